This design comes from an exercise in tuning for small area and a short achievable clock period on the open sky130 flow, not from production work. At most, simulation tests tie the RTL to the original design; equivalence was not proved. Runs are listed by start time; runs that overlapped did not see each other's results, and the first one shown may already differ from the original design. Some runs may be left out. An edit can pass the tests and still lose a function that they never use. For runs 9, 14, 19, 22 and 23, only the layout was checked, not whether the RTL still works. Power and IR drop assume default switching activity.

===== flow/config.mk =====
export PLATFORM = sky130hd
export DESIGN_NAME = rgba8_tile_swizzle_downscale_unit
export DESIGN_NICKNAME = rgba8_tile_swizzle_downscale_unit
export VERILOG_FILES = /design/flow/design.v
export SDC_FILE = /design/flow/constraint.sdc
export NUM_CORES = 4
export LEC_CHECK = 0
export CAP_MARGIN = 20
export CORE_MARGIN = 2
export CORE_UTILIZATION = 40
export SLEW_MARGIN = 20

===== flow/constraint.sdc =====
create_clock -name core_clock -period 5.6 [get_ports {clk}]
set_input_delay 1.1200 -clock core_clock [delete_from_list [all_inputs] [get_ports {clk}]]
set_output_delay 1.1200 -clock core_clock [all_outputs]
set_load 0.01 [all_outputs]

===== flow/design.v =====
`timescale 1ns / 1ps
package swz_pkg;
  localparam int MAX_DIM    = 4096;
  localparam int FRAC_BITS  = 16;
  localparam int DIM_W      = 13;
  localparam int IDX_W      = 12;
  localparam int ACC_W      = 32;
  localparam int STEP_W     = 29;
  localparam int OFF_W      = 26;
  localparam int CFG_IDX_W  = 3;
  localparam int CFG_DATA_W = 32;
  localparam int TGT_W      = ACC_W - FRAC_BITS;
  localparam logic [CFG_IDX_W-1:0] REG_SOURCE_WIDTH  = 3'd0;
  localparam logic [CFG_IDX_W-1:0] REG_SOURCE_HEIGHT = 3'd1;
  localparam logic [CFG_IDX_W-1:0] REG_OUT_WIDTH     = 3'd2;
  localparam logic [CFG_IDX_W-1:0] REG_OUT_HEIGHT    = 3'd3;
  localparam logic [CFG_IDX_W-1:0] REG_STEP_X        = 3'd4;
  localparam logic [CFG_IDX_W-1:0] REG_STEP_Y        = 3'd5;
  localparam logic [CFG_IDX_W-1:0] REG_HAS_ALPHA     = 3'd6;
  localparam logic [7:0] ALPHA_OPAQUE = 8'd255;
  typedef struct packed {
    logic [IDX_W-1:0]  src_w_m1;
    logic [IDX_W-1:0]  src_h_m1;
    logic [DIM_W-1:0]  out_w;
    logic [DIM_W-1:0]  out_h;
    logic [IDX_W-1:0]  out_w_m1;
    logic [IDX_W-1:0]  out_h_m1;
    logic [STEP_W-1:0] step_x;
    logic [STEP_W-1:0] step_y;
    logic              has_alpha;
  } cfg_t;
  function automatic logic [ACC_W-1:0] sat_add(input logic [ACC_W-1:0] a,
                                               input logic [STEP_W-1:0] b);
    logic [ACC_W:0] s;
    begin
      s = {1'b0, a} + {{(ACC_W+1-STEP_W){1'b0}}, b};
      sat_add = s[ACC_W] ? {ACC_W{1'b1}} : s[ACC_W-1:0];
    end
  endfunction
  function automatic logic [OFF_W-1:0] tile_offset(input logic [IDX_W-1:0] x,
                                                   input logic [IDX_W-1:0] y,
                                                   input logic [DIM_W-1:0] w);
    logic [20:0] blk;
    logic [26:0] off;
    begin
      blk = 21'(y[IDX_W-1:2] * w[DIM_W-1:2]) + 21'(x[IDX_W-1:2]);
      off = {blk, 1'b0, y[1:0], x[1:0], 1'b0};
      tile_offset = off[OFF_W-1:0];
    end
  endfunction
endpackage
`timescale 1ns / 1ps
module swz_cfg_regs (
  input  logic          clk,
  input  logic          rst_n,
  input  logic                              cfg_wr_valid,
  output logic                              cfg_wr_ready,
  input  logic [swz_pkg::CFG_IDX_W-1:0]      cfg_wr_index,
  input  logic [swz_pkg::CFG_DATA_W-1:0]     cfg_wr_data,
  output swz_pkg::cfg_t cfg
);
  swz_pkg::cfg_t cfg_r;
  swz_pkg::cfg_t cfg_nxt;
  logic [swz_pkg::DIM_W-1:0] wr_dim;
  function automatic logic [swz_pkg::IDX_W-1:0] src_m1(input logic [swz_pkg::DIM_W-1:0] v);
    logic [swz_pkg::DIM_W-1:0] d;
    begin
      d = v - 13'd1;
      if (v == '0) begin
        src_m1 = '0;
      end else if (v > 13'(swz_pkg::MAX_DIM)) begin
        src_m1 = {swz_pkg::IDX_W{1'b1}};
      end else begin
        src_m1 = d[swz_pkg::IDX_W-1:0];
      end
    end
  endfunction
  function automatic logic [swz_pkg::DIM_W-1:0] out_clamp(input logic [swz_pkg::DIM_W-1:0] v);
    logic [swz_pkg::DIM_W-1:0] c;
    begin
      c = (v > 13'(swz_pkg::MAX_DIM)) ? 13'(swz_pkg::MAX_DIM) : v;
      out_clamp = {c[swz_pkg::DIM_W-1:2], 2'b00};
    end
  endfunction
  function automatic logic [swz_pkg::IDX_W-1:0] out_m1(input logic [swz_pkg::DIM_W-1:0] v);
    logic [swz_pkg::DIM_W-1:0] d;
    begin
      d = out_clamp(v) - 13'd1;
      out_m1 = d[swz_pkg::IDX_W-1:0];
    end
  endfunction
  assign cfg_wr_ready = 1'b1;
  assign wr_dim       = cfg_wr_data[swz_pkg::DIM_W-1:0];
  assign cfg          = cfg_r;
  always_comb begin
    cfg_nxt = cfg_r;
    if (cfg_wr_valid) begin
      case (cfg_wr_index)
        swz_pkg::REG_SOURCE_WIDTH:  cfg_nxt.src_w_m1 = src_m1(wr_dim);
        swz_pkg::REG_SOURCE_HEIGHT: cfg_nxt.src_h_m1 = src_m1(wr_dim);
        swz_pkg::REG_OUT_WIDTH: begin
          cfg_nxt.out_w    = out_clamp(wr_dim);
          cfg_nxt.out_w_m1 = out_m1(wr_dim);
        end
        swz_pkg::REG_OUT_HEIGHT: begin
          cfg_nxt.out_h    = out_clamp(wr_dim);
          cfg_nxt.out_h_m1 = out_m1(wr_dim);
        end
        swz_pkg::REG_STEP_X:    cfg_nxt.step_x    = cfg_wr_data[swz_pkg::STEP_W-1:0];
        swz_pkg::REG_STEP_Y:    cfg_nxt.step_y    = cfg_wr_data[swz_pkg::STEP_W-1:0];
        swz_pkg::REG_HAS_ALPHA: cfg_nxt.has_alpha = cfg_wr_data[0];
        default: ;
      endcase
    end
  end
  always_ff @(posedge clk) begin
    if (!rst_n) begin
      cfg_r.src_w_m1  <= '0;
      cfg_r.src_h_m1  <= '0;
      cfg_r.out_w     <= '0;
      cfg_r.out_h     <= '0;
      cfg_r.out_w_m1  <= {swz_pkg::IDX_W{1'b1}};
      cfg_r.out_h_m1  <= {swz_pkg::IDX_W{1'b1}};
      cfg_r.step_x    <= swz_pkg::STEP_W'(1 << swz_pkg::FRAC_BITS);
      cfg_r.step_y    <= swz_pkg::STEP_W'(1 << swz_pkg::FRAC_BITS);
      cfg_r.has_alpha <= 1'b0;
    end else begin
      cfg_r <= cfg_nxt;
    end
  end
endmodule
`timescale 1ns / 1ps
module rgba8_tile_swizzle_downscale_unit (
  input  logic       clk,
  input  logic       rst_n,
  input  logic        in_valid,
  output logic        in_ready,
  input  logic [7:0]  in_red,
  input  logic [7:0]  in_green,
  input  logic [7:0]  in_blue,
  input  logic [7:0]  in_alpha,
  output logic        out_valid,
  input  logic        out_ready,
  output logic [25:0] out_byte_offset,
  output logic [7:0]  out_alpha,
  output logic [7:0]  out_red,
  output logic [7:0]  out_green,
  output logic [7:0]  out_blue,
  output logic        out_frame_done,
  input  logic        cfg_valid,
  output logic        cfg_ready,
  input  logic [2:0]  cfg_index,
  input  logic [31:0] cfg_data
);
  swz_pkg::cfg_t cfg;
  logic [swz_pkg::IDX_W-1:0] src_col_r, src_col_nxt;
  logic [swz_pkg::IDX_W-1:0] src_row_r, src_row_nxt;
  logic [swz_pkg::DIM_W-1:0] dst_col_r, dst_col_nxt;
  logic [swz_pkg::DIM_W-1:0] dst_row_r, dst_row_nxt;
  logic [swz_pkg::ACC_W-1:0] col_acc_r, col_acc_nxt;
  logic [swz_pkg::ACC_W-1:0] row_acc_r, row_acc_nxt;
  logic                      out_valid_r;
  logic [swz_pkg::OFF_W-1:0] out_offset_r;
  logic [7:0]                out_alpha_r, out_red_r, out_green_r, out_blue_r;
  logic                      out_done_r;
  logic in_fire;
  logic row_sel, col_sel, emit;
  logic row_end, frame_end;
  logic last_pix;
  swz_cfg_regs u_cfg (
    .clk    (clk),
    .rst_n  (rst_n),
    .cfg_wr_valid (cfg_valid),
    .cfg_wr_ready (cfg_ready),
    .cfg_wr_index (cfg_index),
    .cfg_wr_data  (cfg_data),
    .cfg    (cfg)
  );
  assign in_ready = !out_valid_r || out_ready;
  assign in_fire      = in_valid && in_ready;
  assign row_sel = (dst_row_r < cfg.out_h) &&
                   (row_acc_r[swz_pkg::ACC_W-1:swz_pkg::FRAC_BITS] ==
                    swz_pkg::TGT_W'(src_row_r));
  assign col_sel = (dst_col_r < cfg.out_w) &&
                   (col_acc_r[swz_pkg::ACC_W-1:swz_pkg::FRAC_BITS] ==
                    swz_pkg::TGT_W'(src_col_r));
  assign emit      = row_sel && col_sel;
  assign row_end   = src_col_r >= cfg.src_w_m1;
  assign frame_end = row_end && (src_row_r >= cfg.src_h_m1);
  assign last_pix  = (dst_col_r == {1'b0, cfg.out_w_m1}) &&
                     (dst_row_r == {1'b0, cfg.out_h_m1});
  always_comb begin
    src_col_nxt = src_col_r;
    src_row_nxt = src_row_r;
    dst_col_nxt = dst_col_r;
    dst_row_nxt = dst_row_r;
    col_acc_nxt = col_acc_r;
    row_acc_nxt = row_acc_r;
    if (in_fire) begin
      if (col_sel) begin
        dst_col_nxt = dst_col_r + 13'd1;
        col_acc_nxt = swz_pkg::sat_add(col_acc_r, cfg.step_x);
      end
      if (row_end) begin
        src_col_nxt = '0;
        dst_col_nxt = '0;
        col_acc_nxt = '0;
        if (frame_end) begin
          src_row_nxt = '0;
          dst_row_nxt = '0;
          row_acc_nxt = '0;
        end else begin
          src_row_nxt = src_row_r + 12'd1;
          if (row_sel) begin
            dst_row_nxt = dst_row_r + 13'd1;
            row_acc_nxt = swz_pkg::sat_add(row_acc_r, cfg.step_y);
          end
        end
      end else begin
        src_col_nxt = src_col_r + 12'd1;
      end
    end
  end
  always_ff @(posedge clk) begin
    if (!rst_n) begin
      src_col_r   <= '0;
      src_row_r   <= '0;
      dst_col_r   <= '0;
      dst_row_r   <= '0;
      col_acc_r   <= '0;
      row_acc_r   <= '0;
      out_valid_r <= 1'b0;
    end else begin
      src_col_r <= src_col_nxt;
      src_row_r <= src_row_nxt;
      dst_col_r <= dst_col_nxt;
      dst_row_r <= dst_row_nxt;
      col_acc_r <= col_acc_nxt;
      row_acc_r <= row_acc_nxt;
      if (in_fire) begin
        out_valid_r <= emit;
      end else if (out_ready) begin
        out_valid_r <= 1'b0;
      end
    end
  end
  always_ff @(posedge clk) begin
    if (in_fire && emit) begin
      out_offset_r <= swz_pkg::tile_offset(dst_col_r[swz_pkg::IDX_W-1:0],
                                           dst_row_r[swz_pkg::IDX_W-1:0], cfg.out_w);
      out_alpha_r  <= cfg.has_alpha ? in_alpha : swz_pkg::ALPHA_OPAQUE;
      out_red_r    <= in_red;
      out_green_r  <= in_green;
      out_blue_r   <= in_blue;
      out_done_r   <= last_pix;
    end
  end
  assign out_valid           = out_valid_r;
  assign out_byte_offset = out_offset_r;
  assign out_alpha           = out_alpha_r;
  assign out_red             = out_red_r;
  assign out_green           = out_green_r;
  assign out_blue            = out_blue_r;
  assign out_frame_done      = out_done_r;
endmodule

===== flow/run.sh =====
#!/bin/bash
# synth_recipe.tcl (not shown) runs the flow's synth.tcl, then flattens the netlist and writes it again
# the make line also repeats each setting of config.mk as NAME=value (left out here)
make -C /OpenROAD-flow-scripts/flow DESIGN_CONFIG=/design/flow/config.mk WORK_HOME=/design/flow/orfs CLKGATE_MAP_FILE= SYNTH_SCRIPT=/design/flow/synth_recipe.tcl finish

==> results of run 1 <==
## critical path, delay by kind of cell (launching register included)
| family | cells | cell delay [ps] |
|---|---|---|
| AO/OA/AOI/OAI | 6 | 960 |
| buffers and inverters | 3 | 150 |
| flip-flops | 1 | 420 |
| XOR/XNOR | 1 | 70 |
| AND/OR/NAND/NOR | 4 | 630 |
| adder cells (fa/ha/maj) | 6 | 2900 |
## timing repair
item / CTS / global route
setup buffers: 0 / 1
setup endpoints to repair: 0 / 3
resized for setup: 0 / 11
## flip-flops by register name (all words and copies together), names as in the netlist, 8 cells and up
signal        count
u_cfg.cfg_r     125
col_acc_r        32
row_acc_r        32
out_offset_r     24
dst_col_r        13
dst_row_r        13
src_col_r        12
src_row_r        12
out_alpha_r       8
out_blue_r        8
out_green_r       8
out_red_r         8
## area by class of cell
class                           instances  share of cell area
Multi-Input combinational cell       1682               0.524
Sequential cell                       297               0.288
Timing Repair Buffer                  174              0.0721
Clock buffer                           47              0.0438
Tap cell                              615              0.0340
Inverter                              180              0.0298
Clock inverter                         15             0.00856
Antenna cell                            2            0.000221
## per-layer routing
metal	GRT usage	vias to the layer above
met5	0	-
met4	0.0545	6
met3	0.0298	72
met1	0.250	7360
li1	-	7782
met2	0.344	253
## cells in the mapped netlist, types with 11 or more instances
cell type,n,area (µm²)
nand2_1,415,1560
dfxtp_1,240,4800
inv_1,180,676
ha_1,165,2060
nor2_1,131,492
o21ai_0,104,521
a21boi_0,97,728
clkbuf_1,93,349
a21oi_1,82,410
xnor2_1,82,718
fa_1,81,1620
xor2_1,77,674
and2_1,76,475
edfxtp_1,57,1710
nand3_1,45,225
a21o_1,38,285
nand4_1,29,181
nand2b_1,28,175
nor2b_1,26,163
nor3_1,24,120
o211ai_1,24,180
and3_1,18,113
a31oi_1,17,106
o21a_1,13,97.6
o211a_1,11,110
## kinds of logic after synthesis
logic type / after synthesis / share of synthesized area
flip-flops: 297 / 0.335
AND/OR/NAND/NOR: 832 / 0.195
adder cells (fa/ha/maj): 247 / 0.190
multiplexers: 4 / 0.00206
XOR/XNOR: 159 / 0.0716
AO/OA/AOI/OAI: 437 / 0.148
other: 2 / 0.000386
buffers and inverters: 290 / 0.0580
## final timing paths
check,to,slack (ps),depth (start not counted)
max,out_offset_r[25],220,20
min,row_acc_r[7],440,2
max reg2reg,out_offset_r[25],220,20
min reg2reg,row_acc_r[7],440,2
## power groups by stage
| stage | logic [mW] | registers, mW | clock network (mW) |
|---|---|---|---|
| 5_1_grt | 0.387 | 2.23 | 2.51 |
| 2_1_floorplan | 0.203 | 2.27 | 0 |
| 3_5_place_dp | 0.350 | 2.28 | 0 |
| 3_3_place_gp | 0.343 | 2.28 | 0 |
| 6_report | 0.350 | 2.23 | 2.38 |
| 4_1_cts | 0.352 | 2.23 | 2.44 |
## metrics by stage
step / utilization / total power, mW / instances
2_1_floorplan: - / 2.48 / 2269
4_1_cts: 0.472 / 5.02 / 3009
6_report: 0.474 / 4.96 / 3012
3_3_place_gp: 0.447 / 2.62 / 2947
3_5_place_dp: 0.447 / 2.63 / 2947
5_1_grt: 0.473 / 5.14 / 3011
==> flow_metrics.py, run 1 <==
metrics = {
    "outcome": {
        "outcome": "timing/DRC/antenna clean",
    },
    "detailed_routing": {
        "num_vias": 15473,
        "ant_nets": 0,
        "vias_per_cell": 5.14,
        "dr.max_layer_used": "met5",
        "firstDrtPassIters": 7,
        "wirelength_um": 48600,
        "wl_per_cell_um": 16.1,
        "met2WireLength_um": 23700,
        "wl_met3_um": 2050,
        "first_iter_violations": 832,
        "wirelength_met1_um": 21900,
        "remaining_drc_errors": 0,
    },
    "critical_path": {
        "cp_common_cell": "fa_1",
        "cp.required_ps": 5880,
        "slowest_stage": "fa_1",
        "path_cells": "nand2_1, fa_1, fa_1, inv_1, fa_1, fa_1, inv_1, fa_1, inv_1, ha_1, and2_1, and3_1, a32o_1, a21oi_2, a211oi_2, nor2_1, a21oi_2, a21o_1, a21oi_2, xnor2_1",
        "max_stage_delay_ps": 550,
        "rr_startpoint": "u_cfg.cfg_r[100]",
        "arrival_ps": 5660,
        "critPathLaunchType": "flop",
        "critPathCaptureType": "flop",
        "crit_fanout": 5,
        "timing.critical_path.from": "u_cfg.cfg_r[100]",
        "crit_type": "reg -> reg",
    },
    "timing": {
        "fin_tns_setup_ps": 0,
        "finalWorstSetupSlack_ps": 222,
        "setup_viol": 0,
        "slew_viol_final": 0,
        "hold_slack_ps": 438,
        "final.setup_skew_ps": 13.9,
        "rsz0062_at_grt": "no",
        "finalHoldViolations": 0,
        "period_needed_ps": 5380,
        "period_share": 0.960,
        "tightest_slew_ps": 1030,
        "clock.fmax_mhz": 186,
        "relSlewSlack": 0.312,
    },
    "min_path": {
        "hold_path_class": "reg -> reg",
        "hp-start": "row_acc_r[7]",
    },
    "synth": {
        "syn-instance-count": 2268,
        "ys_seq_area_frac": 0.335,
        "async_flop_share": 0,
        "synth_ff_type": "dfxtp_1",
        "ys_ff_latch": 297,
        "synth-edff-count": 57,
        "syn_avg_cell_area_um2": 8.57,
        "ys_types": 74,
        "netlist_area_um2": 19400,
        "yosysWarnings": 2,
    },
    "cts": {
        "cts_made_buffers": 35,
        "htree_levels": 2,
        "cts.sinks": 297,
        "clkTransAtPathRegs_ps": 60,
        "cts_tree": "done",
        "cts_root_buf": "clkbuf_16",
        "postCtsHoldBufs": 0,
        "cts.path.max_buffers": 3,
        "clock_latency_ps": 550,
    },
    "floorplan": {
        "coreArea_um2": 47800,
        "row_count": 80,
        "dieArea_um2": 50400,
        "ios": 134,
        "initial_core_util": 0.406,
        "die_h_um": 224,
        "die-width_um": 224,
    },
    "power": {
        "p_per_area_nw_per_um2": 219,
        "power.switching_mw": 1.18,
        "switching_share": 0.237,
        "p_clk_frac": 0.479,
        "p_leak_nw": 9.68,
        "power_frac_comb": 0.071,
        "power_frac_seq": 0.450,
        "vdd_ir_drop_max_mv": 0.239,
        "p_int_mw": 3.78,
    },
    "global_route": {
        "antenna_found_initial": 5,
        "grt_max_degree": 88,
        "grt_overflow": 0,
        "grt_pass1_vias": 15417,
        "grt.total_usage": 0.196,
        "grt_pass1_wl_um": 79700,
    },
    "final_layout": {
        "multi_input_area_um2": 11900,
        "final-seq-area_um2": 6520,
        "final_common_cell": "nand2_1",
        "nets": 2688,
        "final_cell_mix": "nand2_1 (415), dfxtp_1 (236), inv_1 (179)",
        "n_fill_cell": 4671,
        "drive_gt1_frac": 0.0559,
        "final_area_um2": 22700,
        "area_growth_pct": 16.5,
    },
    "place": {
        "dp_slack_ps": 26.1,
        "placed_area_um2": 21400,
        "io_buffers": 127,
        "gp_congestion": 0.859,
        "hpwl_um": 36700,
    },
    "flow_run": {
        "drv_cap": 0,
    },
}
==> inputs of run 2 (changes only) <==
==> flow/design.v (replaced) <==
`timescale 1ns / 1ps
package swz_pkg;
  localparam int FRAC_BITS  = 16;
  localparam int IDX_W      = 12;
  localparam int STEP_W     = 29;
  localparam int SINT_W     = STEP_W - FRAC_BITS;   
  localparam int DIFF_W     = SINT_W + 1;           
  localparam int T4_W       = 11;                   
  localparam int RB_W       = 20;                   
  localparam int OFF_W      = 26;
  localparam int CFG_IDX_W  = 3;
  localparam int CFG_DATA_W = 32;
  localparam logic [CFG_IDX_W-1:0] REG_SOURCE_WIDTH  = 3'd0;
  localparam logic [CFG_IDX_W-1:0] REG_SOURCE_HEIGHT = 3'd1;
  localparam logic [CFG_IDX_W-1:0] REG_OUT_WIDTH     = 3'd2;
  localparam logic [CFG_IDX_W-1:0] REG_OUT_HEIGHT    = 3'd3;
  localparam logic [CFG_IDX_W-1:0] REG_STEP_X        = 3'd4;
  localparam logic [CFG_IDX_W-1:0] REG_STEP_Y        = 3'd5;
  localparam logic [CFG_IDX_W-1:0] REG_HAS_ALPHA     = 3'd6;
  localparam logic [7:0] ALPHA_OPAQUE = 8'd255;
  typedef struct packed {
    logic [IDX_W-1:0]  src_w_m1;
    logic [IDX_W-1:0]  src_h_m1;
    logic [T4_W-1:0]   out_w4m1;
    logic [T4_W-1:0]   out_h4m1;
    logic [STEP_W-1:0] step_x;
    logic [STEP_W-1:0] step_y;
    logic              has_alpha;
  } cfg_t;
endpackage
`timescale 1ns / 1ps
module swz_cfg_regs (
  input  logic          clk,
  input  logic          rst_n,
  input  logic                              cfg_wr_valid,
  output logic                              cfg_wr_ready,
  input  logic [swz_pkg::CFG_IDX_W-1:0]      cfg_wr_index,
  input  logic [swz_pkg::CFG_DATA_W-1:0]     cfg_wr_data,
  output swz_pkg::cfg_t cfg
);
  swz_pkg::cfg_t cfg_r;
  logic [12:0] wr_dim;
  logic [11:0] src_m1;
  logic [10:0] out_4m1;
  assign wr_dim = cfg_wr_data[12:0];
  assign src_m1 = wr_dim[12] ? 12'hFFF :
                  (wr_dim[11:0] == 12'd0) ? 12'd0 : wr_dim[11:0] - 12'd1;
  assign out_4m1 = wr_dim[12] ? 11'd1023 : {1'b0, wr_dim[11:2]} - 11'd1;
  assign cfg_wr_ready = 1'b1;
  assign cfg          = cfg_r;
  always_ff @(posedge clk) begin
    if (!rst_n) begin
      cfg_r.src_w_m1  <= '0;
      cfg_r.src_h_m1  <= '0;
      cfg_r.out_w4m1  <= '1;
      cfg_r.out_h4m1  <= '1;
      cfg_r.step_x    <= swz_pkg::STEP_W'(1 << swz_pkg::FRAC_BITS);
      cfg_r.step_y    <= swz_pkg::STEP_W'(1 << swz_pkg::FRAC_BITS);
      cfg_r.has_alpha <= 1'b0;
    end else if (cfg_wr_valid) begin
      case (cfg_wr_index)
        swz_pkg::REG_SOURCE_WIDTH:  cfg_r.src_w_m1  <= src_m1;
        swz_pkg::REG_SOURCE_HEIGHT: cfg_r.src_h_m1  <= src_m1;
        swz_pkg::REG_OUT_WIDTH:     cfg_r.out_w4m1  <= out_4m1;
        swz_pkg::REG_OUT_HEIGHT:    cfg_r.out_h4m1  <= out_4m1;
        swz_pkg::REG_STEP_X:        cfg_r.step_x    <= cfg_wr_data[swz_pkg::STEP_W-1:0];
        swz_pkg::REG_STEP_Y:        cfg_r.step_y    <= cfg_wr_data[swz_pkg::STEP_W-1:0];
        swz_pkg::REG_HAS_ALPHA:     cfg_r.has_alpha <= cfg_wr_data[0];
        default: ;
      endcase
    end
  end
endmodule
`timescale 1ns / 1ps
module rgba8_tile_swizzle_downscale_unit (
  input  logic       clk,
  input  logic       rst_n,
  input  logic        in_valid,
  output logic        in_ready,
  input  logic [7:0]  in_red,
  input  logic [7:0]  in_green,
  input  logic [7:0]  in_blue,
  input  logic [7:0]  in_alpha,
  output logic        out_valid,
  input  logic        out_ready,
  output logic [25:0] out_byte_offset,
  output logic [7:0]  out_alpha,
  output logic [7:0]  out_red,
  output logic [7:0]  out_green,
  output logic [7:0]  out_blue,
  output logic        out_frame_done,
  input  logic        cfg_valid,
  output logic        cfg_ready,
  input  logic [2:0]  cfg_index,
  input  logic [31:0] cfg_data
);
  localparam int FB = swz_pkg::FRAC_BITS;
  localparam int IW = swz_pkg::IDX_W;
  localparam int DW = swz_pkg::DIFF_W;
  localparam int SW = swz_pkg::SINT_W;
  localparam int RW = swz_pkg::RB_W;
  swz_pkg::cfg_t cfg;
  logic [IW-1:0] src_col_r, src_row_r;      
  logic [IW-1:0] dst_col_r, dst_row_r;      
  logic          col_full_r, row_full_r;    
  logic [FB-1:0] col_frac_r, row_frac_r;    
  logic [DW-1:0] col_dist_r, row_dist_r;    
  logic [RW-1:0] row_base_r;                
  logic                      out_valid_r;
  logic [swz_pkg::OFF_W-1:0] out_offset_r;
  logic [7:0]                out_alpha_r, out_red_r, out_green_r, out_blue_r;
  logic                      out_done_r;
  logic in_fire;
  logic row_sel, col_sel, emit;
  logic row_end, frame_end;
  logic col_last, row_last;
  logic [FB:0]   col_frac_sum, row_frac_sum;
  logic [DW-1:0] col_dist_sel, row_dist_sel;
  logic [RW-1:0] blk;
  swz_cfg_regs u_cfg (
    .clk    (clk),
    .rst_n  (rst_n),
    .cfg_wr_valid (cfg_valid),
    .cfg_wr_ready (cfg_ready),
    .cfg_wr_index (cfg_index),
    .cfg_wr_data  (cfg_data),
    .cfg    (cfg)
  );
  assign in_ready = !out_valid_r || out_ready;
  assign in_fire  = in_valid && in_ready;
  assign col_sel   = !col_full_r && !cfg.out_w4m1[10] && (col_dist_r == '0);
  assign row_sel   = !row_full_r && !cfg.out_h4m1[10] && (row_dist_r == '0);
  assign emit      = row_sel && col_sel;
  assign row_end   = src_col_r == cfg.src_w_m1;
  assign frame_end = row_end && (src_row_r == cfg.src_h_m1);
  assign col_last  = (dst_col_r[1:0] == 2'b11) && (dst_col_r[IW-1:2] == cfg.out_w4m1[9:0]);
  assign row_last  = (dst_row_r[1:0] == 2'b11) && (dst_row_r[IW-1:2] == cfg.out_h4m1[9:0]);
  assign col_frac_sum = {1'b0, col_frac_r} + {1'b0, cfg.step_x[FB-1:0]};
  assign row_frac_sum = {1'b0, row_frac_r} + {1'b0, cfg.step_y[FB-1:0]};
  assign col_dist_sel = {1'b0, cfg.step_x[FB+SW-1:FB]} - DW'(!col_frac_sum[FB]);
  assign row_dist_sel = {1'b0, cfg.step_y[FB+SW-1:FB]} - DW'(!row_frac_sum[FB]);
  assign blk = row_base_r + RW'(dst_col_r[IW-1:2]);
  always_ff @(posedge clk) begin
    if (!rst_n) begin
      src_col_r  <= '0;
      src_row_r  <= '0;
      dst_col_r  <= '0;
      dst_row_r  <= '0;
      col_full_r <= 1'b0;
      row_full_r <= 1'b0;
      col_frac_r <= '0;
      row_frac_r <= '0;
      col_dist_r <= '0;
      row_dist_r <= '0;
      row_base_r <= '0;
    end else if (in_fire) begin
      if (row_end) begin
        src_col_r  <= '0;
        dst_col_r  <= '0;
        col_full_r <= 1'b0;
        col_frac_r <= '0;
        col_dist_r <= '0;
        if (frame_end) begin
          src_row_r  <= '0;
          dst_row_r  <= '0;
          row_full_r <= 1'b0;
          row_frac_r <= '0;
          row_dist_r <= '0;
          row_base_r <= '0;
        end else begin
          src_row_r <= src_row_r + 1'b1;
          if (row_sel) begin
            dst_row_r  <= dst_row_r + 1'b1;
            row_full_r <= row_last;
            row_frac_r <= row_frac_sum[FB-1:0];
            row_dist_r <= row_dist_sel;
            if (dst_row_r[1:0] == 2'b11)
              row_base_r <= row_base_r + RW'(cfg.out_w4m1[9:0]) + 1'b1;
          end else begin
            row_dist_r <= row_dist_r - 1'b1;
          end
        end
      end else begin
        src_col_r <= src_col_r + 1'b1;
        if (col_sel) begin
          dst_col_r  <= dst_col_r + 1'b1;
          col_full_r <= col_last;
          col_frac_r <= col_frac_sum[FB-1:0];
          col_dist_r <= col_dist_sel;
        end else begin
          col_dist_r <= col_dist_r - 1'b1;
        end
      end
    end
  end
  always_ff @(posedge clk) begin
    if (!rst_n) begin
      out_valid_r <= 1'b0;
    end else if (in_ready) begin
      out_valid_r <= in_valid && emit;
    end
  end
  always_ff @(posedge clk) begin
    if (in_ready) begin
      out_offset_r <= {blk, 1'b0, dst_row_r[1:0], dst_col_r[1:0], 1'b0};
      out_alpha_r  <= cfg.has_alpha ? in_alpha : swz_pkg::ALPHA_OPAQUE;
      out_red_r    <= in_red;
      out_green_r  <= in_green;
      out_blue_r   <= in_blue;
      out_done_r   <= col_last && row_last;
    end
  end
  assign out_valid       = out_valid_r;
  assign out_byte_offset = out_offset_r;
  assign out_alpha       = out_alpha_r;
  assign out_red         = out_red_r;
  assign out_green       = out_green_r;
  assign out_blue        = out_blue_r;
  assign out_frame_done  = out_done_r;
endmodule
==> run 2 against run 1 <==
  * Clock power is essentially flat
  * Final cell count is 24% lower
  * Flip-flop and latch count fell by 4
  * Largest cell class unchanged
  * Largest power group unchanged
==> flow_metrics.py, run 2 <==
metrics = {
    "outcome": {
        "outcome": "timing/DRC/antenna clean",
    },
    "cts": {
        "htree_levels": 2,
        "post_cts_buffers": 0,
        "clkTransAtPathRegs_ps": 60,
        "cts.path.max_buffers": 3,
        "cts_made_buffers": 34,
        "cts.sinks": 293,
        "clock_latency_ps": 530,
        "cts_tree": "done",
        "postCtsHoldBufs": 0,
        "cts_root_buf": "clkbuf_16",
        "cts_resized": 0,
    },
    "floorplan": {
        "dieArea_um2": 38600,
        "coreArea_um2": 36500,
        "initial_core_util": 0.406,
        "ios": 134,
        "die-width_um": 197,
        "row_count": 70,
        "die_h_um": 197,
    },
    "critical_path": {
        "critPathLaunchType": "flop",
        "critPathCaptureType": "flop",
        "crit_type": "reg -> reg",
        "arrival_ps": 5170,
        "crit_fanout": 4,
        "cp.required_ps": 6050,
    },
    "global_route": {
        "use_met1": 0.265,
        "grt_pass1_wl_um": 61100,
        "grt_overflow": 0,
        "antenna_found_initial": 0,
        "grt_use_met2": 0.321,
        "use_met3": 0.0313,
        "top_usage_layer": "met2",
        "grt.total_usage": 0.194,
        "grt_pass1_vias": 11720,
        "grt_max_degree": 89,
    },
    "detailed_routing": {
        "first_iter_violations": 640,
        "wirelength_um": 37700,
        "wl_per_cell_um": 16.4,
        "ant_nets": 0,
        "firstDrtPassIters": 5,
        "remaining_drc_errors": 0,
        "vias_per_cell": 5.32,
        "num_vias": 12252,
    },
    "place": {
        "io_buffers": 127,
        "dp_slack_ps": 917,
        "hpwl_um": 26400,
        "gp_congestion": 0.841,
        "dp_cells": 2241,
    },
    "flow_run": {
        "drv_cap": 0,
    },
    "synth": {
        "synth_ff_type": "dfxtp_1",
        "async_flop_share": 0,
        "yosys.area.top_type": "dfxtp_1",
        "synth-edff-count": 57,
        "ys_seq_area_frac": 0.434,
        "syn-instance-count": 1713,
        "ys_types": 70,
        "synth_area_leaders": "dfxtp_1 (32%), edfxtp_1 (12%), nand2_1 (6.1%)",
        "ys_ff_latch": 293,
        "synth_top_area_frac": 0.319,
        "yosysMostFrequentCell": "nand2_1",
        "syn_avg_cell_area_um2": 8.66,
        "yosysWarnings": 2,
        "ys_top_cells_by_count": "nand2_1 (241), dfxtp_1 (236), nor2_1 (173)",
        "netlist_area_um2": 14800,
    },
    "final_layout": {
        "drive_gt1_frac": 0.0605,
        "top_register": "u_cfg.cfg_r",
        "antenna_cells": 0,
        "reg_top3": "u_cfg.cfg_r (105), out_offset_r (24), row_base_r (20)",
        "largest_reg_flops": 105,
        "final_common_cell": "nand2_1",
        "nets": 1950,
        "final_cells": 2303,
        "utilization": 0.485,
        "area_growth_pct": 19.4,
        "final_cell_mix": "nand2_1 (241), dfxtp_1 (236), nor2_1 (172)",
    },
    "timing": {
        "finalHoldViolations": 0,
        "slew_viol_final": 0,
        "setup_viol": 0,
        "period_share": 0.843,
        "final.setup_skew_ps": 29.1,
        "fin_tns_setup_ps": 0,
        "clock.fmax_mhz": 212,
        "period_needed_ps": 4720,
        "rsz0062_at_grt": "no",
        "relSlewSlack": 0.308,
        "finalWorstSetupSlack_ps": 879,
        "tightest_slew_ps": 1030,
    },
    "min_path": {
        "hold_path_class": "reg -> reg",
    },
    "power": {
        "p_leak_nw": 6.86,
        "p_per_area_nw_per_um2": 307,
        "vdd_ir_drop_max_mv": 0.209,
    },
}
-- run 2: changes by cell type in the layout (fill, tap and decap cells not counted), moves of 71 or more --
cell / delta
a21boi_0: -94
inv_1: -127
nand2_1: -174
fa_1: -77
ha_1: -100
and2_1: -71
-- run 2: cell type report --
cell class	instances	area, µm²
fillers	3482	18800
clock inverters	17	243
well taps	468	586
repair buffers	142	1380
flip-flops and latches	293	6440
multi-input cells	1285	7890
clock buffers	45	973
inverters	53	201
-- run 2: power breakdown --
part	switching, mW	total, mW	internal (mW)	leakage [nW]
Sequential	0.0678	2.29	2.22	2.54
Clock	0.914	2.38	1.47	0.599
Combinational	0.458	0.763	0.304	3.72
-- run 2: worst paths after layout --
kind / start / end / slack (ps) / cells past startpoint
hold reg to reg: row_frac_r[6] / row_frac_r[6] / 460 / 2
setup reg to reg: u_cfg.cfg_r[30] / col_dist_r[11] / 880 / 17
setup / recovery: u_cfg.cfg_r[30] / col_dist_r[11] / 880 / 17
hold / removal: row_frac_r[6] / row_frac_r[6] / 460 / 2
-- run 2: critical path, cell delays in order, from the launching register on --
cell	delay [ps]
dfxtp_1	310
ha_1	220
inv_1	70
fa_1	180
nor2b_1	80
o31a_1	270
o41a_1	460
a221oi_1	440
nor2_1	100
a211oi_1	350
ha_1	250
or3b_2	500
nor4_1	560
nand2_1	130
or2_2	320
a21oi_1	160
a31oi_1	70
o22ai_1	180
-- run 2: cell families after synthesis --
group,after synthesis,share of synthesized area
compound gates,359,0.150
xor+xnor,168,0.0992
fa+ha+maj,69,0.0602
buf+inv,136,0.0364
flops,293,0.434
mux,11,0.00784
other cells,2,0.000506
simple gates,675,0.212
-- run 2: routing by layer --
metal / vias to the layer above / share of wire
met5: - / 0
met4: 0 / 0.020
met3: 42 / 0.046
met2: 252 / 0.46
met1: 5781 / 0.48
li1: 6177 / -
-- run 2: through the flow --
stage                     hold slack [ps]  cell area [µm²]  power [mW]
final                                 460            17700        5.43
after global routing                  481            17700        5.66
after CTS                             463            17700        5.48
after detailed placement              455            16500        3.09
after global placement                447            16500        3.07
after floorplan                       436            14800        2.84
==> inputs of run 3 (changes only) <==
--- a/flow/design.v
+++ b/flow/design.v
@@ -6,3 +6,2 @@
   localparam int SINT_W     = STEP_W - FRAC_BITS;   
-  localparam int DIFF_W     = SINT_W + 1;           
   localparam int T4_W       = 11;                   
@@ -98,3 +97,3 @@
   localparam int IW = swz_pkg::IDX_W;
-  localparam int DW = swz_pkg::DIFF_W;
+  localparam int DW = swz_pkg::SINT_W;
   localparam int SW = swz_pkg::SINT_W;
@@ -107,2 +106,3 @@
   logic [DW-1:0] col_dist_r, row_dist_r;    
+  logic          col_cy_r, row_cy_r;        
   logic [RW-1:0] row_base_r;                
@@ -117,3 +117,2 @@
   logic [FB:0]   col_frac_sum, row_frac_sum;
-  logic [DW-1:0] col_dist_sel, row_dist_sel;
   logic [RW-1:0] blk;
@@ -130,4 +129,4 @@
   assign in_fire  = in_valid && in_ready;
-  assign col_sel   = !col_full_r && !cfg.out_w4m1[10] && (col_dist_r == '0);
-  assign row_sel   = !row_full_r && !cfg.out_h4m1[10] && (row_dist_r == '0);
+  assign col_sel   = !col_full_r && !cfg.out_w4m1[10] && (col_dist_r == DW'(!col_cy_r));
+  assign row_sel   = !row_full_r && !cfg.out_h4m1[10] && (row_dist_r == DW'(!row_cy_r));
   assign emit      = row_sel && col_sel;
@@ -139,4 +138,2 @@
   assign row_frac_sum = {1'b0, row_frac_r} + {1'b0, cfg.step_y[FB-1:0]};
-  assign col_dist_sel = {1'b0, cfg.step_x[FB+SW-1:FB]} - DW'(!col_frac_sum[FB]);
-  assign row_dist_sel = {1'b0, cfg.step_y[FB+SW-1:FB]} - DW'(!row_frac_sum[FB]);
   assign blk = row_base_r + RW'(dst_col_r[IW-1:2]);
@@ -154,2 +151,4 @@
       row_dist_r <= '0;
+      col_cy_r   <= 1'b1;
+      row_cy_r   <= 1'b1;
       row_base_r <= '0;
@@ -162,2 +161,3 @@
         col_dist_r <= '0;
+        col_cy_r   <= 1'b1;
         if (frame_end) begin
@@ -168,2 +168,3 @@
           row_dist_r <= '0;
+          row_cy_r   <= 1'b1;
           row_base_r <= '0;
@@ -175,3 +176,4 @@
             row_frac_r <= row_frac_sum[FB-1:0];
-            row_dist_r <= row_dist_sel;
+            row_dist_r <= cfg.step_y[FB+SW-1:FB];
+            row_cy_r   <= row_frac_sum[FB];
             if (dst_row_r[1:0] == 2'b11)
@@ -188,3 +190,4 @@
           col_frac_r <= col_frac_sum[FB-1:0];
-          col_dist_r <= col_dist_sel;
+          col_dist_r <= cfg.step_x[FB+SW-1:FB];
+          col_cy_r   <= col_frac_sum[FB];
         end else begin
--- a/flow/config.mk
+++ b/flow/config.mk
@@ -7,5 +7,6 @@
 export LEC_CHECK = 0
+export ABC_CLOCK_PERIOD_IN_PS = 2500
 export CAP_MARGIN = 20
 export CORE_MARGIN = 2
-export CORE_UTILIZATION = 40
+export CORE_UTILIZATION = 55
 export SLEW_MARGIN = 20
==> run 3 against run 2 <==
  * Wire length down 5.7%
  * Power down 9.0%
  * Global-route usage up 6.8 points
  * Cell area down 5.4%
  * Largest power group is now registers
  * Worst hold slack worse by 4.4 ps
  * Still clean
  * Combinational power down 2.8%
  * Count of clock-buffer cells in the layout unchanged
  * Sequential power about the same
==> flow_metrics.py, run 3 <==
metrics = {
    "outcome": {
        "outcome": "timing/DRC/antenna clean",
    },
    "timing": {
        "finalHoldViolations": 0,
        "setup_viol": 0,
        "rsz0062_at_grt": "no",
        "relSlewSlack": 0.309,
        "final.setup_skew_ps": 9.50,
        "clock.fmax_mhz": 265,
        "slew_viol_final": 0,
        "tightest_slew_ps": 1030,
        "fin_tns_setup_ps": 0,
        "period_share": 0.674,
        "period_needed_ps": 3780,
    },
    "cts": {
        "cts_tree": "done",
        "htree_levels": 1,
        "cts.path.max_buffers": 3,
        "cts_resized": 0,
        "clkTransAtPathRegs_ps": 60,
        "cts_made_buffers": 30,
        "post_cts_buffers": 0,
        "cts.sinks": 293,
        "clock_latency_ps": 550,
        "postCtsHoldBufs": 0,
        "cts_root_buf": "clkbuf_16",
    },
    "synth": {
        "netlist_area_um2": 14300,
        "yosysWarnings": 2,
        "async_flop_share": 0,
        "synth_ff_type": "dfxtp_1",
        "syn_avg_cell_area_um2": 8.83,
        "synth_area_leaders": "dfxtp_1 (33%), edfxtp_1 (12%), nand2_1 (6.0%)",
        "ys_top_cells_by_count": "dfxtp_1 (236), nand2_1 (229), nor2_1 (165)",
        "ys_seq_area_frac": 0.451,
        "ys_types": 62,
        "yosysMostFrequentCell": "dfxtp_1",
        "synth-edff-count": 57,
        "ys_ff_latch": 293,
        "synth_top_area_frac": 0.331,
        "syn-instance-count": 1616,
        "yosys.area.top_type": "dfxtp_1",
    },
    "critical_path": {
        "cp.required_ps": 4480,
        "critPathLaunchType": "primary input",
        "critPathCaptureType": "output port",
        "max_stage_delay_ps": 590,
        "path_cells": "clkdlybuf4s50_1, nand2b_2, buf_4, clkdlybuf4s50_1",
        "reg2reg_to": "col_cy_r",
        "slowest_stage": "clkdlybuf4s50_1",
        "crit_fanout": 17,
        "reg2regPathDepth": 8,
        "arrival_ps": 2660,
        "rr_startpoint": "col_dist_r[6]",
        "rrSetupSlack_ps": 2220,
        "crit_type": "in -> out",
        "cp_common_cell": "clkdlybuf4s50_1",
        "timing.critical_path.from": "out_ready",
        "critPathCapture": "in_ready",
    },
    "detailed_routing": {
        "num_vias": 11757,
        "wirelength_um": 35600,
        "ant_nets": 0,
        "remaining_drc_errors": 0,
        "vias_per_cell": 5.70,
        "firstDrtPassIters": 5,
        "wl_per_cell_um": 17.2,
        "first_iter_violations": 754,
    },
    "final_layout": {
        "top_register": "u_cfg.cfg_r",
        "reg_top3": "u_cfg.cfg_r (105), out_offset_r (24), row_base_r (20)",
        "nets": 1849,
        "final_cell_mix": "dfxtp_1 (236), nand2_1 (229), nor2_1 (164)",
        "area_growth_pct": 17.4,
        "n_fill_cell": 2152,
        "final_common_cell": "dfxtp_1",
        "drive_gt1_frac": 0.0485,
        "largest_reg_flops": 105,
    },
    "power": {
        "p_leak_nw": 6.73,
        "vdd_ir_drop_max_mv": 0.235,
        "p_total_mw": 4.94,
        "p_per_area_nw_per_um2": 295,
    },
    "global_route": {
        "grt.total_usage": 0.263,
        "grt_pass1_wl_um": 57100,
        "grt_overflow": 0,
        "antenna_found_initial": 1,
        "grt_pass1_vias": 10921,
        "grt_max_degree": 68,
    },
    "floorplan": {
        "ios": 134,
        "row_count": 58,
        "coreArea_um2": 25300,
        "initial_core_util": 0.563,
        "dieArea_um2": 27200,
        "die-width_um": 165,
        "die_h_um": 165,
    },
    "place": {
        "hpwl_um": 24900,
        "io_buffers": 127,
        "gp_congestion": 0.853,
    },
    "flow_run": {
        "drv_cap": 0,
    },
    "min_path": {
        "hold_path_class": "reg -> reg",
    },
}
-- run 3: cell types whose count changed after synthesis, moves of 12 or more --
cell	delta
inv_1	-28
a21oi_1	+13
nor3_1	-24
xnor2_1	-15
o21ai_0	-15
nand2_1	-12
-- run 3: kinds of logic (layout without fill, tap and decap cells) --
group	Yosys count	in the layout	synth area share
other cells	2	4	0.000526
compound gates	365	365	0.161
simple gates	623	623	0.199
fa+ha+maj	65	65	0.0591
mux	6	6	0.00421
flops	293	293	0.451
buf+inv	106	222	0.0289
xor+xnor	156	156	0.0958
-- run 3: report_power, final --
part           switching (mW)  internal, mW
registers              0.0620          2.22
clock network           0.817          1.10
logic                   0.443         0.298
total                    1.32          3.62
-- run 3: how the worst min path moves through the flow --
stage / cells past startpoint / from / end / slack, ps
5_1_grt: 2 / u_cfg.cfg_r[29] / u_cfg.cfg_r[29] / 470
4_1_cts: 2 / u_cfg.cfg_r[29] / u_cfg.cfg_r[29] / 460
3_5_place_dp: 2 / u_cfg.cfg_r[29] / u_cfg.cfg_r[29] / 450
6_report: 2 / u_cfg.cfg_r[29] / u_cfg.cfg_r[29] / 460
3_3_place_gp: 2 / col_frac_r[4] / col_frac_r[4] / 440
2_1_floorplan: 2 / u_cfg.cfg_r[20] / u_cfg.cfg_r[20] / 430
-- run 3: through the flow --
stage	std cells	util	hold slack, ps	worst slack [ps]	cell area [µm²]
6_report	2064	0.661	455	1820	16800
5_1_grt	2063	0.661	471	1780	16700
4_1_cts	2063	0.661	457	1800	16700
3_5_place_dp	2010	0.624	449	1780	15800
3_3_place_gp	2010	0.624	444	1820	15800
2_1_floorplan	1617	-	433	1250	14300
-- run 3: area by class of cell --
type | instances | area, µm² | share of cell area
Antenna cell | 1 | 2.50 | 0.000149
Multi-Input combinational cell | 1218 | 7450 | 0.445
Tap cell | 330 | 413 | 0.0246
Clock buffer | 45 | 901 | 0.0538
Timing Repair Buffer | 145 | 1420 | 0.0847
Inverter | 24 | 92.6 | 0.00553
Sequential cell | 293 | 6440 | 0.384
Clock inverter | 8 | 40.0 | 0.00239
-- run 3: critical path, delay by kind of cell --
kind | cells | cell delay [ps]
buf+inv | 3 | 1350
simple gates | 1 | 190
-- run 3: metal layers --
layer,part of all wire,global-route usage
met1,0.46,0.358
met2,0.46,0.444
met3,0.054,0.0321
met4,0.020,0.0652
met5,0.00037,0
==> inputs of run 4 (changes only) <==
--- a/flow/config.mk
+++ b/flow/config.mk
@@ -11,2 +11,3 @@
 export CORE_UTILIZATION = 55
+export SETUP_SLACK_MARGIN = 2.7
 export SLEW_MARGIN = 20
==> run 4 against run 3 <==
  * Register-to-register slack gained 490 ps
  * Critical path type is now reg -> reg
  * Clock skew increased by 2.9 ps
  * Final cell count is 1.1% higher
  * Still clean on timing, DRC and antenna
==> flow_metrics.py, run 4 <==
metrics = {
    "critical_path": {
        "crit_fanout": 8,
        "crit_type": "reg -> reg",
        "critPathLaunchType": "flop",
        "critPathCaptureType": "flop",
        "arrival_ps": 3330,
        "cp.required_ps": 6040,
    },
    "final_layout": {
        "drive_gt1_frac": 0.0849,
        "largest_reg_flops": 105,
        "area_growth_pct": 22.2,
        "n_fill_cell": 2081,
        "final_area_um2": 17400,
        "nets": 1867,
        "final_common_cell": "dfxtp_1",
        "final_cell_mix": "dfxtp_1 (236), nand2_1 (227), nor2_1 (162)",
        "final-seq-area_um2": 6440,
        "top_register": "u_cfg.cfg_r",
        "final_cells": 2087,
        "multi_input_area_um2": 7800,
        "reg_top3": "u_cfg.cfg_r (105), out_offset_r (24), row_base_r (20)",
    },
    "synth": {
        "synth_area_leaders": "dfxtp_1 (33%), edfxtp_1 (12%), nand2_1 (6.0%)",
        "ys_ff_latch": 293,
        "syn_avg_cell_area_um2": 8.83,
        "yosysWarnings": 2,
        "ys_types": 62,
        "netlist_area_um2": 14300,
        "synth-edff-count": 57,
        "yosys.area.top_type": "dfxtp_1",
        "syn-instance-count": 1616,
        "ys_seq_area_frac": 0.451,
        "yosysMostFrequentCell": "dfxtp_1",
        "async_flop_share": 0,
        "synth_ff_type": "dfxtp_1",
        "synth_top_area_frac": 0.331,
        "ys_top_cells_by_count": "dfxtp_1 (236), nand2_1 (229), nor2_1 (165)",
    },
    "power": {
        "p_int_mw": 4.03,
        "power.switching_mw": 1.45,
        "vdd_ir_drop_max_mv": 0.306,
        "p_per_area_nw_per_um2": 314,
        "p_leak_nw": 6.98,
        "power_frac_comb": 0.151,
        "power_frac_seq": 0.417,
        "switching_share": 0.265,
        "p_clk_frac": 0.432,
    },
    "floorplan": {
        "coreArea_um2": 25300,
        "dieArea_um2": 27200,
        "die-width_um": 165,
        "ios": 134,
        "die_h_um": 165,
        "initial_core_util": 0.563,
        "row_count": 58,
    },
    "global_route": {
        "antenna_found_initial": 0,
        "grt_overflow": 0,
        "grt_pass1_wl_um": 58700,
        "grt.total_usage": 0.273,
        "grt_max_degree": 58,
        "grt_pass1_vias": 11412,
    },
    "timing": {
        "slew_viol_final": 0,
        "tightest_slew_ps": 1250,
        "final.setup_skew_ps": 12.4,
        "rsz0062_at_grt": "yes",
        "setup_viol": 0,
        "fin_tns_setup_ps": 0,
        "period_needed_ps": 2890,
        "finalHoldViolations": 0,
        "period_share": 0.517,
        "relSlewSlack": 0.163,
        "clock.fmax_mhz": 345,
    },
    "place": {
        "dp_cells": 2008,
        "io_buffers": 127,
        "hpwl_um": 25600,
        "gp_congestion": 0.869,
        "placed_area_um2": 15800,
    },
    "cts": {
        "cts_root_buf": "clkbuf_16",
        "clkTransAtPathRegs_ps": 60,
        "cts.path.max_buffers": 3,
        "clock_latency_ps": 510,
        "cts.sinks": 293,
        "cts_made_buffers": 34,
        "postCtsHoldBufs": 0,
        "cts_tree": "done",
        "htree_levels": 2,
    },
    "detailed_routing": {
        "first_iter_violations": 1010,
        "firstDrtPassIters": 5,
        "num_vias": 12044,
        "remaining_drc_errors": 0,
        "wl_per_cell_um": 18.0,
        "vias_per_cell": 5.77,
        "wirelength_um": 37600,
        "ant_nets": 0,
    },
    "outcome": {
        "outcome": "timing/DRC/antenna clean",
    },
    "min_path": {
        "hold_path_class": "reg -> reg",
    },
    "flow_run": {
        "drv_cap": 0,
    },
}
## run 4: cell counts after synthesis
No cell type changed its count.
## run 4: critical path: stages, from the launching register on
cell	delay [ps]
dfxtp_1	360
or3_4	430
or4_4	480
or4_4	500
a211o_4	410
or4_1	490
a21oi_1	150
## run 4: cell families (layout without fill, tap and decap cells)
group / after synthesis / in the layout / synth area share
simple gates: 623 / 624 / 0.199
mux: 6 / 6 / 0.00421
buf+inv: 106 / 241 / 0.0289
compound gates: 365 / 368 / 0.161
xor+xnor: 156 / 156 / 0.0958
other cells: 2 / 4 / 0.000526
fa+ha+maj: 65 / 65 / 0.0591
flops: 293 / 293 / 0.451
## run 4: layout make-up
class / instances / share of cell area
antenna: 1 / 0.000144
clock inverter: 15 / 0.0118
multi-input combinational: 1222 / 0.448
clock buffer: 47 / 0.0576
tap: 330 / 0.0237
inverter: 24 / 0.00524
timing repair buffer: 155 / 0.0844
sequential: 293 / 0.369
## run 4: worst paths after layout
check | startpoint | to | slack (ps) | depth (start not counted)
min | col_frac_r[4] | col_frac_r[4] | 460 | 2
max | row_dist_r[8] | row_base_r[9] | 2710 | 6
max reg2reg | row_dist_r[8] | row_base_r[9] | 2710 | 6
min reg2reg | col_frac_r[4] | col_frac_r[4] | 460 | 2
## run 4: layer usage
layer  wire length, µm  track usage  share of wire  up-vias
li1                  -            -              -     5974
met1             16700        0.359           0.44     5657
met2             17300        0.446           0.46      342
met3              2460       0.0507          0.065       71
met4              1160        0.106          0.031        0
met5                 0            0              0        -
## run 4: power groups by stage
stage | Sequential [mW] | Combinational, mW | Clock (mW)
after CTS | 2.28 | 0.783 | 2.41
final | 2.28 | 0.829 | 2.37
after floorplan | 2.31 | 0.512 | 0
after global placement | 2.32 | 0.731 | 0
after global routing | 2.29 | 0.912 | 2.49
after detailed placement | 2.33 | 0.746 | 0
## run 4: metrics by stage
step	utilization	power [mW]	hold WS, ps	setup slack [ps]
2_1_floorplan	-	2.83	433	2700
3_3_place_gp	0.624	3.05	442	1780
3_5_place_dp	0.624	3.07	448	1730
4_1_cts	0.677	5.47	456	2600
5_1_grt	0.688	5.70	479	2650
6_report	0.688	5.48	457	2710
## run 4: what timing repair did
action,4_1_cts,5_1_grt
endpoints found under the setup margin,129,91
gates cloned,3,1
setup buffers,3,8
resized for setup,29,37
pin swaps,5,6
==> inputs of run 5 (changes only) <==
--- a/flow/config.mk
+++ b/flow/config.mk
@@ -11,2 +11,5 @@
 export CORE_UTILIZATION = 55
+export CTS_BUF_LIST = sky130_fd_sc_hd__clkbuf_8
+export CTS_CLUSTER_DIAMETER = 50
+export CTS_CLUSTER_SIZE = 12
 export SETUP_SLACK_MARGIN = 2.7
==> run 5 against run 4 <==
  * Still clean on timing, DRC and antenna
  * Global-route usage decreased by 0.23 points
  * Final cell count increased by 0.34%
  * Cell area decreased by 2.5%
  * Area after synthesis unchanged
  * Worst setup slack got worse by 63 ps
==> flow_metrics.py, run 5 <==
metrics = {
    "detailed_routing": {
        "remaining_drc_errors": 0,
        "dr.max_layer_used": "met4",
        "wl_met3_um": 2470,
        "num_vias": 12056,
        "first_iter_violations": 903,
        "wl_per_cell_um": 17.7,
        "wirelength_um": 37100,
        "met2WireLength_um": 17000,
        "vias_per_cell": 5.76,
        "firstDrtPassIters": 5,
        "ant_nets": 0,
        "wirelength_met1_um": 16600,
    },
    "timing": {
        "tightest_slew_ps": 1170,
        "fin_tns_setup_ps": 0,
        "period_needed_ps": 2960,
        "relSlewSlack": 0.218,
        "period_share": 0.528,
        "finalHoldViolations": 0,
        "setup_viol": 0,
        "final.setup_skew_ps": 28.4,
        "slew_viol_final": 0,
        "clock.fmax_mhz": 338,
        "rsz0062_at_grt": "yes",
    },
    "global_route": {
        "grt_max_degree": 58,
        "grt_pass1_wl_um": 58300,
        "antenna_found_initial": 0,
        "grt_overflow": 0,
        "grt_pass1_vias": 11292,
        "grt.total_usage": 0.271,
    },
    "floorplan": {
        "ios": 134,
        "row_count": 58,
        "die-width_um": 165,
        "coreArea_um2": 25300,
        "die_h_um": 165,
        "dieArea_um2": 27200,
        "initial_core_util": 0.563,
    },
    "final_layout": {
        "reg_top3": "u_cfg.cfg_r (105), out_offset_r (24), row_base_r (20)",
        "nets": 1873,
        "largest_reg_flops": 105,
        "drive_gt1_frac": 0.0846,
        "top_register": "u_cfg.cfg_r",
        "final_area_um2": 17000,
        "final_cell_mix": "dfxtp_1 (235), nand2_1 (227), nor2_1 (162)",
        "n_fill_cell": 2143,
        "final_common_cell": "dfxtp_1",
        "area_growth_pct": 19.2,
    },
    "outcome": {
        "outcome": "timing/DRC/antenna clean",
    },
    "power": {
        "p_clk_frac": 0.350,
        "p_int_mw": 3.43,
        "p_per_area_nw_per_um2": 283,
        "power_frac_comb": 0.175,
        "vdd_ir_drop_max_mv": 0.215,
        "p_leak_nw": 6.85,
        "switching_share": 0.286,
        "power.switching_mw": 1.37,
        "power_frac_seq": 0.475,
    },
    "place": {
        "hpwl_um": 25600,
        "gp_congestion": 0.869,
        "placed_area_um2": 15800,
        "io_buffers": 127,
    },
    "critical_path": {
        "cp_common_cell": "or4_4",
        "path_buf_inv": 0,
        "crit_type": "reg -> reg",
        "crit_fanout": 8,
        "path_cells": "or3_4, or4_4, or4_4, a211o_4, or4_1, a21oi_1",
        "slowest_stage": "or4_4",
        "max_stage_delay_ps": 590,
        "arrival_ps": 3430,
        "critPathLaunchType": "flop",
        "critPathCaptureType": "flop",
        "cp.required_ps": 6070,
        "crit_family": "simple AND/OR/NAND/NOR gates",
    },
    "cts": {
        "postCtsHoldBufs": 0,
        "cts_made_buffers": 35,
        "cts_tree": "done",
        "clock_latency_ps": 550,
        "cts.path.max_buffers": 3,
        "htree_levels": 2,
        "clkTransAtPathRegs_ps": 80,
        "cts.sinks": 293,
        "cts_root_buf": "clkbuf_8",
    },
    "synth": {
        "async_flop_share": 0,
        "syn-instance-count": 1616,
        "syn_avg_cell_area_um2": 8.83,
        "yosys.area.top_type": "dfxtp_1",
        "netlist_area_um2": 14300,
        "ys_top_cells_by_count": "dfxtp_1 (236), nand2_1 (229), nor2_1 (165)",
        "ys_ff_latch": 293,
        "synth_area_leaders": "dfxtp_1 (33%), edfxtp_1 (12%), nand2_1 (6.0%)",
        "yosysWarnings": 2,
        "synth_top_area_frac": 0.331,
        "synth-edff-count": 57,
        "synth_ff_type": "dfxtp_1",
        "ys_types": 62,
        "ys_seq_area_frac": 0.451,
        "yosysMostFrequentCell": "dfxtp_1",
    },
    "flow_run": {
        "drv_cap": 0,
    },
    "min_path": {
        "hold_path_class": "reg -> reg",
    },
}
[run 5: changes by cell type in the layout (fill, tap and decap cells not counted), moves of 3 or more]
| cell | before | now |
|---|---|---|
| clkinv_4 | 0 | 3 |
| nor4_4 | 4 | 1 |
| clkbuf_8 | 4 | 42 |
| clkbuf_16 | 37 | 0 |
| clkinv_2 | 7 | 3 |
| clkbuf_1 | 6 | 0 |
| buf_4 | 27 | 31 |
| inv_1 | 23 | 33 |
[run 5: final timing paths]
path              startpoint         endpoint  slack, ps  cells past startpoint
max            row_dist_r[8]    row_base_r[9]       2640                      6
min reg2reg  u_cfg.cfg_r[49]  u_cfg.cfg_r[49]        460                      2
min          u_cfg.cfg_r[49]  u_cfg.cfg_r[49]        460                      2
max reg2reg    row_dist_r[8]    row_base_r[9]       2640                      6
[run 5: area by class of cell]
cell class / count / area, µm² / share of cell area
Antenna cell: 2 / 5.00 / 0.000294
Timing Repair Buffer: 160 / 1530 / 0.0899
Clock buffer: 42 / 578 / 0.0340
Multi-Input combinational cell: 1222 / 7740 / 0.455
Inverter: 24 / 91.3 / 0.00537
Clock inverter: 21 / 210 / 0.0124
Tap cell: 330 / 413 / 0.0243
Sequential cell: 293 / 6440 / 0.379
[run 5: kinds of logic (layout without fill, tap and decap cells)]
logic type,Yosys count,in the layout,synth area share
and+or+nand+nor,623,624,0.199
AOI/OAI and AO/OA,365,368,0.161
DFF,293,293,0.451
xor gates and xnor gates,156,156,0.0958
buffers and inverters,106,247,0.0289
adders and majority gates,65,65,0.0591
muxes,6,6,0.00421
other,2,5,0.000526
[run 5: power by group through the flow]
stage | Combinational, mW | Clock, mW | Sequential (mW)
2_1_floorplan | 0.512 | 0 | 2.31
3_3_place_gp | 0.731 | 0 | 2.32
3_5_place_dp | 0.746 | 0 | 2.33
4_1_cts | 0.795 | 1.73 | 2.28
5_1_grt | 0.925 | 1.81 | 2.29
6_report | 0.843 | 1.68 | 2.28
[run 5: stage by stage]
stage | power (mW) | setup slack [ps] | cells | hold slack (ps) | util
global placement | 3.05 | 1780 | 2008 | 442 | 0.624
finish | 4.81 | 2640 | 2094 | 458 | 0.671
CTS | 4.80 | 2600 | 2079 | 460 | 0.662
detailed placement | 3.07 | 1730 | 2008 | 448 | 0.624
global route | 5.02 | 2610 | 2092 | 483 | 0.671
floorplan | 2.83 | 2700 | 1617 | 433 | -
[run 5: layer usage]
metal | up-vias | GRT usage
li1 | 5972 | -
met1 | 5678 | 0.359
met2 | 353 | 0.445
met3 | 53 | 0.0505
met4 | 0 | 0.0913
met5 | - | 0
[run 5: tightest hold or removal path: stages (launching register included)]
cell,delay (ps)
dfxtp_1,310
nand2_1,50
a21oi_1,50
[run 5: repair_timing]
action,4_1_cts,5_1_grt
cloned,2,2
pin swaps,3,10
resized for setup,28,30
setup buffers,6,10
setup endpoints to repair,129,87
==> inputs of run 6 (changes only) <==
==> flow/flow/run.sh (new file) <==
#!/bin/bash
# Standard ORFS layout (standard.sh, unchanged synthesis), with the
# port buffers inserted as the smallest plain buffer instead of the default
# delay buffer; timing repair still resizes them where a path needs it.
set -euo pipefail
export BUFFER_PORTS_ARGS="-buffer_cell sky130_fd_sc_hd__buf_1"
bash standard.sh > standard_flow.log 2>&1
==> flow/standard.sh (new file) <==
#!/bin/bash
# synth_recipe.tcl (not shown) runs the flow's synth.tcl, then flattens the netlist and writes it again
# the make line also repeats each setting of config.mk as NAME=value (left out here)
make -C /OpenROAD-flow-scripts/flow DESIGN_CONFIG=/design/flow/config.mk WORK_HOME=/design/flow/orfs CLKGATE_MAP_FILE= SYNTH_SCRIPT=/design/flow/synth_recipe.tcl "${@:-finish}"
--- a/flow/config.mk
+++ b/flow/config.mk
@@ -11,5 +11,2 @@
 export CORE_UTILIZATION = 55
-export CTS_BUF_LIST = sky130_fd_sc_hd__clkbuf_8
-export CTS_CLUSTER_DIAMETER = 50
-export CTS_CLUSTER_SIZE = 12
 export SETUP_SLACK_MARGIN = 2.7
removed: flow/run.sh
==> run 6 against run 5 <==
  * Critical path type unchanged
  * Still clean
  * Area after synthesis unchanged
  * Flip-flop and latch count unchanged
  * Wire length increased by 0.32%
  * Highest routed layer is now met5
==> flow_metrics.py, run 6 <==
metrics = {
    "timing": {
        "finalHoldViolations": 0,
        "relSlewSlack": 0.309,
        "hold_slack_ps": 457,
        "fin_tns_setup_ps": 0,
        "finalWorstSetupSlack_ps": 2710,
        "rsz0062_at_grt": "no",
        "tightest_slew_ps": 1030,
        "period_share": 0.516,
        "slew_viol_final": 0,
        "clock.fmax_mhz": 346,
        "final.setup_skew_ps": 19.0,
        "period_needed_ps": 2890,
        "setup_viol": 0,
    },
    "final_layout": {
        "top_register": "u_cfg.cfg_r",
        "reg_top3": "u_cfg.cfg_r (105), out_offset_r (24), row_base_r (20)",
        "utilization": 0.651,
        "final_cell_mix": "dfxtp_1 (235), nand2_1 (226), nor2_1 (163)",
        "final_cells": 2082,
        "area_growth_pct": 15.6,
        "drive_gt1_frac": 0.0720,
        "final_common_cell": "dfxtp_1",
        "largest_reg_flops": 105,
        "nets": 1864,
    },
    "global_route": {
        "use_met1": 0.362,
        "grt.total_usage": 0.268,
        "grt_overflow": 0,
        "use_met3": 0.0384,
        "antenna_found_initial": 3,
        "grt_pass1_vias": 11054,
        "grt_max_degree": 69,
        "top_usage_layer": "met2",
        "grt_pass1_wl_um": 57900,
        "grt_use_met2": 0.450,
    },
    "synth": {
        "synth-compound-area-share": 0.161,
        "netlist_area_um2": 14300,
        "synthAdderAreaFrac": 0.0591,
        "yosysMostFrequentCell": "dfxtp_1",
        "yosysWarnings": 2,
        "ys_ff_latch": 293,
        "synth_area_leaders": "dfxtp_1 (33%), edfxtp_1 (12%), nand2_1 (6.0%)",
        "ys_top_cells_by_count": "dfxtp_1 (236), nand2_1 (229), nor2_1 (165)",
        "syn_avg_cell_area_um2": 8.83,
        "synth_top_area_frac": 0.331,
        "synth_ff_type": "dfxtp_1",
        "muxShareOfSynthArea": 0.00421,
        "ys_seq_area_frac": 0.451,
        "synth_comb_area_leader": "simple AND/OR/NAND/NOR gates",
        "yosys.area.top_type": "dfxtp_1",
        "async_flop_share": 0,
        "synth-edff-count": 57,
        "ys_types": 62,
        "synth_xor_area_frac": 0.0958,
        "syn-instance-count": 1616,
        "yosys.area_share.simple": 0.199,
    },
    "power": {
        "p_int_mw": 3.86,
        "p_clk_frac": 0.419,
        "power_frac_comb": 0.147,
        "vdd_ir_drop_max_mv": 0.218,
        "power_frac_seq": 0.434,
        "p_per_area_nw_per_um2": 319,
        "switching_share": 0.266,
        "p_leak_nw": 6.62,
        "power.switching_mw": 1.40,
    },
    "critical_path": {
        "crit_fanout": 7,
        "critPathCaptureType": "flop",
        "max_stage_delay_ps": 580,
        "crit_type": "reg -> reg",
        "cp.required_ps": 6080,
        "path_cells": "or3_4, or4_4, or4_4, a211o_4, or4_1, a21oi_1",
        "cp_common_cell": "or4_4",
        "critPathLaunchType": "flop",
        "arrival_ps": 3380,
        "slowest_stage": "or4_4",
        "rrSetupSlack_ps": 2710,
    },
    "cts": {
        "cts.path.max_buffers": 3,
        "cts.sinks": 293,
        "clock_latency_ps": 560,
        "cts_root_buf": "clkbuf_16",
        "postCtsHoldBufs": 0,
        "htree_levels": 1,
        "cts_tree": "done",
        "cts_made_buffers": 31,
        "clkTransAtPathRegs_ps": 70,
    },
    "place": {
        "dp_cells": 2005,
        "gp_congestion": 0.857,
        "dp_slack_ps": 1620,
        "io_buffers": 127,
        "hpwl_um": 25100,
    },
    "floorplan": {
        "row_count": 58,
        "coreArea_um2": 25300,
        "die_h_um": 165,
        "ios": 134,
        "die-width_um": 165,
        "initial_core_util": 0.563,
        "dieArea_um2": 27200,
    },
    "detailed_routing": {
        "wirelength_um": 37200,
        "num_vias": 12118,
        "remaining_drc_errors": 0,
        "vias_per_cell": 5.82,
        "firstDrtPassIters": 5,
        "wl_per_cell_um": 17.9,
        "ant_nets": 0,
        "first_iter_violations": 949,
    },
    "min_path": {
        "hold_path_class": "reg -> reg",
    },
    "outcome": {
        "outcome": "timing/DRC/antenna clean",
    },
    "flow_run": {
        "drv_cap": 0,
    },
}
run 6: changes by cell type in the layout (fill, tap and decap cells not counted), moves of 4 or more:
cell / previous run / this run
clkdlybuf4s50_1: 120 / 0
a21oi_2: 7 / 0
clkinv_2: 3 / 7
inv_1: 33 / 23
buf_4: 31 / 22
a21oi_1: 140 / 147
buf_1: 0 / 124
clkinv_1: 0 / 7
clkbuf_16: 0 / 31
clkbuf_8: 42 / 3
run 6: area by class of cell:
class,instances,area [µm²]
clock buffers,36,825
well taps,330,413
flip-flops and latches,293,6440
multi-input cells,1222,7650
fillers,2164,8830
inverters,24,92.6
clock inverters,21,272
repair buffers,155,793
diodes,1,2.50
run 6: layer usage:
metal  vias to the layer above  routed length, µm
li1                       5974                  -
met1                      5714              16300
met2                       369              17500
met3                        57               2510
met4                         4                865
met5                         -                 20
run 6: repair_timing:
item / CTS / global route
setup endpoints to repair: 103 / 65
pin swaps: 2 / 5
setup buffers: 6 / 7
gates cloned: 4 / 2
gates resized for setup: 20 / 17
run 6: worst paths after layout:
| check | startpoint | end | cells past startpoint |
|---|---|---|---|
| max | row_dist_r[8] | row_base_r[9] | 6 |
| min | col_frac_r[4] | col_frac_r[4] | 2 |
| max reg2reg | row_dist_r[8] | row_base_r[9] | 6 |
| min reg2reg | col_frac_r[4] | col_frac_r[4] | 2 |
run 6: metrics by stage:
step / total power, mW / instance area [µm²]
after floorplan: 2.83 / 14300
after global placement: 3.01 / 15000
after detailed placement: 3.03 / 15000
after CTS: 5.26 / 16300
after global routing: 5.47 / 16500
final: 5.26 / 16500
run 6: logic make-up (layout without fill, tap and decap cells):
family / after synthesis / count (layout)
flip-flops: 293 / 293
buffers and inverters: 106 / 236
XOR/XNOR: 156 / 156
multiplexers: 6 / 6
AO/OA/AOI/OAI: 365 / 368
adder cells (fa/ha/maj): 65 / 65
AND/OR/NAND/NOR: 623 / 624
other: 2 / 4
run 6: critical path: cells and delay by family, from the launching register on:
kind,cells,cell delay (ps)
AND/OR/NAND/NOR,4,1950
AO/OA/AOI/OAI,2,530
flip-flops,1,350
run 6: power by group through the flow:
stage | clock network (mW) | registers [mW] | logic, mW
2_1_floorplan | 0 | 2.31 | 0.512
3_3_place_gp | 0 | 2.32 | 0.691
3_5_place_dp | 0 | 2.33 | 0.705
4_1_cts | 2.24 | 2.28 | 0.735
5_1_grt | 2.33 | 2.29 | 0.855
6_report | 2.20 | 2.28 | 0.771
==> inputs of run 7 (changes only) <==
--- a/flow/config.mk
+++ b/flow/config.mk
@@ -11,3 +11,3 @@
 export CORE_UTILIZATION = 55
-export SETUP_SLACK_MARGIN = 2.7
+export SETUP_SLACK_MARGIN = 3.0
 export SLEW_MARGIN = 20
==> run 7 against run 6 <==
  * Still clean
  * First-iteration DRC count down 9.0%
  * Maximum frequency up 5.0%
  * Clock skew up 3.6 ps
  * Synthesized cell count unchanged
  * Worst setup slack better by 140 ps
  * Sequential share of layout area down 1.6 points
  * Clock power about the same
  * Sequential power about the same
  * Via count up 1.6%
  * Largest cell class unchanged
  * Highest routed layer unchanged
==> flow_metrics.py, run 7 <==
metrics = {
    "critical_path": {
        "crit_type": "reg -> reg",
        "rr_startpoint": "row_dist_r[8]",
        "cp.required_ps": 6110,
        "arrival_ps": 3260,
        "crit_fanout": 8,
        "reg2regPathDepth": 6,
        "critPathLaunchType": "flop",
        "critPathCaptureType": "flop",
        "timing.critical_path.from": "row_dist_r[8]",
    },
    "min_path": {
        "min_path_cells": 2,
        "hp-start": "u_cfg.cfg_r[24]",
        "hold_path_class": "reg -> reg",
    },
    "detailed_routing": {
        "num_vias": 12306,
        "firstDrtPassIters": 7,
        "remaining_drc_errors": 0,
        "first_iter_violations": 864,
        "wirelength_um": 38600,
        "ant_nets": 0,
        "vias_per_cell": 5.83,
        "wl_per_cell_um": 18.3,
    },
    "synth": {
        "synth_top_area_frac": 0.331,
        "syn_avg_cell_area_um2": 8.83,
        "netlist_area_um2": 14300,
        "synth-edff-count": 57,
        "yosysMostFrequentCell": "dfxtp_1",
        "synth_ff_type": "dfxtp_1",
        "syn-instance-count": 1616,
        "yosysWarnings": 2,
        "async_flop_share": 0,
        "ys_seq_area_frac": 0.451,
        "ys_ff_latch": 293,
        "yosys.area.top_type": "dfxtp_1",
        "ys_types": 62,
        "synth_area_leaders": "dfxtp_1 (33%), edfxtp_1 (12%), nand2_1 (6.0%)",
        "ys_top_cells_by_count": "dfxtp_1 (236), nand2_1 (229), nor2_1 (165)",
    },
    "final_layout": {
        "final-seq-area_um2": 6450,
        "reg_top3": "u_cfg.cfg_r (105), out_offset_r (24), row_base_r (20)",
        "nets": 1892,
        "final_cell_mix": "dfxtp_1 (230), nand2_1 (223), nor2_1 (157)",
        "largest_reg_flops": 105,
        "final_common_cell": "dfxtp_1",
        "area_growth_pct": 20.9,
        "top_register": "u_cfg.cfg_r",
        "multi_input_area_um2": 8190,
        "drive_gt1_frac": 0.130,
        "final_cells": 2110,
        "n_fill_cell": 2118,
        "antenna_cells": 0,
    },
    "global_route": {
        "grt.total_usage": 0.280,
        "grt_use_met2": 0.469,
        "use_met3": 0.0419,
        "use_met1": 0.374,
        "grt_pass1_vias": 11524,
        "grt_overflow": 0,
        "grt_max_degree": 68,
        "antenna_found_initial": 2,
        "grt_pass1_wl_um": 60500,
        "top_usage_layer": "met2",
    },
    "place": {
        "io_buffers": 127,
        "dp_cells": 2004,
        "hpwl_um": 24700,
        "dp_slack_ps": 2250,
        "gp_congestion": 0.885,
    },
    "timing": {
        "tightest_slew_ps": 1070,
        "period_share": 0.492,
        "clock.fmax_mhz": 363,
        "finalHoldViolations": 0,
        "rsz0062_at_grt": "yes",
        "fin_tns_setup_ps": 0,
        "slew_viol_final": 0,
        "setup_viol": 0,
        "final.setup_skew_ps": 22.7,
        "period_needed_ps": 2750,
        "relSlewSlack": 0.287,
        "finalWorstSetupSlack_ps": 2850,
    },
    "floorplan": {
        "coreArea_um2": 25300,
        "dieArea_um2": 27200,
        "ios": 134,
        "row_count": 58,
        "die_h_um": 165,
        "initial_core_util": 0.563,
        "die-width_um": 165,
    },
    "power": {
        "vdd_ir_drop_max_mv": 0.369,
        "p_per_area_nw_per_um2": 309,
        "p_total_mw": 5.32,
        "p_leak_nw": 6.93,
    },
    "cts": {
        "cts.path.max_buffers": 3,
        "cts.sinks": 293,
        "cts_made_buffers": 31,
        "clkTransAtPathRegs_ps": 60,
        "cts_tree": "done",
        "cts_root_buf": "clkbuf_16",
        "clock_latency_ps": 580,
        "htree_levels": 1,
    },
    "flow_run": {
        "drv_cap": 0,
    },
    "outcome": {
        "outcome": "timing/DRC/antenna clean",
    },
}
run 7: cell counts after synthesis:
No cell type changed its count.
run 7: cell type report:
class / instances / share of cell area
repair buffers: 180 / 0.0590
multi-input cells: 1225 / 0.475
flip-flops and latches: 293 / 0.374
clock buffers: 41 / 0.0495
inverters: 24 / 0.00537
clock inverters: 17 / 0.0134
well taps: 330 / 0.0239
run 7: path summary, 6_finish.rpt:
kind / end / slack [ps]
worst max-delay path: row_base_r[9] / 2850
worst min-delay path: u_cfg.cfg_r[24] / 460
worst max register to register: row_base_r[9] / 2850
worst min register to register: u_cfg.cfg_r[24] / 460
run 7: repair_timing:
action / 4_1_cts / 5_1_grt
endpoints found under the setup margin: 121 / 117
setup buffers: 20 / 19
cloned: 9 / 0
hold buffers: 0 / 0
pin swaps: 27 / 33
gates resized for setup: 55 / 55
run 7: through the flow:
| stage | instance area (µm²) | util | hold slack (ps) |
|---|---|---|---|
| 3_5_place_dp | 15200 | 0.600 | 450 |
| 2_1_floorplan | 14600 | - | 432 |
| 5_1_grt | 17200 | 0.681 | 476 |
| 4_1_cts | 16800 | 0.665 | 459 |
| 3_3_place_gp | 15200 | 0.599 | 446 |
| 6_report | 17200 | 0.681 | 458 |
run 7: worst max-delay path, cell delays in order (launching register included):
cell     delay (ps)
dfxtp_4         340
or3_4           380
or4_4           460
or4_4           470
a211o_4         420
or4_1           480
a21oi_1         150
run 7: where the power goes:
group / total, mW / switching (mW) / internal [mW]
sequential: 2.28 / 0.0642 / 2.22
clock: 2.17 / 0.866 / 1.30
combinational: 0.867 / 0.547 / 0.321
total: 5.32 / 1.48 / 3.84
run 7: cell families after synthesis:
| family | Yosys count | synth area share |
|---|---|---|
| simple gates | 623 | 0.199 |
| compound gates | 365 | 0.161 |
| flops | 293 | 0.451 |
| xor+xnor | 156 | 0.0958 |
| buf+inv | 106 | 0.0289 |
| fa+ha+maj | 65 | 0.0591 |
| mux | 6 | 0.00421 |
| other cells | 2 | 0.000526 |
run 7: metal layers:
layer / wire length (µm) / part of all wire / vias up
li1: - / - / 6024
met1: 17400 / 0.45 / 5826
met2: 17900 / 0.46 / 363
met3: 2140 / 0.056 / 89
met4: 1150 / 0.030 / 4
met5: 27 / 0.00070 / -
==> inputs of run 8 (changes only) <==
--- a/flow/config.mk
+++ b/flow/config.mk
@@ -10,3 +10,3 @@
 export CORE_MARGIN = 2
-export CORE_UTILIZATION = 55
+export CORE_UTILIZATION = 70
 export SETUP_SLACK_MARGIN = 3.0
==> run 8 against run 7 <==
  * Non-clock buffer count down 5
  * Count of clock-buffer cells in the layout did not move
  * Synthesized cell count unchanged
  * Die area shrank 21%
  * Critical path type unchanged
  * First-iteration DRC count up 16%
  * Power fell by 0.60%
  * Clock power decreased by 2%
  * Flip-flop and latch count unchanged
  * Sequential share of layout area is 0.35 points higher
==> flow_metrics.py, run 8 <==
metrics = {
    "outcome": {
        "outcome": "timing/DRC/antenna clean",
    },
    "synth": {
        "async_flop_share": 0,
        "ys_ff_latch": 293,
        "synth-edff-count": 57,
        "syn_avg_cell_area_um2": 8.83,
        "ys_seq_area_frac": 0.451,
        "synth_ff_type": "dfxtp_1",
        "ys_top_cells_by_count": "dfxtp_1 (236), nand2_1 (229), nor2_1 (165)",
        "ys_types": 62,
        "yosysWarnings": 2,
        "syn-instance-count": 1616,
        "netlist_area_um2": 14300,
        "yosys.area.top_type": "dfxtp_1",
        "synth_area_leaders": "dfxtp_1 (33%), edfxtp_1 (12%), nand2_1 (6.0%)",
        "synth_top_area_frac": 0.331,
        "yosysMostFrequentCell": "dfxtp_1",
    },
    "critical_path": {
        "critPathLaunchType": "flop",
        "arrival_ps": 3260,
        "cp.required_ps": 6090,
        "critPathCaptureType": "flop",
        "reg2regPathDepth": 6,
        "rr_startpoint": "row_dist_r[8]",
        "crit_type": "reg -> reg",
        "timing.critical_path.from": "row_dist_r[8]",
        "reg2reg_to": "row_base_r[19]",
        "crit_fanout": 7,
        "rrSetupSlack_ps": 2830,
    },
    "cts": {
        "clkTransAtPathRegs_ps": 60,
        "cts_made_buffers": 30,
        "cts_tree": "done",
        "cts.path.max_buffers": 3,
        "clock_latency_ps": 560,
        "htree_levels": 1,
        "cts.sinks": 293,
        "postCtsHoldBufs": 0,
        "cts_root_buf": "clkbuf_16",
    },
    "final_layout": {
        "drive_gt1_frac": 0.126,
        "top_register": "u_cfg.cfg_r",
        "final-seq-area_um2": 6450,
        "area_growth_pct": 19.7,
        "n_fill_cell": 1201,
        "final_area_um2": 17100,
        "reg_top3": "u_cfg.cfg_r (105), out_offset_r (24), row_base_r (20)",
        "nets": 1886,
        "final_cell_mix": "dfxtp_1 (232), nand2_1 (223), nor2_1 (157)",
        "utilization": 0.849,
        "multi_input_area_um2": 8180,
        "final_common_cell": "dfxtp_1",
        "largest_reg_flops": 105,
    },
    "floorplan": {
        "dieArea_um2": 21500,
        "die-width_um": 147,
        "row_count": 52,
        "die_h_um": 147,
        "coreArea_um2": 20100,
        "initial_core_util": 0.710,
        "ios": 134,
    },
    "power": {
        "vdd_ir_drop_max_mv": 0.341,
        "p_per_area_nw_per_um2": 310,
        "p_total_mw": 5.29,
        "p_leak_nw": 6.88,
    },
    "timing": {
        "finalHoldViolations": 0,
        "period_share": 0.495,
        "fin_tns_setup_ps": 0,
        "clock.fmax_mhz": 361,
        "relSlewSlack": 0.262,
        "period_needed_ps": 2770,
        "setup_viol": 0,
        "slew_viol_final": 0,
        "finalWorstSetupSlack_ps": 2830,
        "final.setup_skew_ps": 11.3,
        "rsz0062_at_grt": "yes",
        "tightest_slew_ps": 1110,
    },
    "global_route": {
        "grt_pass1_vias": 12150,
        "antenna_found_initial": 2,
        "grt_overflow": 0,
        "grt_max_degree": 78,
        "grt_pass1_wl_um": 60500,
        "grt.total_usage": 0.344,
    },
    "min_path": {
        "hold_path_class": "reg -> reg",
        "min_path_cells": 2,
        "hp-start": "u_cfg.cfg_r[24]",
        "holdPathEnd": "u_cfg.cfg_r[24]",
    },
    "place": {
        "gp_congestion": 0.892,
        "io_buffers": 127,
        "placed_area_um2": 15100,
        "dp_slack_ps": 2180,
        "hpwl_um": 24200,
    },
    "detailed_routing": {
        "wirelength_um": 39400,
        "first_iter_violations": 1006,
        "remaining_drc_errors": 0,
        "num_vias": 12871,
        "wl_per_cell_um": 19.3,
        "ant_nets": 0,
        "vias_per_cell": 6.29,
        "firstDrtPassIters": 8,
    },
    "flow_run": {
        "drv_cap": 0,
    },
}
-- run 8: cell counts after synthesis --
No cell type changed its count.
-- run 8: worst max path at each step --
stage                                 to  slack, ps  cells after the start
after detailed placement  row_dist_r[11]       2180                      6
after global routing      row_base_r[18]       2790                      8
after global placement     row_dist_r[7]       2210                      6
after CTS                  row_base_r[9]       2860                      6
final                     row_base_r[19]       2830                      6
after floorplan            row_base_r[9]       2780                      6
-- run 8: kinds of logic (layout without fill, tap and decap cells) --
family	count (synthesis)	after routing	share of synthesized area
multiplexers	6	6	0.00421
AND/OR/NAND/NOR	623	624	0.199
other	2	6	0.000526
adder cells (fa/ha/maj)	65	65	0.0591
buffers and inverters	106	255	0.0289
flip-flops	293	293	0.451
XOR/XNOR	156	156	0.0958
AO/OA/AOI/OAI	365	371	0.161
-- run 8: layout make-up --
class	instances	share of cell area
Multi-Input combinational cell	1225	0.479
Tap cell	270	0.0198
Timing Repair Buffer	175	0.0555
Sequential cell	293	0.378
Antenna cell	3	0.000440
Clock inverter	15	0.0106
Clock buffer	41	0.0517
Inverter	24	0.00542
-- run 8: report_power, final --
group	switching, mW	internal (mW)	total, mW
logic	0.566	0.310	0.876
clock network	0.844	1.28	2.13
registers	0.0656	2.22	2.28
-- run 8: layer usage --
metal | GRT usage | vias up | part of all wire | wire, µm
met5 | 0 | - | 0 | 0
met4 | 0.131 | 0 | 0.033 | 1290
met3 | 0.0578 | 115 | 0.077 | 3050
met2 | 0.597 | 596 | 0.49 | 19200
met1 | 0.431 | 6140 | 0.40 | 15800
li1 | - | 6020 | - | -
-- run 8: stage by stage --
| stage | hold WS, ps | cells |
|---|---|---|
| 5_1_grt | 482 | 2043 |
| 3_3_place_gp | 443 | 1943 |
| 6_report | 455 | 2046 |
| 2_1_floorplan | 432 | 1617 |
| 3_5_place_dp | 449 | 1943 |
| 4_1_cts | 458 | 2026 |
-- run 8: worst max-delay path, stage by stage (launching register included) --
cell and delay, ps:
dfxtp_4 340, or3_4 380, or4_4 450, or4_4 450
a211o_4 400, or4_4 530, a21oi_2 150
-- run 8: repair_timing --
item	CTS	global route
gates resized for setup	47	58
pin swaps	22	25
endpoints found under the setup margin	125	130
setup buffers	19	16
cloned	8	1
==> inputs of run 9 (changes only) <==
--- a/flow/design.v
+++ b/flow/design.v
@@ -98,3 +98,2 @@
   localparam int DW = swz_pkg::SINT_W;
-  localparam int SW = swz_pkg::SINT_W;
   localparam int RW = swz_pkg::RB_W;
@@ -102,4 +101,5 @@
   logic [IW-1:0] src_col_r, src_row_r;      
+  logic          row_end_r;                 
+  logic          last_row_r;                
   logic [IW-1:0] dst_col_r, dst_row_r;      
-  logic          col_full_r, row_full_r;    
   logic [FB-1:0] col_frac_r, row_frac_r;    
@@ -107,2 +107,3 @@
   logic          col_cy_r, row_cy_r;        
+  logic          col_ok_r, row_ok_r;        
   logic [RW-1:0] row_base_r;                
@@ -116,3 +117,6 @@
   logic col_last, row_last;
+  logic sx_is0, sx_is1, sy_is0, sy_is1;
+  logic src_w_is1, src_h_is1, wr_dim_le1;
   logic [FB:0]   col_frac_sum, row_frac_sum;
+  logic [IW-1:0] src_col_inc, src_row_inc;
   logic [RW-1:0] blk;
@@ -129,11 +133,20 @@
   assign in_fire  = in_valid && in_ready;
-  assign col_sel   = !col_full_r && !cfg.out_w4m1[10] && (col_dist_r == DW'(!col_cy_r));
-  assign row_sel   = !row_full_r && !cfg.out_h4m1[10] && (row_dist_r == DW'(!row_cy_r));
+  assign col_sel   = col_ok_r && !cfg.out_w4m1[10];
+  assign row_sel   = row_ok_r && !cfg.out_h4m1[10];
   assign emit      = row_sel && col_sel;
-  assign row_end   = src_col_r == cfg.src_w_m1;
-  assign frame_end = row_end && (src_row_r == cfg.src_h_m1);
+  assign row_end   = row_end_r;
+  assign frame_end = row_end_r && last_row_r;
   assign col_last  = (dst_col_r[1:0] == 2'b11) && (dst_col_r[IW-1:2] == cfg.out_w4m1[9:0]);
   assign row_last  = (dst_row_r[1:0] == 2'b11) && (dst_row_r[IW-1:2] == cfg.out_h4m1[9:0]);
+  assign sx_is0    = cfg.step_x[FB+DW-1:FB] == DW'(0);
+  assign sx_is1    = cfg.step_x[FB+DW-1:FB] == DW'(1);
+  assign sy_is0    = cfg.step_y[FB+DW-1:FB] == DW'(0);
+  assign sy_is1    = cfg.step_y[FB+DW-1:FB] == DW'(1);
+  assign src_w_is1 = cfg.src_w_m1 == '0;
+  assign src_h_is1 = cfg.src_h_m1 == '0;
+  assign wr_dim_le1 = cfg_data[12:1] == '0;
   assign col_frac_sum = {1'b0, col_frac_r} + {1'b0, cfg.step_x[FB-1:0]};
   assign row_frac_sum = {1'b0, row_frac_r} + {1'b0, cfg.step_y[FB-1:0]};
+  assign src_col_inc  = src_col_r + 1'b1;
+  assign src_row_inc  = src_row_r + 1'b1;
   assign blk = row_base_r + RW'(dst_col_r[IW-1:2]);
@@ -143,6 +156,6 @@
       src_row_r  <= '0;
+      row_end_r  <= 1'b1;
+      last_row_r <= 1'b1;
       dst_col_r  <= '0;
       dst_row_r  <= '0;
-      col_full_r <= 1'b0;
-      row_full_r <= 1'b0;
       col_frac_r <= '0;
@@ -153,2 +166,4 @@
       row_cy_r   <= 1'b1;
+      col_ok_r   <= 1'b1;
+      row_ok_r   <= 1'b1;
       row_base_r <= '0;
@@ -157,4 +172,4 @@
         src_col_r  <= '0;
+        row_end_r  <= src_w_is1;
         dst_col_r  <= '0;
-        col_full_r <= 1'b0;
         col_frac_r <= '0;
@@ -162,6 +177,7 @@
         col_cy_r   <= 1'b1;
+        col_ok_r   <= 1'b1;
         if (frame_end) begin
           src_row_r  <= '0;
+          last_row_r <= src_h_is1;
           dst_row_r  <= '0;
-          row_full_r <= 1'b0;
           row_frac_r <= '0;
@@ -169,11 +185,13 @@
           row_cy_r   <= 1'b1;
+          row_ok_r   <= 1'b1;
           row_base_r <= '0;
         end else begin
-          src_row_r <= src_row_r + 1'b1;
+          src_row_r  <= src_row_inc;
+          last_row_r <= src_row_inc == cfg.src_h_m1;
           if (row_sel) begin
             dst_row_r  <= dst_row_r + 1'b1;
-            row_full_r <= row_last;
             row_frac_r <= row_frac_sum[FB-1:0];
-            row_dist_r <= cfg.step_y[FB+SW-1:FB];
-            row_cy_r   <= row_frac_sum[FB];
+            row_dist_r <= row_last ? '0 : cfg.step_y[FB+DW-1:FB];
+            row_cy_r   <= !row_last && row_frac_sum[FB];
+            row_ok_r   <= !row_last && (row_frac_sum[FB] ? sy_is0 : sy_is1);
             if (dst_row_r[1:0] == 2'b11)
@@ -182,2 +200,3 @@
             row_dist_r <= row_dist_r - 1'b1;
+            row_ok_r   <= row_dist_r == (row_cy_r ? DW'(1) : DW'(2));
           end
@@ -185,13 +204,18 @@
       end else begin
-        src_col_r <= src_col_r + 1'b1;
+        src_col_r <= src_col_inc;
+        row_end_r <= src_col_inc == cfg.src_w_m1;
         if (col_sel) begin
           dst_col_r  <= dst_col_r + 1'b1;
-          col_full_r <= col_last;
           col_frac_r <= col_frac_sum[FB-1:0];
-          col_dist_r <= cfg.step_x[FB+SW-1:FB];
-          col_cy_r   <= col_frac_sum[FB];
+          col_dist_r <= col_last ? '0 : cfg.step_x[FB+DW-1:FB];
+          col_cy_r   <= !col_last && col_frac_sum[FB];
+          col_ok_r   <= !col_last && (col_frac_sum[FB] ? sx_is0 : sx_is1);
         end else begin
           col_dist_r <= col_dist_r - 1'b1;
+          col_ok_r   <= col_dist_r == (col_cy_r ? DW'(1) : DW'(2));
         end
       end
+    end else if (cfg_valid) begin
+      if (cfg_index == swz_pkg::REG_SOURCE_WIDTH)  row_end_r  <= wr_dim_le1;
+      if (cfg_index == swz_pkg::REG_SOURCE_HEIGHT) last_row_r <= wr_dim_le1;
     end
--- a/flow/config.mk
+++ b/flow/config.mk
@@ -10,3 +10,3 @@
 export CORE_MARGIN = 2
-export CORE_UTILIZATION = 70
+export CORE_UTILIZATION = 55
 export SETUP_SLACK_MARGIN = 3.0
==> run 9 against run 8 <==
  * Final cell count increased by 10%
  * Critical path depth decreased by 1
  * Area after synthesis grew 5.7%
  * Critical path type is now in -> out
  * Largest power group unchanged
  * Highest routed layer unchanged
==> flow_metrics.py, run 9 <==
metrics = {
    "outcome": {
        "outcome": "timing/DRC/antenna clean",
    },
    "critical_path": {
        "reg2regPathDepth": 8,
        "cp.required_ps": 4480,
        "crit_type": "in -> out",
        "critPathLaunchType": "primary input",
        "crit_fanout": 2,
        "critPathCaptureType": "output port",
        "arrival_ps": 1780,
    },
    "synth": {
        "yosysMostFrequentCell": "nand2_1",
        "yosys.area.top_type": "dfxtp_1",
        "yosysWarnings": 2,
        "synth_ff_type": "dfxtp_1",
        "synth_area_leaders": "dfxtp_1 (32%), edfxtp_1 (11%), nand2_1 (6.6%)",
        "syn_avg_cell_area_um2": 8.55,
        "async_flop_share": 0,
        "syn-instance-count": 1764,
        "synth_top_area_frac": 0.316,
        "ys_seq_area_frac": 0.430,
        "synth-edff-count": 57,
        "ys_ff_latch": 295,
        "netlist_area_um2": 15100,
        "ys_top_cells_by_count": "nand2_1 (265), dfxtp_1 (238), nor2_1 (181)",
        "ys_types": 78,
    },
    "detailed_routing": {
        "wl_per_cell_um": 18.2,
        "vias_per_cell": 5.86,
        "first_iter_violations": 1045,
        "wirelength_um": 40900,
        "firstDrtPassIters": 6,
        "remaining_drc_errors": 0,
        "num_vias": 13196,
        "ant_nets": 0,
    },
    "floorplan": {
        "dieArea_um2": 28800,
        "die_h_um": 170,
        "coreArea_um2": 27000,
        "initial_core_util": 0.559,
        "ios": 134,
        "row_count": 60,
        "die-width_um": 170,
    },
    "timing": {
        "relSlewSlack": 0.299,
        "clock.fmax_mhz": 345,
        "period_needed_ps": 2900,
        "fin_tns_setup_ps": 0,
        "setup_viol": 0,
        "finalHoldViolations": 0,
        "period_share": 0.517,
        "final.setup_skew_ps": 16.3,
        "slew_viol_final": 0,
        "rsz0062_at_grt": "yes",
        "tightest_slew_ps": 1040,
    },
    "cts": {
        "cts_root_buf": "clkbuf_16",
        "cts_made_buffers": 34,
        "cts_tree": "done",
        "clkTransAtPathRegs_ps": 50,
        "htree_levels": 2,
        "clock_latency_ps": 520,
        "cts.sinks": 295,
        "postCtsHoldBufs": 0,
        "cts.path.max_buffers": 3,
    },
    "final_layout": {
        "area_growth_pct": 17.8,
        "drive_gt1_frac": 0.111,
        "reg_top3": "u_cfg.cfg_r (105), out_offset_r (24), row_base_r (20)",
        "final_common_cell": "nand2_1",
        "nets": 2024,
        "n_fill_cell": 2298,
        "top_register": "u_cfg.cfg_r",
        "largest_reg_flops": 105,
        "final_cell_mix": "nand2_1 (258), dfxtp_1 (233), nor2_1 (171)",
    },
    "min_path": {
        "hold_path_class": "reg -> reg",
        "min_path_cells": 2,
    },
    "place": {
        "hpwl_um": 27800,
        "io_buffers": 127,
        "gp_congestion": 0.894,
    },
    "power": {
        "p_int_mw": 3.78,
        "p_total_mw": 5.07,
        "vdd_ir_drop_max_mv": 0.233,
        "p_per_area_nw_per_um2": 286,
        "p_clk_frac": 0.438,
        "switching_share": 0.254,
        "p_leak_nw": 6.74,
        "power_frac_comb": 0.112,
        "power_frac_seq": 0.449,
        "power.switching_mw": 1.29,
    },
    "global_route": {
        "grt_pass1_wl_um": 64500,
        "grt.total_usage": 0.281,
        "antenna_found_initial": 2,
        "grt_max_degree": 91,
        "grt_pass1_vias": 12134,
        "grt_overflow": 0,
    },
    "flow_run": {
        "drv_cap": 0,
    },
}
[run 9: changes by cell type after synthesis, sizes merged, moves of 10 or more]
| cell | previous run | this run |
|---|---|---|
| a211oi | 32 | 22 |
| xor2 | 75 | 60 |
| nor2 | 165 | 181 |
| o21ai | 50 | 75 |
| a21oi | 149 | 168 |
| a22oi | 15 | 39 |
| nand2 | 229 | 266 |
| xnor2 | 81 | 97 |
[run 9: critical path, cell delays in order]
cell and delay (ps):
buf_6 100, nor2b_4 160, clkinvlp_4 140, buf_12 140, buf_6 110
[run 9: area by class of cell]
type / instances / area [µm²] / share of cell area
Tap cell: 341 / 427 / 0.0240
Clock buffer: 51 / 1060 / 0.0597
Clock inverter: 6 / 61.3 / 0.00345
Inverter: 32 / 136 / 0.00768
Sequential cell: 295 / 6490 / 0.365
Multi-Input combinational cell: 1347 / 8590 / 0.483
Timing Repair Buffer: 177 / 1000 / 0.0563
Antenna cell: 3 / 7.51 / 0.000423
[run 9: worst paths after layout]
check                        from              end  slack, ps
setup reg to reg   u_cfg.cfg_r[1]         row_ok_r       2980
hold / removal    u_cfg.cfg_r[32]  u_cfg.cfg_r[32]        460
hold reg to reg   u_cfg.cfg_r[32]  u_cfg.cfg_r[32]        460
setup / recovery        out_ready         in_ready       2700
[run 9: power groups by stage]
stage	Combinational (mW)	Sequential, mW	Clock (mW)
after floorplan	0.399	2.30	0
after global placement	0.513	2.32	0
after detailed placement	0.520	2.32	0
after CTS	0.541	2.28	2.25
after global routing	0.628	2.29	2.33
final	0.571	2.28	2.22
[run 9: repair_timing]
item                       in CTS  in global routing
setup buffers                  19                 17
resized for setup              52                 35
gates cloned                    3                  0
hold endpoints to repair        0                  0
pin swaps                      13                 20
setup endpoints to repair     130                 71
[run 9: metrics by stage]
| stage | setup WS, ps | cells | area [µm²] | utilization | hold slack, ps |
|---|---|---|---|---|---|
| 5_1_grt | 2690 | 2251 | 17800 | 0.659 | 484 |
| 4_1_cts | 2720 | 2232 | 17500 | 0.649 | 461 |
| 6_report | 2700 | 2252 | 17800 | 0.659 | 460 |
| 3_3_place_gp | 1880 | 2153 | 16000 | 0.592 | 452 |
| 2_1_floorplan | 2400 | 1765 | 15400 | - | 441 |
| 3_5_place_dp | 1880 | 2153 | 16000 | 0.592 | 452 |
[run 9: logic make-up (layout without fill, tap and decap cells)]
group           count (synthesis)  in the layout  synth area share
compound gates                430            430             0.178
xor+xnor                      157            157            0.0917
fa+ha+maj                      65             65            0.0559
buf+inv                       124            266            0.0335
flops                         295            295             0.430
mux                             5              5           0.00340
other cells                     2              6          0.000498
simple gates                  686            687             0.207
[run 9: routing by layer]
metal	routed length, µm	part of all wire	GRT usage
met5	0	0	0
met4	822	0.020	0.0825
met3	2330	0.057	0.0380
met2	19400	0.47	0.471
met1	18400	0.45	0.380
==> inputs of run 10 (changes only) <==
==> flow/design.v: back to that of run 3 <==
--- a/flow/config.mk
+++ b/flow/config.mk
@@ -7,3 +7,3 @@
 export LEC_CHECK = 0
-export ABC_CLOCK_PERIOD_IN_PS = 2500
+export ABC_AREA = 1
 export CAP_MARGIN = 20
@@ -11,3 +11,3 @@
 export CORE_UTILIZATION = 55
-export SETUP_SLACK_MARGIN = 3.0
+export SETUP_SLACK_MARGIN = 2.9
 export SLEW_MARGIN = 20
==> run 10 against run 9 <==
  * Die area is 4.3% higher
  * Maximum frequency fell by 0.27%
  * Combinational power rose by 62%
  * Clock skew up 8.4 ps
  * Cell area is 0.56% higher
  * Area after synthesis up 4.4%
  * Flip-flop and latch count shrank 2
  * Power increased by 9.5%
  * Wire length increased by 2.0%
==> flow_metrics.py, run 10 <==
metrics = {
    "timing": {
        "finalHoldViolations": 0,
        "tightest_slew_ps": 886,
        "period_needed_ps": 2910,
        "relSlewSlack": 0.409,
        "hold_slack_ps": 460,
        "final.setup_skew_ps": 24.7,
        "setup_viol": 0,
        "fin_tns_setup_ps": 0,
        "clock.fmax_mhz": 344,
        "period_share": 0.519,
        "rsz0062_at_grt": "yes",
        "slew_viol_final": 0,
    },
    "cts": {
        "cts_root_buf": "clkbuf_16",
        "cts_tree": "done",
        "postCtsHoldBufs": 0,
        "cts.path.max_buffers": 3,
        "clkTransAtPathRegs_ps": 60,
        "clock_latency_ps": 520,
        "cts.sinks": 293,
        "cts_made_buffers": 35,
        "htree_levels": 2,
    },
    "power": {
        "vdd_ir_drop_max_mv": 0.267,
        "p_leak_nw": 7.77,
        "p_per_area_nw_per_um2": 311,
    },
    "critical_path": {
        "crit_type": "in -> out",
        "path_buf_inv": 4,
        "rr_startpoint": "src_col_r[3]",
        "rrSetupSlack_ps": 3130,
        "critPathLaunchType": "primary input",
        "critPathCaptureType": "output port",
        "crit_fanout": 4,
        "max_stage_delay_ps": 180,
        "reg2regPathDepth": 10,
        "cp.required_ps": 4480,
        "slowest_stage": "clkbuf_16",
        "reg2reg_to": "row_frac_r[4]",
        "arrival_ps": 1790,
        "crit_family": "buffers and inverters",
        "path_cells": "buf_8, nor2_4, clkinvlp_4, clkbuf_16, buf_6",
    },
    "synth": {
        "netlist_area_um2": 15700,
        "yosysWarnings": 2,
        "ys_ff_latch": 293,
        "yosysMostFrequentCell": "nand2_1",
        "syn_avg_cell_area_um2": 7.26,
        "async_flop_share": 0,
        "syn-instance-count": 2167,
        "synth_area_leaders": "dfxtp_1 (30%), nand2_1 (12%), edfxtp_1 (11%)",
        "synth_top_area_frac": 0.300,
        "synth-edff-count": 57,
        "yosys.area.top_type": "dfxtp_1",
        "ys_seq_area_frac": 0.409,
        "synth_ff_type": "dfxtp_1",
        "ys_types": 55,
        "ys_top_cells_by_count": "nand2_1 (488), inv_1 (241), dfxtp_1 (236)",
    },
    "global_route": {
        "grt_overflow": 0,
        "grt_pass1_vias": 13546,
        "grt.total_usage": 0.276,
        "grt_pass1_wl_um": 67500,
        "antenna_found_initial": 1,
        "grt_max_degree": 84,
    },
    "detailed_routing": {
        "first_iter_violations": 900,
        "num_vias": 14328,
        "vias_per_cell": 5.34,
        "wl_per_cell_um": 15.6,
        "ant_nets": 0,
        "firstDrtPassIters": 6,
        "met2WireLength_um": 19200,
        "dr.max_layer_used": "met4",
        "remaining_drc_errors": 0,
        "wirelength_um": 41800,
        "wirelength_met1_um": 19300,
        "wl_met3_um": 1990,
    },
    "final_layout": {
        "nets": 2415,
        "reg_top3": "u_cfg.cfg_r (105), out_offset_r (24), row_base_r (20)",
        "final_common_cell": "nand2_1",
        "drive_gt1_frac": 0.0578,
        "final_cells": 2681,
        "top_register": "u_cfg.cfg_r",
        "utilization": 0.638,
        "largest_reg_flops": 105,
        "final_cell_mix": "nand2_1 (483), dfxtp_1 (236), inv_1 (232)",
        "final_area_um2": 17900,
        "n_fill_cell": 2640,
        "area_growth_pct": 13.5,
    },
    "flow_run": {
        "drv_cap": 0,
    },
    "min_path": {
        "min_path_cells": 2,
        "holdPathEnd": "u_cfg.cfg_r[20]",
        "hp-start": "u_cfg.cfg_r[20]",
        "hold_path_class": "reg -> reg",
    },
    "place": {
        "hpwl_um": 29700,
        "io_buffers": 127,
        "gp_congestion": 0.900,
        "dp_cells": 2611,
        "placed_area_um2": 16500,
    },
    "outcome": {
        "outcome": "timing/DRC/antenna clean",
    },
    "floorplan": {
        "ios": 134,
        "coreArea_um2": 28000,
        "dieArea_um2": 30000,
        "die-width_um": 173,
        "row_count": 61,
        "initial_core_util": 0.562,
        "die_h_um": 173,
    },
}
==> run 10: cell types whose count changed after synthesis, moves of 19 or more <==
cell / previous run / this run
nand2b_1: 19 / 0
nand2_1: 265 / 488
a211oi_1: 22 / 2
inv_1: 31 / 241
a21oi_1: 168 / 218
a22oi_1: 39 / 1
nand3_1: 60 / 125
xnor2_1: 96 / 29
o21ai_0: 74 / 171
nor2_1: 181 / 225
clkbuf_1: 72 / 44
==> run 10: area by class of cell <==
class	count	area [µm²]	area share
antenna	1	2.50	0.000140
sequential	293	6440	0.360
multi-input combinational	1558	8160	0.457
clock buffer	43	948	0.0531
tap	378	473	0.0265
inverter	250	970	0.0543
timing repair buffer	139	652	0.0365
clock inverter	18	218	0.0122
timing repair inverter	1	7.51	0.000420
==> run 10: metrics by stage <==
step,power (mW),setup slack [ps]
final,5.55,2690
after global routing,5.82,2670
after CTS,5.56,2460
after detailed placement,3.25,1940
after global placement,3.23,2020
after floorplan,3.03,2530
==> run 10: kinds of logic (layout without fill, tap and decap cells) <==
kind of cell | after synthesis | count (layout) | synth area share
other | 2 | 4 | 0.000477
and+or+nand+nor | 956 | 956 | 0.259
muxes | 1 | 1 | 0.000636
DFF | 293 | 293 | 0.409
xor gates and xnor gates | 81 | 81 | 0.0451
buffers and inverters | 317 | 451 | 0.0788
AOI/OAI and AO/OA | 452 | 452 | 0.154
adders and majority gates | 65 | 65 | 0.0536
==> run 10: timing repair <==
| item | 4_1_cts | 5_1_grt |
|---|---|---|
| gates cloned | 1 | 2 |
| pin swaps | 2 | 1 |
| resized for setup | 11 | 25 |
| setup buffers | 2 | 3 |
| endpoints found under the setup margin | 66 | 168 |
==> run 10: tightest hold or removal path: stages, from the launching register on <==
cell and delay (ps):
dfxtp_1 300, inv_1 60, a21oi_1 60
==> run 10: worst max-delay path by stage <==
| stage | start | to | slack [ps] | depth (start not counted) |
|---|---|---|---|---|
| 2_1_floorplan | out_ready | dst_row_r[1] | 2530 | 10 |
| 3_3_place_gp | cfg_index[1] | u_cfg.cfg_r[13] | 2020 | 6 |
| 3_5_place_dp | cfg_index[1] | u_cfg.cfg_r[6] | 1940 | 6 |
| 4_1_cts | out_ready | in_ready | 2460 | 5 |
| 5_1_grt | out_ready | in_ready | 2670 | 5 |
| 6_report | out_ready | in_ready | 2690 | 5 |
==> run 10: metal layers <==
metal / GRT usage / vias to the layer above
li1: - / 7350
met3: 0.0365 / 73
met2: 0.464 / 333
met5: 0 / -
met1: 0.364 / 6572
met4: 0.0992 / 0
==> run 10: power by group <==
group          switching [mW]  internal, mW  leakage, nW
Combinational           0.623         0.301         4.66
Clock                   0.891          1.43        0.572
Sequential             0.0681          2.24         2.54
Total                    1.58          3.97         7.77
==> inputs of run 11 (changes only) <==
--- a/flow/config.mk
+++ b/flow/config.mk
@@ -7,3 +7,3 @@
 export LEC_CHECK = 0
-export ABC_AREA = 1
+export ABC_CLOCK_PERIOD_IN_PS = 2500
 export CAP_MARGIN = 20
@@ -11,3 +11,3 @@
 export CORE_UTILIZATION = 55
-export SETUP_SLACK_MARGIN = 2.9
+export SETUP_SLACK_MARGIN = 2.8
 export SLEW_MARGIN = 20
==> run 11 against run 10 <==
  * Maximum frequency shrank 1.2%
  * Highest routed layer unchanged
  * Global-route usage shrank 1.4 points
  * Die area shrank 9.2%
==> flow_metrics.py, run 11 <==
metrics = {
    "power": {
        "p_per_area_nw_per_um2": 307,
        "p_leak_nw": 6.62,
        "vdd_ir_drop_max_mv": 0.284,
    },
    "synth": {
        "synth_top_area_frac": 0.331,
        "synth_ff_type": "dfxtp_1",
        "syn-instance-count": 1616,
        "ys_ff_latch": 293,
        "synth-edff-count": 57,
        "ys_types": 62,
        "synth_area_leaders": "dfxtp_1 (33%), edfxtp_1 (12%), nand2_1 (6.0%)",
        "yosysMostFrequentCell": "dfxtp_1",
        "yosys.area.top_type": "dfxtp_1",
        "netlist_area_um2": 14300,
        "ys_top_cells_by_count": "dfxtp_1 (236), nand2_1 (229), nor2_1 (165)",
        "syn_avg_cell_area_um2": 8.83,
        "async_flop_share": 0,
        "ys_seq_area_frac": 0.451,
        "yosysWarnings": 2,
    },
    "critical_path": {
        "crit_type": "in -> out",
        "cp.required_ps": 4480,
        "arrival_ps": 1820,
        "critPathLaunchType": "primary input",
        "crit_fanout": 30,
        "critPathCaptureType": "output port",
        "rrSetupSlack_ps": 2770,
    },
    "final_layout": {
        "top_register": "u_cfg.cfg_r",
        "area_growth_pct": 16.2,
        "nets": 1867,
        "final_cell_mix": "dfxtp_1 (234), nand2_1 (226), nor2_1 (164)",
        "final_common_cell": "dfxtp_1",
        "reg_top3": "u_cfg.cfg_r (105), out_offset_r (24), row_base_r (20)",
        "largest_reg_flops": 105,
        "drive_gt1_frac": 0.0838,
    },
    "cts": {
        "cts.path.max_buffers": 3,
        "cts_made_buffers": 31,
        "cts_tree": "done",
        "htree_levels": 1,
        "postCtsHoldBufs": 0,
        "cts.sinks": 293,
        "cts_root_buf": "clkbuf_16",
        "clkTransAtPathRegs_ps": 50,
        "clock_latency_ps": 570,
    },
    "timing": {
        "period_share": 0.525,
        "tightest_slew_ps": 818,
        "finalHoldViolations": 0,
        "slew_viol_final": 0,
        "fin_tns_setup_ps": 0,
        "setup_viol": 0,
        "relSlewSlack": 0.455,
        "clock.fmax_mhz": 340,
        "final.setup_skew_ps": 15.9,
        "period_needed_ps": 2940,
        "rsz0062_at_grt": "yes",
        "hold_slack_ps": 459,
    },
    "place": {
        "io_buffers": 127,
        "hpwl_um": 24200,
        "gp_congestion": 0.870,
    },
    "floorplan": {
        "initial_core_util": 0.563,
        "ios": 134,
        "dieArea_um2": 27200,
        "die_h_um": 165,
        "die-width_um": 165,
        "row_count": 58,
        "coreArea_um2": 25300,
    },
    "min_path": {
        "hold_path_class": "reg -> reg",
    },
    "detailed_routing": {
        "first_iter_violations": 971,
        "firstDrtPassIters": 8,
        "num_vias": 12050,
        "vias_per_cell": 5.78,
        "wirelength_um": 37000,
        "remaining_drc_errors": 0,
        "ant_nets": 0,
        "wl_per_cell_um": 17.7,
    },
    "global_route": {
        "grt.total_usage": 0.262,
        "grt_overflow": 0,
        "grt_pass1_wl_um": 56800,
        "grt_max_degree": 72,
        "antenna_found_initial": 2,
        "grt_pass1_vias": 11090,
    },
    "outcome": {
        "outcome": "timing/DRC/antenna clean",
    },
    "flow_run": {
        "drv_cap": 0,
    },
}
run 11: final timing paths:
kind	start	cells past startpoint	to
worst max-delay path	out_ready	4	in_ready
worst min-delay path	u_cfg.cfg_r[25]	2	u_cfg.cfg_r[25]
worst max register to register	row_dist_r[8]	8	row_base_r[13]
worst min register to register	u_cfg.cfg_r[25]	2	u_cfg.cfg_r[25]
run 11: cell families after synthesis:
logic type	share of synthesized area
AND/OR/NAND/NOR	0.199
AO/OA/AOI/OAI	0.161
flip-flops	0.451
XOR/XNOR	0.0958
buffers and inverters	0.0289
adder cells (fa/ha/maj)	0.0591
multiplexers	0.00421
other	0.000526
run 11: report_power, final:
| part | internal (mW) | switching [mW] |
|---|---|---|
| registers | 2.22 | 0.0619 |
| logic | 0.281 | 0.510 |
| clock network | 1.18 | 0.835 |
| total | 3.68 | 1.41 |
run 11: per-layer routing:
metal | routed length [µm] | track usage | vias up
met3 | 1710 | 0.0344 | 68
met4 | 1030 | 0.0826 | 0
met2 | 17600 | 0.444 | 290
met1 | 16600 | 0.346 | 5729
met5 | 0 | 0 | -
li1 | - | - | 5963
run 11: stage by stage:
| stage | total power, mW | utilization | instances | cell area, µm² | worst slack (ps) |
|---|---|---|---|---|---|
| finish | 5.09 | 0.654 | 2086 | 16600 | 2660 |
| global placement | 3.01 | 0.593 | 2006 | 15000 | 2260 |
| detailed placement | 3.02 | 0.593 | 2006 | 15000 | 2220 |
| CTS | 5.06 | 0.640 | 2074 | 16200 | 2520 |
| floorplan | 2.83 | - | 1617 | 14300 | 2720 |
| global route | 5.29 | 0.654 | 2084 | 16600 | 2610 |
run 11: what timing repair did:
action,in CTS,in global routing
gates cloned,3,2
setup buffers,8,8
setup endpoints to repair,94,68
gates resized for setup,19,52
pin swaps,5,16
run 11: worst max-delay path: stages:
cell and delay [ps]:
buf_1 60, nand2b_4 220, buf_16 220, buf_1 180
run 11: cell type report:
class	instances	area (µm²)
Fill cell	2192	8750
Multi-Input combinational cell	1222	7850
Sequential cell	293	6440
Clock buffer	42	837
Timing Repair Buffer	158	785
Tap cell	330	413
Clock inverter	15	154
Inverter	24	92.6
Antenna cell	2	5.00
==> inputs of run 12 (changes only) <==
--- a/flow/config.mk
+++ b/flow/config.mk
@@ -11,2 +11,5 @@
 export CORE_UTILIZATION = 55
+export CTS_BUF_LIST = sky130_fd_sc_hd__clkbuf_8
+export CTS_CLUSTER_DIAMETER = 50
+export CTS_CLUSTER_SIZE = 12
 export SETUP_SLACK_MARGIN = 2.8
==> run 12 against run 11 <==
  * Still clean
  * Combinational power barely moved
  * Sequential share of layout area increased by 0.46 points
  * Final cell count grew 0.53%
  * Global-route usage rose by 0.10 points
  * Non-clock buffer count up 6
  * Cell area is 1.2% lower
  * Count of clock-buffer cells in the layout shrank 1
  * Clock power fell by 15%
  * Synthesized cell count stayed put
  * Register-to-register slack better by 30 ps
  * Largest power group unchanged
  * Highest routed layer unchanged
==> flow_metrics.py, run 12 <==
metrics = {
    "critical_path": {
        "reg2reg_to": "row_base_r[9]",
        "critPathCaptureType": "flop",
        "arrival_ps": 3270,
        "reg2regPathDepth": 6,
        "critPathCapture": "row_base_r[9]",
        "crit_type": "reg -> reg",
        "critPathLaunchType": "flop",
        "rr_startpoint": "row_dist_r[8]",
        "timing.critical_path.from": "row_dist_r[8]",
        "rrSetupSlack_ps": 2800,
        "crit_fanout": 8,
        "cp.required_ps": 6070,
    },
    "synth": {
        "syn_avg_cell_area_um2": 8.83,
        "ys_types": 62,
        "async_flop_share": 0,
        "muxShareOfSynthArea": 0.00421,
        "yosysMostFrequentCell": "dfxtp_1",
        "netlist_area_um2": 14300,
        "synth_comb_area_leader": "simple AND/OR/NAND/NOR gates",
        "ys_top_cells_by_count": "dfxtp_1 (236), nand2_1 (229), nor2_1 (165)",
        "syn-instance-count": 1616,
        "synthAdderAreaFrac": 0.0591,
        "ys_seq_area_frac": 0.451,
        "synth_top_area_frac": 0.331,
        "yosysWarnings": 2,
        "yosys.area_share.simple": 0.199,
        "synth-compound-area-share": 0.161,
        "synth-edff-count": 57,
        "ys_ff_latch": 293,
        "yosys.area.top_type": "dfxtp_1",
        "synth_ff_type": "dfxtp_1",
        "synth_area_leaders": "dfxtp_1 (33%), edfxtp_1 (12%), nand2_1 (6.0%)",
        "synth_xor_area_frac": 0.0958,
    },
    "power": {
        "p_clk_frac": 0.358,
        "power_frac_seq": 0.476,
        "vdd_ir_drop_max_mv": 0.281,
        "switching_share": 0.286,
        "p_per_area_nw_per_um2": 292,
        "p_int_mw": 3.42,
        "power.switching_mw": 1.37,
        "p_leak_nw": 6.63,
        "power_frac_comb": 0.166,
    },
    "detailed_routing": {
        "firstDrtPassIters": 6,
        "wl_per_cell_um": 17.6,
        "first_iter_violations": 1038,
        "remaining_drc_errors": 0,
        "vias_per_cell": 5.75,
        "num_vias": 12062,
        "ant_nets": 0,
        "wirelength_um": 36900,
    },
    "timing": {
        "final.setup_skew_ps": 19.2,
        "rsz0062_at_grt": "yes",
        "tightest_slew_ps": 824,
        "period_share": 0.499,
        "finalHoldViolations": 0,
        "hold_slack_ps": 460,
        "clock.fmax_mhz": 358,
        "slew_viol_final": 0,
        "fin_tns_setup_ps": 0,
        "relSlewSlack": 0.451,
        "setup_viol": 0,
        "period_needed_ps": 2800,
    },
    "global_route": {
        "grt_pass1_wl_um": 57100,
        "antenna_found_initial": 2,
        "grt_overflow": 0,
        "grt_pass1_vias": 11170,
        "grt_max_degree": 72,
        "grt.total_usage": 0.263,
    },
    "final_layout": {
        "final_cells": 2097,
        "utilization": 0.647,
        "nets": 1877,
        "final_cell_mix": "dfxtp_1 (234), nand2_1 (226), nor2_1 (164)",
        "top_register": "u_cfg.cfg_r",
        "final_common_cell": "dfxtp_1",
        "drive_gt1_frac": 0.0895,
        "n_fill_cell": 2239,
        "final_area_um2": 16400,
        "largest_reg_flops": 105,
        "area_growth_pct": 14.8,
        "reg_top3": "u_cfg.cfg_r (105), out_offset_r (24), row_base_r (20)",
    },
    "outcome": {
        "outcome": "timing/DRC/antenna clean",
    },
    "cts": {
        "cts_tree": "done",
        "clkTransAtPathRegs_ps": 80,
        "postCtsHoldBufs": 0,
        "htree_levels": 2,
        "cts_root_buf": "clkbuf_8",
        "clock_latency_ps": 550,
        "cts.path.max_buffers": 3,
        "cts.sinks": 293,
        "cts_made_buffers": 35,
    },
    "place": {
        "hpwl_um": 24200,
        "gp_congestion": 0.870,
        "placed_area_um2": 15000,
        "io_buffers": 127,
        "dp_cells": 2006,
    },
    "floorplan": {
        "initial_core_util": 0.563,
        "ios": 134,
        "coreArea_um2": 25300,
        "die_h_um": 165,
        "die-width_um": 165,
        "dieArea_um2": 27200,
        "row_count": 58,
    },
    "flow_run": {
        "drv_cap": 0,
    },
    "min_path": {
        "hold_path_class": "reg -> reg",
    },
}
-- run 12: cell types whose count changed in the layout (fill, tap and decap cells not counted), sizes merged --
cell,previous run,this run
clkinv,11,8
inv,25,32
bufinv,3,5
buf,156,161
-- run 12: worst min-delay path by stage --
stage,start,end,slack [ps],depth (start not counted)
after global routing,row_frac_r[4],row_frac_r[4],480,2
final,row_frac_r[4],row_frac_r[4],460,2
after floorplan,u_cfg.cfg_r[20],u_cfg.cfg_r[20],430,2
after CTS,u_cfg.cfg_r[28],u_cfg.cfg_r[28],460,2
after global placement,row_frac_r[0],row_frac_r[0],440,2
after detailed placement,u_cfg.cfg_r[28],u_cfg.cfg_r[28],450,2
-- run 12: worst max-delay path, cell delays in order (launching register included) --
cell	delay, ps
dfxtp_4	350
or3_4	390
or4_4	440
or4_4	510
a211o_4	420
or4_1	480
a21oi_1	130
-- run 12: through the flow --
step	worst slack, ps	total power, mW
6_report	2800	4.78
2_1_floorplan	2720	2.83
5_1_grt	2730	5.00
3_5_place_dp	2220	3.02
3_3_place_gp	2260	3.01
4_1_cts	2520	4.77
-- run 12: routing by layer --
metal / vias up / global-route usage / part of all wire
met1: 5669 / 0.347 / 0.44
met5: - / 0 / 0
met4: 0 / 0.0838 / 0.027
met3: 79 / 0.0392 / 0.067
met2: 348 / 0.443 / 0.47
li1: 5966 / - / -
-- run 12: layout make-up --
class,count,area [µm²],share of cell area
multi-input cells,1222,7790,0.476
flip-flops and latches,293,6440,0.393
repair buffers,164,840,0.0513
well taps,330,413,0.0252
clock inverters,21,233,0.0142
inverters,24,92.6,0.00565
clock buffers,41,564,0.0345
diodes,2,5.00,0.000306
-- run 12: repair_timing --
item | in CTS | in global routing
gates resized for setup | 30 | 35
cloned | 2 | 4
pin swaps | 7 | 19
setup endpoints to repair | 97 | 64
setup buffers | 11 | 10
-- run 12: power groups by stage --
| stage | registers [mW] | logic, mW | clock network, mW |
|---|---|---|---|
| global placement | 2.32 | 0.687 | 0 |
| global route | 2.29 | 0.876 | 1.83 |
| CTS | 2.27 | 0.749 | 1.74 |
| detailed placement | 2.32 | 0.697 | 0 |
| finish | 2.28 | 0.793 | 1.71 |
| floorplan | 2.31 | 0.515 | 0 |
-- run 12: cell families after synthesis --
| logic type | after synthesis |
|---|---|
| and+or+nand+nor | 623 |
| adders and majority gates | 65 |
| DFF | 293 |
| other | 2 |
| muxes | 6 |
| buffers and inverters | 106 |
| AOI/OAI and AO/OA | 365 |
| xor gates and xnor gates | 156 |
==> inputs of run 13 (changes only) <==
--- a/flow/config.mk
+++ b/flow/config.mk
@@ -12,4 +12,4 @@
 export CTS_BUF_LIST = sky130_fd_sc_hd__clkbuf_8
-export CTS_CLUSTER_DIAMETER = 50
-export CTS_CLUSTER_SIZE = 12
+export CTS_CLUSTER_DIAMETER = 60
+export CTS_CLUSTER_SIZE = 16
 export SETUP_SLACK_MARGIN = 2.8
==> run 13 against run 12 <==
  * Power shrank 8.4%
  * Sequential power is essentially flat
  * Sequential share of layout area grew 0.97 points
  * Non-clock buffer count shrank 9
  * Clock skew grew 6.0 ps
  * Register-to-register slack is essentially flat
  * Clock power shrank 22%
  * Cell area shrank 2.4%
  * Global-route usage shrank 0.25 points
  * Final cell count shrank 1.1%
  * Via count shrank 1.4%
  * Wire length shrank 3.0%
==> flow_metrics.py, run 13 <==
metrics = {
    "synth": {
        "synth_top_area_frac": 0.331,
        "async_flop_share": 0,
        "yosys.area_share.simple": 0.199,
        "ys_ff_latch": 293,
        "synth_comb_area_leader": "simple AND/OR/NAND/NOR gates",
        "ys_types": 62,
        "ys_top_cells_by_count": "dfxtp_1 (236), nand2_1 (229), nor2_1 (165)",
        "ys_seq_area_frac": 0.451,
        "yosysWarnings": 2,
        "synthAdderAreaFrac": 0.0591,
        "netlist_area_um2": 14300,
        "synth_ff_type": "dfxtp_1",
        "synth-edff-count": 57,
        "syn_avg_cell_area_um2": 8.83,
        "yosys.area.top_type": "dfxtp_1",
        "syn-instance-count": 1616,
        "synth_xor_area_frac": 0.0958,
        "yosysMostFrequentCell": "dfxtp_1",
        "synth_area_leaders": "dfxtp_1 (33%), edfxtp_1 (12%), nand2_1 (6.0%)",
        "muxShareOfSynthArea": 0.00421,
        "synth-compound-area-share": 0.161,
    },
    "cts": {
        "clock_latency_ps": 590,
        "cts_tree": "done",
        "cts.path.max_buffers": 3,
        "postCtsHoldBufs": 0,
        "cts_made_buffers": 27,
        "clkTransAtPathRegs_ps": 80,
        "cts_root_buf": "clkbuf_8",
        "htree_levels": 1,
        "cts.sinks": 293,
    },
    "floorplan": {
        "initial_core_util": 0.563,
        "row_count": 58,
        "die_h_um": 165,
        "dieArea_um2": 27200,
        "coreArea_um2": 25300,
        "die-width_um": 165,
        "ios": 134,
    },
    "global_route": {
        "grt_pass1_wl_um": 56600,
        "grt.total_usage": 0.260,
        "grt_pass1_vias": 11041,
        "antenna_found_initial": 2,
        "grt_overflow": 0,
        "grt_max_degree": 72,
    },
    "power": {
        "p_per_area_nw_per_um2": 274,
        "p_leak_nw": 6.39,
        "p_total_mw": 4.38,
        "vdd_ir_drop_max_mv": 0.253,
    },
    "detailed_routing": {
        "wl_per_cell_um": 17.3,
        "firstDrtPassIters": 5,
        "remaining_drc_errors": 0,
        "ant_nets": 0,
        "vias_per_cell": 5.73,
        "wl_met3_um": 1880,
        "wirelength_met1_um": 15900,
        "dr.max_layer_used": "met4",
        "num_vias": 11892,
        "first_iter_violations": 820,
        "wirelength_um": 35800,
        "met2WireLength_um": 17100,
    },
    "critical_path": {
        "reg2regPathDepth": 6,
        "rr_startpoint": "row_dist_r[8]",
        "crit_fanout": 59,
        "critPathCapture": "in_ready",
        "crit_type": "in -> out",
        "critPathCaptureType": "output port",
        "arrival_ps": 1900,
        "rrSetupSlack_ps": 2810,
        "critPathLaunchType": "primary input",
        "timing.critical_path.from": "out_ready",
        "reg2reg_to": "row_base_r[9]",
        "cp.required_ps": 4480,
    },
    "final_layout": {
        "top_register": "u_cfg.cfg_r",
        "reg_top3": "u_cfg.cfg_r (105), out_offset_r (24), row_base_r (20)",
        "final_common_cell": "dfxtp_1",
        "largest_reg_flops": 105,
        "utilization": 0.631,
        "nets": 1861,
        "drive_gt1_frac": 0.0752,
        "n_fill_cell": 2263,
        "final_cell_mix": "dfxtp_1 (234), nand2_1 (227), nor2_1 (164)",
        "area_growth_pct": 12.1,
    },
    "timing": {
        "period_share": 0.539,
        "rsz0062_at_grt": "yes",
        "setup_viol": 0,
        "period_needed_ps": 3020,
        "hold_slack_ps": 461,
        "final.setup_skew_ps": 25.2,
        "tightest_slew_ps": 813,
        "clock.fmax_mhz": 331,
        "fin_tns_setup_ps": 0,
        "finalWorstSetupSlack_ps": 2580,
        "relSlewSlack": 0.458,
        "slew_viol_final": 0,
        "finalHoldViolations": 0,
    },
    "outcome": {
        "outcome": "timing/DRC/antenna clean",
    },
    "place": {
        "gp_congestion": 0.870,
        "hpwl_um": 24200,
        "dp_slack_ps": 2220,
        "io_buffers": 127,
    },
    "min_path": {
        "hold_path_class": "reg -> reg",
    },
    "flow_run": {
        "drv_cap": 0,
    },
}
[run 13: worst max-delay path: stages]
cell and delay [ps]:
buf_1 60, nand2b_4 150, buf_12 250, buf_1 200
[run 13: logic make-up (layout without fill, tap and decap cells)]
logic type / Yosys count / in the layout
simple gates: 623 / 624
compound gates: 365 / 369
flops: 293 / 293
xor+xnor: 156 / 156
buf+inv: 106 / 226
fa+ha+maj: 65 / 65
mux: 6 / 6
other cells: 2 / 5
[run 13: what timing repair did]
action	4_1_cts	5_1_grt
cloned	3	2
setup buffers	7	7
setup endpoints to repair	94	56
pin swaps	5	10
resized for setup	22	30
[run 13: worst min-delay path by stage]
stage / start / end / slack [ps] / cells past startpoint
6_report: row_frac_r[4] / row_frac_r[4] / 460 / 2
5_1_grt: row_frac_r[4] / row_frac_r[4] / 480 / 2
4_1_cts: u_cfg.cfg_r[28] / u_cfg.cfg_r[28] / 460 / 2
3_5_place_dp: u_cfg.cfg_r[28] / u_cfg.cfg_r[28] / 450 / 2
3_3_place_gp: row_frac_r[0] / row_frac_r[0] / 440 / 2
2_1_floorplan: u_cfg.cfg_r[20] / u_cfg.cfg_r[20] / 430 / 2
[run 13: final cells by class]
class,count,area [µm²],area share
Multi-Input combinational cell,1223,7770,0.486
Sequential cell,293,6440,0.403
Timing Repair Buffer,155,713,0.0446
Tap cell,330,413,0.0258
Clock buffer,28,385,0.0241
Clock inverter,19,160,0.0100
Inverter,24,92.6,0.00579
Antenna cell,2,5.00,0.000313
[run 13: metal layers]
metal	track usage	vias up
met3	0.0407	62
met2	0.441	281
met5	0	-
met1	0.345	5597
li1	-	5952
met4	0.0719	0
[run 13: metrics by stage]
step / instances / cell area, µm²
floorplan: 1617 / 14300
global placement: 2006 / 15000
detailed placement: 2006 / 15000
CTS: 2063 / 15800
global route: 2072 / 16000
finish: 2074 / 16000
[run 13: where the power goes]
| part | leakage [nW] | switching (mW) | internal (mW) |
|---|---|---|---|
| Clock | 0.289 | 0.792 | 0.542 |
| Combinational | 3.56 | 0.493 | 0.276 |
| Sequential | 2.54 | 0.0617 | 2.22 |
==> inputs of run 14 (changes only) <==
--- a/flow/design.v
+++ b/flow/design.v
@@ -102,3 +102,8 @@
   logic [IW-1:0] src_col_r, src_row_r;      
-  logic [IW-1:0] dst_col_r, dst_row_r;      
+  logic [IW-1:0] col_last_r;                
+  logic          col_new_r;                 
+  logic [IW-1:0] row_r;                     
+  logic [RW-1:0] row_base_r;                
+  logic          row_adv_r;                 
+  logic          row_clr_r;                 
   logic          col_full_r, row_full_r;    
@@ -107,7 +112,5 @@
   logic          col_cy_r, row_cy_r;        
-  logic [RW-1:0] row_base_r;                
-  logic                      out_valid_r;
-  logic [swz_pkg::OFF_W-1:0] out_offset_r;
-  logic [7:0]                out_alpha_r, out_red_r, out_green_r, out_blue_r;
-  logic                      out_done_r;
+  logic       out_valid_r;
+  logic [7:0] out_alpha_r, out_red_r, out_green_r, out_blue_r;
+  logic       out_done_r;
   logic in_fire;
@@ -117,3 +120,4 @@
   logic [FB:0]   col_frac_sum, row_frac_sum;
-  logic [RW-1:0] blk;
+  logic [IW-1:0] dst_col, dst_row;          
+  logic [RW-1:0] row_base;
   swz_cfg_regs u_cfg (
@@ -129,2 +133,7 @@
   assign in_fire  = in_valid && in_ready;
+  assign dst_col  = col_new_r ? '0 : col_last_r + 1'b1;
+  assign dst_row  = row_clr_r ? '0 : row_adv_r ? row_r + 1'b1 : row_r;
+  assign row_base = row_clr_r ? '0 :
+                    (row_adv_r && row_r[1:0] == 2'b11) ?
+                      row_base_r + RW'(cfg.out_w4m1[9:0]) + 1'b1 : row_base_r;
   assign col_sel   = !col_full_r && !cfg.out_w4m1[10] && (col_dist_r == DW'(!col_cy_r));
@@ -134,7 +143,8 @@
   assign frame_end = row_end && (src_row_r == cfg.src_h_m1);
-  assign col_last  = (dst_col_r[1:0] == 2'b11) && (dst_col_r[IW-1:2] == cfg.out_w4m1[9:0]);
-  assign row_last  = (dst_row_r[1:0] == 2'b11) && (dst_row_r[IW-1:2] == cfg.out_h4m1[9:0]);
+  assign col_last  = !col_new_r && (col_last_r[1:0] == 2'b10) &&
+                     (col_last_r[IW-1:2] == cfg.out_w4m1[9:0]);
+  assign row_last  = !row_clr_r && (row_r[1:0] == (row_adv_r ? 2'b10 : 2'b11)) &&
+                     (row_r[IW-1:2] == cfg.out_h4m1[9:0]);
   assign col_frac_sum = {1'b0, col_frac_r} + {1'b0, cfg.step_x[FB-1:0]};
   assign row_frac_sum = {1'b0, row_frac_r} + {1'b0, cfg.step_y[FB-1:0]};
-  assign blk = row_base_r + RW'(dst_col_r[IW-1:2]);
   always_ff @(posedge clk) begin
@@ -143,4 +153,7 @@
       src_row_r  <= '0;
-      dst_col_r  <= '0;
-      dst_row_r  <= '0;
+      col_new_r  <= 1'b1;
+      row_r      <= '0;
+      row_base_r <= '0;
+      row_adv_r  <= 1'b0;
+      row_clr_r  <= 1'b0;
       col_full_r <= 1'b0;
@@ -153,7 +166,14 @@
       row_cy_r   <= 1'b1;
-      row_base_r <= '0;
     end else if (in_fire) begin
+      row_r      <= dst_row;
+      row_base_r <= row_base;
+      row_adv_r  <= 1'b0;
+      row_clr_r  <= 1'b0;
+      if (col_sel) begin
+        col_last_r <= dst_col;
+        col_new_r  <= 1'b0;
+      end
       if (row_end) begin
         src_col_r  <= '0;
-        dst_col_r  <= '0;
+        col_new_r  <= 1'b1;
         col_full_r <= 1'b0;
@@ -164,3 +184,3 @@
           src_row_r  <= '0;
-          dst_row_r  <= '0;
+          row_clr_r  <= 1'b1;
           row_full_r <= 1'b0;
@@ -169,3 +189,2 @@
           row_cy_r   <= 1'b1;
-          row_base_r <= '0;
         end else begin
@@ -173,9 +192,7 @@
           if (row_sel) begin
-            dst_row_r  <= dst_row_r + 1'b1;
+            row_adv_r  <= 1'b1;
             row_full_r <= row_last;
             row_frac_r <= row_frac_sum[FB-1:0];
-            row_dist_r <= cfg.step_y[FB+SW-1:FB];
+            row_dist_r <= cfg.step_y[FB+DW-1:FB];
             row_cy_r   <= row_frac_sum[FB];
-            if (dst_row_r[1:0] == 2'b11)
-              row_base_r <= row_base_r + RW'(cfg.out_w4m1[9:0]) + 1'b1;
           end else begin
@@ -187,6 +204,5 @@
         if (col_sel) begin
-          dst_col_r  <= dst_col_r + 1'b1;
           col_full_r <= col_last;
           col_frac_r <= col_frac_sum[FB-1:0];
-          col_dist_r <= cfg.step_x[FB+SW-1:FB];
+          col_dist_r <= cfg.step_x[FB+DW-1:FB];
           col_cy_r   <= col_frac_sum[FB];
@@ -207,12 +223,12 @@
     if (in_ready) begin
-      out_offset_r <= {blk, 1'b0, dst_row_r[1:0], dst_col_r[1:0], 1'b0};
-      out_alpha_r  <= cfg.has_alpha ? in_alpha : swz_pkg::ALPHA_OPAQUE;
-      out_red_r    <= in_red;
-      out_green_r  <= in_green;
-      out_blue_r   <= in_blue;
-      out_done_r   <= col_last && row_last;
-    end
-  end
+      out_alpha_r <= cfg.has_alpha ? in_alpha : swz_pkg::ALPHA_OPAQUE;
+      out_red_r   <= in_red;
+      out_green_r <= in_green;
+      out_blue_r  <= in_blue;
+      out_done_r  <= col_last && row_last;
+    end
+  end
+  assign out_byte_offset = {row_base_r + RW'(col_last_r[IW-1:2]), 1'b0,
+                            row_r[1:0], col_last_r[1:0], 1'b0};
   assign out_valid       = out_valid_r;
-  assign out_byte_offset = out_offset_r;
   assign out_alpha       = out_alpha_r;
--- a/flow/config.mk
+++ b/flow/config.mk
@@ -12,4 +12,4 @@
 export CTS_BUF_LIST = sky130_fd_sc_hd__clkbuf_8
-export CTS_CLUSTER_DIAMETER = 60
-export CTS_CLUSTER_SIZE = 16
+export CTS_CLUSTER_DIAMETER = 50
+export CTS_CLUSTER_SIZE = 12
 export SETUP_SLACK_MARGIN = 2.8
==> run 14 against run 13 <==
  * Sequential power fell by 7%
  * Critical path depth up 5
  * Maximum frequency decreased by 22%
  * Wire length down 3.3%
  * Non-clock buffer count did not move
  * Combinational power is 16% lower
  * Final cell count increased by 1.4%
  * Flip-flop and latch count is 21 lower
  * Global-route usage decreased by 0.090 points
  * Critical endpoint is now out_byte_offset[25]
==> flow_metrics.py, run 14 <==
metrics = {
    "outcome": {
        "outcome": "timing/DRC/antenna clean",
    },
    "synth": {
        "yosysWarnings": 2,
        "ys_top_cells_by_count": "nand2_1 (241), dfxtp_1 (227), nor2_1 (171)",
        "yosys.area.top_type": "dfxtp_1",
        "ys_seq_area_frac": 0.425,
        "yosysMostFrequentCell": "nand2_1",
        "async_flop_share": 0,
        "syn_avg_cell_area_um2": 8.47,
        "ys_ff_latch": 272,
        "ys_types": 69,
        "netlist_area_um2": 13900,
        "synth-edff-count": 45,
        "syn-instance-count": 1638,
        "synth_area_leaders": "dfxtp_1 (33%), edfxtp_1 (9.7%), nand2_1 (6.5%)",
        "synth_ff_type": "dfxtp_1",
        "synth_top_area_frac": 0.327,
    },
    "critical_path": {
        "crit_type": "reg -> out",
        "arrival_ps": 2750,
        "crit_fanout": 4,
        "critPathLaunchType": "flop",
        "critPathCaptureType": "output port",
        "cp.required_ps": 4480,
    },
    "timing": {
        "clock.fmax_mhz": 258,
        "final.setup_skew_ps": 28.0,
        "period_needed_ps": 3870,
        "finalHoldViolations": 0,
        "rsz0062_at_grt": "yes",
        "setup_viol": 0,
        "period_share": 0.692,
        "slew_viol_final": 0,
        "tightest_slew_ps": 870,
        "fin_tns_setup_ps": 0,
        "relSlewSlack": 0.419,
    },
    "final_layout": {
        "drive_gt1_frac": 0.104,
        "area_growth_pct": 14.5,
        "nets": 1883,
        "final_common_cell": "nand2_1",
        "top_register": "u_cfg.cfg_r",
        "largest_reg_flops": 105,
        "final_area_um2": 15900,
        "final_cell_mix": "nand2_1 (235), dfxtp_1 (226), nor2_1 (167)",
        "reg_top3": "u_cfg.cfg_r (105), row_base_r (20)",
        "n_fill_cell": 2289,
    },
    "global_route": {
        "grt_overflow": 0,
        "grt_pass1_wl_um": 56000,
        "antenna_found_initial": 2,
        "grt.total_usage": 0.259,
        "grt_max_degree": 74,
        "grt_pass1_vias": 11177,
    },
    "cts": {
        "clock_latency_ps": 530,
        "cts_root_buf": "clkbuf_8",
        "htree_levels": 2,
        "cts_made_buffers": 36,
        "cts_tree": "done",
        "cts.sinks": 272,
        "clkTransAtPathRegs_ps": 70,
        "postCtsHoldBufs": 0,
        "cts.path.max_buffers": 3,
    },
    "floorplan": {
        "ios": 134,
        "die-width_um": 163,
        "initial_core_util": 0.556,
        "row_count": 58,
        "dieArea_um2": 26500,
        "die_h_um": 163,
        "coreArea_um2": 25000,
    },
    "detailed_routing": {
        "first_iter_violations": 735,
        "firstDrtPassIters": 6,
        "wirelength_um": 34700,
        "remaining_drc_errors": 0,
        "num_vias": 11836,
        "ant_nets": 0,
        "wl_per_cell_um": 16.5,
        "vias_per_cell": 5.63,
    },
    "power": {
        "power_frac_comb": 0.145,
        "switching_share": 0.283,
        "p_clk_frac": 0.380,
        "vdd_ir_drop_max_mv": 0.282,
        "p_int_mw": 3.18,
        "p_leak_nw": 6.10,
        "p_per_area_nw_per_um2": 280,
        "power_frac_seq": 0.475,
        "power.switching_mw": 1.26,
    },
    "place": {
        "io_buffers": 127,
        "gp_congestion": 0.888,
        "placed_area_um2": 14700,
        "hpwl_um": 24100,
    },
    "flow_run": {
        "drv_cap": 0,
    },
    "min_path": {
        "hold_path_class": "reg -> reg",
    },
}
run 14: layer usage:
layer / vias to the layer above / global-route usage / share of wire
li1: 5978 / - / -
met1: 5536 / 0.351 / 0.46
met2: 271 / 0.435 / 0.47
met3: 49 / 0.0413 / 0.057
met4: 2 / 0.0648 / 0.019
met5: - / 0 / 0.00038
run 14: final timing paths:
kind	start	end	slack (ps)	depth (start not counted)
worst min register to register	row_dist_r[9]	row_dist_r[9]	460	1
worst max register to register	row_dist_r[6]	row_full_r	2900	8
worst min-delay path	row_dist_r[9]	row_dist_r[9]	460	1
worst max-delay path	col_last_r[3]	out_byte_offset[25]	1730	9
run 14: kinds of logic (layout without fill, tap and decap cells):
kind of cell	count (synthesis)	in the layout	share of synthesized area
AO/OA/AOI/OAI	387	388	0.171
XOR/XNOR	154	154	0.0972
multiplexers	6	6	0.00442
adder cells (fa/ha/maj)	66	66	0.0617
AND/OR/NAND/NOR	628	628	0.205
flip-flops	272	272	0.425
other	2	4	0.000541
buffers and inverters	123	254	0.0355
run 14: repair_timing:
| action | in CTS | in global routing |
|---|---|---|
| gates cloned | 1 | 1 |
| endpoints found under the setup margin | 106 | 50 |
| gates resized for setup | 47 | 20 |
| setup buffers | 13 | 3 |
| pin swaps | 10 | 8 |
run 14: layout make-up:
cell class	count	area (µm²)	area share
Multi-Input combinational cell	1245	7860	0.495
Sequential cell	272	5900	0.371
Timing Repair Buffer	155	758	0.0477
Clock buffer	43	592	0.0372
Tap cell	330	413	0.0260
Clock inverter	21	230	0.0145
Inverter	34	134	0.00843
Timing Repair inverter	1	5.00	0.000315
Antenna cell	1	2.50	0.000157
run 14: stage by stage:
| stage | worst slack (ps) | power (mW) | utilization | instances | hold WS, ps |
|---|---|---|---|---|---|
| after floorplan | 2510 | 2.61 | - | 1639 | 424 |
| after global routing | 1610 | 4.65 | 0.637 | 2102 | 468 |
| after detailed placement | 1760 | 2.77 | 0.589 | 2018 | 441 |
| after global placement | 1740 | 2.76 | 0.589 | 2018 | 440 |
| after CTS | 1710 | 4.46 | 0.632 | 2096 | 460 |
| final | 1730 | 4.44 | 0.637 | 2102 | 457 |
run 14: worst max-delay path: stages, from the launching register on:
cell	delay [ps]
edfxtp_1	450
ha_4	250
a211oi_2	200
o21bai_1	110
or3_4	340
a311o_1	320
and2_4	200
nand4_1	110
xnor2_2	120
buf_2	140
run 14: power by group through the flow:
stage               clock network (mW)  registers [mW]  logic, mW
floorplan                            0            2.14      0.470
global placement                     0            2.15      0.606
detailed placement                   0            2.15      0.618
CTS                               1.73            2.11      0.629
global route                      1.81            2.12      0.726
finish                            1.69            2.11      0.644
==> inputs of run 15 (changes only) <==
==> flow/design.v: back to that of run 3 <==
--- a/flow/config.mk
+++ b/flow/config.mk
@@ -14,3 +14,3 @@
 export CTS_CLUSTER_SIZE = 12
-export SETUP_SLACK_MARGIN = 2.8
+export SETUP_SLACK_MARGIN = 2.6
 export SLEW_MARGIN = 20
==> run 15 against run 14 <==
  * Non-clock buffer count is 8 lower
  * Sequential power is 8% higher
  * Flip-flop and latch count is 21 higher
  * Critical path type is now reg -> reg
  * Highest routed layer unchanged
  * First-iteration DRC count is 6.7% higher
==> flow_metrics.py, run 15 <==
metrics = {
    "final_layout": {
        "top_register": "u_cfg.cfg_r",
        "n_fill_cell": 2298,
        "drive_gt1_frac": 0.0652,
        "final_common_cell": "dfxtp_1",
        "largest_reg_flops": 105,
        "reg_top3": "u_cfg.cfg_r (105), out_offset_r (24), row_base_r (20)",
        "area_growth_pct": 12.1,
        "final_cell_mix": "dfxtp_1 (236), nand2_1 (227), nor2_1 (162)",
        "nets": 1858,
        "final-seq-area_um2": 6440,
        "multi_input_area_um2": 7560,
        "final_area_um2": 16000,
    },
    "floorplan": {
        "die-width_um": 165,
        "coreArea_um2": 25300,
        "initial_core_util": 0.563,
        "die_h_um": 165,
        "dieArea_um2": 27200,
        "row_count": 58,
        "ios": 134,
    },
    "min_path": {
        "hold_path_class": "reg -> reg",
        "min_path_cells": 2,
        "hp-start": "col_frac_r[4]",
        "holdPathEnd": "col_frac_r[4]",
    },
    "critical_path": {
        "rrSetupSlack_ps": 2650,
        "cp.required_ps": 6080,
        "crit_type": "reg -> reg",
        "crit_fanout": 15,
        "rr_startpoint": "row_dist_r[8]",
        "arrival_ps": 3430,
        "critPathLaunchType": "flop",
        "critPathCaptureType": "flop",
        "reg2regPathDepth": 6,
        "reg2reg_to": "row_base_r[9]",
    },
    "detailed_routing": {
        "ant_nets": 0,
        "remaining_drc_errors": 0,
        "first_iter_violations": 784,
        "wirelength_um": 35900,
        "wl_per_cell_um": 17.3,
        "vias_per_cell": 5.72,
        "firstDrtPassIters": 5,
        "num_vias": 11896,
    },
    "power": {
        "p_leak_nw": 6.40,
        "vdd_ir_drop_max_mv": 0.188,
        "p_per_area_nw_per_um2": 296,
    },
    "global_route": {
        "grt_max_degree": 67,
        "grt_overflow": 0,
        "antenna_found_initial": 3,
        "grt.total_usage": 0.262,
        "grt_pass1_wl_um": 56700,
        "grt_pass1_vias": 10936,
    },
    "timing": {
        "finalHoldViolations": 0,
        "period_needed_ps": 2950,
        "fin_tns_setup_ps": 0,
        "relSlewSlack": 0.328,
        "slew_viol_final": 0,
        "rsz0062_at_grt": "yes",
        "finalWorstSetupSlack_ps": 2650,
        "final.setup_skew_ps": 20.0,
        "tightest_slew_ps": 1000,
        "period_share": 0.526,
        "setup_viol": 0,
        "clock.fmax_mhz": 339,
    },
    "place": {
        "io_buffers": 127,
        "gp_congestion": 0.879,
        "hpwl_um": 24700,
        "dp_slack_ps": 1550,
        "placed_area_um2": 15000,
    },
    "synth": {
        "async_flop_share": 0,
        "syn-instance-count": 1616,
        "ys_seq_area_frac": 0.451,
        "syn_avg_cell_area_um2": 8.83,
        "ys_top_cells_by_count": "dfxtp_1 (236), nand2_1 (229), nor2_1 (165)",
        "synth_area_leaders": "dfxtp_1 (33%), edfxtp_1 (12%), nand2_1 (6.0%)",
        "synth_ff_type": "dfxtp_1",
        "ys_types": 62,
        "netlist_area_um2": 14300,
        "yosysWarnings": 2,
        "synth_top_area_frac": 0.331,
        "yosys.area.top_type": "dfxtp_1",
        "yosysMostFrequentCell": "dfxtp_1",
        "synth-edff-count": 57,
        "ys_ff_latch": 293,
    },
    "cts": {
        "cts.sinks": 293,
        "cts_tree": "done",
        "cts.path.max_buffers": 3,
        "postCtsHoldBufs": 0,
        "clock_latency_ps": 560,
        "cts_root_buf": "clkbuf_8",
        "htree_levels": 2,
        "clkTransAtPathRegs_ps": 80,
        "cts_made_buffers": 36,
    },
    "outcome": {
        "outcome": "timing/DRC/antenna clean",
    },
    "flow_run": {
        "drv_cap": 0,
    },
}
[run 15: cell count changes after synthesis, sizes merged, moves of 10 or more]
| cell | before | now |
|---|---|---|
| a21oi | 168 | 149 |
| o21ai | 64 | 50 |
| or3 | 26 | 13 |
| edfxtp | 45 | 57 |
| nand2 | 241 | 229 |
| and3 | 11 | 21 |
| inv | 34 | 24 |
[run 15: report_power, final]
group          internal (mW)  switching (mW)
clock network          0.894           0.829
logic                  0.262           0.472
registers               2.22          0.0627
total                   3.37            1.36
[run 15: metal layers]
layer | track usage | routed length (µm) | up-vias
li1 | - | - | 5938
met1 | 0.352 | 16400 | 5577
met2 | 0.430 | 16600 | 311
met3 | 0.0467 | 2090 | 66
met4 | 0.0779 | 835 | 4
met5 | 0 | 27 | -
[run 15: what timing repair did]
action                     in CTS  in global routing
resized for setup              16                 10
setup endpoints to repair      85                 38
cloned                          1                  1
pin swaps                       2                  1
setup buffers                   2                  4
[run 15: through the flow]
| step | total power [mW] | util | std cells | hold WS (ps) |
|---|---|---|---|---|
| after floorplan | 2.82 | - | 1617 | 433 |
| after global placement | 3.01 | 0.591 | 2004 | 441 |
| after detailed placement | 3.02 | 0.592 | 2005 | 448 |
| after CTS | 4.76 | 0.627 | 2073 | 459 |
| after global routing | 4.95 | 0.631 | 2078 | 474 |
| final | 4.73 | 0.632 | 2079 | 457 |
[run 15: cell families after synthesis]
kind of cell | Yosys count | share of synthesized area
AND/OR/NAND/NOR | 623 | 0.199
flip-flops | 293 | 0.451
XOR/XNOR | 156 | 0.0958
other | 2 | 0.000526
AO/OA/AOI/OAI | 365 | 0.161
buffers and inverters | 106 | 0.0289
adder cells (fa/ha/maj) | 65 | 0.0591
multiplexers | 6 | 0.00421
[run 15: critical path: stages, from the launching register on]
cell and delay [ps]:
dfxtp_1 360, or3_4 420, or4_4 470, or4_4 560, a211o_4 430, or4_1 480
a21oi_1 160
[run 15: worst max path at each step]
stage                   from            end  cells after the start
2_1_floorplan      out_ready  row_base_r[9]                      6
3_3_place_gp       out_ready  row_base_r[9]                      7
3_5_place_dp       out_ready  row_base_r[9]                      7
4_1_cts        col_dist_r[6]       col_cy_r                      7
5_1_grt        row_dist_r[8]  row_base_r[9]                      6
6_report       row_dist_r[8]  row_base_r[9]                      6
[run 15: layout make-up]
type                    count  area share
diodes                      1    0.000156
clock buffers              39      0.0336
clock inverters            26      0.0169
inverters                  24     0.00579
multi-input cells        1219       0.473
flip-flops and latches    293       0.402
well taps                 330      0.0258
repair buffers            147      0.0426
==> inputs of run 16 (changes only) <==
--- a/flow/config.mk
+++ b/flow/config.mk
@@ -14,3 +14,3 @@
 export CTS_CLUSTER_SIZE = 12
-export SETUP_SLACK_MARGIN = 2.6
+export SETUP_SLACK_MARGIN = 3.0
 export SLEW_MARGIN = 20
==> run 16 against run 15 <==
  * Still clean
  * Via count rose by 2.9%
  * Die area did not move
  * Area after synthesis unchanged
  * Worst hold slack improved by 3.0 ps
  * Combinational power grew 19%
  * Sequential power about the same
  * Global-route usage rose by 1.6 points
  * Final cell count grew 1.4%
  * Maximum frequency grew 7.3%
  * Utilization grew 3.7 points
  * Flip-flop and latch count unchanged
  * Critical path type unchanged
  * Largest cell class unchanged
==> flow_metrics.py, run 16 <==
metrics = {
    "power": {
        "p_leak_nw": 6.83,
        "p_per_area_nw_per_um2": 285,
        "p_total_mw": 4.83,
        "vdd_ir_drop_max_mv": 0.210,
    },
    "detailed_routing": {
        "num_vias": 12242,
        "ant_nets": 0,
        "remaining_drc_errors": 0,
        "wirelength_um": 38300,
        "wl_per_cell_um": 18.2,
        "first_iter_violations": 864,
        "firstDrtPassIters": 5,
        "vias_per_cell": 5.81,
    },
    "critical_path": {
        "critPathCaptureType": "flop",
        "cp.required_ps": 6080,
        "arrival_ps": 3230,
        "critPathLaunchType": "flop",
        "reg2reg_to": "row_base_r[9]",
        "rr_startpoint": "row_dist_r[8]",
        "reg2regPathDepth": 6,
        "crit_fanout": 8,
        "timing.critical_path.from": "row_dist_r[8]",
        "critPathCapture": "row_base_r[9]",
        "rrSetupSlack_ps": 2850,
        "crit_type": "reg -> reg",
    },
    "place": {
        "hpwl_um": 24700,
        "gp_congestion": 0.885,
        "io_buffers": 127,
        "dp_slack_ps": 2250,
        "placed_area_um2": 15200,
    },
    "synth": {
        "synth_xor_area_frac": 0.0958,
        "yosysMostFrequentCell": "dfxtp_1",
        "netlist_area_um2": 14300,
        "synth-edff-count": 57,
        "synth_top_area_frac": 0.331,
        "synth-compound-area-share": 0.161,
        "synth_area_leaders": "dfxtp_1 (33%), edfxtp_1 (12%), nand2_1 (6.0%)",
        "ys_top_cells_by_count": "dfxtp_1 (236), nand2_1 (229), nor2_1 (165)",
        "ys_types": 62,
        "synth_ff_type": "dfxtp_1",
        "ys_ff_latch": 293,
        "yosys.area_share.simple": 0.199,
        "async_flop_share": 0,
        "syn-instance-count": 1616,
        "muxShareOfSynthArea": 0.00421,
        "yosysWarnings": 2,
        "synthAdderAreaFrac": 0.0591,
        "synth_comb_area_leader": "simple AND/OR/NAND/NOR gates",
        "ys_seq_area_frac": 0.451,
        "yosys.area.top_type": "dfxtp_1",
        "syn_avg_cell_area_um2": 8.83,
    },
    "floorplan": {
        "row_count": 58,
        "coreArea_um2": 25300,
        "dieArea_um2": 27200,
        "die_h_um": 165,
        "ios": 134,
        "die-width_um": 165,
        "initial_core_util": 0.563,
    },
    "timing": {
        "finalWorstSetupSlack_ps": 2850,
        "rsz0062_at_grt": "yes",
        "relSlewSlack": 0.363,
        "setup_viol": 0,
        "fin_tns_setup_ps": 0,
        "period_share": 0.491,
        "tightest_slew_ps": 956,
        "hold_slack_ps": 460,
        "finalHoldViolations": 0,
        "clock.fmax_mhz": 364,
        "slew_viol_final": 0,
        "period_needed_ps": 2750,
        "final.setup_skew_ps": 29.5,
    },
    "final_layout": {
        "drive_gt1_frac": 0.128,
        "antenna_cells": 0,
        "top_register": "u_cfg.cfg_r",
        "final-seq-area_um2": 6450,
        "nets": 1892,
        "multi_input_area_um2": 8200,
        "reg_top3": "u_cfg.cfg_r (105), out_offset_r (24), row_base_r (20)",
        "largest_reg_flops": 105,
        "final_cell_mix": "dfxtp_1 (232), nand2_1 (223), nor2_1 (157)",
        "final_common_cell": "dfxtp_1",
        "final_area_um2": 16900,
        "area_growth_pct": 18.6,
        "n_fill_cell": 2172,
    },
    "flow_run": {
        "drv_cap": 0,
    },
    "cts": {
        "cts_tree": "done",
        "clock_latency_ps": 560,
        "cts.sinks": 293,
        "postCtsHoldBufs": 0,
        "cts_made_buffers": 35,
        "cts_root_buf": "clkbuf_8",
        "htree_levels": 2,
        "clkTransAtPathRegs_ps": 80,
        "cts.path.max_buffers": 3,
    },
    "min_path": {
        "hold_path_class": "reg -> reg",
        "hp-start": "u_cfg.cfg_r[24]",
    },
    "outcome": {
        "outcome": "timing/DRC/antenna clean",
    },
    "global_route": {
        "antenna_found_initial": 2,
        "grt_pass1_wl_um": 59800,
        "grt.total_usage": 0.278,
        "grt_max_degree": 68,
        "grt_overflow": 0,
        "grt_pass1_vias": 11502,
    },
}
-- run 16: how the worst min path moves through the flow --
stage	endpoint	slack (ps)	depth (start not counted)
after floorplan	row_dist_r[10]	430	1
after global placement	col_frac_r[5]	450	2
after detailed placement	u_cfg.cfg_r[50]	450	2
after CTS	u_cfg.cfg_r[50]	460	2
after global routing	u_cfg.cfg_r[52]	480	2
final	u_cfg.cfg_r[24]	460	2
-- run 16: cell type report --
type                       instances  share of cell area
inverter                          24             0.00547
sequential                       293               0.381
clock inverter                    22              0.0143
clock buffer                      38              0.0309
multi-input combinational       1225               0.485
timing repair buffer             176              0.0595
tap                              330              0.0244
-- run 16: critical path, stage by stage (launching register included) --
cell,delay [ps]
dfxtp_4,350
or3_4,380
or4_4,460
or4_4,470
a211o_4,410
or4_1,480
a21oi_1,130
-- run 16: kinds of logic after synthesis --
| group | after synthesis |
|---|---|
| XOR/XNOR | 156 |
| multiplexers | 6 |
| adder cells (fa/ha/maj) | 65 |
| AND/OR/NAND/NOR | 623 |
| buffers and inverters | 106 |
| flip-flops | 293 |
| AO/OA/AOI/OAI | 365 |
| other | 2 |
-- run 16: metrics by stage --
step,util,std cells
floorplan,-,1617
global placement,0.599,2003
detailed placement,0.600,2004
CTS,0.653,2092
global route,0.668,2108
finish,0.668,2108
-- run 16: power breakdown --
part           switching [mW]  internal [mW]
registers              0.0643           2.22
logic                   0.550          0.324
clock network           0.804          0.870
-- run 16: per-layer routing --
metal	global-route usage	wire length (µm)	vias to the layer above
met1	0.366	17300	5801
met5	0	27	-
met2	0.465	17700	334
met4	0.0960	1130	4
met3	0.0450	2110	89
li1	-	-	6014
-- run 16: timing repair --
item	4_1_cts	5_1_grt
endpoints found under the setup margin	122	151
gates cloned	9	0
setup buffers	19	16
pin swaps	24	34
gates resized for setup	61	51
==> inputs of run 17 (changes only) <==
--- a/flow/design.v
+++ b/flow/design.v
@@ -97,3 +97,3 @@
   localparam int IW = swz_pkg::IDX_W;
-  localparam int DW = swz_pkg::SINT_W;
+  localparam int DW = swz_pkg::IDX_W;
   localparam int SW = swz_pkg::SINT_W;
@@ -176,4 +176,4 @@
             row_frac_r <= row_frac_sum[FB-1:0];
-            row_dist_r <= cfg.step_y[FB+SW-1:FB];
-            row_cy_r   <= row_frac_sum[FB];
+            row_dist_r <= cfg.step_y[FB+SW-1] ? '0 : cfg.step_y[FB+DW-1:FB];
+            row_cy_r   <= !cfg.step_y[FB+SW-1] && row_frac_sum[FB];
             if (dst_row_r[1:0] == 2'b11)
@@ -190,4 +190,4 @@
           col_frac_r <= col_frac_sum[FB-1:0];
-          col_dist_r <= cfg.step_x[FB+SW-1:FB];
-          col_cy_r   <= col_frac_sum[FB];
+          col_dist_r <= cfg.step_x[FB+SW-1] ? '0 : cfg.step_x[FB+DW-1:FB];
+          col_cy_r   <= !cfg.step_x[FB+SW-1] && col_frac_sum[FB];
         end else begin
--- a/flow/config.mk
+++ b/flow/config.mk
@@ -14,3 +14,3 @@
 export CTS_CLUSTER_SIZE = 12
-export SETUP_SLACK_MARGIN = 3.0
+export SETUP_SLACK_MARGIN = 2.9
 export SLEW_MARGIN = 20
==> run 17 against run 16 <==
  * Still clean on timing, DRC and antenna
  * Cell area decreased by 1.9%
  * Combinational power fell by 9.6%
  * Clock skew shrank 3.2 ps
  * Global-route usage fell by 1.8 points
  * Area after synthesis increased by 0.24%
  * Synthesized cell count is 0.56% lower
  * Via count decreased by 3.4%
  * Clock power shrank 5%
  * Final cell count decreased by 0.19%
  * Sequential power about the same
  * Worst setup slack improved by 0.86 ps
  * Sequential share of layout area up 0.48 points
  * Critical endpoint is now u_cfg.cfg_r[97]
==> flow_metrics.py, run 17 <==
metrics = {
    "final_layout": {
        "largest_reg_flops": 105,
        "final_cell_mix": "dfxtp_1 (228), nand2_1 (225), nor2_1 (160)",
        "final_common_cell": "dfxtp_1",
        "drive_gt1_frac": 0.121,
        "reg_top3": "u_cfg.cfg_r (105), out_offset_r (24), row_base_r (20)",
        "final_cells": 2104,
        "nets": 1880,
        "area_growth_pct": 16.1,
        "top_register": "u_cfg.cfg_r",
    },
    "place": {
        "io_buffers": 127,
        "hpwl_um": 24600,
        "dp_cells": 2005,
        "dp_slack_ps": 1670,
        "gp_congestion": 0.860,
    },
    "cts": {
        "cts_made_buffers": 36,
        "cts_root_buf": "clkbuf_8",
        "cts.sinks": 291,
        "cts_tree": "done",
        "clock_latency_ps": 540,
        "cts.path.max_buffers": 3,
        "htree_levels": 2,
        "clkTransAtPathRegs_ps": 80,
    },
    "timing": {
        "slew_viol_final": 0,
        "fin_tns_setup_ps": 0,
        "period_share": 0.490,
        "relSlewSlack": 0.410,
        "hold_slack_ps": 458,
        "finalHoldViolations": 0,
        "finalWorstSetupSlack_ps": 2850,
        "clock.fmax_mhz": 364,
        "rsz0062_at_grt": "yes",
        "setup_viol": 0,
        "tightest_slew_ps": 882,
        "period_needed_ps": 2750,
        "final.setup_skew_ps": 26.3,
    },
    "global_route": {
        "antenna_found_initial": 1,
        "grt.total_usage": 0.260,
        "grt_pass1_wl_um": 56600,
        "grt_overflow": 0,
        "grt_pass1_vias": 11133,
        "grt_max_degree": 50,
    },
    "synth": {
        "netlist_area_um2": 14300,
        "ys_types": 71,
        "async_flop_share": 0,
        "yosysWarnings": 2,
        "ys_ff_latch": 291,
        "yosys.area.top_type": "dfxtp_1",
        "synth-edff-count": 57,
        "syn_avg_cell_area_um2": 8.90,
        "synth_top_area_frac": 0.328,
        "ys_top_cells_by_count": "dfxtp_1 (234), nand2_1 (231), nor2_1 (165)",
        "yosysMostFrequentCell": "dfxtp_1",
        "synth_area_leaders": "dfxtp_1 (33%), edfxtp_1 (12%), nand2_1 (6.1%)",
        "ys_seq_area_frac": 0.447,
        "synth_ff_type": "dfxtp_1",
        "syn-instance-count": 1607,
    },
    "power": {
        "p_int_mw": 3.31,
        "switching_share": 0.288,
        "power_frac_seq": 0.488,
        "p_total_mw": 4.65,
        "p_per_area_nw_per_um2": 280,
        "power_frac_comb": 0.170,
        "vdd_ir_drop_max_mv": 0.223,
        "p_leak_nw": 6.59,
        "power.switching_mw": 1.34,
        "p_clk_frac": 0.342,
    },
    "detailed_routing": {
        "ant_nets": 0,
        "wl_per_cell_um": 17.0,
        "firstDrtPassIters": 5,
        "num_vias": 11823,
        "vias_per_cell": 5.62,
        "wirelength_um": 35900,
        "remaining_drc_errors": 0,
        "first_iter_violations": 759,
    },
    "floorplan": {
        "dieArea_um2": 27300,
        "ios": 134,
        "coreArea_um2": 25800,
        "row_count": 59,
        "initial_core_util": 0.555,
        "die-width_um": 165,
        "die_h_um": 165,
    },
    "critical_path": {
        "arrival_ps": 3140,
        "crit_type": "in -> reg",
        "critPathCaptureType": "flop",
        "rrSetupSlack_ps": 3030,
        "cp.required_ps": 6000,
        "critPathLaunchType": "primary input",
        "crit_fanout": 6,
    },
    "flow_run": {
        "drv_cap": 0,
    },
    "outcome": {
        "outcome": "timing/DRC/antenna clean",
    },
    "min_path": {
        "hold_path_class": "reg -> reg",
    },
}
-- run 17: cell count changes in the layout (fill, tap and decap cells not counted), sizes merged, moves of 7 or more --
cell,change
nand3,+18
or4,-10
xor2,+17
nor3,-8
xnor2,-9
nor4,-8
a21oi,-10
o2bb2ai,-8
a22o,-7
-- run 17: cell type report --
class	count	area [µm²]
timing repair buffer	174	961
clock inverter	20	150
inverter	31	134
clock buffer	43	592
sequential	291	6400
antenna	1	2.50
multi-input combinational	1209	7940
fill	2284	9160
tap	335	419
-- run 17: worst paths after layout --
path            startpoint  cells after the start               to
max            cfg_data[3]                     10  u_cfg.cfg_r[97]
min          row_frac_r[0]                      2    row_frac_r[0]
max reg2reg   src_col_r[0]                      7     dst_col_r[3]
min reg2reg  row_frac_r[0]                      2    row_frac_r[0]
-- run 17: power groups by stage --
stage / Clock (mW) / Sequential [mW] / Combinational, mW
4_1_cts: 1.63 / 2.27 / 0.732
3_3_place_gp: 0 / 2.31 / 0.694
5_1_grt: 1.72 / 2.28 / 0.880
6_report: 1.59 / 2.27 / 0.790
2_1_floorplan: 0 / 2.31 / 0.536
3_5_place_dp: 0 / 2.32 / 0.705
-- run 17: stage by stage --
step	cell area, µm²	utilization
3_5_place_dp	15100	0.587
6_report	16600	0.644
5_1_grt	16600	0.644
2_1_floorplan	14500	-
4_1_cts	16200	0.627
3_3_place_gp	15100	0.587
-- run 17: timing repair --
action                                  in CTS  in global routing
setup buffers                               10                 22
resized for setup                           36                 64
hold buffers                                 0                  0
pin swaps                                   10                 32
endpoints found under the setup margin     124                 87
gates cloned                                 3                  0
-- run 17: cell families (layout without fill, tap and decap cells) --
group                      Yosys count  count (layout)  synth area share
and+or+nand+nor                    625             626             0.207
other                                2               4          0.000525
adders and majority gates           65              65            0.0590
AOI/OAI and AO/OA                  347             347             0.151
buffers and inverters              109             268            0.0315
DFF                                291             291             0.447
muxes                                4               4           0.00289
xor gates and xnor gates           164             164             0.100
-- run 17: routing by layer --
metal  wire length, µm  vias to the layer above  global-route usage
met1             16200                     5598               0.340
met5                 0                        -                   0
met2             17200                      260               0.446
li1                  -                     5899                   -
met3              1530                       66              0.0372
met4              1010                        0              0.0810
-- run 17: worst max-delay path, stage by stage --
cell	delay, ps
buf_12	120
clkinv_8	50
ha_4	130
nand2_4	50
or3_4	390
or3_4	420
nor3_4	290
nand2_4	200
a21oi_4	250
a211oi_2	90
==> inputs of run 18 (changes only) <==
--- a/flow/config.mk
+++ b/flow/config.mk
@@ -14,3 +14,3 @@
 export CTS_CLUSTER_SIZE = 12
-export SETUP_SLACK_MARGIN = 2.9
+export SETUP_SLACK_MARGIN = 2.8
 export SLEW_MARGIN = 20
==> run 18 against run 17 <==
  * Still clean
  * Power is 1.3% higher
  * Critical path depth is 6 lower
  * Combinational power is 7.1% lower
  * Flip-flop and latch count stayed put
  * Maximum frequency is 0.14% lower
  * Wire length hardly changed
==> flow_metrics.py, run 18 <==
metrics = {
    "outcome": {
        "outcome": "timing/DRC/antenna clean",
    },
    "min_path": {
        "hold_path_class": "reg -> reg",
    },
    "critical_path": {
        "arrival_ps": 1630,
        "rr_startpoint": "u_cfg.cfg_r[30]",
        "reg2reg_to": "col_frac_r[14]",
        "crit_family": "buffers and inverters",
        "crit_type": "in -> out",
        "critPathCapture": "in_ready",
        "rrSetupSlack_ps": 2930,
        "cp.required_ps": 4480,
        "max_stage_delay_ps": 170,
        "critPathLaunchType": "primary input",
        "slowest_stage": "nand2b_4",
        "timing.critical_path.from": "out_ready",
        "crit_fanout": 4,
        "path_depth": 4,
        "reg2regPathDepth": 10,
        "path_cells": "buf_1, nand2b_4, buf_16, buf_2",
        "critPathCaptureType": "output port",
        "path_buf_inv": 3,
    },
    "detailed_routing": {
        "wirelength_um": 35900,
        "vias_per_cell": 5.61,
        "remaining_drc_errors": 0,
        "num_vias": 11653,
        "ant_nets": 0,
        "firstDrtPassIters": 5,
        "wl_per_cell_um": 17.3,
        "first_iter_violations": 660,
    },
    "synth": {
        "syn-instance-count": 1607,
        "yosysMostFrequentCell": "dfxtp_1",
        "ys_ff_latch": 291,
        "synthAdderAreaFrac": 0.0590,
        "yosys.area.top_type": "dfxtp_1",
        "ys_types": 71,
        "synth_top_area_frac": 0.328,
        "ys_seq_area_frac": 0.447,
        "synth_comb_area_leader": "simple AND/OR/NAND/NOR gates",
        "synth_area_leaders": "dfxtp_1 (33%), edfxtp_1 (12%), nand2_1 (6.1%)",
        "synth-edff-count": 57,
        "yosys.area_share.simple": 0.207,
        "ys_top_cells_by_count": "dfxtp_1 (234), nand2_1 (231), nor2_1 (165)",
        "yosysWarnings": 2,
        "async_flop_share": 0,
        "syn_avg_cell_area_um2": 8.90,
        "netlist_area_um2": 14300,
        "synth_xor_area_frac": 0.100,
        "synth-compound-area-share": 0.151,
        "synth_ff_type": "dfxtp_1",
        "muxShareOfSynthArea": 0.00289,
    },
    "place": {
        "io_buffers": 127,
        "dp_slack_ps": 2000,
        "dp_cells": 2006,
        "hpwl_um": 24700,
        "gp_congestion": 0.826,
        "placed_area_um2": 15100,
    },
    "global_route": {
        "grt_overflow": 0,
        "grt_max_degree": 75,
        "grt.total_usage": 0.262,
        "grt_use_met2": 0.462,
        "use_met3": 0.0347,
        "top_usage_layer": "met2",
        "use_met1": 0.334,
        "grt_pass1_vias": 11126,
        "grt_pass1_wl_um": 56600,
        "antenna_found_initial": 1,
    },
    "cts": {
        "clock_latency_ps": 540,
        "cts.path.max_buffers": 3,
        "cts_root_buf": "clkbuf_8",
        "htree_levels": 2,
        "cts_tree": "done",
        "cts_made_buffers": 36,
        "postCtsHoldBufs": 0,
        "clkTransAtPathRegs_ps": 80,
        "cts.sinks": 291,
    },
    "timing": {
        "finalHoldViolations": 0,
        "relSlewSlack": 0.449,
        "tightest_slew_ps": 827,
        "fin_tns_setup_ps": 0,
        "period_needed_ps": 2750,
        "rsz0062_at_grt": "yes",
        "final.setup_skew_ps": 24.1,
        "slew_viol_final": 0,
        "setup_viol": 0,
        "period_share": 0.491,
        "clock.fmax_mhz": 364,
        "finalWorstSetupSlack_ps": 2850,
        "hold_slack_ps": 461,
    },
    "floorplan": {
        "dieArea_um2": 27300,
        "die-width_um": 165,
        "die_h_um": 165,
        "row_count": 59,
        "ios": 134,
        "coreArea_um2": 25800,
        "initial_core_util": 0.555,
    },
    "flow_run": {
        "drv_cap": 0,
    },
    "final_layout": {
        "final_area_um2": 16200,
        "n_fill_cell": 2318,
        "nets": 1856,
        "antenna_cells": 0,
        "final_common_cell": "dfxtp_1",
        "reg_top3": "u_cfg.cfg_r (105), out_offset_r (24), row_base_r (20)",
        "top_register": "u_cfg.cfg_r",
        "final_cells": 2078,
        "drive_gt1_frac": 0.0975,
        "area_growth_pct": 13.1,
        "utilization": 0.628,
        "final_cell_mix": "dfxtp_1 (233), nand2_1 (226), nor2_1 (161)",
        "largest_reg_flops": 105,
    },
    "power": {
        "p_leak_nw": 6.41,
        "p_per_area_nw_per_um2": 291,
        "vdd_ir_drop_max_mv": 0.234,
        "p_total_mw": 4.71,
    },
}
[run 18: cell counts after synthesis]
No cell type changed its count.
[run 18: cell type report]
class / count / area (µm²) / area share
multi-input combinational: 1208 / 7710 / 0.477
sequential: 291 / 6400 / 0.396
timing repair buffer: 151 / 731 / 0.0452
clock buffer: 42 / 578 / 0.0357
tap: 335 / 419 / 0.0259
clock inverter: 20 / 216 / 0.0134
inverter: 31 / 119 / 0.00735
[run 18: what timing repair did]
action	CTS	global route
endpoints found under the setup margin	57	57
gates cloned	2	0
gates resized for setup	16	23
setup buffers	3	5
pin swaps	1	9
[run 18: how the worst min path moves through the flow]
stage,end,startpoint,depth (start not counted),slack [ps]
after floorplan,row_dist_r[6],row_dist_r[6],2,430
after global placement,row_frac_r[7],row_frac_r[7],2,440
after detailed placement,u_cfg.cfg_r[49],u_cfg.cfg_r[49],2,450
after CTS,row_frac_r[5],row_frac_r[5],2,460
after global routing,u_cfg.cfg_r[23],u_cfg.cfg_r[23],2,480
final,u_cfg.cfg_r[49],u_cfg.cfg_r[49],2,460
[run 18: power by group]
group	switching [mW]	total, mW	internal [mW]
Clock	0.822	1.71	0.885
Sequential	0.0691	2.27	2.20
Combinational	0.461	0.734	0.272
Total	1.35	4.71	3.36
[run 18: worst register-to-register path, delay by kind of cell (launching register included)]
family	cells	cell delay [ps]
AO/OA/AOI/OAI	6	1320
adder cells (fa/ha/maj)	2	590
flip-flops	1	330
AND/OR/NAND/NOR	2	320
[run 18: cells by family (layout without fill, tap and decap cells)]
group | after synthesis | after routing
other cells | 2 | 3
buf+inv | 109 | 244
fa+ha+maj | 65 | 65
mux | 4 | 4
compound gates | 347 | 347
xor+xnor | 164 | 164
flops | 291 | 291
simple gates | 625 | 625
[run 18: per-layer routing]
| metal | up-vias | wire length, µm |
|---|---|---|
| li1 | 5864 | - |
| met1 | 5498 | 15800 |
| met2 | 236 | 17700 |
| met3 | 55 | 1570 |
| met4 | 0 | 789 |
| met5 | - | 0 |
==> inputs of run 19 (changes only) <==
--- a/flow/design.v
+++ b/flow/design.v
@@ -206,3 +206,3 @@
   always_ff @(posedge clk) begin
-    if (in_ready) begin
+    if (in_fire) begin
       out_offset_r <= {blk, 1'b0, dst_row_r[1:0], dst_col_r[1:0], 1'b0};
==> run 19 against run 18 <==
  * Still clean
  * Global-route usage up 0.81 points
  * Via count up 8.4%
  * Non-clock buffer count up 2
  * Count of clock-buffer cells in the layout down 4
  * Critical endpoint unchanged
==> flow_metrics.py, run 19 <==
metrics = {
    "outcome": {
        "outcome": "timing/DRC/antenna clean",
    },
    "synth": {
        "yosys.area_share.simple": 0.210,
        "synth_comb_area_leader": "simple AND/OR/NAND/NOR gates",
        "ys_types": 73,
        "muxShareOfSynthArea": 0.00408,
        "synth_xor_area_frac": 0.0838,
        "yosysMostFrequentCell": "dfxtp_1",
        "synth_top_area_frac": 0.318,
        "yosys.area.top_type": "dfxtp_1",
        "syn_avg_cell_area_um2": 8.75,
        "synth-compound-area-share": 0.176,
        "ys_top_cells_by_count": "dfxtp_1 (234), nand2_1 (233), a21oi_1 (149)",
        "synth_area_leaders": "dfxtp_1 (32%), edfxtp_1 (12%), nand2_1 (5.9%)",
        "synth_ff_type": "dfxtp_1",
        "async_flop_share": 0,
        "synth-edff-count": 57,
        "yosysWarnings": 2,
        "netlist_area_um2": 14700,
        "ys_ff_latch": 291,
        "syn-instance-count": 1683,
        "synthAdderAreaFrac": 0.0572,
        "ys_seq_area_frac": 0.434,
    },
    "floorplan": {
        "die_h_um": 168,
        "initial_core_util": 0.562,
        "die-width_um": 168,
        "ios": 134,
        "coreArea_um2": 26200,
        "row_count": 59,
        "dieArea_um2": 28100,
    },
    "min_path": {
        "hp-start": "u_cfg.cfg_r[57]",
        "holdPathEnd": "u_cfg.cfg_r[57]",
        "min_path_cells": 2,
        "hold_path_class": "reg -> reg",
    },
    "global_route": {
        "antenna_found_initial": 2,
        "top_usage_layer": "met2",
        "use_met3": 0.0371,
        "grt_use_met2": 0.447,
        "grt_pass1_wl_um": 61300,
        "use_met1": 0.366,
        "grt_max_degree": 53,
        "grt_pass1_vias": 11805,
        "grt.total_usage": 0.270,
        "grt_overflow": 0,
    },
    "final_layout": {
        "n_fill_cell": 2366,
        "reg_top3": "u_cfg.cfg_r (105), out_offset_r (24), row_base_r (20)",
        "multi_input_area_um2": 8020,
        "final-seq-area_um2": 6400,
        "final_common_cell": "dfxtp_1",
        "top_register": "u_cfg.cfg_r",
        "final_area_um2": 16500,
        "final_cell_mix": "dfxtp_1 (234), nand2_1 (230), nor2_1 (139), a21oi_1 (139), buf_1 (125)",
        "area_growth_pct": 11.7,
        "largest_reg_flops": 105,
        "nets": 1924,
        "drive_gt1_frac": 0.0712,
        "final_cells": 2148,
    },
    "critical_path": {
        "crit_type": "in -> out",
        "reg2reg_to": "col_frac_r[13]",
        "critPathLaunchType": "primary input",
        "timing.critical_path.from": "out_ready",
        "rrSetupSlack_ps": 2980,
        "arrival_ps": 1580,
        "rr_startpoint": "col_dist_r[4]",
        "reg2regPathDepth": 7,
        "crit_fanout": 4,
        "critPathCaptureType": "output port",
        "cp.required_ps": 4480,
    },
    "cts": {
        "clkTransAtPathRegs_ps": 80,
        "cts.sinks": 291,
        "cts_root_buf": "clkbuf_8",
        "cts.path.max_buffers": 3,
        "cts_made_buffers": 36,
        "htree_levels": 2,
        "postCtsHoldBufs": 0,
        "cts_tree": "done",
        "clock_latency_ps": 550,
    },
    "timing": {
        "finalHoldViolations": 0,
        "hold_slack_ps": 461,
        "final.setup_skew_ps": 23.6,
        "clock.fmax_mhz": 371,
        "tightest_slew_ps": 1010,
        "slew_viol_final": 0,
        "relSlewSlack": 0.330,
        "period_needed_ps": 2700,
        "period_share": 0.481,
        "setup_viol": 0,
        "fin_tns_setup_ps": 0,
        "rsz0062_at_grt": "no",
    },
    "place": {
        "dp_cells": 2076,
        "hpwl_um": 27200,
        "placed_area_um2": 15500,
        "gp_congestion": 0.859,
        "io_buffers": 127,
    },
    "power": {
        "power.switching_mw": 1.42,
        "p_leak_nw": 6.08,
        "power_frac_seq": 0.475,
        "switching_share": 0.296,
        "vdd_ir_drop_max_mv": 0.246,
        "p_int_mw": 3.37,
        "p_per_area_nw_per_um2": 291,
        "power_frac_comb": 0.169,
        "p_clk_frac": 0.356,
    },
    "detailed_routing": {
        "remaining_drc_errors": 0,
        "num_vias": 12632,
        "firstDrtPassIters": 5,
        "wl_per_cell_um": 18.0,
        "ant_nets": 0,
        "first_iter_violations": 781,
        "wirelength_um": 38600,
        "vias_per_cell": 5.88,
    },
    "flow_run": {
        "drv_cap": 0,
    },
}
-- run 19: changes by cell type in the layout (fill, tap and decap cells not counted), moves of 15 or more --
cell     before  now
nor2_1      161  139
xor2_1       92   58
inv_1        32   47
or4_1         0   20
a21oi_1     122  139
o31ai_1       5   26
-- run 19: logic make-up (layout without fill, tap and decap cells) --
logic type,after synthesis,after routing
and+or+nand+nor,644,644
AOI/OAI and AO/OA,406,407
DFF,291,291
xor gates and xnor gates,141,141
buffers and inverters,128,254
adders and majority gates,65,65
muxes,6,6
other,2,5
-- run 19: worst max-delay path by stage --
stage / to / slack (ps) / cells after the start
finish: in_ready / 2900 / 3
CTS: u_cfg.cfg_r[95] / 2780 / 9
global route: u_cfg.cfg_r[93] / 2830 / 9
detailed placement: dst_row_r[2] / 1190 / 8
floorplan: u_cfg.cfg_r[84] / 2820 / 9
global placement: dst_row_r[5] / 1280 / 8
-- run 19: power groups by stage --
stage / clock network [mW] / logic [mW] / registers (mW)
after floorplan: 0 / 0.546 / 2.31
after global placement: 0 / 0.748 / 2.32
after detailed placement: 0 / 0.764 / 2.32
after CTS: 1.74 / 0.783 / 2.28
after global routing: 1.82 / 0.885 / 2.29
final: 1.71 / 0.813 / 2.28
-- run 19: per-stage QoR --
step | setup slack (ps) | utilization | total power [mW]
finish | 2900 | 0.628 | 4.80
global route | 2830 | 0.628 | 4.99
CTS | 2780 | 0.623 | 4.79
detailed placement | 1190 | 0.590 | 3.09
global placement | 1280 | 0.589 | 3.07
floorplan | 2820 | - | 2.86
-- run 19: repair_timing --
action / 4_1_cts / 5_1_grt
gates cloned: 1 / 0
setup buffers: 4 / 3
pin swaps: 3 / 2
resized for setup: 13 / 24
endpoints found under the setup margin: 169 / 78
-- run 19: final cells by class --
class,instances,area share
Antenna cell,2,0.000304
Clock buffer,38,0.0318
Timing Repair Buffer,153,0.0420
Clock inverter,24,0.0156
Sequential cell,291,0.389
Multi-Input combinational cell,1266,0.487
Inverter,39,0.00950
Tap cell,335,0.0255
-- run 19: critical path: stages --
cell	delay (ps)
buf_1	60
nand2b_2	230
buf_1	160
-- run 19: metal layers --
layer,vias to the layer above,part of all wire
li1,6239,-
met1,5982,0.45
met2,334,0.46
met3,77,0.058
met4,0,0.027
met5,-,0
==> inputs of run 20 (changes only) <==
--- a/flow/design.v
+++ b/flow/design.v
@@ -206,3 +206,3 @@
   always_ff @(posedge clk) begin
-    if (in_fire) begin
+    if (in_ready) begin
       out_offset_r <= {blk, 1'b0, dst_row_r[1:0], dst_col_r[1:0], 1'b0};
--- a/flow/config.mk
+++ b/flow/config.mk
@@ -11,5 +11,5 @@
 export CORE_UTILIZATION = 55
-export CTS_BUF_LIST = sky130_fd_sc_hd__clkbuf_8
-export CTS_CLUSTER_DIAMETER = 50
-export CTS_CLUSTER_SIZE = 12
+export CTS_BUF_LIST = sky130_fd_sc_hd__clkbuf_4 sky130_fd_sc_hd__clkbuf_8
+export CTS_CLUSTER_DIAMETER = 40
+export CTS_CLUSTER_SIZE = 10
 export SETUP_SLACK_MARGIN = 2.8
==> run 20 against run 19 <==
  * Still clean on timing, DRC and antenna
  * Clock skew shrank 4.6 ps
  * Combinational power shrank 9.8%
  * Worst setup slack lost 84 ps
  * Count of clock-buffer cells in the layout grew 23
  * First-iteration DRC count shrank 12%
  * Power grew 5.5%
  * Register-to-register slack lost 160 ps
  * Synthesized cell count shrank 4.5%
  * Maximum frequency shrank 3.0%
==> flow_metrics.py, run 20 <==
metrics = {
    "detailed_routing": {
        "num_vias": 11745,
        "ant_nets": 0,
        "wl_per_cell_um": 17.0,
        "first_iter_violations": 686,
        "wirelength_um": 35700,
        "firstDrtPassIters": 5,
        "remaining_drc_errors": 0,
        "vias_per_cell": 5.59,
    },
    "critical_path": {
        "rr_startpoint": "u_cfg.cfg_r[30]",
        "reg2reg_to": "col_frac_r[14]",
        "arrival_ps": 3220,
        "crit_type": "reg -> reg",
        "reg2regPathDepth": 10,
        "rrSetupSlack_ps": 2820,
        "critPathCaptureType": "flop",
        "path_cells": "ha_1, fa_1, a211oi_2, nor2_1, o41ai_2, o21ai_1, o21a_1, and3_1, a2111oi_1, o31ai_1",
        "critPathLaunchType": "flop",
        "slowest_stage": "fa_1",
        "max_stage_delay_ps": 450,
        "crit_fanout": 3,
        "cp.required_ps": 6040,
    },
    "final_layout": {
        "nets": 1865,
        "drive_gt1_frac": 0.110,
        "reg_top3": "u_cfg.cfg_r (105), out_offset_r (24), row_base_r (20)",
        "final_cell_mix": "dfxtp_1 (233), nand2_1 (226), nor2_1 (161)",
        "final_cells": 2100,
        "antenna_cells": 0,
        "area_growth_pct": 14.9,
        "top_register": "u_cfg.cfg_r",
        "final_common_cell": "dfxtp_1",
        "largest_reg_flops": 105,
    },
    "timing": {
        "period_needed_ps": 2780,
        "rsz0062_at_grt": "yes",
        "slew_viol_final": 0,
        "fin_tns_setup_ps": 0,
        "tightest_slew_ps": 824,
        "finalHoldViolations": 0,
        "period_share": 0.496,
        "relSlewSlack": 0.451,
        "clock.fmax_mhz": 360,
        "setup_viol": 0,
        "final.setup_skew_ps": 19.0,
    },
    "flow_run": {
        "drv_cap": 0,
    },
    "outcome": {
        "outcome": "timing/DRC/antenna clean",
    },
    "cts": {
        "cts_root_buf": "clkbuf_8",
        "clkTransAtPathRegs_ps": 70,
        "cts_tree": "done",
        "cts_made_buffers": 45,
        "cts.path.max_buffers": 3,
        "clock_latency_ps": 570,
        "cts.sinks": 291,
        "htree_levels": 2,
    },
    "global_route": {
        "antenna_found_initial": 0,
        "grt_max_degree": 75,
        "grt.total_usage": 0.261,
        "grt_pass1_vias": 11233,
        "grt_pass1_wl_um": 56700,
        "grt_overflow": 0,
    },
    "synth": {
        "yosysMostFrequentCell": "dfxtp_1",
        "synth_ff_type": "dfxtp_1",
        "yosys.area.top_type": "dfxtp_1",
        "syn-instance-count": 1607,
        "ys_types": 71,
        "ys_seq_area_frac": 0.447,
        "synth_area_leaders": "dfxtp_1 (33%), edfxtp_1 (12%), nand2_1 (6.1%)",
        "synth-edff-count": 57,
        "ys_ff_latch": 291,
        "yosysWarnings": 2,
        "netlist_area_um2": 14300,
        "async_flop_share": 0,
        "synth_top_area_frac": 0.328,
        "ys_top_cells_by_count": "dfxtp_1 (234), nand2_1 (231), nor2_1 (165)",
        "syn_avg_cell_area_um2": 8.90,
    },
    "power": {
        "p_int_mw": 3.64,
        "p_leak_nw": 6.54,
        "vdd_ir_drop_max_mv": 0.255,
        "p_clk_frac": 0.406,
        "switching_share": 0.282,
        "power.switching_mw": 1.42,
        "p_per_area_nw_per_um2": 308,
        "power_frac_comb": 0.145,
        "power_frac_seq": 0.449,
    },
    "place": {
        "dp_cells": 2006,
        "hpwl_um": 24700,
        "io_buffers": 127,
        "gp_congestion": 0.826,
    },
    "floorplan": {
        "die_h_um": 165,
        "initial_core_util": 0.555,
        "coreArea_um2": 25800,
        "ios": 134,
        "row_count": 59,
        "die-width_um": 165,
        "dieArea_um2": 27300,
    },
    "min_path": {
        "hp-start": "u_cfg.cfg_r[49]",
        "holdPathEnd": "u_cfg.cfg_r[49]",
        "min_path_cells": 2,
        "hold_path_class": "reg -> reg",
    },
}
## run 20: per-stage QoR
step / util / setup WS, ps / total power, mW / instance area, µm² / hold WS [ps]
final: 0.637 / 2820 / 5.06 / 16400 / 458
after global placement: 0.586 / 2020 / 3.01 / 15100 / 442
after CTS: 0.633 / 2720 / 5.09 / 16300 / 460
after global routing: 0.637 / 2640 / 5.30 / 16400 / 479
after floorplan: - / 2710 / 2.84 / 14500 / 426
after detailed placement: 0.586 / 2000 / 3.03 / 15100 / 451
## run 20: kinds of logic after synthesis
kind of cell    Yosys count  synth area share
simple gates            625             0.207
mux                       4           0.00289
fa+ha+maj                65            0.0590
xor+xnor                164             0.100
flops                   291             0.447
compound gates          347             0.151
buf+inv                 109            0.0315
other cells               2          0.000525
## run 20: worst max path at each step
stage	startpoint	end	slack, ps	depth (start not counted)
finish	u_cfg.cfg_r[30]	col_frac_r[14]	2820	10
global route	u_cfg.cfg_r[30]	col_frac_r[14]	2640	10
CTS	u_cfg.cfg_r[30]	col_frac_r[14]	2720	10
detailed placement	cfg_data[2]	u_cfg.cfg_r[81]	2000	10
global placement	cfg_data[2]	u_cfg.cfg_r[81]	2020	10
floorplan	out_ready	dst_col_r[10]	2710	7
## run 20: repair_timing
item                                    4_1_cts  5_1_grt
pin swaps                                     1        5
gates cloned                                  2        0
setup buffers                                 3        5
endpoints found under the setup margin       57       59
hold buffers                                  0        0
gates resized for setup                      15       22
## run 20: per-layer routing
| layer | share of wire | vias to the layer above | GRT usage |
|---|---|---|---|
| li1 | - | 5892 | - |
| met1 | 0.44 | 5566 | 0.331 |
| met2 | 0.49 | 230 | 0.455 |
| met3 | 0.042 | 57 | 0.0397 |
| met4 | 0.026 | 0 | 0.0881 |
| met5 | 0 | - | 0 |
## run 20: worst max-delay path: cells and delay by family (launching register included)
family                   cells  cell delay, ps
AO/OA/AOI/OAI                6            1340
adder cells (fa/ha/maj)      2             690
flip-flops                   1             320
AND/OR/NAND/NOR              2             300
## run 20: power by group through the flow
stage / combinational (mW) / clock (mW) / sequential (mW)
floorplan: 0.532 / 0 / 2.31
global placement: 0.697 / 0 / 2.32
detailed placement: 0.708 / 0 / 2.32
CTS: 0.717 / 2.10 / 2.27
global route: 0.817 / 2.20 / 2.28
finish: 0.733 / 2.06 / 2.27
## run 20: cell type report
class	count	area, µm²
multi-input cells	1208	7710
fillers	2286	9340
repair buffers	151	731
clock inverters	23	274
flip-flops and latches	291	6400
clock buffers	61	777
inverters	31	119
well taps	335	419
==> inputs of run 21 (changes only) <==
--- a/flow/config.mk
+++ b/flow/config.mk
@@ -10,6 +10,6 @@
 export CORE_MARGIN = 2
-export CORE_UTILIZATION = 55
-export CTS_BUF_LIST = sky130_fd_sc_hd__clkbuf_4 sky130_fd_sc_hd__clkbuf_8
-export CTS_CLUSTER_DIAMETER = 40
-export CTS_CLUSTER_SIZE = 10
+export CORE_UTILIZATION = 62
+export CTS_BUF_LIST = sky130_fd_sc_hd__clkbuf_8
+export CTS_CLUSTER_DIAMETER = 50
+export CTS_CLUSTER_SIZE = 12
 export SETUP_SLACK_MARGIN = 2.8
==> run 21 against run 20 <==
  * Still clean
  * Cell area decreased by 2.2%
  * Sequential power is essentially flat
  * Combinational power is 2% higher
  * First-iteration DRC count rose by 2.9%
  * Synthesized cell count stayed put
  * Critical endpoint is now in_ready
  * Largest power group unchanged
  * Highest routed layer unchanged
==> flow_metrics.py, run 21 <==
metrics = {
    "power": {
        "power_frac_comb": 0.163,
        "p_clk_frac": 0.340,
        "p_int_mw": 3.25,
        "p_leak_nw": 6.39,
        "p_total_mw": 4.57,
        "vdd_ir_drop_max_mv": 0.194,
        "power.switching_mw": 1.33,
        "p_per_area_nw_per_um2": 285,
        "switching_share": 0.290,
        "power_frac_seq": 0.496,
    },
    "timing": {
        "period_needed_ps": 2770,
        "fin_tns_setup_ps": 0,
        "period_share": 0.495,
        "finalWorstSetupSlack_ps": 2830,
        "relSlewSlack": 0.315,
        "final.setup_skew_ps": 19.9,
        "setup_viol": 0,
        "finalHoldViolations": 0,
        "tightest_slew_ps": 1030,
        "clock.fmax_mhz": 361,
        "hold_slack_ps": 457,
        "rsz0062_at_grt": "no",
        "slew_viol_final": 0,
    },
    "detailed_routing": {
        "remaining_drc_errors": 0,
        "wl_per_cell_um": 17.1,
        "first_iter_violations": 706,
        "firstDrtPassIters": 5,
        "ant_nets": 0,
        "vias_per_cell": 5.79,
        "wirelength_um": 34800,
        "num_vias": 11775,
    },
    "critical_path": {
        "arrival_ps": 1650,
        "critPathLaunchType": "primary input",
        "crit_fanout": 6,
        "cp.required_ps": 4480,
        "critPathCaptureType": "output port",
        "crit_type": "in -> out",
    },
    "global_route": {
        "grt_max_degree": 85,
        "antenna_found_initial": 1,
        "grt_overflow": 0,
        "grt_pass1_vias": 11062,
        "grt_pass1_wl_um": 54700,
        "grt.total_usage": 0.279,
    },
    "final_layout": {
        "largest_reg_flops": 105,
        "drive_gt1_frac": 0.0979,
        "final_cells": 2032,
        "area_growth_pct": 12.3,
        "final_common_cell": "dfxtp_1",
        "final_cell_mix": "dfxtp_1 (233), nand2_1 (227), nor2_1 (162)",
        "top_register": "u_cfg.cfg_r",
        "final_area_um2": 16100,
        "reg_top3": "u_cfg.cfg_r (105), out_offset_r (24), row_base_r (20)",
        "utilization": 0.710,
        "nets": 1858,
        "n_fill_cell": 1825,
    },
    "cts": {
        "cts_tree": "done",
        "htree_levels": 2,
        "cts_root_buf": "clkbuf_8",
        "clock_latency_ps": 540,
        "clkTransAtPathRegs_ps": 80,
        "cts.path.max_buffers": 3,
        "cts.sinks": 291,
        "cts_made_buffers": 35,
        "postCtsHoldBufs": 0,
    },
    "floorplan": {
        "dieArea_um2": 24300,
        "die-width_um": 156,
        "die_h_um": 156,
        "initial_core_util": 0.632,
        "row_count": 55,
        "ios": 134,
        "coreArea_um2": 22600,
    },
    "place": {
        "dp_cells": 1954,
        "placed_area_um2": 15000,
        "gp_congestion": 0.894,
        "hpwl_um": 24000,
        "io_buffers": 127,
        "dp_slack_ps": 1980,
    },
    "synth": {
        "syn-instance-count": 1607,
        "yosysWarnings": 2,
        "ys_types": 71,
        "ys_top_cells_by_count": "dfxtp_1 (234), nand2_1 (231), nor2_1 (165)",
        "ys_ff_latch": 291,
        "ys_seq_area_frac": 0.447,
        "yosysMostFrequentCell": "dfxtp_1",
        "async_flop_share": 0,
        "synth_area_leaders": "dfxtp_1 (33%), edfxtp_1 (12%), nand2_1 (6.1%)",
        "synth_ff_type": "dfxtp_1",
        "synth_top_area_frac": 0.328,
        "netlist_area_um2": 14300,
        "syn_avg_cell_area_um2": 8.90,
        "synth-edff-count": 57,
        "yosys.area.top_type": "dfxtp_1",
    },
    "outcome": {
        "outcome": "timing/DRC/antenna clean",
    },
    "min_path": {
        "hold_path_class": "reg -> reg",
    },
    "flow_run": {
        "drv_cap": 0,
    },
}
## run 21: what timing repair did
action	in CTS	in global routing
pin swaps	1	8
endpoints found under the setup margin	64	54
cloned	1	1
resized for setup	16	23
setup buffers	1	12
## run 21: final cells by class
class / count / area, µm² / share of cell area
Multi-Input combinational cell: 1208 / 7700 / 0.480
Sequential cell: 291 / 6400 / 0.398
Timing Repair Buffer: 154 / 767 / 0.0477
Clock buffer: 40 / 551 / 0.0343
Tap cell: 285 / 357 / 0.0222
Clock inverter: 22 / 168 / 0.0104
Inverter: 31 / 119 / 0.00740
Antenna cell: 1 / 2.50 / 0.000156
## run 21: metal layers
metal	up-vias	wire length [µm]	global-route usage
met5	-	0	0
li1	5872	-	-
met2	288	17100	0.487
met3	50	1740	0.0439
met1	5565	15100	0.352
met4	0	871	0.0944
## run 21: cells by family after synthesis
family | Yosys count | share of synthesized area
and+or+nand+nor | 625 | 0.207
AOI/OAI and AO/OA | 347 | 0.151
DFF | 291 | 0.447
xor gates and xnor gates | 164 | 0.100
buffers and inverters | 109 | 0.0315
adders and majority gates | 65 | 0.0590
muxes | 4 | 0.00289
other | 2 | 0.000525
## run 21: power by group through the flow
stage          Combinational, mW  Clock (mW)  Sequential [mW]
2_1_floorplan              0.532           0             2.31
3_3_place_gp               0.684           0             2.31
3_5_place_dp               0.703           0             2.32
4_1_cts                    0.713        1.58             2.27
5_1_grt                    0.829        1.66             2.28
6_report                   0.746        1.56             2.27
## run 21: worst max-delay path: stages
cell and delay [ps]:
buf_1 80, nand2b_4 170, buf_16 150, clkbuf_2 120
## run 21: path summary, 6_finish.rpt
check                                     start  slack, ps              end  cells past startpoint
worst max-delay path                  out_ready       2830         in_ready                      4
worst min-delay path            u_cfg.cfg_r[47]        460  u_cfg.cfg_r[47]                      2
worst max register to register  u_cfg.cfg_r[30]       2960   col_frac_r[14]                     10
worst min register to register  u_cfg.cfg_r[47]        460  u_cfg.cfg_r[47]                      2
==> inputs of run 22 (changes only) <==
--- a/flow/design.v
+++ b/flow/design.v
@@ -107,2 +107,4 @@
   logic          col_cy_r, row_cy_r;        
+  logic          col_ok_r, row_ok_r;        
+  logic          sx_is0, sx_is1, sy_is0, sy_is1;
   logic [RW-1:0] row_base_r;                
@@ -129,4 +131,8 @@
   assign in_fire  = in_valid && in_ready;
-  assign col_sel   = !col_full_r && !cfg.out_w4m1[10] && (col_dist_r == DW'(!col_cy_r));
-  assign row_sel   = !row_full_r && !cfg.out_h4m1[10] && (row_dist_r == DW'(!row_cy_r));
+  assign col_sel   = !col_full_r && !cfg.out_w4m1[10] && col_ok_r;
+  assign row_sel   = !row_full_r && !cfg.out_h4m1[10] && row_ok_r;
+  assign sx_is0    = cfg.step_x[FB+SW-1:FB] == SW'(0);
+  assign sx_is1    = cfg.step_x[FB+SW-1:FB] == SW'(1);
+  assign sy_is0    = cfg.step_y[FB+SW-1:FB] == SW'(0);
+  assign sy_is1    = cfg.step_y[FB+SW-1:FB] == SW'(1);
   assign emit      = row_sel && col_sel;
@@ -153,2 +159,4 @@
       row_cy_r   <= 1'b1;
+      col_ok_r   <= 1'b1;
+      row_ok_r   <= 1'b1;
       row_base_r <= '0;
@@ -162,2 +170,3 @@
         col_cy_r   <= 1'b1;
+        col_ok_r   <= 1'b1;
         if (frame_end) begin
@@ -169,2 +178,3 @@
           row_cy_r   <= 1'b1;
+          row_ok_r   <= 1'b1;
           row_base_r <= '0;
@@ -178,2 +188,3 @@
             row_cy_r   <= !cfg.step_y[FB+SW-1] && row_frac_sum[FB];
+            row_ok_r   <= row_frac_sum[FB] ? sy_is0 : sy_is1;
             if (dst_row_r[1:0] == 2'b11)
@@ -182,2 +193,3 @@
             row_dist_r <= row_dist_r - 1'b1;
+            row_ok_r   <= row_dist_r == (row_cy_r ? DW'(1) : DW'(2));
           end
@@ -192,4 +204,6 @@
           col_cy_r   <= !cfg.step_x[FB+SW-1] && col_frac_sum[FB];
+          col_ok_r   <= col_frac_sum[FB] ? sx_is0 : sx_is1;
         end else begin
           col_dist_r <= col_dist_r - 1'b1;
+          col_ok_r   <= col_dist_r == (col_cy_r ? DW'(1) : DW'(2));
         end
--- a/flow/config.mk
+++ b/flow/config.mk
@@ -10,3 +10,3 @@
 export CORE_MARGIN = 2
-export CORE_UTILIZATION = 62
+export CORE_UTILIZATION = 55
 export CTS_BUF_LIST = sky130_fd_sc_hd__clkbuf_8
==> run 22 against run 21 <==
  * Sequential share of layout area decreased by 1.7 points
  * Die area increased by 19%
  * Area after synthesis is 5.7% higher
==> flow_metrics.py, run 22 <==
metrics = {
    "timing": {
        "clock.fmax_mhz": 355,
        "tightest_slew_ps": 1120,
        "finalHoldViolations": 0,
        "slew_viol_final": 0,
        "relSlewSlack": 0.254,
        "hold_slack_ps": 462,
        "final.setup_skew_ps": 20.2,
        "period_share": 0.502,
        "fin_tns_setup_ps": 0,
        "setup_viol": 0,
        "period_needed_ps": 2810,
        "rsz0062_at_grt": "yes",
    },
    "synth": {
        "synth_ff_type": "dfxtp_1",
        "synth_area_leaders": "dfxtp_1 (31%), edfxtp_1 (11%), nand2_1 (6.0%)",
        "ys_seq_area_frac": 0.426,
        "yosysMostFrequentCell": "nand2_1",
        "ys_types": 77,
        "yosys.area.top_type": "dfxtp_1",
        "syn-instance-count": 1734,
        "netlist_area_um2": 15100,
        "async_flop_share": 0,
        "ys_top_cells_by_count": "nand2_1 (243), dfxtp_1 (236), a21oi_1 (142)",
        "yosysWarnings": 2,
        "ys_ff_latch": 293,
        "syn_avg_cell_area_um2": 8.72,
        "synth_top_area_frac": 0.313,
        "synth-edff-count": 57,
    },
    "outcome": {
        "outcome": "timing/DRC/antenna clean",
    },
    "floorplan": {
        "die-width_um": 170,
        "dieArea_um2": 28800,
        "die_h_um": 170,
        "ios": 134,
        "row_count": 60,
        "initial_core_util": 0.561,
        "coreArea_um2": 27000,
    },
    "cts": {
        "cts.sinks": 293,
        "htree_levels": 2,
        "postCtsHoldBufs": 0,
        "cts.path.max_buffers": 3,
        "cts_root_buf": "clkbuf_8",
        "cts_tree": "done",
        "clock_latency_ps": 560,
        "cts_made_buffers": 37,
        "clkTransAtPathRegs_ps": 80,
    },
    "detailed_routing": {
        "firstDrtPassIters": 5,
        "first_iter_violations": 1019,
        "ant_nets": 0,
        "vias_per_cell": 5.94,
        "num_vias": 13062,
        "wl_per_cell_um": 18.0,
        "remaining_drc_errors": 0,
        "wirelength_um": 39600,
    },
    "critical_path": {
        "arrival_ps": 1690,
        "crit_family": "buffers and inverters",
        "cp_common_cell": "clkbuf_2",
        "critPathLaunchType": "primary input",
        "max_stage_delay_ps": 190,
        "path_cells": "clkbuf_2, nand2b_4, buf_16, clkbuf_2",
        "crit_type": "in -> out",
        "critPathCaptureType": "output port",
        "cp.required_ps": 4480,
        "slowest_stage": "nand2b_4",
        "path_buf_inv": 3,
        "crit_fanout": 5,
    },
    "flow_run": {
        "drv_cap": 0,
    },
    "place": {
        "gp_congestion": 0.898,
        "io_buffers": 127,
        "hpwl_um": 27000,
        "placed_area_um2": 15900,
    },
    "global_route": {
        "grt_max_degree": 66,
        "antenna_found_initial": 1,
        "grt_pass1_vias": 12091,
        "grt_pass1_wl_um": 63000,
        "grt_overflow": 0,
        "grt.total_usage": 0.272,
    },
    "final_layout": {
        "top_register": "u_cfg.cfg_r",
        "final_area_um2": 16900,
        "final_cell_mix": "nand2_1 (242), dfxtp_1 (236), a21oi_1 (142)",
        "largest_reg_flops": 105,
        "multi_input_area_um2": 8270,
        "final_common_cell": "nand2_1",
        "drive_gt1_frac": 0.0705,
        "antenna_cells": 0,
        "final-seq-area_um2": 6440,
        "area_growth_pct": 11.7,
        "nets": 1970,
        "reg_top3": "u_cfg.cfg_r (105), out_offset_r (24), row_base_r (20)",
        "n_fill_cell": 2444,
    },
    "power": {
        "vdd_ir_drop_max_mv": 0.218,
        "p_per_area_nw_per_um2": 280,
        "p_leak_nw": 6.51,
    },
    "min_path": {
        "hold_path_class": "reg -> reg",
    },
}
==> run 22: changes by cell type after synthesis, moves of 15 or more <==
cell / change
nor2_1: -34
clkbuf_1: +15
nor4_1: +15
inv_1: +16
or4_1: +16
xor2_1: -30
==> run 22: per-stage QoR <==
stage / util / std cells / total power [mW] / setup WS, ps
CTS: 0.624 / 2194 / 4.75 / 2700
finish: 0.626 / 2200 / 4.73 / 2790
global placement: 0.589 / 2126 / 2.98 / 2160
detailed placement: 0.589 / 2126 / 2.99 / 2140
floorplan: - / 1735 / 2.82 / 2600
global route: 0.626 / 2200 / 4.94 / 2790
==> run 22: cell families (layout without fill, tap and decap cells) <==
group,count (synthesis),count (layout),synth area share
compound gates,426,426,0.185
flops,293,293,0.426
buf+inv,141,264,0.0369
fa+ha+maj,65,65,0.0558
other cells,2,3,0.000497
xor+xnor,135,135,0.0782
mux,8,8,0.00530
simple gates,664,665,0.213
==> run 22: layout make-up <==
type                    count  share of cell area
flip-flops and latches    293               0.381
repair buffers            153              0.0442
clock inverters            25              0.0163
clock buffers              40              0.0326
well taps                 341              0.0253
multi-input cells        1302               0.490
inverters                  46              0.0103
==> run 22: metal layers <==
metal	GRT usage	up-vias	wire, µm
li1	-	6457	-
met5	0	-	0
met3	0.0380	59	2000
met2	0.455	382	18500
met4	0.0799	0	852
met1	0.368	6164	18300
==> run 22: repair_timing <==
action / in CTS / in global routing
setup endpoints to repair: 30 / 41
pin swaps: 0 / 3
gates resized for setup: 10 / 8
setup buffers: 1 / 5
gates cloned: 2 / 1
==> run 22: power breakdown <==
part	internal, mW	total, mW	switching (mW)
registers	2.21	2.27	0.0626
clock network	0.913	1.76	0.850
logic	0.245	0.694	0.449
total	3.37	4.73	1.36
==> run 22: path summary, 6_finish.rpt <==
kind	slack [ps]	start	endpoint	cells past startpoint
setup reg to reg	2970	u_cfg.cfg_r[30]	col_ok_r	8
hold reg to reg	460	row_dist_r[4]	row_dist_r[4]	2
hold / removal	460	row_dist_r[4]	row_dist_r[4]	2
setup / recovery	2790	out_ready	in_ready	4
==> run 22: tightest hold or removal path: cells and delay by family (launching register included) <==
family	cells	cell delay (ps)
buffers and inverters	1	50
DFF	1	320
AOI/OAI and AO/OA	1	50
==> inputs of run 23 (changes only) <==
--- a/flow/design.v
+++ b/flow/design.v
@@ -49,23 +49,24 @@
   assign cfg          = cfg_r;
-  always_ff @(posedge clk) begin
-    if (!rst_n) begin
-      cfg_r.src_w_m1  <= '0;
-      cfg_r.src_h_m1  <= '0;
-      cfg_r.out_w4m1  <= '1;
-      cfg_r.out_h4m1  <= '1;
-      cfg_r.step_x    <= swz_pkg::STEP_W'(1 << swz_pkg::FRAC_BITS);
-      cfg_r.step_y    <= swz_pkg::STEP_W'(1 << swz_pkg::FRAC_BITS);
-      cfg_r.has_alpha <= 1'b0;
-    end else if (cfg_wr_valid) begin
-      case (cfg_wr_index)
-        swz_pkg::REG_SOURCE_WIDTH:  cfg_r.src_w_m1  <= src_m1;
-        swz_pkg::REG_SOURCE_HEIGHT: cfg_r.src_h_m1  <= src_m1;
-        swz_pkg::REG_OUT_WIDTH:     cfg_r.out_w4m1  <= out_4m1;
-        swz_pkg::REG_OUT_HEIGHT:    cfg_r.out_h4m1  <= out_4m1;
-        swz_pkg::REG_STEP_X:        cfg_r.step_x    <= cfg_wr_data[swz_pkg::STEP_W-1:0];
-        swz_pkg::REG_STEP_Y:        cfg_r.step_y    <= cfg_wr_data[swz_pkg::STEP_W-1:0];
-        swz_pkg::REG_HAS_ALPHA:     cfg_r.has_alpha <= cfg_wr_data[0];
-        default: ;
-      endcase
-    end
+  logic [6:0]  wr_en;
+  logic [11:0] d_src_m1;
+  logic [10:0] d_out_4m1;
+  logic [28:0] d_step;
+  logic        d_alpha;
+  always_comb begin
+    for (int i = 0; i < 7; i++)
+      wr_en[i] = !rst_n || (cfg_wr_valid && (cfg_wr_index == 3'(i)));
+  end
+  assign d_src_m1  = rst_n ? src_m1  : '0;
+  assign d_out_4m1 = rst_n ? out_4m1 : '1;
+  assign d_step    = rst_n ? cfg_wr_data[swz_pkg::STEP_W-1:0] :
+                             swz_pkg::STEP_W'(1 << swz_pkg::FRAC_BITS);
+  assign d_alpha   = rst_n && cfg_wr_data[0];
+  always_ff @(posedge clk) begin
+    if (wr_en[swz_pkg::REG_SOURCE_WIDTH])  cfg_r.src_w_m1  <= d_src_m1;
+    if (wr_en[swz_pkg::REG_SOURCE_HEIGHT]) cfg_r.src_h_m1  <= d_src_m1;
+    if (wr_en[swz_pkg::REG_OUT_WIDTH])     cfg_r.out_w4m1  <= d_out_4m1;
+    if (wr_en[swz_pkg::REG_OUT_HEIGHT])    cfg_r.out_h4m1  <= d_out_4m1;
+    if (wr_en[swz_pkg::REG_STEP_X])        cfg_r.step_x    <= d_step;
+    if (wr_en[swz_pkg::REG_STEP_Y])        cfg_r.step_y    <= d_step;
+    if (wr_en[swz_pkg::REG_HAS_ALPHA])     cfg_r.has_alpha <= d_alpha;
   end
@@ -107,4 +108,2 @@
   logic          col_cy_r, row_cy_r;        
-  logic          col_ok_r, row_ok_r;        
-  logic          sx_is0, sx_is1, sy_is0, sy_is1;
   logic [RW-1:0] row_base_r;                
@@ -131,8 +130,4 @@
   assign in_fire  = in_valid && in_ready;
-  assign col_sel   = !col_full_r && !cfg.out_w4m1[10] && col_ok_r;
-  assign row_sel   = !row_full_r && !cfg.out_h4m1[10] && row_ok_r;
-  assign sx_is0    = cfg.step_x[FB+SW-1:FB] == SW'(0);
-  assign sx_is1    = cfg.step_x[FB+SW-1:FB] == SW'(1);
-  assign sy_is0    = cfg.step_y[FB+SW-1:FB] == SW'(0);
-  assign sy_is1    = cfg.step_y[FB+SW-1:FB] == SW'(1);
+  assign col_sel   = !col_full_r && !cfg.out_w4m1[10] && (col_dist_r == DW'(!col_cy_r));
+  assign row_sel   = !row_full_r && !cfg.out_h4m1[10] && (row_dist_r == DW'(!row_cy_r));
   assign emit      = row_sel && col_sel;
@@ -159,4 +154,2 @@
       row_cy_r   <= 1'b1;
-      col_ok_r   <= 1'b1;
-      row_ok_r   <= 1'b1;
       row_base_r <= '0;
@@ -170,3 +163,2 @@
         col_cy_r   <= 1'b1;
-        col_ok_r   <= 1'b1;
         if (frame_end) begin
@@ -178,3 +170,2 @@
           row_cy_r   <= 1'b1;
-          row_ok_r   <= 1'b1;
           row_base_r <= '0;
@@ -188,3 +179,2 @@
             row_cy_r   <= !cfg.step_y[FB+SW-1] && row_frac_sum[FB];
-            row_ok_r   <= row_frac_sum[FB] ? sy_is0 : sy_is1;
             if (dst_row_r[1:0] == 2'b11)
@@ -193,3 +183,2 @@
             row_dist_r <= row_dist_r - 1'b1;
-            row_ok_r   <= row_dist_r == (row_cy_r ? DW'(1) : DW'(2));
           end
@@ -204,6 +193,4 @@
           col_cy_r   <= !cfg.step_x[FB+SW-1] && col_frac_sum[FB];
-          col_ok_r   <= col_frac_sum[FB] ? sx_is0 : sx_is1;
         end else begin
           col_dist_r <= col_dist_r - 1'b1;
-          col_ok_r   <= col_dist_r == (col_cy_r ? DW'(1) : DW'(2));
         end
==> run 23 against run 22 <==
  * Sequential power up 11%
  * Worst hold slack better by 5.7 ps
  * Worst setup slack worse by 75 ps
  * Critical endpoint unchanged
  * Combinational power up 13%
  * Critical path type unchanged
  * Area after synthesis down 3.8%
  * Count of clock-buffer cells in the layout down 3
  * Register-to-register slack worse by 30 ps
  * Still clean
  * Via count down 19%
  * Flip-flop and latch count down 2
  * Final cell count down 15%
==> flow_metrics.py, run 23 <==
metrics = {
    "final_layout": {
        "largest_reg_flops": 105,
        "antenna_cells": 0,
        "drive_gt1_frac": 0.0750,
        "multi_input_area_um2": 6940,
        "top_register": "u_cfg.cfg_r",
        "reg_top3": "u_cfg.cfg_r (105), out_offset_r (24), row_base_r (20)",
        "final_cells": 1868,
        "final_cell_mix": "edfxtp_1 (162), dfxtp_1 (127), buf_1 (126)",
        "final-seq-area_um2": 7450,
        "utilization": 0.623,
        "nets": 1646,
        "n_fill_cell": 2252,
        "final_common_cell": "edfxtp_1",
        "area_growth_pct": 11.4,
    },
    "synth": {
        "ys_seq_area_frac": 0.512,
        "async_flop_share": 0,
        "syn-instance-count": 1390,
        "syn_avg_cell_area_um2": 10.5,
        "yosys.area.top_type": "edfxtp_1",
        "synth_area_leaders": "edfxtp_1 (33%), dfxtp_1 (18%), ha_1 (5.3%)",
        "yosysMostFrequentCell": "edfxtp_1",
        "synth_ff_type": "edfxtp_1",
        "synth_top_area_frac": 0.335,
        "synth-edff-count": 162,
        "ys_top_cells_by_count": "edfxtp_1 (162), dfxtp_1 (129), o21ai_0 (94)",
        "netlist_area_um2": 14500,
        "ys_ff_latch": 291,
        "yosysWarnings": 2,
        "ys_types": 69,
    },
    "timing": {
        "relSlewSlack": 0.477,
        "finalHoldViolations": 0,
        "finalWorstSetupSlack_ps": 2710,
        "slew_viol_final": 0,
        "period_needed_ps": 2890,
        "clock.fmax_mhz": 346,
        "final.setup_skew_ps": 22.0,
        "rsz0062_at_grt": "yes",
        "hold_slack_ps": 467,
        "fin_tns_setup_ps": 0,
        "setup_viol": 0,
        "period_share": 0.516,
        "tightest_slew_ps": 779,
    },
    "detailed_routing": {
        "remaining_drc_errors": 0,
        "ant_nets": 0,
        "first_iter_violations": 766,
        "num_vias": 10619,
        "firstDrtPassIters": 5,
        "vias_per_cell": 5.68,
        "wl_per_cell_um": 17.4,
        "wirelength_um": 32500,
    },
    "global_route": {
        "grt_pass1_wl_um": 51700,
        "grt_overflow": 0,
        "antenna_found_initial": 0,
        "grt_pass1_vias": 10013,
        "grt_max_degree": 70,
        "grt.total_usage": 0.230,
    },
    "power": {
        "p_per_area_nw_per_um2": 290,
        "p_leak_nw": 6.03,
        "vdd_ir_drop_max_mv": 0.186,
    },
    "min_path": {
        "hp-start": "row_frac_r[9]",
        "holdPathEnd": "row_frac_r[9]",
        "hold_path_class": "reg -> reg",
        "min_path_cells": 2,
    },
    "cts": {
        "cts_root_buf": "clkbuf_8",
        "clkTransAtPathRegs_ps": 70,
        "clock_latency_ps": 550,
        "postCtsHoldBufs": 0,
        "cts_tree": "done",
        "post_cts_buffers": 0,
        "cts.path.max_buffers": 3,
        "htree_levels": 2,
        "cts.sinks": 291,
        "cts_made_buffers": 34,
    },
    "critical_path": {
        "critPathCaptureType": "output port",
        "crit_fanout": 30,
        "max_stage_delay_ps": 210,
        "reg2regPathDepth": 9,
        "rr_startpoint": "dst_col_r[2]",
        "slowest_stage": "buf_16",
        "cp_common_cell": "buf_1",
        "reg2reg_to": "out_offset_r[22]",
        "crit_type": "in -> out",
        "cp.required_ps": 4480,
        "path_cells": "buf_1, nand2b_4, buf_16, buf_1",
        "critPathLaunchType": "primary input",
        "rrSetupSlack_ps": 2940,
        "arrival_ps": 1770,
    },
    "place": {
        "gp_congestion": 0.869,
        "hpwl_um": 22900,
        "io_buffers": 127,
        "dp_cells": 1806,
        "dp_slack_ps": 1960,
    },
    "floorplan": {
        "die_h_um": 167,
        "dieArea_um2": 27700,
        "die-width_um": 167,
        "row_count": 59,
        "initial_core_util": 0.559,
        "ios": 134,
        "coreArea_um2": 26000,
    },
    "outcome": {
        "outcome": "timing/DRC/antenna clean",
    },
    "flow_run": {
        "drv_cap": 0,
    },
}
[run 23: stage by stage]
step / area, µm² / power, mW
after global placement: 15400 / 3.32
final: 16200 / 4.70
after global routing: 16200 / 4.94
after floorplan: 14700 / 3.13
after detailed placement: 15400 / 3.33
after CTS: 16100 / 4.74
[run 23: layout make-up]
class / count / share of cell area
flip-flops and latches: 291 / 0.460
multi-input cells: 1008 / 0.429
repair buffers: 141 / 0.0385
clock buffers: 37 / 0.0315
well taps: 335 / 0.0259
inverters: 33 / 0.00765
clock inverters: 23 / 0.00750
[run 23: per-layer routing]
| metal | GRT usage | vias up | routed length [µm] |
|---|---|---|---|
| met4 | 0.0708 | 0 | 790 |
| met3 | 0.0347 | 53 | 1580 |
| met2 | 0.379 | 258 | 15000 |
| met5 | 0 | - | 0 |
| li1 | - | 5297 | - |
| met1 | 0.315 | 5011 | 15100 |
[run 23: power breakdown]
part | leakage, nW | switching (mW) | internal, mW
registers | 2.71 | 0.103 | 2.42
clock network | 0.356 | 0.776 | 0.624
logic | 2.96 | 0.459 | 0.324
[run 23: what timing repair did]
item,CTS,global route
setup endpoints to repair,91,78
pin swaps,1,2
gates resized for setup,10,20
hold endpoints to repair,0,0
gates cloned,1,1
[run 23: worst max-delay path, delay by kind of cell]
family / cells / cell delay [ps]
simple gates: 1 / 190
buf+inv: 3 / 450
[run 23: kinds of logic (layout without fill, tap and decap cells)]
logic type	after synthesis	count (layout)	share of synthesized area
compound gates	282	283	0.121
xor+xnor	151	151	0.0910
fa+ha+maj	65	65	0.0580
buf+inv	93	234	0.0261
flops	291	291	0.512
mux	2	2	0.00138
other cells	2	3	0.000517
simple gates	504	504	0.190
[run 23: worst max-delay path by stage]
stage                 start              end  slack [ps]  cells after the start
5_1_grt           out_ready         in_ready        2670                      4
6_report          out_ready         in_ready        2710                      4
4_1_cts           out_ready         in_ready        2620                      4
3_5_place_dp      out_ready   row_base_r[15]        1960                      7
3_3_place_gp      out_ready   row_base_r[12]        2010                      7
2_1_floorplan  cfg_index[1]  u_cfg.cfg_r[10]        2540                      2
==> inputs of run 24 (changes only) <==
--- a/flow/design.v
+++ b/flow/design.v
@@ -49,24 +49,23 @@
   assign cfg          = cfg_r;
-  logic [6:0]  wr_en;
-  logic [11:0] d_src_m1;
-  logic [10:0] d_out_4m1;
-  logic [28:0] d_step;
-  logic        d_alpha;
-  always_comb begin
-    for (int i = 0; i < 7; i++)
-      wr_en[i] = !rst_n || (cfg_wr_valid && (cfg_wr_index == 3'(i)));
-  end
-  assign d_src_m1  = rst_n ? src_m1  : '0;
-  assign d_out_4m1 = rst_n ? out_4m1 : '1;
-  assign d_step    = rst_n ? cfg_wr_data[swz_pkg::STEP_W-1:0] :
-                             swz_pkg::STEP_W'(1 << swz_pkg::FRAC_BITS);
-  assign d_alpha   = rst_n && cfg_wr_data[0];
-  always_ff @(posedge clk) begin
-    if (wr_en[swz_pkg::REG_SOURCE_WIDTH])  cfg_r.src_w_m1  <= d_src_m1;
-    if (wr_en[swz_pkg::REG_SOURCE_HEIGHT]) cfg_r.src_h_m1  <= d_src_m1;
-    if (wr_en[swz_pkg::REG_OUT_WIDTH])     cfg_r.out_w4m1  <= d_out_4m1;
-    if (wr_en[swz_pkg::REG_OUT_HEIGHT])    cfg_r.out_h4m1  <= d_out_4m1;
-    if (wr_en[swz_pkg::REG_STEP_X])        cfg_r.step_x    <= d_step;
-    if (wr_en[swz_pkg::REG_STEP_Y])        cfg_r.step_y    <= d_step;
-    if (wr_en[swz_pkg::REG_HAS_ALPHA])     cfg_r.has_alpha <= d_alpha;
+  always_ff @(posedge clk) begin
+    if (!rst_n) begin
+      cfg_r.src_w_m1  <= '0;
+      cfg_r.src_h_m1  <= '0;
+      cfg_r.out_w4m1  <= '1;
+      cfg_r.out_h4m1  <= '1;
+      cfg_r.step_x    <= swz_pkg::STEP_W'(1 << swz_pkg::FRAC_BITS);
+      cfg_r.step_y    <= swz_pkg::STEP_W'(1 << swz_pkg::FRAC_BITS);
+      cfg_r.has_alpha <= 1'b0;
+    end else if (cfg_wr_valid) begin
+      case (cfg_wr_index)
+        swz_pkg::REG_SOURCE_WIDTH:  cfg_r.src_w_m1  <= src_m1;
+        swz_pkg::REG_SOURCE_HEIGHT: cfg_r.src_h_m1  <= src_m1;
+        swz_pkg::REG_OUT_WIDTH:     cfg_r.out_w4m1  <= out_4m1;
+        swz_pkg::REG_OUT_HEIGHT:    cfg_r.out_h4m1  <= out_4m1;
+        swz_pkg::REG_STEP_X:        cfg_r.step_x    <= cfg_wr_data[swz_pkg::STEP_W-1:0];
+        swz_pkg::REG_STEP_Y:        cfg_r.step_y    <= cfg_wr_data[swz_pkg::STEP_W-1:0];
+        swz_pkg::REG_HAS_ALPHA:     cfg_r.has_alpha <= cfg_wr_data[0];
+        default: ;
+      endcase
+    end
   end
--- a/flow/config.mk
+++ b/flow/config.mk
@@ -14,2 +14,3 @@
 export CTS_CLUSTER_SIZE = 12
+export GPL_TIMING_DRIVEN = 0
 export SETUP_SLACK_MARGIN = 2.8
==> run 24 against run 23 <==
  * Utilization grew 1.0 points
  * Register-to-register slack lost 20 ps
  * Non-clock buffer count grew 65
  * Largest power group unchanged
==> flow_metrics.py, run 24 <==
metrics = {
    "critical_path": {
        "crit_family": "buffers and inverters",
        "max_stage_delay_ps": 200,
        "cp.required_ps": 4480,
        "path_depth": 3,
        "path_cells": "buf_2, nand2b_4, clkbuf_2",
        "reg2reg_to": "row_base_r[12]",
        "arrival_ps": 1650,
        "critPathCaptureType": "output port",
        "timing.critical_path.from": "out_ready",
        "critPathLaunchType": "primary input",
        "path_buf_inv": 2,
        "crit_type": "in -> out",
        "critPathCapture": "in_ready",
        "rrSetupSlack_ps": 2920,
        "slowest_stage": "nand2b_4",
        "rr_startpoint": "u_cfg.cfg_r[70]",
        "reg2regPathDepth": 12,
        "crit_fanout": 3,
    },
    "detailed_routing": {
        "wl_met3_um": 2010,
        "ant_nets": 0,
        "met2WireLength_um": 18500,
        "wirelength_um": 39000,
        "remaining_drc_errors": 0,
        "firstDrtPassIters": 8,
        "vias_per_cell": 5.63,
        "wirelength_met1_um": 17000,
        "wl_per_cell_um": 18.2,
        "first_iter_violations": 775,
        "dr.max_layer_used": "met4",
        "num_vias": 12040,
    },
    "global_route": {
        "grt.total_usage": 0.284,
        "antenna_found_initial": 0,
        "grt_max_degree": 31,
        "grt_overflow": 0,
        "grt_pass1_vias": 11359,
        "grt_pass1_wl_um": 59700,
    },
    "floorplan": {
        "ios": 134,
        "row_count": 59,
        "dieArea_um2": 27300,
        "initial_core_util": 0.555,
        "die_h_um": 165,
        "coreArea_um2": 25800,
        "die-width_um": 165,
    },
    "place": {
        "hpwl_um": 28200,
        "dp_cells": 2065,
        "dp_slack_ps": 1930,
        "gp_congestion": 0.912,
        "io_buffers": 122,
    },
    "cts": {
        "cts.path.max_buffers": 3,
        "cts_tree": "done",
        "htree_levels": 2,
        "cts_made_buffers": 37,
        "postCtsHoldBufs": 0,
        "cts_root_buf": "clkbuf_8",
        "cts.sinks": 291,
        "clkTransAtPathRegs_ps": 80,
        "clock_latency_ps": 570,
    },
    "min_path": {
        "min_path_cells": 2,
        "hp-start": "u_cfg.cfg_r[55]",
        "hold_path_class": "reg -> reg",
    },
    "timing": {
        "clock.fmax_mhz": 362,
        "hold_slack_ps": 460,
        "slew_viol_final": 0,
        "period_needed_ps": 2770,
        "tightest_slew_ps": 1010,
        "fin_tns_setup_ps": 0,
        "period_share": 0.494,
        "final.setup_skew_ps": 38.0,
        "rsz0062_at_grt": "no",
        "finalWorstSetupSlack_ps": 2830,
        "finalHoldViolations": 0,
        "setup_viol": 0,
        "relSlewSlack": 0.323,
    },
    "synth": {
        "synthAdderAreaFrac": 0.0590,
        "synth_ff_type": "dfxtp_1",
        "syn-instance-count": 1607,
        "ys_ff_latch": 291,
        "synth-edff-count": 57,
        "yosys.area.top_type": "dfxtp_1",
        "muxShareOfSynthArea": 0.00289,
        "synth_area_leaders": "dfxtp_1 (33%), edfxtp_1 (12%), nand2_1 (6.1%)",
        "syn_avg_cell_area_um2": 8.90,
        "ys_seq_area_frac": 0.447,
        "ys_types": 71,
        "async_flop_share": 0,
        "yosys.area_share.simple": 0.207,
        "yosysWarnings": 2,
        "netlist_area_um2": 14300,
        "ys_top_cells_by_count": "dfxtp_1 (234), nand2_1 (231), nor2_1 (165)",
        "yosysMostFrequentCell": "dfxtp_1",
        "synth_xor_area_frac": 0.100,
        "synth-compound-area-share": 0.151,
        "synth_top_area_frac": 0.328,
        "synth_comb_area_leader": "simple AND/OR/NAND/NOR gates",
    },
    "power": {
        "p_leak_nw": 6.45,
        "p_total_mw": 4.70,
        "vdd_ir_drop_max_mv": 0.222,
        "p_per_area_nw_per_um2": 288,
    },
    "final_layout": {
        "n_fill_cell": 2302,
        "top_register": "u_cfg.cfg_r",
        "nets": 1914,
        "largest_reg_flops": 105,
        "final_common_cell": "dfxtp_1",
        "area_growth_pct": 14.1,
        "drive_gt1_frac": 0.0909,
        "reg_top3": "u_cfg.cfg_r (105), out_offset_r (24), row_base_r (20)",
        "final_cells": 2140,
        "antenna_cells": 0,
        "final_cell_mix": "dfxtp_1 (234), nand2_1 (230), nor2_1 (163)",
    },
    "flow_run": {
        "drv_cap": 0,
    },
    "outcome": {
        "outcome": "timing/DRC/antenna clean",
    },
}
==> run 24: cell count changes after synthesis, sizes merged, moves of 37 or more <==
cell	change
nand2	+145
dfxtp	+105
edfxtp	-105
nor2	+83
a21oi	+82
o21ai	-44
nor2b	-37
==> run 24: per-stage QoR <==
step	cell area [µm²]	utilization
6_report	16300	0.633
2_1_floorplan	14500	-
3_3_place_gp	15300	0.596
4_1_cts	16200	0.630
3_5_place_dp	15300	0.596
5_1_grt	16300	0.633
==> run 24: area by class of cell <==
| cell class | instances | area [µm²] | share of cell area |
|---|---|---|---|
| buffer | 78 | 398 | 0.0244 |
| clock buffer | 43 | 592 | 0.0363 |
| clock inverter | 24 | 190 | 0.0117 |
| inverter | 31 | 116 | 0.00713 |
| multi-input combinational | 1210 | 7680 | 0.471 |
| sequential | 291 | 6400 | 0.392 |
| tap | 335 | 419 | 0.0257 |
| timing repair buffer | 128 | 520 | 0.0319 |
==> run 24: power by group <==
group          internal, mW  leakage, nW  switching (mW)
Sequential             2.20         2.52          0.0666
Combinational         0.282         3.51           0.489
Clock                 0.815        0.425           0.851
==> run 24: metal layers <==
layer	vias up	track usage
met5	-	0
li1	5990	-
met1	5625	0.364
met4	0	0.117
met3	88	0.0425
met2	337	0.479
==> run 24: cells by family after synthesis <==
family                   after synthesis
AO/OA/AOI/OAI                        347
XOR/XNOR                             164
adder cells (fa/ha/maj)               65
buffers and inverters                109
flip-flops                           291
multiplexers                           4
other                                  2
AND/OR/NAND/NOR                      625
==> run 24: tightest hold or removal path: stages (launching register included) <==
cell and delay [ps]:
dfxtp_1 320, nand2_1 50, a21oi_1 50
==> run 24: repair_timing <==
| action | in CTS | in global routing |
|---|---|---|
| pin swaps | 4 | 2 |
| setup buffers | 5 | 1 |
| cloned | 2 | 0 |
| setup endpoints to repair | 88 | 30 |
| gates resized for setup | 10 | 11 |
==> run 24: worst min-delay path by stage <==
stage	to
5_1_grt	row_frac_r[7]
6_report	u_cfg.cfg_r[55]
4_1_cts	u_cfg.cfg_r[56]
2_1_floorplan	row_dist_r[6]
3_3_place_gp	row_frac_r[7]
3_5_place_dp	u_cfg.cfg_r[56]
==> inputs of run 25 (changes only) <==
--- a/flow/config.mk
+++ b/flow/config.mk
@@ -14,4 +14,5 @@
 export CTS_CLUSTER_SIZE = 12
-export GPL_TIMING_DRIVEN = 0
+export PLACE_DENSITY = 0.7
 export SETUP_SLACK_MARGIN = 2.8
 export SLEW_MARGIN = 20
+export TNS_END_PERCENT = 100
==> run 25 against run 24 <==
  * Still clean on timing, DRC and antenna
  * Area after synthesis is the same
  * Global-route usage is 3.6 points lower
  * Sequential power about the same
  * Via count down 2.5%
  * Wire length is 12% lower
  * Worst setup slack better by 8.0 ps
  * Utilization shrank 0.89 points
  * Synthesized cell count unchanged
  * Critical path depth rose by 1
  * Worst hold slack worse by 3.0 ps
  * Highest routed layer is now met5
==> flow_metrics.py, run 25 <==
metrics = {
    "outcome": {
        "outcome": "timing/DRC/antenna clean",
    },
    "critical_path": {
        "arrival_ps": 1640,
        "critPathLaunchType": "primary input",
        "reg2regPathDepth": 8,
        "cp.required_ps": 4480,
        "rrSetupSlack_ps": 2890,
        "reg2reg_to": "dst_row_r[11]",
        "max_stage_delay_ps": 160,
        "critPathCaptureType": "output port",
        "rr_startpoint": "row_dist_r[4]",
        "path_cells": "buf_1, nand2b_4, buf_16, clkbuf_2",
        "slowest_stage": "nand2b_4",
        "crit_fanout": 9,
        "crit_type": "in -> out",
    },
    "detailed_routing": {
        "wirelength_met1_um": 15500,
        "wl_met3_um": 1840,
        "wl_per_cell_um": 16.5,
        "dr.max_layer_used": "met5",
        "first_iter_violations": 834,
        "ant_nets": 0,
        "wirelength_um": 34400,
        "num_vias": 11740,
        "remaining_drc_errors": 0,
        "vias_per_cell": 5.65,
        "met2WireLength_um": 16100,
        "firstDrtPassIters": 5,
    },
    "floorplan": {
        "coreArea_um2": 25800,
        "initial_core_util": 0.555,
        "die_h_um": 165,
        "dieArea_um2": 27300,
        "row_count": 59,
        "die-width_um": 165,
        "ios": 134,
    },
    "place": {
        "io_buffers": 127,
        "gp_congestion": 0.908,
        "hpwl_um": 24000,
    },
    "global_route": {
        "grt_max_degree": 90,
        "grt_overflow": 0,
        "grt_pass1_wl_um": 54300,
        "grt.total_usage": 0.248,
        "antenna_found_initial": 1,
        "grt_pass1_vias": 10831,
    },
    "synth": {
        "netlist_area_um2": 14300,
        "syn_avg_cell_area_um2": 8.90,
        "async_flop_share": 0,
        "synth-edff-count": 57,
        "ys_top_cells_by_count": "dfxtp_1 (234), nand2_1 (231), nor2_1 (165)",
        "ys_ff_latch": 291,
        "yosys.area.top_type": "dfxtp_1",
        "synth_area_leaders": "dfxtp_1 (33%), edfxtp_1 (12%), nand2_1 (6.1%)",
        "ys_seq_area_frac": 0.447,
        "yosysWarnings": 2,
        "synth_ff_type": "dfxtp_1",
        "yosysMostFrequentCell": "dfxtp_1",
        "synth_top_area_frac": 0.328,
        "syn-instance-count": 1607,
        "ys_types": 71,
    },
    "timing": {
        "rsz0062_at_grt": "yes",
        "period_needed_ps": 2760,
        "period_share": 0.492,
        "final.setup_skew_ps": 31.7,
        "slew_viol_final": 0,
        "clock.fmax_mhz": 363,
        "finalHoldViolations": 0,
        "fin_tns_setup_ps": 0,
        "setup_viol": 0,
        "tightest_slew_ps": 956,
        "relSlewSlack": 0.362,
    },
    "min_path": {
        "min_path_cells": 2,
        "hold_path_class": "reg -> reg",
        "holdPathEnd": "row_full_r",
        "hp-start": "row_full_r",
    },
    "power": {
        "p_leak_nw": 6.33,
        "p_total_mw": 4.52,
        "vdd_ir_drop_max_mv": 0.183,
        "p_per_area_nw_per_um2": 281,
    },
    "cts": {
        "cts_root_buf": "clkbuf_8",
        "clock_latency_ps": 550,
        "cts_tree": "done",
        "cts.sinks": 291,
        "htree_levels": 2,
        "postCtsHoldBufs": 0,
        "clkTransAtPathRegs_ps": 70,
        "cts.path.max_buffers": 3,
        "cts_made_buffers": 35,
    },
    "final_layout": {
        "antenna_cells": 0,
        "largest_reg_flops": 105,
        "n_fill_cell": 2255,
        "top_register": "u_cfg.cfg_r",
        "final_common_cell": "dfxtp_1",
        "final_cell_mix": "dfxtp_1 (233), nand2_1 (226), nor2_1 (161)",
        "reg_top3": "u_cfg.cfg_r (105), out_offset_r (24), row_base_r (20)",
        "drive_gt1_frac": 0.0952,
        "utilization": 0.624,
        "area_growth_pct": 12.5,
        "nets": 1856,
    },
    "flow_run": {
        "drv_cap": 0,
    },
}
[run 25: cell counts after synthesis]
Identical to the previous run, type by type.
[run 25: area by class of cell]
class                           instances  area (µm²)  area share
Tap cell                              335         419      0.0261
Inverter                               31         119     0.00739
Clock inverter                         24         186      0.0116
Sequential cell                       291        6400       0.398
Timing Repair Buffer                  152         722      0.0449
Clock buffer                           38         523      0.0325
Multi-Input combinational cell       1208        7710       0.480
[run 25: what timing repair did]
action | in CTS | in global routing
gates resized for setup | 19 | 20
endpoints found under the setup margin | 102 | 68
cloned | 0 | 2
pin swaps | 2 | 6
setup buffers | 2 | 10
[run 25: worst max-delay path by stage]
stage | start | end | slack (ps)
floorplan | out_ready | dst_col_r[10] | 2710
global placement | out_ready | dst_col_r[10] | 1790
detailed placement | out_ready | dst_col_r[10] | 1770
CTS | out_ready | in_ready | 2630
global route | row_base_r[1] | row_base_r[19] | 2780
finish | out_ready | in_ready | 2840
[run 25: metrics by stage]
step                      worst slack (ps)  instances  hold slack, ps  instance area (µm²)
after global routing                  2780       2079             470                16100
after global placement                1790       2003             442                15100
after detailed placement              1770       2003             450                15100
after floorplan                       2710       1608             426                14500
after CTS                             2630       2067             460                15900
final                                 2840       2079             457                16100
[run 25: kinds of logic after synthesis]
logic type | share of synthesized area
xor+xnor | 0.100
simple gates | 0.207
buf+inv | 0.0315
compound gates | 0.151
fa+ha+maj | 0.0590
mux | 0.00289
flops | 0.447
other cells | 0.000525
[run 25: per-layer routing]
metal  track usage  vias up
li1              -     5859
met1         0.329     5508
met2         0.413      295
met4        0.0881        2
met3        0.0350       76
met5             0        -
[run 25: critical path: cells and delay by family]
kind / cells / cell delay [ps]
and+or+nand+nor: 1 / 160
buffers and inverters: 3 / 360
[run 25: power breakdown]
group	switching, mW	total, mW	internal, mW	leakage (nW)
Combinational	0.455	0.724	0.269	3.44
Sequential	0.0702	2.27	2.20	2.52
Clock	0.795	1.53	0.734	0.370

==> afterwards: timing with drivers on the ports <==
No port has a modelled driver above. Below, the same layouts with a new extraction and two added sets of constraints.
Step 1 (the two cells are an assumption about what drives the block):
set clk [get_ports {clk}]
set_driving_cell -lib_cell sky130_fd_sc_hd__clkbuf_16 $clk
set_driving_cell -lib_cell sky130_fd_sc_hd__buf_2 [delete_from_list [all_inputs] $clk]
Step 2 times the ports against the registers' clock, not the clock port: input delays grow and output delays shrink by t, the midpoint of the rising clock arrivals with the driver on.
a / b / c = ideal ports / drivers / drivers and shift; a / b = the first two.
run | t, ns | setup slack, ns | worst setup path at the end | worst slew at a driven data input, ns | pins driven straight from the clock port
run 1 | 0.597 | 0.222 / 0.222 / 0.222 | register to register | 0.09 | 1
run 2 | 0.571 | 0.879 / 0.879 / 0.879 | register to register | 0.07 | 1
run 3 | 0.601 | 1.823 / 1.796 / 1.721 | input to register | 0.08 | 1
run 4 | 0.555 | 2.706 / 2.706 / 2.230 | input to register | 0.09 | 1
run 5 | 0.587 | 2.642 / 2.642 / 2.210 | input to register | 0.08 | 1
run 6 | 0.595 | 2.708 / 2.707 / 2.201 | input to register | 0.08 | 1
run 7 | 0.621 | 2.846 / 2.846 / 2.272 | input to register | 0.07 | 1
run 8 | 0.604 | 2.827 / 2.827 / 2.530 | input to register | 0.08 | 1
run 9 | 0.559 | 2.702 / 2.669 / 2.423 | input to register | 0.11 | 1
run 10 | 0.564 | 2.695 / 2.649 / 2.512 | input to register | 0.08 | 1
run 11 | 0.610 | 2.660 / 2.635 / 2.331 | input to register | 0.08 | 1
run 12 | 0.581 | 2.804 / 2.780 / 2.332 | input to register | 0.08 | 1
run 13 | 0.621 | 2.579 / 2.552 / 2.279 | input to register | 0.08 | 1
run 14 | 0.570 | 1.727 / 1.681 / 2.251 | register to output | 0.10 | 1
run 15 | 0.589 | 2.653 / 2.653 / 2.137 | input to register | 0.07 | 1
run 16 | 0.593 | 2.853 / 2.853 / 2.296 | input to register | 0.07 | 1
run 17 | 0.578 | 2.853 / 2.853 / 2.275 | input to register | 0.13 | 1
run 18 | 0.579 | 2.849 / 2.828 / 2.325 | input to register | 0.09 | 1
run 19 | 0.581 | 2.904 / 2.883 / 2.384 | input to register | 0.08 | 1
run 20 | 0.611 | 2.820 / 2.820 / 2.301 | input to register | 0.09 | 1
run 21 | 0.573 | 2.828 / 2.806 / 2.288 | input to register | 0.09 | 1
run 22 | 0.597 | 2.787 / 2.761 / 2.260 | input to register | 0.05 | 1
run 23 | 0.589 | 2.712 / 2.689 / 2.399 | input to register | 0.04 | 1
run 24 | 0.594 | 2.834 / 2.813 / 2.275 | input to register | 0.05 | 1
run 25 | 0.582 | 2.842 / 2.818 / 2.289 | input to register | 0.05 | 1
After both steps setup and hold are still met in every run listed. The setup slack of run 17, which loses most, moves by 0.000 ns with the drivers and by -0.578 ns with both steps.
